Source: an optimization exercise on an open RTL-to-GDS flow (aim: small area). Production flows keep margins and buffers that such runs may drop.
Where RTL was checked, it was by simulation tests only, not by an equivalence proof against the original.
The runs stand in the order in which they began. Some may have run side by side, so a run need not build on the results above it, and the first need not be the original design.
The series may have gaps, and a smaller design here may also do less where the tests do not look.
For runs 1, 5 and 6, only the layout was checked, not whether the RTL still works.

[design.v]
`default_nettype none
package game_pkg;
  localparam logic [2:0] START     = 3'd0;
  localparam logic [2:0] CLEAR     = 3'd1;
  localparam logic [2:0] PLAY      = 3'd2;
  localparam logic [2:0] GAME_OVER = 3'd3;
  localparam logic [2:0] WIN       = 3'd4;
  localparam logic [7:0] SCREEN_W = 8'd160;
  localparam logic [6:0] SCREEN_H = 7'd120;
  localparam logic [7:0] SHIP_W   = 8'd16;
  localparam logic [6:0] SHIP_H   = 7'd10;
  localparam logic [7:0] ENEMY_W  = 8'd16;
  localparam logic [6:0] ENEMY_H  = 7'd10;
  localparam logic [7:0] BULLET_W = 8'd4;
  localparam logic [6:0] BULLET_H = 7'd1;
  localparam logic [7:0] ENEMY_START_X = 8'd140;   
  localparam logic [7:0] BULLET_DX     = 8'd16;    
  localparam logic [6:0] BULLET_DY     = 7'd4;
  localparam logic [2:0] COL_BLACK  = 3'b000;
  localparam logic [2:0] COL_SHIP   = 3'b010;
  localparam logic [2:0] COL_ENEMY  = 3'b100;
  localparam logic [2:0] COL_BULLET = 3'b110;
  localparam logic [2:0] COL_LOSE   = 3'b101;
  localparam logic [2:0] COL_WIN    = 3'b011;
  localparam logic [6:0] LFSR_SEED = 7'h3f;   
endpackage
`default_nettype wire
`timescale 1ns/1ps
`default_nettype none
import game_pkg::*;
module game_ctrl #(
  parameter int TICK_DIV = 64
) (
  input  logic        CLOCK_50,
  input  logic        rst_n,
  input  logic        btn_left,
  input  logic        btn_right,
  input  logic        btn_up,
  input  logic        btn_down,
  input  logic        fire,
  input  logic        restart,
  input  logic        req_ready,
  output logic        req_valid,
  output logic [7:0]          req_x,
  output logic [6:0]          req_y,
  output logic [7:0]          req_w,
  output logic [6:0]          req_h,
  output logic [2:0]      req_color,
  output logic [2:0] game_state
);
  localparam int TW = (TICK_DIV > 1) ? $clog2(TICK_DIV) : 1;
  logic [TW-1:0] tick_cnt;   
  logic          tick;
  logic          frame_go;   
  logic [6:0]    lfsr;
  logic [6:0]    pending;    
  logic [6:0]    first_box;  
  logic          end_drawn;  
  logic [7:0]            ship_x, enemy_x, bul_x;
  logic [6:0]            ship_y, enemy_y, bul_y;
  logic          bul_act;
  logic [7:0]            ers_ship_x, ers_enemy_x, ers_bul_x;   
  logic [6:0]            ers_ship_y, ers_enemy_y, ers_bul_y;
  logic [7:0]            nxt_ship_x, nxt_enemy_x, nxt_bul_x;
  logic [6:0]            nxt_ship_y, nxt_bul_y;
  logic          nxt_bul_act;
  logic [6:0]            spawn_y;
  logic          hit_lose, hit_win, draw_en;
  function automatic logic overlap(logic [7:0] ax, logic [6:0] ay, logic [7:0] aw, logic [6:0] ah,
                                   logic [7:0] bx, logic [6:0] by, logic [7:0] bw, logic [6:0] bh);
    overlap = (9'(ax) < 9'(bx) + 9'(bw)) && (9'(bx) < 9'(ax) + 9'(aw)) &&
           (8'(ay) < 8'(by) + 8'(bh)) && (8'(by) < 8'(ay) + 8'(ah));
  endfunction
  assign tick      = (tick_cnt == TW'(TICK_DIV - 1));
  assign frame_go  = tick && (pending == '0);
  assign req_valid = |pending;
  assign first_box = pending & (~pending + 7'd1);
  assign spawn_y   = (lfsr <= SCREEN_H - ENEMY_H) ? lfsr : lfsr - 7'd32;   
  always_comb
  begin
    nxt_ship_x  = ship_x;
    nxt_ship_y  = ship_y;
    nxt_enemy_x = enemy_x - 8'd1;   
    nxt_bul_x   = bul_x;
    nxt_bul_y   = bul_y;
    nxt_bul_act = bul_act;
    if (btn_left && nxt_ship_x != '0)
      nxt_ship_x = nxt_ship_x - 8'd1;
    if (btn_right && nxt_ship_x < SCREEN_W - SHIP_W)
      nxt_ship_x = nxt_ship_x + 8'd1;
    if (btn_up && nxt_ship_y < SCREEN_H - SHIP_H)   
      nxt_ship_y = nxt_ship_y + 7'd1;
    if (btn_down && nxt_ship_y != '0)
      nxt_ship_y = nxt_ship_y - 7'd1;
    if (bul_act)
    begin
      nxt_bul_x = bul_x + 8'd1;
      if (nxt_bul_x >= SCREEN_W - BULLET_W)
        nxt_bul_act = 1'b0;   
    end
    if (fire && !nxt_bul_act)
    begin
      nxt_bul_x   = nxt_ship_x + BULLET_DX;
      nxt_bul_y   = nxt_ship_y + BULLET_DY;
      nxt_bul_act = 1'b1;
    end
    hit_lose = overlap(nxt_ship_x, nxt_ship_y, SHIP_W, SHIP_H,
                       nxt_enemy_x, enemy_y, ENEMY_W, ENEMY_H) || (nxt_enemy_x == '0);
    hit_win  = nxt_bul_act && overlap(nxt_bul_x, nxt_bul_y, BULLET_W, BULLET_H,
                                      nxt_enemy_x, enemy_y, ENEMY_W, ENEMY_H);
    draw_en  = !hit_lose && !hit_win;
  end
  always_comb
  begin
    req_x     = '0;
    req_y     = '0;
    req_w     = SCREEN_W;   
    req_h     = SCREEN_H;
    req_color = (game_state == WIN) ? COL_WIN :
                (game_state == GAME_OVER) ? COL_LOSE : COL_BLACK;
    if (first_box[0])
      req_x = '0;   
    else if (first_box[1] || first_box[4])
    begin
      req_x     = first_box[1] ? ers_ship_x : ship_x;
      req_y     = first_box[1] ? ers_ship_y : ship_y;
      req_w     = SHIP_W;
      req_h     = SHIP_H;
      req_color = first_box[1] ? COL_BLACK : COL_SHIP;
    end
    else if (first_box[2] || first_box[5])
    begin
      req_x     = first_box[2] ? ers_enemy_x : enemy_x;
      req_y     = first_box[2] ? ers_enemy_y : enemy_y;
      req_w     = ENEMY_W;
      req_h     = ENEMY_H;
      req_color = first_box[2] ? COL_BLACK : COL_ENEMY;
    end
    else if (first_box[3] || first_box[6])
    begin
      req_x     = first_box[3] ? ers_bul_x : bul_x;
      req_y     = first_box[3] ? ers_bul_y : bul_y;
      req_w     = BULLET_W;
      req_h     = BULLET_H;
      req_color = first_box[3] ? COL_BLACK : COL_BULLET;
    end
  end
  always_ff @(posedge CLOCK_50 or negedge rst_n)
  begin
    if (!rst_n)
    begin
      tick_cnt   <= '0;
      lfsr       <= LFSR_SEED;
      pending    <= '0;
      end_drawn  <= 1'b0;
      game_state <= START;
      ship_x     <= '0;
      ship_y     <= '0;
      enemy_x    <= ENEMY_START_X;
      enemy_y    <= '0;
      bul_x      <= '0;
      bul_y      <= '0;
      bul_act    <= 1'b0;
    end
    else
    begin
      tick_cnt <= tick ? '0 : tick_cnt + 1'b1;
      if (tick && game_state == START)
        lfsr <= {lfsr[5:0], lfsr[4] ^ lfsr[1]};
      if (req_valid && req_ready)
        pending <= pending & (pending - 7'd1);   
      if (frame_go)
      begin
        case (game_state)
          START:
            if (btn_left || btn_right || btn_up || btn_down)
              game_state <= CLEAR;
          CLEAR:
          begin
            ship_x     <= '0;
            ship_y     <= '0;
            enemy_x    <= ENEMY_START_X;
            enemy_y    <= spawn_y;
            bul_act    <= 1'b0;
            pending    <= 7'b0000001;   
            game_state <= PLAY;
          end
          PLAY:
          begin
            ship_x  <= nxt_ship_x;
            ship_y  <= nxt_ship_y;
            enemy_x <= nxt_enemy_x;
            bul_x   <= nxt_bul_x;
            bul_y   <= nxt_bul_y;
            bul_act <= nxt_bul_act;
            pending <= {draw_en && nxt_bul_act, draw_en, draw_en, bul_act, 2'b11, 1'b0};
            if (hit_lose)
              game_state <= GAME_OVER;
            else if (hit_win)
              game_state <= WIN;
          end
          GAME_OVER, WIN:
            if (!end_drawn)
            begin
              pending   <= 7'b0000001;   
              end_drawn <= 1'b1;
            end
            else if (restart)
            begin
              end_drawn  <= 1'b0;
              ship_x     <= '0;
              ship_y     <= '0;
              enemy_x    <= ENEMY_START_X;
              bul_act    <= 1'b0;
              game_state <= START;
            end
          default:
            game_state <= START;
        endcase
      end
    end
  end
  always_ff @(posedge CLOCK_50)
  begin
    if (frame_go)
    begin
      ers_ship_x  <= ship_x;
      ers_ship_y  <= ship_y;
      ers_enemy_x <= enemy_x;
      ers_enemy_y <= enemy_y;
      ers_bul_x   <= bul_x;
      ers_bul_y   <= bul_y;
    end
  end
endmodule
`default_nettype wire
`timescale 1ns/1ps
`default_nettype none
import game_pkg::*;
module box_raster (
  input  logic   CLOCK_50,
  input  logic   rst_n,
  input  logic   req_valid,
  input  logic [7:0]     req_x,
  input  logic [6:0]     req_y,
  input  logic [7:0]     req_w,
  input  logic [6:0]     req_h,
  input  logic [2:0] req_color,
  input  logic   pix_ready,
  output logic   req_ready,
  output logic   pix_valid,
  output logic [7:0]     pix_x,
  output logic [6:0]     pix_y,
  output logic [2:0] pix_color
);
  logic busy;        
  logic [7:0]   box_x, box_w, col;
  logic [6:0]   box_y, box_h, row;
  assign req_ready = !busy;
  assign pix_valid = busy;
  assign pix_x     = box_x + col;   
  assign pix_y     = box_y + row;
  always_ff @(posedge CLOCK_50 or negedge rst_n)
  begin
    if (!rst_n)
    begin
      busy <= 1'b0;
      col  <= '0;
      row  <= '0;
    end
    else if (req_valid && req_ready)
    begin
      busy <= 1'b1;
      col  <= '0;
      row  <= '0;
    end
    else if (pix_valid && pix_ready)
    begin
      if (col == box_w - 8'd1)   
      begin
        col <= '0;
        if (row == box_h - 7'd1)
          busy <= 1'b0;   
        else
          row <= row + 7'd1;
      end
      else
        col <= col + 8'd1;
    end
  end
  always_ff @(posedge CLOCK_50)
  begin
    if (req_valid && req_ready)
    begin
      box_x     <= req_x;
      box_y     <= req_y;
      box_w     <= req_w;
      box_h     <= req_h;
      pix_color <= req_color;
    end
  end
endmodule
`default_nettype wire
`timescale 1ns/1ps
`default_nettype none
import game_pkg::*;
module plot_fifo #(
  parameter int FIFO_DEPTH = 16
) (
  input  logic   CLOCK_50,
  input  logic   rst_n,
  input  logic   pix_valid,
  input  logic [7:0]     pix_x,
  input  logic [6:0]     pix_y,
  input  logic [2:0] pix_color,
  input  logic   out_ready,
  output logic   pix_ready,
  output logic   out_valid,
  output logic [7:0]     out_x,
  output logic [6:0]     out_y,
  output logic [2:0] out_color
);
  localparam int AW = (FIFO_DEPTH > 1) ? $clog2(FIFO_DEPTH) : 1;
  localparam logic [AW:0] FULL_CNT = (AW+1)'(FIFO_DEPTH);
  logic [17:0]   mem [FIFO_DEPTH];   
  logic [AW-1:0] wr_ptr, rd_ptr;
  logic [AW:0]   count;              
  logic          push, pop;
  assign pix_ready = (count != FULL_CNT);
  assign out_valid = (count != '0);
  assign push      = pix_valid && pix_ready;
  assign pop       = out_valid && out_ready;
  assign {out_x, out_y, out_color} = mem[rd_ptr];   
  always_ff @(posedge CLOCK_50 or negedge rst_n)
  begin
    if (!rst_n)
    begin
      wr_ptr <= '0;
      rd_ptr <= '0;
      count  <= '0;
    end
    else
    begin
      if (push)
        wr_ptr <= wr_ptr + 1'b1;   
      if (pop)
        rd_ptr <= rd_ptr + 1'b1;
      if (push && !pop)
        count <= count + 1'b1;
      else if (pop && !push)
        count <= count - 1'b1;
    end
  end
  always_ff @(posedge CLOCK_50)
  begin
    if (push)
      mem[wr_ptr] <= {pix_x, pix_y, pix_color};
  end
endmodule
`default_nettype wire
`timescale 1ns/1ps
`default_nettype none
import game_pkg::*;
module plot_clip (
  input  logic   CLOCK_50,
  input  logic   rst_n,
  input  logic   out_valid,
  input  logic [7:0]     out_x,
  input  logic [6:0]     out_y,
  input  logic [2:0] out_color,
  input  logic   plot_ready,
  output logic   out_ready,
  output logic   plot_valid,
  output logic [7:0]     plot_x,
  output logic [6:0]     plot_y,
  output logic [2:0] plot_color
);
  logic load;        
  logic on_screen;
  assign load      = !plot_valid || plot_ready;
  assign out_ready = load;   
  assign on_screen = (out_x < SCREEN_W) && (out_y < SCREEN_H);
  always_ff @(posedge CLOCK_50 or negedge rst_n)
  begin
    if (!rst_n)
      plot_valid <= 1'b0;
    else if (load)
      plot_valid <= out_valid && on_screen;
  end
  always_ff @(posedge CLOCK_50)
  begin
    if (load)
    begin
      plot_x     <= out_x;
      plot_y     <= out_y;
      plot_color <= out_color;
    end
  end
endmodule
`default_nettype wire
`timescale 1ns/1ps
`default_nettype none
import game_pkg::*;
module shooter_top #(
  parameter int TICK_DIV   = 64,
  parameter int FIFO_DEPTH = 16
) (
  input  logic        CLOCK_50,
  input  logic        rst_n,
  input  logic        btn_left,
  input  logic        btn_right,
  input  logic        btn_up,
  input  logic        btn_down,
  input  logic        fire,
  input  logic        restart,
  input  logic        plot_ready,
  output logic        plot_valid,
  output logic [7:0]          plot_x,
  output logic [6:0]          plot_y,
  output logic [2:0]      plot_color,
  output logic [2:0] game_state
);
  logic   req_valid, req_ready;   
  logic [7:0]     req_x, req_w;
  logic [6:0]     req_y, req_h;
  logic [2:0] req_color;
  logic   pix_valid, pix_ready;   
  logic [7:0]     pix_x;
  logic [6:0]     pix_y;
  logic [2:0] pix_color;
  logic   out_valid, out_ready;   
  logic [7:0]     out_x;
  logic [6:0]     out_y;
  logic [2:0] out_color;
  game_ctrl #(
    .TICK_DIV (TICK_DIV)
  ) u_ctrl (
    .CLOCK_50   (CLOCK_50),
    .rst_n      (rst_n),
    .btn_left   (btn_left),
    .btn_right  (btn_right),
    .btn_up     (btn_up),
    .btn_down   (btn_down),
    .fire       (fire),
    .restart    (restart),
    .req_ready  (req_ready),
    .req_valid  (req_valid),
    .req_x      (req_x),
    .req_y      (req_y),
    .req_w      (req_w),
    .req_h      (req_h),
    .req_color  (req_color),
    .game_state (game_state)
  );
  box_raster u_raster (
    .CLOCK_50  (CLOCK_50),
    .rst_n     (rst_n),
    .req_valid (req_valid),
    .req_x     (req_x),
    .req_y     (req_y),
    .req_w     (req_w),
    .req_h     (req_h),
    .req_color (req_color),
    .pix_ready (pix_ready),
    .req_ready (req_ready),
    .pix_valid (pix_valid),
    .pix_x     (pix_x),
    .pix_y     (pix_y),
    .pix_color (pix_color)
  );
  plot_fifo #(
    .FIFO_DEPTH (FIFO_DEPTH)
  ) u_fifo (
    .CLOCK_50  (CLOCK_50),
    .rst_n     (rst_n),
    .pix_valid (pix_valid),
    .pix_x     (pix_x),
    .pix_y     (pix_y),
    .pix_color (pix_color),
    .out_ready (out_ready),
    .pix_ready (pix_ready),
    .out_valid (out_valid),
    .out_x     (out_x),
    .out_y     (out_y),
    .out_color (out_color)
  );
  plot_clip u_clip (
    .CLOCK_50   (CLOCK_50),
    .rst_n      (rst_n),
    .out_valid  (out_valid),
    .out_x      (out_x),
    .out_y      (out_y),
    .out_color  (out_color),
    .plot_ready (plot_ready),
    .out_ready  (out_ready),
    .plot_valid (plot_valid),
    .plot_x     (plot_x),
    .plot_y     (plot_y),
    .plot_color (plot_color)
  );
endmodule
`default_nettype wire
[run.sh]
#!/bin/bash
# synth_recipe.tcl (not shown) runs the flow's synth.tcl, then flattens the netlist and writes it again
# the make line also repeats each setting of config.mk as NAME=value (left out here)
make -C /OpenROAD-flow-scripts/flow DESIGN_CONFIG=/design/flow/config.mk WORK_HOME=/design/flow/orfs CLKGATE_MAP_FILE= SYNTH_SCRIPT=/design/flow/synth_recipe.tcl finish
[constraint.sdc]
create_clock -name core_clock -period 10.0 [get_ports {CLOCK_50}]
set_input_delay 2.0000 -clock core_clock [delete_from_list [all_inputs] [get_ports {CLOCK_50}]]
set_output_delay 2.0000 -clock core_clock [all_outputs]
set_load 0.01 [all_outputs]
[config.mk]
export PLATFORM = sky130hd
export DESIGN_NAME = shooter_top
export DESIGN_NICKNAME = shooter_top
export VERILOG_FILES = /design/flow/design.v
export SDC_FILE = /design/flow/constraint.sdc
export NUM_CORES = 4
export LEC_CHECK = 0
export CAP_MARGIN = 20
export CORE_MARGIN = 2
export CORE_UTILIZATION = 40
export SLEW_MARGIN = 20
==> results_dict.tcl, run 1 <==
set metrics [dict create \
    placedCellCount 2386 \
    viasPerCell 5.60 \
    synthesis.nets 1750 \
    rsz0062_at_grt "false" \
    dieArea_sq_um 59000 \
    fp.dieH_um 243 \
    setup_viol 0 \
    cts_max_level 2 \
    cp-endpoint "u_ctrl.game_state[1]$_DFFE_PN0P_" \
    synth_seq_cells 473 \
    area_growth_syn_to_layout_pct 13.5 \
    cp.arrival_ns 7.29 \
    fin_crit_sh 0.689 \
    io_pins 31 \
    fin_util 0.460 \
    finalHoldViolCount 0 \
    netlist.top_cell.by_area "edfxtp_1" \
    hold_buffers 0 \
    gp_congestion 0.870 \
    drv_slew 0 \
    floorplan.initialDensity 0.405 \
    post-route-drc-count 0 \
    fill_cells 5011 \
    maxCapViolCount 0 \
    clock_skew_ns 0.0282 \
    cts_setup_buffers 0 \
    cts_tree "built" \
    r2r_start "u_ctrl.ship_x[0]$_DFFE_PN0P_" \
    syn_area_sq_um 22800 \
    endpoint_kind "flop" \
    dp_hpwl_um 35000 \
    wire_per_inst_um 21.4 \
    min_path_type "reg2reg" \
    worstSetupStartpoint "btn_up" \
    stdcell_count 2477 \
    vias 13864 \
    grt_max_degree 73 \
    synth-seq-area-share 0.601 \
    clock_latency_ns 0.59 \
    wirelength_um 52900 \
    grt_usage 0.180 \
    cts_buffers 49 \
    fin_tns_setup_ns 0 \
    crit_path_start_kind "primary input" \
    grt_pass1_wl_um 82400 \
    nets 1787 \
    setup.worst_path.class "in2reg" \
    ant_nets 0 \
    die_w_um 243 \
    yosys-top-cells-count "edfxtp_1, nand2_1, nor2_1, ha_1, dfrtp_1" \
    diodes 0 \
    drtIter0Drc 1109 \
    overflow 0 \
    ys_types 94 \
    post_cts_resized 0 \
    cts_buffer_depth 3 \
    placementRows 87 \
    yosysWarnings 4 \
    synth-main-ff-cell "edfxtp_1" \
    netlist_instances 1644 \
    fin_crit_ns 6.89 \
    layout-drive-gt1-share 0.161 \
    numClockSinks 473 \
    antenna_found_initial 0 \
    cts-root-buf "clkbuf_16" \
    clkSlewWorstSetupHoldPaths_ns 0.06 \
    r2r_end "u_ctrl.game_state[1]$_DFFE_PN0P_" \
    synth_top_area_frac 0.491 \
    r2r_cells 21 \
    firstDrtPassIters 5 \
    async_reset_ff_frac 0.211 \
    crit_path_max_fanout 8 \
    avgSynthCellArea_sq_um 13.9 \
    synth-edff-count 373 \
    timing.fmax_ghz 0.145 \
    yosysMostFrequentCell "edfxtp_1" \
    status "complete, no violations" \
    portBuffers 30 \
    reg2reg_slack_ns 4.22 \
    grt_pass1_vias 13862 \
    cp_data_required_time_ns 10.40 \
    synth_area_leaders "edfxtp_1, dfrtp_1, mux4_2" \
    relSlewSlack 0.325 \
    worst_pin_slew_ns 1.01 \
    core-area_sq_um 56400 \
]
layout by cell type (no fill, tap or decap), types with 17 or more instances in the layout:
master / netlist / routed
ha_1: 94 / 94
a221o_1: 17 / 17
xnor2_1: 56 / 47
buf_4: 1 / 27
edfxtp_1: 373 / 373
clkbuf_16: 0 / 50
xor2_1: 38 / 36
clkdlybuf4s50_1: 0 / 29
mux4_2: 90 / 90
a21oi_1: 46 / 46
inv_1: 70 / 70
nand4_1: 19 / 19
nor2_1: 99 / 87
dfrtp_1: 91 / 89
o21ai_0: 90 / 90
nand3_1: 31 / 31
nand2_1: 136 / 136
nor3_1: 36 / 32
cells by family after synthesis:
| logic type | Yosys count | synth area share |
|---|---|---|
| AOI/OAI and AO/OA | 303 | 0.0937 |
| xor gates and xnor gates | 95 | 0.0368 |
| adders and majority gates | 97 | 0.0541 |
| buffers and inverters | 143 | 0.0243 |
| DFF | 473 | 0.601 |
| muxes | 119 | 0.103 |
| and+or+nand+nor | 414 | 0.0876 |
metal layers:
layer,GRT usage,vias to the layer above,part of all wire
met1,0.245,6998,0.44
met2,0.301,392,0.48
li1,-,6408,-
met4,0.0494,0,0.023
met5,0,-,0
met3,0.0281,66,0.052
layout make-up:
| class | count | area [sq um] | area share |
|---|---|---|---|
| clock inverter | 29 | 447 | 0.0172 |
| inverter | 73 | 274 | 0.0106 |
| multi-input combinational | 1028 | 8730 | 0.337 |
| tap | 756 | 946 | 0.0365 |
| clock buffer | 62 | 1320 | 0.0508 |
| sequential | 473 | 13700 | 0.529 |
| timing repair buffer | 56 | 493 | 0.0190 |
sequential cells by signal, indices dropped and copies added, names as in the netlist, 8 cells and up:
signal and cells:
u_ctrl.ers_bul_x 8, u_ctrl.bul_x 8, u_raster.col 8, u_raster.box_x 8
u_ctrl.enemy_x 8, u_ctrl.ers_ship_x 8, u_ctrl.ers_enemy_x 8, u_clip.plot_x 8
u_fifo.mem 288, u_ctrl.ship_x 8
how the worst min path moves through the flow:
stage / startpoint / end / slack, ns / cells past startpoint
2_1_floorplan: u_ctrl.bul_x[2]$_DFFE_PN0P_ / u_ctrl.ers_bul_x[2]$_DFFE_PP_ / 0.42 / 0
3_3_place_gp: u_ctrl.tick_cnt[5]$_DFF_PN0_ / u_ctrl.tick_cnt[5]$_DFF_PN0_ / 0.46 / 1
3_5_place_dp: u_ctrl.tick_cnt[5]$_DFF_PN0_ / u_ctrl.tick_cnt[5]$_DFF_PN0_ / 0.47 / 1
4_1_cts: u_ctrl.tick_cnt[5]$_DFF_PN0_ / u_ctrl.tick_cnt[5]$_DFF_PN0_ / 0.48 / 1
5_1_grt: u_ctrl.tick_cnt[5]$_DFF_PN0_ / u_ctrl.tick_cnt[5]$_DFF_PN0_ / 0.49 / 1
6_report: u_ctrl.tick_cnt[5]$_DFF_PN0_ / u_ctrl.tick_cnt[5]$_DFF_PN0_ / 0.48 / 1
stage by stage:
step	hold slack (ns)	area, sq um	worst slack [ns]
2_1_floorplan	0.420	22800	3.95
3_3_place_gp	0.465	24100	2.77
3_5_place_dp	0.473	24100	2.56
4_1_cts	0.480	25800	3.16
5_1_grt	0.491	25900	2.67
6_report	0.481	25900	3.11
critical path: stages:
cell,delay [ns]
clkdlybuf4s50_1,0.61
o211ai_2,0.21
xnor2_1,0.37
inv_1,0.17
ha_1,0.23
nor2b_1,0.14
o21a_1,0.18
a31oi_1,0.22
xnor2_1,0.22
inv_1,0.21
ha_1,0.24
inv_1,0.09
a21oi_1,0.05
nand2b_1,0.15
o21ai_0,0.31
ha_1,0.29
and3_1,0.15
a22o_1,0.20
o21ai_0,0.21
o311a_1,0.20
o31a_1,0.17
o311ai_4,0.11
nor4_2,0.39
o221ai_1,0.16
Power of run 1 is not shown: the default activity estimate is doubtful for this run.
==> run 2: changes to the inputs <==
==> design.v (replaced) <==
`default_nettype none
package game_pkg;
  localparam logic [2:0] START     = 3'd0;
  localparam logic [2:0] CLEAR     = 3'd1;
  localparam logic [2:0] PLAY      = 3'd2;
  localparam logic [2:0] GAME_OVER = 3'd3;
  localparam logic [2:0] WIN       = 3'd4;
  localparam logic [7:0] SCREEN_W = 8'd160;
  localparam logic [6:0] SCREEN_H = 7'd120;
  localparam logic [7:0] SHIP_W   = 8'd16;
  localparam logic [6:0] SHIP_H   = 7'd10;
  localparam logic [7:0] ENEMY_W  = 8'd16;
  localparam logic [6:0] ENEMY_H  = 7'd10;
  localparam logic [7:0] BULLET_W = 8'd4;
  localparam logic [6:0] BULLET_H = 7'd1;
  localparam logic [7:0] ENEMY_START_X = 8'd140;   
  localparam logic [7:0] BULLET_DX     = 8'd16;    
  localparam logic [6:0] BULLET_DY     = 7'd4;
  localparam logic [2:0] COL_BLACK  = 3'b000;
  localparam logic [2:0] COL_SHIP   = 3'b010;
  localparam logic [2:0] COL_ENEMY  = 3'b100;
  localparam logic [2:0] COL_BULLET = 3'b110;
  localparam logic [2:0] COL_LOSE   = 3'b101;
  localparam logic [2:0] COL_WIN    = 3'b011;
  localparam logic [6:0] LFSR_SEED = 7'h3f;   
endpackage
`default_nettype wire
`timescale 1ns/1ps
`default_nettype none
import game_pkg::*;
module shooter_top #(
  parameter int TICK_DIV   = 64,
  parameter int FIFO_DEPTH = 16
) (
  input  logic        CLOCK_50,
  input  logic        rst_n,
  input  logic        btn_left,
  input  logic        btn_right,
  input  logic        btn_up,
  input  logic        btn_down,
  input  logic        fire,
  input  logic        restart,
  input  logic        plot_ready,
  output logic        plot_valid,
  output logic [7:0]  plot_x,
  output logic [6:0]  plot_y,
  output logic [2:0]  plot_color,
  output logic [2:0]  game_state
);
  localparam int TW = (TICK_DIV > 1) ? $clog2(TICK_DIV) : 1;
  localparam int AW = (FIFO_DEPTH > 1) ? $clog2(FIFO_DEPTH) : 1;
  localparam logic [AW:0] FULL_CNT = (AW+1)'(FIFO_DEPTH);
  localparam logic [1:0] T_FILL = 2'd0;
  localparam logic [1:0] T_SHIP = 2'd1;
  localparam logic [1:0] T_ENEMY = 2'd2;
  localparam logic [1:0] T_BUL  = 2'd3;
  logic [TW-1:0] tick_cnt;
  logic          tick;
  logic          frame_go;
  logic [6:0]    lfsr;
  logic [6:0]    pending;
  logic [6:0]    first_box;
  logic          end_drawn;
  logic [7:0]    ship_x, enemy_x, bul_x;
  logic [6:0]    ship_y, enemy_y, bul_y;
  logic          bul_act;
  logic [7:0]    ers_ship_x, ers_enemy_x, ers_bul_x;
  logic [6:0]    ers_ship_y, ers_enemy_y, ers_bul_y;
  logic [7:0]    nxt_ship_x, nxt_enemy_x, nxt_bul_x;
  logic [6:0]    nxt_ship_y, nxt_bul_y;
  logic          nxt_bul_act;
  logic [6:0]    spawn_y;
  logic          hit_lose, hit_win, draw_en;
  logic          play_go;
  function automatic logic overlap(logic [7:0] ax, logic [6:0] ay, logic [7:0] aw, logic [6:0] ah,
                                   logic [7:0] bx, logic [6:0] by, logic [7:0] bw, logic [6:0] bh);
    overlap = (9'(ax) < 9'(bx) + 9'(bw)) && (9'(bx) < 9'(ax) + 9'(aw)) &&
           (8'(ay) < 8'(by) + 8'(bh)) && (8'(by) < 8'(ay) + 8'(ah));
  endfunction
  assign tick     = (tick_cnt == TW'(TICK_DIV - 1));
  assign frame_go = tick && (pending == '0);
  assign play_go  = frame_go && (game_state == PLAY);
  assign first_box = pending & (~pending + 7'd1);
  assign spawn_y  = (lfsr <= SCREEN_H - ENEMY_H) ? lfsr : lfsr - 7'd32;
  always_comb
  begin
    nxt_ship_x  = ship_x;
    nxt_ship_y  = ship_y;
    nxt_enemy_x = enemy_x - 8'd1;
    nxt_bul_x   = bul_x;
    nxt_bul_y   = bul_y;
    nxt_bul_act = bul_act;
    if (btn_left && nxt_ship_x != '0)
      nxt_ship_x = nxt_ship_x - 8'd1;
    if (btn_right && nxt_ship_x < SCREEN_W - SHIP_W)
      nxt_ship_x = nxt_ship_x + 8'd1;
    if (btn_up && nxt_ship_y < SCREEN_H - SHIP_H)
      nxt_ship_y = nxt_ship_y + 7'd1;
    if (btn_down && nxt_ship_y != '0)
      nxt_ship_y = nxt_ship_y - 7'd1;
    if (bul_act)
    begin
      nxt_bul_x = bul_x + 8'd1;
      if (nxt_bul_x >= SCREEN_W - BULLET_W)
        nxt_bul_act = 1'b0;
    end
    if (fire && !nxt_bul_act)
    begin
      nxt_bul_x   = nxt_ship_x + BULLET_DX;
      nxt_bul_y   = nxt_ship_y + BULLET_DY;
      nxt_bul_act = 1'b1;
    end
    hit_lose = overlap(nxt_ship_x, nxt_ship_y, SHIP_W, SHIP_H,
                       nxt_enemy_x, enemy_y, ENEMY_W, ENEMY_H) || (nxt_enemy_x == '0);
    hit_win  = nxt_bul_act && overlap(nxt_bul_x, nxt_bul_y, BULLET_W, BULLET_H,
                                      nxt_enemy_x, enemy_y, ENEMY_W, ENEMY_H);
    draw_en  = !hit_lose && !hit_win;
  end
  logic          busy;
  logic [7:0]    wcol;
  logic [6:0]    wrow;
  logic [3:0]    kq0, kq1, kq2;    
  logic [3:0]    req_kind;
  logic          accept, push, pop, load;
  logic [AW:0]   count;
  always_comb
  begin
    if (first_box[0])
      req_kind = {T_FILL, (game_state == WIN) ? 2'd2 : (game_state == GAME_OVER) ? 2'd1 : 2'd0};
    else if (first_box[1] || first_box[4])
      req_kind = {T_SHIP, first_box[4], first_box[4]};
    else if (first_box[2] || first_box[5])
      req_kind = {T_ENEMY, first_box[5], first_box[5]};
    else
      req_kind = {T_BUL, first_box[6], first_box[6]};
  end
  function automatic logic row_end(logic [1:0] t, logic [7:0] c);
    case (t)
      T_FILL:  row_end = (c == SCREEN_W - 8'd1);
      T_BUL:   row_end = (c == BULLET_W - 8'd1);
      default: row_end = (c == SHIP_W - 8'd1);
    endcase
  endfunction
  function automatic logic box_end(logic [1:0] t, logic [6:0] r);
    case (t)
      T_FILL:  box_end = (r == SCREEN_H - 7'd1);
      T_BUL:   box_end = (r == BULLET_H - 7'd1);
      default: box_end = (r == SHIP_H - 7'd1);
    endcase
  endfunction
  assign accept = (pending != '0) && !busy;
  assign push   = busy && (count != FULL_CNT);
  assign load   = !plot_valid || plot_ready;
  assign pop    = load && (count != '0);
  always_ff @(posedge CLOCK_50 or negedge rst_n)
  begin
    if (!rst_n)
    begin
      busy <= 1'b0;
      wcol <= '0;
      wrow <= '0;
    end
    else if (accept)
    begin
      busy <= 1'b1;
      wcol <= '0;
      wrow <= '0;
    end
    else if (push)
    begin
      if (row_end(kq0[3:2], wcol))
      begin
        wcol <= '0;
        if (box_end(kq0[3:2], wrow))
          busy <= 1'b0;
        else
          wrow <= wrow + 7'd1;
      end
      else
        wcol <= wcol + 8'd1;
    end
  end
  always_ff @(posedge CLOCK_50)
  begin
    if (accept)
    begin
      kq0 <= req_kind;
      kq1 <= kq0;
      kq2 <= kq1;
    end
    else if (play_go)
    begin
      if (kq0[3:2] != T_FILL) kq0[0] <= 1'b0;
      if (kq1[3:2] != T_FILL) kq1[0] <= 1'b0;
      if (kq2[3:2] != T_FILL) kq2[0] <= 1'b0;
    end
  end
  logic [1:0]    rb;       
  logic [7:0]    rcol;
  logic [6:0]    rrow;
  logic [3:0]    hk;       
  logic          rd_row_end, rd_box_end;
  logic [7:0]    hx0, hx;
  logic [6:0]    hy0, hy;
  logic [2:0]    hc;
  logic          on_screen;
  always_comb
  begin
    case (rb)
      2'd1:    hk = kq0;
      2'd2:    hk = kq1;
      default: hk = kq2;
    endcase
  end
  assign rd_row_end = row_end(hk[3:2], rcol);
  assign rd_box_end = rd_row_end && box_end(hk[3:2], rrow);
  always_comb
  begin
    case (hk[3:2])
      T_FILL:  begin hx0 = '0; hy0 = '0; end
      T_SHIP:  begin hx0 = hk[0] ? ship_x  : ers_ship_x;  hy0 = hk[0] ? ship_y  : ers_ship_y;  end
      T_ENEMY: begin hx0 = hk[0] ? enemy_x : ers_enemy_x; hy0 = hk[0] ? enemy_y : ers_enemy_y; end
      default: begin hx0 = hk[0] ? bul_x   : ers_bul_x;   hy0 = hk[0] ? bul_y   : ers_bul_y;   end
    endcase
    if (hk[3:2] == T_FILL)
      hc = (hk[1:0] == 2'd2) ? COL_WIN : (hk[1:0] == 2'd1) ? COL_LOSE : COL_BLACK;
    else if (!hk[1])
      hc = COL_BLACK;
    else if (hk[3:2] == T_SHIP)
      hc = COL_SHIP;
    else if (hk[3:2] == T_ENEMY)
      hc = COL_ENEMY;
    else
      hc = COL_BULLET;
  end
  assign hx = hx0 + rcol;
  assign hy = hy0 + rrow;
  assign on_screen = (hx < SCREEN_W) && (hy < SCREEN_H);
  always_ff @(posedge CLOCK_50 or negedge rst_n)
  begin
    if (!rst_n)
    begin
      count <= '0;
      rb    <= '0;
      rcol  <= '0;
      rrow  <= '0;
    end
    else
    begin
      if (push && !pop)
        count <= count + 1'b1;
      else if (pop && !push)
        count <= count - 1'b1;
      rb <= rb + 2'(accept) - 2'(pop && rd_box_end);
      if (pop)
      begin
        if (rd_row_end)
        begin
          rcol <= '0;
          rrow <= rd_box_end ? '0 : rrow + 7'd1;
        end
        else
          rcol <= rcol + 8'd1;
      end
    end
  end
  always_ff @(posedge CLOCK_50 or negedge rst_n)
  begin
    if (!rst_n)
      plot_valid <= 1'b0;
    else if (load)
      plot_valid <= (count != '0) && on_screen;
  end
  always_ff @(posedge CLOCK_50)
  begin
    if (load)
    begin
      plot_x     <= hx;
      plot_y     <= hy;
      plot_color <= hc;
    end
  end
  always_ff @(posedge CLOCK_50 or negedge rst_n)
  begin
    if (!rst_n)
    begin
      tick_cnt   <= '0;
      lfsr       <= LFSR_SEED;
      pending    <= '0;
      end_drawn  <= 1'b0;
      game_state <= START;
      ship_x     <= '0;
      ship_y     <= '0;
      enemy_x    <= ENEMY_START_X;
      enemy_y    <= '0;
      bul_x      <= '0;
      bul_y      <= '0;
      bul_act    <= 1'b0;
    end
    else
    begin
      tick_cnt <= tick ? '0 : tick_cnt + 1'b1;
      if (tick && game_state == START)
        lfsr <= {lfsr[5:0], lfsr[4] ^ lfsr[1]};
      if (accept)
        pending <= pending & (pending - 7'd1);
      if (frame_go)
      begin
        case (game_state)
          START:
            if (btn_left || btn_right || btn_up || btn_down)
              game_state <= CLEAR;
          CLEAR:
          begin
            ship_x     <= '0;
            ship_y     <= '0;
            enemy_x    <= ENEMY_START_X;
            enemy_y    <= spawn_y;
            bul_act    <= 1'b0;
            pending    <= 7'b0000001;
            game_state <= PLAY;
          end
          PLAY:
          begin
            ship_x  <= nxt_ship_x;
            ship_y  <= nxt_ship_y;
            enemy_x <= nxt_enemy_x;
            bul_x   <= nxt_bul_x;
            bul_y   <= nxt_bul_y;
            bul_act <= nxt_bul_act;
            pending <= {draw_en && nxt_bul_act, draw_en, draw_en, bul_act, 2'b11, 1'b0};
            if (hit_lose)
              game_state <= GAME_OVER;
            else if (hit_win)
              game_state <= WIN;
          end
          GAME_OVER, WIN:
            if (!end_drawn)
            begin
              pending   <= 7'b0000001;
              end_drawn <= 1'b1;
            end
            else if (restart)
            begin
              end_drawn  <= 1'b0;
              ship_x     <= '0;
              ship_y     <= '0;
              enemy_x    <= ENEMY_START_X;
              bul_act    <= 1'b0;
              game_state <= START;
            end
          default:
            game_state <= START;
        endcase
      end
    end
  end
  always_ff @(posedge CLOCK_50)
  begin
    if (play_go)
    begin
      ers_ship_x  <= ship_x;
      ers_ship_y  <= ship_y;
      ers_enemy_x <= enemy_x;
      ers_enemy_y <= enemy_y;
      ers_bul_x   <= bul_x;
      ers_bul_y   <= bul_y;
    end
  end
endmodule
`default_nettype wire
==> results_dict.tcl, run 2 <==
set metrics [dict create \
    hold_buffers 0 \
    wirelength_um 30000 \
    cpPeakStageDelay_ns 0.66 \
    firstDrtPassIters 5 \
    fin_crit_sh 0.783 \
    post_cts_resized 0 \
    status "complete, no violations" \
    synth-edff-count 75 \
    grt_pass1_vias 9189 \
    cts_buffer_depth 2 \
    worst_pin_slew_ns 0.946 \
    fin_tns_setup_ns 0 \
    dieArea_sq_um 32600 \
    synth_top_area_frac 0.201 \
    syn_area_sq_um 12500 \
    dp_hpwl_um 22100 \
    timing.fmax_ghz 0.128 \
    core-area_sq_um 30700 \
    path_cells "clkdlybuf4s50_1 -> o21ai_2 -> xor2_1 -> ha_1 -> inv_1 -> a311oi_1 -> o21ai_1 -> o31ai_2 -> mux2i_1 -> a21oi_1 -> a211oi_1 -> xnor2_1 -> ha_1 -> a2111oi_0 -> inv_1 -> a2111oi_0 -> a21oi_1 -> o311a_1 -> o41ai_4 -> nor3_2 -> a22o_1" \
    layout-drive-gt1-share 0.0864 \
    endpoint_kind "flop" \
    area_growth_syn_to_layout_pct 9.77 \
    routed.top_layer "met4" \
    final_common_cell "nand2_1" \
    synth_seq_cells 184 \
    wire_per_inst_um 17.8 \
    final_cell_mix "nand2_1, dfrtp_1, ha_1" \
    grt_pass1_wl_um 50000 \
    finalHoldViolCount 0 \
    floorplan.initialDensity 0.407 \
    numClockSinks 184 \
    gp_congestion 0.885 \
    cp_data_required_time_ns 10.33 \
    cts_tree "built" \
    yosys-top-cells-count "nand2_1, dfrtp_1, ha_1, o21ai_0, nor2_1" \
    cp.arrival_ns 8.17 \
    synth-seq-area-share 0.400 \
    antenna_found_initial 0 \
    cp_slowest_cell "clkdlybuf4s50_1" \
    cts_buffers 17 \
    synth_area_leaders "dfrtp_1, edfxtp_1, ha_1" \
    crit_path_start_kind "primary input" \
    crit_path_max_fanout 9 \
    vias 9634 \
    cts_max_level 4 \
    drv_slew 0 \
    grt_max_degree 68 \
    wl_met3_um 1080 \
    netlist_instances 1278 \
    fp.dieH_um 181 \
    synthesis.nets 1389 \
    synth-main-ff-cell "dfrtp_1" \
    die_w_um 181 \
    yosysMostFrequentCell "nand2_1" \
    ys_types 98 \
    placementRows 64 \
    nets 1394 \
    io_pins 31 \
    min_path_type "reg2reg" \
    fin_crit_ns 7.83 \
    cts_setup_buffers 0 \
    clock_latency_ns 0.45 \
    fill_cells 2890 \
    diodes 0 \
    wl_met1_um 14900 \
    ant_nets 0 \
    clock_skew_ns 0.0218 \
    rsz0062_at_grt "false" \
    maxCapViolCount 0 \
    viasPerCell 5.69 \
    clkSlewWorstSetupHoldPaths_ns 0.07 \
    grt_usage 0.189 \
    async_reset_ff_frac 0.592 \
    overflow 0 \
    relSlewSlack 0.369 \
    drtIter0Drc 636 \
    cts-root-buf "clkbuf_16" \
    netlist.top_cell.by_area "dfrtp_1" \
    avgSynthCellArea_sq_um 9.76 \
    portBuffers 30 \
    post-route-drc-count 0 \
    setup.worst_path.class "in2reg" \
    yosysWarnings 1 \
    setup_viol 0 \
    met2WireLength_um 13500 \
]
-- run 2: stage by stage --
| step | area, sq um | cells | hold slack (ns) | setup WS, ns | util |
|---|---|---|---|---|---|
| after floorplan | 12500 | 1278 | 0.420 | 3.24 | - |
| after global placement | 13100 | 1660 | 0.435 | 2.02 | 0.427 |
| after detailed placement | 13100 | 1660 | 0.439 | 1.74 | 0.427 |
| after CTS | 13700 | 1692 | 0.456 | 2.20 | 0.446 |
| after global routing | 13700 | 1692 | 0.479 | 1.21 | 0.446 |
| final | 13700 | 1692 | 0.461 | 2.17 | 0.446 |
-- run 2: layout make-up --
class | count | area [sq um] | share of cell area
repair buffers | 37 | 350 | 0.0256
well taps | 396 | 495 | 0.0362
flip-flops and latches | 184 | 4990 | 0.365
inverters | 65 | 244 | 0.0178
clock inverters | 13 | 128 | 0.00932
clock buffers | 19 | 454 | 0.0332
multi-input cells | 978 | 7020 | 0.513
-- run 2: worst max-delay path, delay by kind of cell --
| family | cells | cell delay (ns) |
|---|---|---|
| compound gates | 12 | 3.62 |
| buf+inv | 3 | 0.79 |
| xor+xnor | 2 | 0.64 |
| fa+ha+maj | 2 | 0.52 |
| mux | 1 | 0.51 |
| simple gates | 1 | 0.08 |
-- run 2: kinds of logic after synthesis --
kind of cell	count (synthesis)	share of synthesized area
compound gates	320	0.171
xor+xnor	87	0.0635
fa+ha+maj	102	0.104
buf+inv	116	0.0375
flops	184	0.400
mux	56	0.0605
simple gates	413	0.163
-- run 2: worst paths after layout --
check,from,to,slack (ns),cells past startpoint
max in group asynchronous,rst_n,rrow[3]$_DFFE_PN0P_,7.08,2
min in group asynchronous,rst_n,enemy_y[2]$_DFFE_PN0P_,1.54,1
worst min register to register,kq1[1]$_DFFE_PP_,kq2[1]$_DFFE_PP_,0.46,0
worst max register to register,ship_y[4]$_DFFE_PN0P_,game_state[2]$_DFFE_PN0P_,3.42,21
worst min-delay path,kq1[1]$_DFFE_PP_,kq2[1]$_DFFE_PP_,0.46,0
worst max-delay path,btn_up,game_state[2]$_DFFE_PN0P_,2.17,21
-- run 2: layer usage --
layer | vias up | global-route usage
met4 | 0 | 0.0535
li1 | 4705 | -
met3 | 26 | 0.0271
met5 | - | 0
met1 | 4710 | 0.274
met2 | 193 | 0.295
Power of run 2 is not shown: the default activity estimate is doubtful for this run.
==> run 3: changes to the inputs <==
==> design.v (replaced) <==
`default_nettype none
package game_pkg;
  localparam logic [2:0] START     = 3'd0;
  localparam logic [2:0] CLEAR     = 3'd1;
  localparam logic [2:0] PLAY      = 3'd2;
  localparam logic [2:0] GAME_OVER = 3'd3;
  localparam logic [2:0] WIN       = 3'd4;
  localparam logic [7:0] SCREEN_W = 8'd160;
  localparam logic [6:0] SCREEN_H = 7'd120;
  localparam logic [7:0] SHIP_W   = 8'd16;
  localparam logic [6:0] SHIP_H   = 7'd10;
  localparam logic [7:0] ENEMY_W  = 8'd16;
  localparam logic [6:0] ENEMY_H  = 7'd10;
  localparam logic [7:0] BULLET_W = 8'd4;
  localparam logic [6:0] BULLET_H = 7'd1;
  localparam logic [7:0] ENEMY_START_X = 8'd140;   
  localparam logic [7:0] BULLET_DX     = 8'd16;    
  localparam logic [6:0] BULLET_DY     = 7'd4;
  localparam logic [2:0] COL_BLACK  = 3'b000;
  localparam logic [2:0] COL_SHIP   = 3'b010;
  localparam logic [2:0] COL_ENEMY  = 3'b100;
  localparam logic [2:0] COL_BULLET = 3'b110;
  localparam logic [2:0] COL_LOSE   = 3'b101;
  localparam logic [2:0] COL_WIN    = 3'b011;
  localparam logic [6:0] LFSR_SEED = 7'h3f;   
endpackage
`default_nettype wire
`timescale 1ns/1ps
`default_nettype none
import game_pkg::*;
module shooter_top #(
  parameter int TICK_DIV   = 64,
  parameter int FIFO_DEPTH = 16
) (
  input  logic        CLOCK_50,
  input  logic        rst_n,
  input  logic        btn_left,
  input  logic        btn_right,
  input  logic        btn_up,
  input  logic        btn_down,
  input  logic        fire,
  input  logic        restart,
  input  logic        plot_ready,
  output logic        plot_valid,
  output logic [7:0]  plot_x,
  output logic [6:0]  plot_y,
  output logic [2:0]  plot_color,
  output logic [2:0]  game_state
);
  localparam int TW = (TICK_DIV > 1) ? $clog2(TICK_DIV) : 1;
  localparam int AW = (FIFO_DEPTH > 1) ? $clog2(FIFO_DEPTH) : 1;
  localparam logic [AW:0] FULL_CNT = (AW+1)'(FIFO_DEPTH);
  localparam logic [1:0] T_FILL = 2'd0;
  localparam logic [1:0] T_SHIP = 2'd1;
  localparam logic [1:0] T_ENEMY = 2'd2;
  localparam logic [1:0] T_BUL  = 2'd3;
  logic [TW-1:0] tick_cnt;
  logic          tick;
  logic          frame_go;
  logic [6:0]    lfsr;
  logic [6:0]    pending;
  logic [6:0]    first_box;
  logic          end_drawn;    
  logic [7:0]    ship_x, enemy_x, bul_x;
  logic [6:0]    ship_y, enemy_y, bul_y;
  logic          bul_act;
  logic [7:0]    cur_ship_x, cur_enemy_x;    
  logic [6:0]    cur_ship_y, cur_enemy_y;
  logic          cur_bul_act;
  logic [7:0]    ers_ship_x, ers_bul_x;
  logic [6:0]    ers_ship_y, ers_bul_y;
  logic [7:0]    nxt_ship_x, nxt_enemy_x, nxt_bul_x;
  logic [6:0]    nxt_ship_y, nxt_bul_y;
  logic          nxt_bul_act;
  logic [6:0]    spawn_y;
  logic          hit_lose, hit_win, draw_en;
  logic          inc_x, dec_x, inc_y, dec_y;
  logic [8:0]    dsx, dbx;
  logic [7:0]    dsy, dby;
  logic          play_go;
  assign tick     = (tick_cnt == TW'(TICK_DIV - 1));
  assign frame_go = tick && (pending == '0);
  assign play_go  = frame_go && (game_state == PLAY);
  always_comb
  begin
    logic seen;
    seen = 1'b0;
    for (int i = 0; i < 7; i++)
    begin
      first_box[i] = pending[i] && !seen;
      seen = seen || pending[i];
    end
  end
  assign spawn_y  = (lfsr <= SCREEN_H - ENEMY_H) ? lfsr : lfsr - 7'd32;
  assign fresh       = (kq0[3:2] == T_FILL);
  assign end_drawn   = (kq0[3:2] == T_FILL);
  assign cur_ship_x  = fresh ? '0 : ship_x;
  assign cur_ship_y  = fresh ? '0 : ship_y;
  assign cur_enemy_x = fresh ? ENEMY_START_X : enemy_x;
  assign cur_enemy_y = fresh ? spawn_y : enemy_y;
  assign cur_bul_act = !fresh && bul_act;
  assign inc_x = btn_right && (btn_left ? (cur_ship_x == '0) : (cur_ship_x < SCREEN_W - SHIP_W));
  assign dec_x = btn_left && (btn_right ? (cur_ship_x > SCREEN_W - SHIP_W) : (cur_ship_x != '0));
  assign inc_y = btn_up && !btn_down && (cur_ship_y < SCREEN_H - SHIP_H);
  assign dec_y = btn_down && (btn_up ? (cur_ship_y >= SCREEN_H - SHIP_H) : (cur_ship_y != '0));
  always_comb
  begin
    nxt_ship_x  = cur_ship_x + {{7{dec_x}}, dec_x || inc_x};
    nxt_ship_y  = cur_ship_y + {{6{dec_y}}, dec_y || inc_y};
    nxt_enemy_x = cur_enemy_x - 8'd1;
    nxt_bul_x   = bul_x;
    nxt_bul_y   = bul_y;
    nxt_bul_act = cur_bul_act;
    if (cur_bul_act)
    begin
      nxt_bul_x = bul_x + 8'd1;
      if ((bul_x >= SCREEN_W - BULLET_W - 8'd1) && (bul_x != 8'd255))
        nxt_bul_act = 1'b0;
    end
    if (fire && !nxt_bul_act)
    begin
      nxt_bul_x   = nxt_ship_x + BULLET_DX;
      nxt_bul_y   = nxt_ship_y + BULLET_DY;
      nxt_bul_act = 1'b1;
    end
    dsx = {1'b0, nxt_ship_x} - {1'b0, cur_enemy_x};
    dsy = {1'b0, nxt_ship_y} - {1'b0, cur_enemy_y};
    dbx = {1'b0, nxt_bul_x} - {1'b0, cur_enemy_x};
    dby = {1'b0, nxt_bul_y} - {1'b0, cur_enemy_y};
    hit_lose = ((dsx < 9'd15) || (dsx >= 9'd496)) && ((dsy < 8'd10) || (dsy > 8'd246)) ||
               (cur_enemy_x == 8'd1);
    hit_win  = nxt_bul_act && ((dbx < 9'd15) || (dbx >= 9'd508)) && (dby < 8'd10);
    draw_en  = !hit_lose && !hit_win;
  end
  logic          busy;
  logic [7:0]    wcol;
  logic [6:0]    wrow;
  logic [3:0]    kq0, kq1, kq2;    
  logic          fresh;            
  logic [3:0]    req_kind;
  logic          accept, push, pop, load;
  logic [AW:0]   count;
  always_comb
  begin
    if (first_box[0])
      req_kind = {T_FILL, (game_state == WIN) ? 2'd2 : (game_state == GAME_OVER) ? 2'd1 : 2'd0};
    else if (first_box[1] || first_box[4])
      req_kind = {T_SHIP, first_box[4], first_box[4]};
    else if (first_box[2] || first_box[5])
      req_kind = {T_ENEMY, first_box[5], first_box[5]};
    else
      req_kind = {T_BUL, first_box[6], first_box[6]};
  end
  function automatic logic row_end(logic [1:0] t, logic [7:0] c);
    case (t)
      T_FILL:  row_end = (c == SCREEN_W - 8'd1);
      T_BUL:   row_end = (c == BULLET_W - 8'd1);
      default: row_end = (c == SHIP_W - 8'd1);
    endcase
  endfunction
  function automatic logic box_end(logic [1:0] t, logic [6:0] r);
    case (t)
      T_FILL:  box_end = (r == SCREEN_H - 7'd1);
      T_BUL:   box_end = (r == BULLET_H - 7'd1);
      default: box_end = (r == SHIP_H - 7'd1);
    endcase
  endfunction
  function automatic logic w_row_end(logic [1:0] t, logic [7:0] c);
    case (t)
      T_FILL:  w_row_end = (c == 8'd45);    
      T_BUL:   w_row_end = (c == 8'd7);     
      default: w_row_end = (c == 8'd28);    
    endcase
  endfunction
  function automatic logic w_box_end(logic [1:0] t, logic [6:0] r);
    case (t)
      T_FILL:  w_box_end = (r == 7'd106);   
      T_BUL:   w_box_end = (r == 7'd0);     
      default: w_box_end = (r == 7'd123);   
    endcase
  endfunction
  assign accept = (pending != '0) && !busy;
  assign push   = busy && (count != FULL_CNT);
  assign load   = !plot_valid || plot_ready;
  assign pop    = load && (count != '0);
  always_ff @(posedge CLOCK_50 or negedge rst_n)
  begin
    if (!rst_n)
    begin
      busy <= 1'b0;
      wcol <= '0;
      wrow <= '0;
    end
    else if (accept)
    begin
      busy <= 1'b1;
      wcol <= '0;
      wrow <= '0;
    end
    else if (push)
    begin
      if (w_row_end(kq0[3:2], wcol))
      begin
        wcol <= '0;
        if (w_box_end(kq0[3:2], wrow))
          busy <= 1'b0;
        else
          wrow <= {wrow[5:0], !(wrow[6] ^ wrow[5])};
      end
      else
        wcol <= {wcol[6:0], !(wcol[7] ^ wcol[5] ^ wcol[4] ^ wcol[3])};
    end
  end
  always_ff @(posedge CLOCK_50)
  begin
    if (accept)
    begin
      kq0 <= req_kind;
      kq1 <= kq0;
    end
    else if (play_go)
    begin
      if (kq0[3:2] != T_FILL) kq0[0] <= 1'b0;
      if (kq1[3:2] != T_FILL) kq1[0] <= 1'b0;
    end
  end
  logic [1:0]    ob;           
  logic          oend;         
  logic [7:0]    ocol;
  logic [6:0]    orow;
  logic [3:0]    ok;           
  logic [3:0]    nk;           
  logic          o_row_end, o_pre_end, nb_off;
  logic [7:0]    ox0;
  logic [6:0]    oy0;
  logic          on_screen;
  assign kq2 = {T_ENEMY, kq1[1:0]};
  always_comb
  begin
    case (ob)
      2'd1:    ok = kq0;
      2'd2:    ok = kq1;
      default: ok = kq2;
    endcase
    nk = (ob == 2'd3) ? kq1 : kq0;
  end
  function automatic logic pre_end(logic [1:0] t, logic [7:0] c, logic [6:0] r);
    case (t)
      T_FILL:  pre_end = (c == SCREEN_W - 8'd2) && (r == SCREEN_H - 7'd1);
      T_BUL:   pre_end = (c == BULLET_W - 8'd2) && (r == BULLET_H - 7'd1);
      default: pre_end = (c == SHIP_W - 8'd2) && (r == SHIP_H - 7'd1);
    endcase
  endfunction
  assign o_row_end = row_end(ok[3:2], ocol);
  assign o_pre_end = pre_end(ok[3:2], ocol, orow);
  assign nb_off    = (nk[3:2] == T_BUL) && ((nk[0] ? bul_x : ers_bul_x) >= SCREEN_W);
  always_comb
  begin
    case (ok[3:2])
      T_FILL:  begin ox0 = '0; oy0 = '0; end
      T_SHIP:  begin ox0 = ok[0] ? ship_x : ers_ship_x; oy0 = ok[0] ? ship_y : ers_ship_y; end
      T_ENEMY: begin ox0 = enemy_x;                     oy0 = enemy_y;                     end
      default: begin ox0 = ok[0] ? bul_x  : ers_bul_x;  oy0 = ok[0] ? bul_y  : ers_bul_y;  end
    endcase
    if (ok[3:2] == T_FILL)
      plot_color = (ok[1:0] == 2'd2) ? COL_WIN : (ok[1:0] == 2'd1) ? COL_LOSE : COL_BLACK;
    else if (!ok[1])
      plot_color = COL_BLACK;
    else if (ok[3:2] == T_SHIP)
      plot_color = COL_SHIP;
    else if (ok[3:2] == T_ENEMY)
      plot_color = COL_ENEMY;
    else
      plot_color = COL_BULLET;
  end
  assign plot_x = ox0 + ocol + 8'((ok[3:2] == T_ENEMY) && !ok[0]);
  assign plot_y = oy0 + orow;
  always_comb
  begin
    if (oend)
      on_screen = !nb_off;
    else if (o_row_end)
      on_screen = (plot_y < SCREEN_H - 7'd1) || (plot_y == 7'd127);
    else
      on_screen = ((plot_x < SCREEN_W - 8'd1) || (plot_x == 8'd255)) && (plot_y < SCREEN_H);
  end
  always_ff @(posedge CLOCK_50 or negedge rst_n)
  begin
    if (!rst_n)
    begin
      count <= '0;
      ob    <= 2'd1;
      oend  <= 1'b1;   
    end
    else
    begin
      if (push && !pop)
        count <= count + 1'b1;
      else if (pop && !push)
        count <= count - 1'b1;
      ob <= ob + 2'(accept) - 2'(pop && oend);
      if (pop)
        oend <= !oend && !o_row_end && o_pre_end;
    end
  end
  always_ff @(posedge CLOCK_50)
  begin
    if (pop)
    begin
      if (oend || o_row_end)
        ocol <= '0;
      else
        ocol <= ocol + 8'd1;
      if (oend)
        orow <= '0;
      else if (o_row_end)
        orow <= orow + 7'd1;
    end
  end
  always_ff @(posedge CLOCK_50 or negedge rst_n)
  begin
    if (!rst_n)
      plot_valid <= 1'b0;
    else if (load)
      plot_valid <= (count != '0) && on_screen;
  end
  always_ff @(posedge CLOCK_50 or negedge rst_n)
  begin
    if (!rst_n)
    begin
      tick_cnt   <= '0;
      lfsr       <= LFSR_SEED;
      pending    <= '0;
      game_state <= START;
    end
    else
    begin
      tick_cnt <= tick ? '0 : tick_cnt + 1'b1;
      if (tick && game_state == START)
        lfsr <= {lfsr[5:0], lfsr[4] ^ lfsr[1]};
      if (accept)
        pending <= pending & ~first_box;
      if (frame_go)
      begin
        case (game_state)
          START:
            if (btn_left || btn_right || btn_up || btn_down)
              game_state <= CLEAR;
          CLEAR:
          begin
            pending    <= 7'b0000001;   
            game_state <= PLAY;
          end
          PLAY:
          begin
            pending <= {draw_en && nxt_bul_act, draw_en, draw_en, cur_bul_act, 2'b11, 1'b0};
            if (hit_lose)
              game_state <= GAME_OVER;
            else if (hit_win)
              game_state <= WIN;
          end
          GAME_OVER, WIN:
            if (!end_drawn)
              pending <= 7'b0000001;   
            else if (restart)
              game_state <= START;
          default:
            game_state <= START;
        endcase
      end
    end
  end
  always_ff @(posedge CLOCK_50)
  begin
    if (play_go)
    begin
      ship_x      <= nxt_ship_x;
      ship_y      <= nxt_ship_y;
      enemy_x     <= nxt_enemy_x;
      enemy_y     <= cur_enemy_y;
      bul_x       <= nxt_bul_x;
      bul_y       <= nxt_bul_y;
      bul_act     <= nxt_bul_act;
      ers_ship_x  <= cur_ship_x;
      ers_ship_y  <= cur_ship_y;
      ers_bul_x   <= bul_x;
      ers_bul_y   <= bul_y;
    end
  end
endmodule
`default_nettype wire
==> results_dict.tcl, run 3 <==
set metrics [dict create \
    yosysWarnings 1 \
    portBuffers 30 \
    gr-usage-met3 0.0212 \
    grt_util_met1 0.265 \
    async_reset_ff_frac 0.327 \
    synth_seq_cells 147 \
    finalHoldViolCount 0 \
    drv_slew 0 \
    synthSimpleGateAreaFrac 0.184 \
    synth_compound_area_frac 0.169 \
    synth_area_leaders "edfxtp_1, ha_1, dfrtp_1" \
    final_cell_mix "nand2_1, edfxtp_1, nor2_1" \
    viasPerCell 5.46 \
    dieArea_sq_um 27800 \
    r2r_cells 27 \
    grt_max_degree 78 \
    numClockSinks 147 \
    timing.fmax_ghz 0.132 \
    post-route-drc-count 0 \
    top_usage_layer "met2" \
    die_w_um 167 \
    hold_buffers 0 \
    status "complete, no violations" \
    synth_top_area_frac 0.281 \
    relSlewSlack 0.297 \
    setup_viol 0 \
    crit_path_max_fanout 31 \
    netlist_instances 1108 \
    synthesis.nets 1210 \
    grt_usage 0.185 \
    syn_area_sq_um 10600 \
    wirelength_um 25000 \
    placementRows 59 \
    ant_nets 0 \
    fill_cells 2479 \
    gp_congestion 0.824 \
    io_pins 31 \
    antenna_found_initial 0 \
    fin_util 0.453 \
    use_met2 0.291 \
    setup_ws_ns 2.44 \
    rsz0062_at_grt "false" \
    clock_skew_ns 0.0132 \
    synth_comb_area_leader "simple AND/OR/NAND/NOR gates" \
    dpl_worst_slack_ns 2.33 \
    crit_path_start_kind "flop" \
    cts_setup_buffers 0 \
    yosys-top-cells-count "nand2_1, edfxtp_1, nor2_1, ha_1, inv_1" \
    cp_num_cells 21 \
    min_path_type "reg2reg" \
    cts_tree "built" \
    vias 8071 \
    fin_tns_setup_ns 0 \
    area_growth_syn_to_layout_pct 11.4 \
    fp.dieH_um 167 \
    netlist.top_cell.by_area "edfxtp_1" \
    fin_crit_sh 0.756 \
    core-area_sq_um 26100 \
    cp_num_buf_inv 5 \
    synth-seq-area-share 0.395 \
    cts-root-buf "clkbuf_16" \
    seqCellArea_sq_um 4180 \
    synth.mux.area_fraction 0.0273 \
    worst_pin_slew_ns 1.05 \
    dp_hpwl_um 18500 \
    critical_path.top_delay_family "compound AO/OA/AOI/OAI gates" \
    maxCapViolCount 0 \
    post_cts_resized 0 \
    avgSynthCellArea_sq_um 9.56 \
    grt_pass1_wl_um 41400 \
    crit_top_cell "o21ai_0" \
    wire_per_inst_um 16.9 \
    layout-drive-gt1-share 0.0814 \
    cts_buffers 17 \
    endpoint_kind "output pin" \
    firstDrtPassIters 5 \
    cp_data_required_time_ns 8.00 \
    cp.arrival_ns 5.56 \
    final_common_cell "nand2_1" \
    synth_adder_area_share 0.117 \
    ys_types 83 \
    nets 1231 \
    multi_input_area_sq_um 5970 \
    yosysMostFrequentCell "nand2_1" \
    clock_latency_ns 0.43 \
    floorplan.initialDensity 0.407 \
    cpPeakStageDelay_ns 0.55 \
    cts_buffer_depth 2 \
    synth-main-ff-cell "edfxtp_1" \
    clkSlewWorstSetupHoldPaths_ns 0.07 \
    synthXorXnorAreaFrac 0.0659 \
    synth-edff-count 99 \
    min_path_cells 0 \
    fin_crit_ns 7.56 \
    cts_max_level 4 \
    grt_pass1_vias 7718 \
    overflow 0 \
    drtIter0Drc 568 \
    setup.worst_path.class "reg2out" \
    cp_slowest_cell "dfstp_2" \
    diodes 0 \
    path_cells "inv_1 -> ha_1 -> or2_2 -> a22o_1 -> buf_4 -> inv_1 -> buf_4 -> nand2_1 -> nand2_1 -> a221oi_1 -> a31o_2 -> fa_1 -> nor2b_1 -> o21ai_0 -> a21boi_0 -> o21ai_0 -> a21boi_0 -> o21ai_0 -> nor3b_1 -> or2_2 -> clkdlybuf4s50_1" \
]
run 3: cell families (layout without fill, tap and decap cells):
kind of cell | Yosys count | after routing
xor+xnor | 78 | 78
mux | 25 | 25
flops | 147 | 147
buf+inv | 112 | 146
fa+ha+maj | 93 | 93
compound gates | 246 | 246
simple gates | 407 | 407
run 3: cell type report:
| class | instances | area share |
|---|---|---|
| repair buffers | 37 | 0.0295 |
| clock buffers | 17 | 0.0361 |
| clock inverters | 15 | 0.0136 |
| well taps | 335 | 0.0355 |
| inverters | 77 | 0.0251 |
| multi-input cells | 849 | 0.506 |
| flip-flops and latches | 147 | 0.355 |
run 3: routing by layer:
metal | up-vias | wire [um] | part of all wire
met4 | 0 | 520 | 0.021
li1 | 4067 | - | -
met5 | - | 0 | 0
met2 | 142 | 11400 | 0.46
met1 | 3833 | 12200 | 0.49
met3 | 29 | 782 | 0.031
run 3: per-stage QoR:
step                      area [sq um]  std cells  hold WS [ns]
after floorplan                  10600       1108         0.424
after global placement           11200       1445         0.447
after detailed placement         11200       1445         0.451
after CTS                        11800       1477         0.467
after global routing             11800       1477         0.479
final                            11800       1477         0.462
run 3: final timing paths:
check,slack (ns),startpoint,endpoint
worst max-delay path,2.44,ob[0]$_DFF_PN1_,plot_x[7]
worst min-delay path,0.46,kq0[1]$_DFFE_PP_,kq1[1]$_DFFE_PP_
worst max register to register,3.51,kq0[3]$_SDFFCE_PP0P_,game_state[1]$_DFFE_PN0P_
worst min register to register,0.46,kq0[1]$_DFFE_PP_,kq1[1]$_DFFE_PP_
max in group asynchronous,7.89,rst_n,pending[6]$_DFF_PN0_
min in group asynchronous,1.66,rst_n,count[0]$_DFFE_PN0P_
Power of run 3 is not shown: the default activity estimate is doubtful for this run.
==> run 4: changes to the inputs <==
--- a/config.mk
+++ b/config.mk
@@ -7,5 +7,8 @@
 export LEC_CHECK = 0
 export CAP_MARGIN = 20
 export CORE_MARGIN = 2
-export CORE_UTILIZATION = 40
+export CORE_UTILIZATION = 60
+export CTS_CLUSTER_DIAMETER = 100
+export CTS_CLUSTER_SIZE = 40
+export PLACE_DENSITY = 0.7
 export SLEW_MARGIN = 20
==> results_dict.tcl, run 4 <==
set metrics [dict create \
    async_reset_ff_frac 0.327 \
    yosysMostFrequentCell "nand2_1" \
    use_met2 0.398 \
    cp.arrival_ns 5.68 \
    final_common_cell "nand2_1" \
    final_cell_mix "nand2_1, edfxtp_1, nor2_1" \
    dpl_cell_area_sq_um 11100 \
    overflow 0 \
    crit_path_start_kind "flop" \
    wirelength_um 24200 \
    core-area_sq_um 17300 \
    ant_nets 0 \
    synth-main-ff-cell "edfxtp_1" \
    status "complete, no violations" \
    maxCapViolCount 0 \
    setup.worst_path.class "reg2out" \
    dp_hpwl_um 18200 \
    clock_skew_ns 0.00838 \
    timing.fmax_ghz 0.130 \
    cts_buffer_depth 2 \
    io_pins 31 \
    top_usage_layer "met2" \
    syn_area_sq_um 10600 \
    endpoint_kind "output pin" \
    drv_slew 0 \
    synth_top_area_frac 0.281 \
    relSlewSlack 0.340 \
    synth.mux.area_fraction 0.0273 \
    grt_util_met1 0.387 \
    finalHoldViolCount 0 \
    fill_cells 1388 \
    avgSynthCellArea_sq_um 9.56 \
    wire_per_inst_um 17.7 \
    synth_adder_area_share 0.117 \
    vias 8336 \
    yosys-top-cells-count "nand2_1, edfxtp_1, nor2_1, ha_1, inv_1" \
    dieArea_sq_um 18700 \
    cts_max_level 4 \
    portBuffers 30 \
    cts-root-buf "clkbuf_16" \
    grt_pass1_wl_um 38700 \
    final_area_sq_um 11600 \
    diodes 0 \
    area_growth_syn_to_layout_pct 9.94 \
    grt_pass1_vias 7473 \
    drtIter0Drc 653 \
    rsz0062_at_grt "false" \
    worst_pin_slew_ns 0.990 \
    synthSimpleGateAreaFrac 0.184 \
    yosysWarnings 1 \
    synth-edff-count 99 \
    floorplan.initialDensity 0.612 \
    grt_max_degree 78 \
    antenna_found_initial 0 \
    fin_crit_ns 7.68 \
    ys_types 83 \
    hold_buffers 0 \
    die_w_um 137 \
    clock_latency_ns 0.43 \
    post-route-drc-count 0 \
    cts_setup_buffers 0 \
    fin_tns_setup_ns 0 \
    layout-drive-gt1-share 0.0806 \
    synth-seq-area-share 0.395 \
    synth_seq_cells 147 \
    clkSlewWorstSetupHoldPaths_ns 0.06 \
    cp_data_required_time_ns 8.00 \
    viasPerCell 6.10 \
    cts_buffers 17 \
    min_path_type "reg2reg" \
    synth_compound_area_frac 0.169 \
    setup_viol 0 \
    placementRows 48 \
    crit_path_max_fanout 30 \
    synth_comb_area_leader "simple AND/OR/NAND/NOR gates" \
    cts_tree "built" \
    firstDrtPassIters 6 \
    netlist_instances 1108 \
    nets 1231 \
    fp.dieH_um 137 \
    gr-usage-met3 0.0570 \
    synthesis.nets 1210 \
    gp_congestion 0.899 \
    netlist.top_cell.by_area "edfxtp_1" \
    post_cts_resized 0 \
    synth_area_leaders "edfxtp_1, ha_1, dfrtp_1" \
    grt_usage 0.266 \
    synthXorXnorAreaFrac 0.0659 \
    numClockSinks 147 \
    fin_crit_sh 0.768 \
]
run 4: cell count changes in the layout (fill, tap and decap cells not counted), sizes merged:
cell,delta
inv,-6
clkinvlp,+2
clkbuf,+2
clkinv,+2
run 4: area by class of cell:
cell class	count	area [sq um]	area share
clock inverter	13	96.3	0.00827
clock buffer	19	475	0.0408
tap	225	282	0.0242
timing repair buffer	37	348	0.0299
inverter	77	297	0.0255
sequential	147	4180	0.359
multi-input combinational	849	5970	0.512
run 4: metrics by stage:
stage | std cells | utilization | hold WS (ns) | setup slack [ns]
floorplan | 1108 | - | 0.424 | 3.49
global route | 1367 | 0.673 | 0.499 | 1.87
detailed placement | 1335 | 0.640 | 0.468 | 2.36
CTS | 1367 | 0.673 | 0.484 | 2.26
global placement | 1335 | 0.640 | 0.461 | 2.49
finish | 1367 | 0.673 | 0.482 | 2.32
run 4: kinds of logic after synthesis:
group | after synthesis
xor gates and xnor gates | 78
buffers and inverters | 112
muxes | 25
AOI/OAI and AO/OA | 246
adders and majority gates | 93
and+or+nand+nor | 407
DFF | 147
run 4: layer usage:
metal	share of wire	vias to the layer above
li1	-	4065
met1	0.48	3981
met2	0.44	257
met3	0.055	33
met4	0.022	0
met5	0	-
run 4: critical path, cell delays in order, from the launching register on:
cell	delay [ns]
dfstp_2	0.55
inv_1	0.06
ha_1	0.33
or2_2	0.32
a22o_1	0.18
buf_4	0.24
inv_1	0.55
nand2_1	0.11
nand2_1	0.09
a221oi_1	0.07
a31o_2	0.27
fa_1	0.40
nor2b_1	0.12
o21ai_0	0.11
a21boi_0	0.24
o21ai_0	0.14
a21boi_0	0.37
o21ai_0	0.16
nor3b_1	0.17
or2_2	0.28
clkdlybuf4s50_1	0.48
run 4: worst paths after layout:
| kind | slack [ns] | start | endpoint | depth (start not counted) |
|---|---|---|---|---|
| min in group asynchronous | 1.66 | rst_n | plot_valid$_DFFE_PN0P_ | 2 |
| max in group asynchronous | 7.92 | rst_n | tick_cnt[2]$_DFF_PN0_ | 2 |
| worst max register to register | 3.47 | kq0[2]$_SDFFCE_PP0P_ | pending[4]$_DFF_PN0_ | 24 |
| worst max-delay path | 2.32 | ob[0]$_DFF_PN1_ | plot_x[7] | 20 |
| worst min register to register | 0.48 | kq0[1]$_DFFE_PP_ | kq1[1]$_DFFE_PP_ | 0 |
| worst min-delay path | 0.48 | kq0[1]$_DFFE_PP_ | kq1[1]$_DFFE_PP_ | 0 |
Power of run 4 is not shown: the default activity estimate is doubtful for this run.
==> run 5: changes to the inputs <==
--- a/design.v
+++ b/design.v
@@ -67,8 +67,9 @@
   logic [7:0]    cur_ship_x, cur_enemy_x;    
   logic [6:0]    cur_ship_y, cur_enemy_y;
   logic          cur_bul_act;
-  logic [7:0]    ers_ship_x, ers_bul_x;
-  logic [6:0]    ers_ship_y, ers_bul_y;
+  logic [7:0]    ers_bul_x;
+  logic [6:0]    ers_bul_y;
+  logic          mv_l, mv_r, mv_u, mv_d;   
   logic [7:0]    nxt_ship_x, nxt_enemy_x, nxt_bul_x;
   logic [6:0]    nxt_ship_y, nxt_bul_y;
   logic          nxt_bul_act;
@@ -132,9 +133,7 @@
     hit_win  = nxt_bul_act && ((dbx < 9'd15) || (dbx >= 9'd508)) && (dby < 8'd10);
     draw_en  = !hit_lose && !hit_win;
   end
-  logic          busy;
-  logic [7:0]    wcol;
-  logic [6:0]    wrow;
+  logic          busy;        
   logic [3:0]    kq0, kq1, kq2;    
   logic          fresh;            
   logic [3:0]    req_kind;
@@ -165,52 +164,10 @@
       default: box_end = (r == SHIP_H - 7'd1);
     endcase
   endfunction
-  function automatic logic w_row_end(logic [1:0] t, logic [7:0] c);
-    case (t)
-      T_FILL:  w_row_end = (c == 8'd45);    
-      T_BUL:   w_row_end = (c == 8'd7);     
-      default: w_row_end = (c == 8'd28);    
-    endcase
-  endfunction
-  function automatic logic w_box_end(logic [1:0] t, logic [6:0] r);
-    case (t)
-      T_FILL:  w_box_end = (r == 7'd106);   
-      T_BUL:   w_box_end = (r == 7'd0);     
-      default: w_box_end = (r == 7'd123);   
-    endcase
-  endfunction
   assign accept = (pending != '0) && !busy;
   assign push   = busy && (count != FULL_CNT);
   assign load   = !plot_valid || plot_ready;
   assign pop    = load && (count != '0);
-  always_ff @(posedge CLOCK_50 or negedge rst_n)
-  begin
-    if (!rst_n)
-    begin
-      busy <= 1'b0;
-      wcol <= '0;
-      wrow <= '0;
-    end
-    else if (accept)
-    begin
-      busy <= 1'b1;
-      wcol <= '0;
-      wrow <= '0;
-    end
-    else if (push)
-    begin
-      if (w_row_end(kq0[3:2], wcol))
-      begin
-        wcol <= '0;
-        if (w_box_end(kq0[3:2], wrow))
-          busy <= 1'b0;
-        else
-          wrow <= {wrow[5:0], !(wrow[6] ^ wrow[5])};
-      end
-      else
-        wcol <= {wcol[6:0], !(wcol[7] ^ wcol[5] ^ wcol[4] ^ wcol[3])};
-    end
-  end
   always_ff @(posedge CLOCK_50)
   begin
     if (accept)
@@ -232,6 +189,7 @@
   logic [3:0]    nk;           
   logic          o_row_end, o_pre_end, nb_off;
   logic [7:0]    ox0;
+  logic          ers_sh, kx_neg, kx_pos, ky_neg, ky_pos;
   logic [6:0]    oy0;
   logic          on_screen;
   assign kq2 = {T_ENEMY, kq1[1:0]};
@@ -258,7 +216,7 @@
   begin
     case (ok[3:2])
       T_FILL:  begin ox0 = '0; oy0 = '0; end
-      T_SHIP:  begin ox0 = ok[0] ? ship_x : ers_ship_x; oy0 = ok[0] ? ship_y : ers_ship_y; end
+      T_SHIP:  begin ox0 = ship_x;                      oy0 = ship_y;                      end
       T_ENEMY: begin ox0 = enemy_x;                     oy0 = enemy_y;                     end
       default: begin ox0 = ok[0] ? bul_x  : ers_bul_x;  oy0 = ok[0] ? bul_y  : ers_bul_y;  end
     endcase
@@ -273,8 +231,53 @@
     else
       plot_color = COL_BULLET;
   end
-  assign plot_x = ox0 + ocol + 8'((ok[3:2] == T_ENEMY) && !ok[0]);
-  assign plot_y = oy0 + orow;
+  assign ers_sh = (ok[3:2] == T_SHIP) && !ok[0];
+  assign kx_neg = ers_sh && mv_r;
+  assign kx_pos = ers_sh && mv_l || (ok[3:2] == T_ENEMY) && !ok[0];
+  assign ky_neg = ers_sh && mv_u;
+  assign ky_pos = ers_sh && mv_d;
+  assign plot_x = ox0 + ocol + {{7{kx_neg}}, kx_neg || kx_pos};
+  assign plot_y = oy0 + orow + {{6{ky_neg}}, ky_neg || ky_pos};
+  logic          o_near;
+  logic [4:0]    o_rem;
+  always_comb
+  begin
+    o_near = 1'b0;
+    o_rem  = '0;
+    if (oend)
+      o_near = 1'b1;
+    else
+      case (ok[3:2])
+        T_FILL:
+          if ((orow == SCREEN_H - 7'd1) && (ocol >= SCREEN_W - 8'd17))
+          begin
+            o_near = 1'b1;
+            o_rem  = ~ocol[4:0];   
+          end
+        T_BUL:
+        begin
+          o_near = 1'b1;
+          o_rem  = {3'd0, ~ocol[1:0]};
+        end
+        default:
+          if (orow == SHIP_H - 7'd1)
+          begin
+            o_near = 1'b1;
+            o_rem  = {1'b0, ~ocol[3:0]};
+          end
+          else if ((orow == SHIP_H - 7'd2) && (ocol == SHIP_W - 8'd1))
+          begin
+            o_near = 1'b1;
+            o_rem  = 5'd16;
+          end
+      endcase
+    if (ob == 2'd1)
+      busy = !o_near || (o_rem > count);
+    else if ((ob == 2'd2) && (kq0[3:2] == T_BUL))
+      busy = !o_near || ({1'b0, o_rem} + 6'd4 > {1'b0, count});
+    else
+      busy = 1'b1;
+  end
   always_comb
   begin
     if (oend)
@@ -381,8 +384,10 @@
       bul_x       <= nxt_bul_x;
       bul_y       <= nxt_bul_y;
       bul_act     <= nxt_bul_act;
-      ers_ship_x  <= cur_ship_x;
-      ers_ship_y  <= cur_ship_y;
+      mv_l        <= dec_x;
+      mv_r        <= inc_x;
+      mv_u        <= inc_y;
+      mv_d        <= dec_y;
       ers_bul_x   <= bul_x;
       ers_bul_y   <= bul_y;
     end
--- a/config.mk
+++ b/config.mk
@@ -8,7 +8,6 @@
 export CAP_MARGIN = 20
 export CORE_MARGIN = 2
 export CORE_UTILIZATION = 60
-export CTS_CLUSTER_DIAMETER = 100
-export CTS_CLUSTER_SIZE = 40
+export CTS_BUF_LIST = sky130_fd_sc_hd__clkbuf_4 sky130_fd_sc_hd__clkbuf_8
 export PLACE_DENSITY = 0.7
 export SLEW_MARGIN = 20
==> results_dict.tcl, run 5 <==
set metrics [dict create \
    setup_ws_ns 2.00 \
    endpoint_kind "output pin" \
    grt_usage 0.280 \
    cp_data_required_time_ns 8.00 \
    netlist_instances 1018 \
    clock_skew_ns 0.0125 \
    fin_crit_ns 8.00 \
    synth-edff-count 88 \
    fp.dieH_um 131 \
    final_area_sq_um 10600 \
    numClockSinks 120 \
    cts-root-buf "clkbuf_8" \
    vias 7682 \
    dpl_worst_slack_ns 2.39 \
    viasPerCell 6.03 \
    yosys-top-cells-count "inv_1, ha_1, nand2_1, edfxtp_1, nor2_1" \
    wire_per_inst_um 17.9 \
    synth-seq-area-share 0.357 \
    final_common_cell "inv_1" \
    firstDrtPassIters 5 \
    min_path_type "reg2reg" \
    synth_area_leaders "edfxtp_1, ha_1, dfrtp_1" \
    grt_pass1_wl_um 36800 \
    synthesis.nets 1139 \
    yosysMostFrequentCell "inv_1" \
    fin_crit_sh 0.800 \
    synth_top_area_frac 0.274 \
    grt_max_degree 74 \
    syn_area_sq_um 9660 \
    cts_buffers 17 \
    overflow 0 \
    ys_types 80 \
    io_pins 31 \
    timing.fmax_ghz 0.125 \
    diodes 0 \
    cts_max_level 4 \
    grt_pass1_vias 7187 \
    relSlewSlack 0.367 \
    yosysWarnings 1 \
    layout-drive-gt1-share 0.0757 \
    crit_path_max_fanout 20 \
    setup_viol 0 \
    rsz0062_at_grt "false" \
    placedCellCount 1241 \
    maxCapViolCount 0 \
    floorplan.initialDensity 0.610 \
    ant_nets 0 \
    clock_latency_ns 0.45 \
    drtIter0Drc 641 \
    stdcell_count 1273 \
    area_growth_syn_to_layout_pct 9.40 \
    core-area_sq_um 15800 \
    setup.worst_path.class "reg2out" \
    finalHoldViolCount 0 \
    netlist.top_cell.by_area "edfxtp_1" \
    worst_pin_slew_ns 0.950 \
    status "complete, no violations" \
    portBuffers 30 \
    cp.arrival_ns 6.00 \
    nets 1165 \
    dp_hpwl_um 17600 \
    dpl_cell_area_sq_um 10100 \
    wirelength_um 22800 \
    fin_tns_setup_ns 0 \
    crit_path_start_kind "flop" \
    placementRows 46 \
    die_w_um 131 \
    synth-main-ff-cell "edfxtp_1" \
    cts_setup_buffers 0 \
    cts_tree "built" \
    drv_slew 0 \
    post-route-drc-count 0 \
    antenna_found_initial 0 \
    async_reset_ff_frac 0.267 \
    clkSlewWorstSetupHoldPaths_ns 0.07 \
    gp_congestion 0.864 \
    hold_buffers 0 \
    dieArea_sq_um 17100 \
    avgSynthCellArea_sq_um 9.49 \
    cts_buffer_depth 2 \
    synth_seq_cells 120 \
    post_cts_resized 0 \
    final_cell_mix "inv_1, nand2_1, ha_1" \
]
## run 5: per-stage QoR
step	utilization	hold slack, ns
after floorplan	-	0.427
after global placement	0.641	0.464
after detailed placement	0.641	0.462
after CTS	0.668	0.474
after global routing	0.668	0.492
final	0.668	0.473
## run 5: layout make-up
| cell class | instances | area [sq um] |
|---|---|---|
| repair buffers | 36 | 345 |
| fillers | 1301 | 5260 |
| multi-input cells | 771 | 5710 |
| well taps | 216 | 270 |
| clock buffers | 20 | 275 |
| flip-flops and latches | 120 | 3450 |
| inverters | 98 | 368 |
| clock inverters | 12 | 145 |
## run 5: final timing paths
path                                 startpoint                    to  slack (ns)  depth (start not counted)
min in group asynchronous                 rst_n  count[1]$_DFFE_PN0P_        1.95                          2
setup / recovery                ob[0]$_DFF_PN1_             plot_x[7]        2.00                         16
hold reg to reg                kq0[1]$_DFFE_PP_      kq1[1]$_DFFE_PP_        0.47                          0
max in group asynchronous                 rst_n   lfsr[0]$_DFFE_PN1P_        7.70                          2
hold / removal                 kq0[1]$_DFFE_PP_      kq1[1]$_DFFE_PP_        0.47                          0
setup reg to reg           kq0[2]$_SDFFCE_PP0P_  pending[4]$_DFF_PN0_        3.40                         23
## run 5: routing by layer
layer,share of wire,vias up,wire (um),GRT usage
met5,0,-,0,0
met4,0.024,0,544,0.0907
met3,0.049,32,1120,0.0448
met2,0.47,219,10700,0.453
met1,0.46,3683,10400,0.387
li1,-,3748,-,-
## run 5: critical path: stages (launching register included)
cell	delay, ns
dfstp_2	0.55
inv_1	0.06
ha_1	0.38
a221o_1	0.38
inv_1	0.11
ha_1	0.64
nand4_1	0.63
fa_1	0.71
inv_1	0.05
ha_1	0.21
fa_1	0.42
a21o_1	0.18
a21oi_1	0.20
o21ai_0	0.11
a21oi_1	0.18
xnor2_1	0.17
clkdlybuf4s50_1	0.57
## run 5: cell families (layout without fill, tap and decap cells)
| kind of cell | count (synthesis) | in the layout | share of synthesized area |
|---|---|---|---|
| compound gates | 242 | 242 | 0.175 |
| xor+xnor | 75 | 75 | 0.0680 |
| fa+ha+maj | 113 | 113 | 0.163 |
| buf+inv | 127 | 166 | 0.0514 |
| flops | 120 | 120 | 0.357 |
| mux | 17 | 17 | 0.0188 |
| simple gates | 324 | 324 | 0.166 |
Power of run 5 is not shown: the default activity estimate is doubtful for this run.
==> run 6: changes to the inputs <==
--- a/config.mk
+++ b/config.mk
@@ -8,6 +8,8 @@
 export CAP_MARGIN = 20
 export CORE_MARGIN = 2
 export CORE_UTILIZATION = 60
-export CTS_BUF_LIST = sky130_fd_sc_hd__clkbuf_4 sky130_fd_sc_hd__clkbuf_8
+export CTS_BUF_LIST = sky130_fd_sc_hd__clkbuf_4
+export CTS_CLUSTER_DIAMETER = 50
+export CTS_CLUSTER_SIZE = 8
 export PLACE_DENSITY = 0.7
 export SLEW_MARGIN = 20
==> results_dict.tcl, run 6 <==
set metrics [dict create \
    placementRows 46 \
    synth.mux.area_fraction 0.0188 \
    numClockSinks 120 \
    setup_viol 0 \
    fin_crit_ns 8.09 \
    die_w_um 131 \
    hp-start "kq0[1]$_DFFE_PP_" \
    drv_slew 0 \
    netlist.top_cell.by_area "edfxtp_1" \
    min_path_type "reg2reg" \
    gp_congestion 0.864 \
    status "complete, no violations" \
    dp_hpwl_um 17600 \
    fin_tns_setup_ns 0 \
    firstDrtPassIters 6 \
    nets 1165 \
    cts_buffer_depth 2 \
    placedCellCount 1241 \
    netlist_instances 1018 \
    avgSynthCellArea_sq_um 9.49 \
    timing.fmax_ghz 0.124 \
    maxCapViolCount 0 \
    crit_path_start_kind "flop" \
    clkSlewWorstSetupHoldPaths_ns 0.11 \
    grt_pass1_wl_um 36700 \
    yosys-top-cells-count "inv_1, ha_1, nand2_1, edfxtp_1, nor2_1" \
    crit_path_max_fanout 20 \
    synth_adder_area_share 0.163 \
    ys_types 80 \
    vias 7700 \
    fp.dieH_um 131 \
    synth-seq-area-share 0.357 \
    post-route-drc-count 0 \
    relSlewSlack 0.361 \
    core-area_sq_um 15800 \
    grt_usage 0.279 \
    min_path_cells 0 \
    finalHoldViolCount 0 \
    r2r_end "pending[4]$_DFF_PN0_" \
    synthXorXnorAreaFrac 0.0680 \
    wire_per_inst_um 17.9 \
    drtIter0Drc 689 \
    grt_pass1_vias 7189 \
    wirelength_um 22800 \
    cts_max_level 4 \
    hold_buffers 0 \
    reg2reg_slack_ns 3.43 \
    cts_tree "built" \
    setup.worst_path.class "reg2out" \
    yosysMostFrequentCell "inv_1" \
    cts_setup_buffers 0 \
    endpoint_kind "output pin" \
    fin_crit_sh 0.809 \
    synth_area_leaders "edfxtp_1, ha_1, dfrtp_1" \
    synthesis.nets 1139 \
    area_growth_syn_to_layout_pct 8.02 \
    layout-drive-gt1-share 0.0728 \
    cts-root-buf "clkbuf_4" \
    worst_pin_slew_ns 0.958 \
    synth_compound_area_frac 0.175 \
    portBuffers 30 \
    async_reset_ff_frac 0.267 \
    cts_buffers 17 \
    grt_max_degree 74 \
    synth_seq_cells 120 \
    floorplan.initialDensity 0.610 \
    rsz0062_at_grt "false" \
    overflow 0 \
    stdcell_count 1274 \
    cp.arrival_ns 6.09 \
    dieArea_sq_um 17100 \
    clock_latency_ns 0.55 \
    post_cts_resized 0 \
    synth-edff-count 88 \
    r2r_start "kq0[2]$_SDFFCE_PP0P_" \
    io_pins 31 \
    final_cell_mix "inv_1, nand2_1, ha_1" \
    synth-main-ff-cell "edfxtp_1" \
    synth_comb_area_leader "compound AO/OA/AOI/OAI gates" \
    synth_top_area_frac 0.274 \
    final_common_cell "inv_1" \
    syn_area_sq_um 9660 \
    antenna_found_initial 1 \
    worstHoldEndpoint "kq1[1]$_DFFE_PP_" \
    clock_skew_ns 0.0226 \
    ant_nets 0 \
    r2r_cells 23 \
    synthSimpleGateAreaFrac 0.166 \
    cp_data_required_time_ns 8.00 \
    viasPerCell 6.04 \
    yosysWarnings 1 \
]
[run 6: cell type report]
| cell class | count | area (sq um) |
|---|---|---|
| Multi-Input combinational cell | 771 | 5710 |
| Fill cell | 1319 | 5390 |
| Sequential cell | 120 | 3450 |
| Inverter | 98 | 368 |
| Timing Repair Buffer | 36 | 345 |
| Tap cell | 216 | 270 |
| Clock inverter | 15 | 156 |
| Clock buffer | 17 | 128 |
| Antenna cell | 1 | 2.50 |
[run 6: critical path, cell delays in order, from the launching register on]
cell and delay [ns]:
dfstp_2 0.56, inv_1 0.06, ha_1 0.38, a221o_1 0.38, inv_1 0.11, ha_1 0.64, nand4_1 0.62, fa_1 0.71
inv_1 0.05, ha_1 0.21, fa_1 0.42, a21o_1 0.18, a21oi_1 0.20, o21ai_0 0.11, a21oi_1 0.18, xnor2_1 0.16
clkdlybuf4s50_1 0.57
[run 6: per-stage QoR]
| step | hold slack [ns] | cell area [sq um] | utilization | setup slack, ns |
|---|---|---|---|---|
| after floorplan | 0.427 | 9660 | - | 3.41 |
| after global placement | 0.464 | 10100 | 0.641 | 2.51 |
| after detailed placement | 0.462 | 10100 | 0.641 | 2.39 |
| after CTS | 0.473 | 10400 | 0.659 | 1.83 |
| after global routing | 0.500 | 10400 | 0.659 | 1.45 |
| final | 0.473 | 10400 | 0.659 | 1.91 |
[run 6: worst max-delay path by stage]
stage | end | slack, ns | cells past startpoint | startpoint
after floorplan | pending[4]$_DFF_PN0_ | 3.41 | 22 | btn_left
after global placement | pending[5]$_DFF_PN0_ | 2.51 | 20 | btn_left
after detailed placement | pending[4]$_DFF_PN0_ | 2.39 | 19 | btn_right
after CTS | plot_x[7] | 1.83 | 16 | ob[0]$_DFF_PN1_
after global routing | plot_x[7] | 1.45 | 16 | ob[0]$_DFF_PN1_
final | plot_x[7] | 1.91 | 16 | ob[0]$_DFF_PN1_
[run 6: logic make-up (layout without fill, tap and decap cells)]
kind of cell               Yosys count  count (layout)
buffers and inverters              127             166
xor gates and xnor gates            75              75
adders and majority gates          113             113
muxes                               17              17
and+or+nand+nor                    324             324
AOI/OAI and AO/OA                  242             242
other                                0               1
DFF                                120             120
[run 6: layer usage]
metal,share of wire,vias to the layer above,GRT usage
li1,-,3752,-
met1,0.46,3666,0.384
met2,0.46,250,0.446
met3,0.051,32,0.0497
met4,0.024,0,0.0976
met5,0,-,0
Power of run 6 is not shown: the default activity estimate is doubtful for this run.
==> run 7: changes to the inputs <==
--- a/design.v
+++ b/design.v
@@ -183,14 +183,15 @@
   end
   logic [1:0]    ob;           
   logic          oend;         
-  logic [7:0]    ocol;
-  logic [6:0]    orow;
   logic [3:0]    ok;           
   logic [3:0]    nk;           
-  logic          o_row_end, o_pre_end, nb_off;
-  logic [7:0]    ox0;
+  logic [3:0]    sk;           
+  logic          o_row_end, o_pre_end;
+  logic [7:0]    sx0;          
+  logic [6:0]    sy0;
   logic          ers_sh, kx_neg, kx_pos, ky_neg, ky_pos;
-  logic [6:0]    oy0;
+  logic [3:0]    rc4;          
+  logic [3:0]    rr4;
   logic          on_screen;
   assign kq2 = {T_ENEMY, kq1[1:0]};
   always_comb
@@ -201,25 +202,23 @@
       default: ok = kq2;
     endcase
     nk = (ob == 2'd3) ? kq1 : kq0;
+    sk = oend ? nk : ok;
   end
-  function automatic logic pre_end(logic [1:0] t, logic [7:0] c, logic [6:0] r);
-    case (t)
-      T_FILL:  pre_end = (c == SCREEN_W - 8'd2) && (r == SCREEN_H - 7'd1);
-      T_BUL:   pre_end = (c == BULLET_W - 8'd2) && (r == BULLET_H - 7'd1);
-      default: pre_end = (c == SHIP_W - 8'd2) && (r == SHIP_H - 7'd1);
-    endcase
-  endfunction
-  assign o_row_end = row_end(ok[3:2], ocol);
-  assign o_pre_end = pre_end(ok[3:2], ocol, orow);
-  assign nb_off    = (nk[3:2] == T_BUL) && ((nk[0] ? bul_x : ers_bul_x) >= SCREEN_W);
+  assign ers_sh = (sk[3:2] == T_SHIP) && !sk[0];
+  assign kx_neg = ers_sh && mv_r;
+  assign kx_pos = ers_sh && mv_l || (sk[3:2] == T_ENEMY) && !sk[0];
+  assign ky_neg = ers_sh && mv_u;
+  assign ky_pos = ers_sh && mv_d;
   always_comb
   begin
-    case (ok[3:2])
-      T_FILL:  begin ox0 = '0; oy0 = '0; end
-      T_SHIP:  begin ox0 = ship_x;                      oy0 = ship_y;                      end
-      T_ENEMY: begin ox0 = enemy_x;                     oy0 = enemy_y;                     end
-      default: begin ox0 = ok[0] ? bul_x  : ers_bul_x;  oy0 = ok[0] ? bul_y  : ers_bul_y;  end
+    case (sk[3:2])
+      T_FILL:  begin sx0 = '0;      sy0 = '0;      end
+      T_SHIP:  begin sx0 = ship_x;  sy0 = ship_y;  end
+      T_ENEMY: begin sx0 = enemy_x; sy0 = enemy_y; end
+      default: begin sx0 = sk[0] ? bul_x : ers_bul_x; sy0 = sk[0] ? bul_y : ers_bul_y; end
     endcase
+    sx0 = sx0 + {{7{kx_neg}}, kx_neg || kx_pos};
+    sy0 = sy0 + {{6{ky_neg}}, ky_neg || ky_pos};
     if (ok[3:2] == T_FILL)
       plot_color = (ok[1:0] == 2'd2) ? COL_WIN : (ok[1:0] == 2'd1) ? COL_LOSE : COL_BLACK;
     else if (!ok[1])
@@ -231,13 +230,28 @@
     else
       plot_color = COL_BULLET;
   end
-  assign ers_sh = (ok[3:2] == T_SHIP) && !ok[0];
-  assign kx_neg = ers_sh && mv_r;
-  assign kx_pos = ers_sh && mv_l || (ok[3:2] == T_ENEMY) && !ok[0];
-  assign ky_neg = ers_sh && mv_u;
-  assign ky_pos = ers_sh && mv_d;
-  assign plot_x = ox0 + ocol + {{7{kx_neg}}, kx_neg || kx_pos};
-  assign plot_y = oy0 + orow + {{6{ky_neg}}, ky_neg || ky_pos};
+  assign rc4 = plot_x[3:0] - sx0[3:0];
+  assign rr4 = plot_y[3:0] - sy0[3:0];
+  always_comb
+  begin
+    case (ok[3:2])
+      T_FILL:
+      begin
+        o_row_end = (plot_x == SCREEN_W - 8'd1);
+        o_pre_end = (plot_x == SCREEN_W - 8'd2) && (plot_y == SCREEN_H - 7'd1);
+      end
+      T_BUL:
+      begin
+        o_row_end = (rc4[1:0] == 2'd3);
+        o_pre_end = (rc4[1:0] == 2'd2);
+      end
+      default:
+      begin
+        o_row_end = (rc4 == 4'd15);
+        o_pre_end = (rc4 == 4'd14) && (rr4 == 4'(SHIP_H - 7'd1));
+      end
+    endcase
+  end
   logic          o_near;
   logic [4:0]    o_rem;
   always_comb
@@ -249,23 +263,23 @@
     else
       case (ok[3:2])
         T_FILL:
-          if ((orow == SCREEN_H - 7'd1) && (ocol >= SCREEN_W - 8'd17))
+          if ((plot_y == SCREEN_H - 7'd1) && (plot_x >= SCREEN_W - 8'd17))
           begin
             o_near = 1'b1;
-            o_rem  = ~ocol[4:0];   
+            o_rem  = ~plot_x[4:0];   
           end
         T_BUL:
         begin
           o_near = 1'b1;
-          o_rem  = {3'd0, ~ocol[1:0]};
+          o_rem  = {3'd0, ~rc4[1:0]};
         end
         default:
-          if (orow == SHIP_H - 7'd1)
+          if (rr4 == 4'(SHIP_H - 7'd1))
           begin
             o_near = 1'b1;
-            o_rem  = {1'b0, ~ocol[3:0]};
+            o_rem  = {1'b0, ~rc4};
           end
-          else if ((orow == SHIP_H - 7'd2) && (ocol == SHIP_W - 8'd1))
+          else if ((rr4 == 4'(SHIP_H - 7'd2)) && (rc4 == 4'd15))
           begin
             o_near = 1'b1;
             o_rem  = 5'd16;
@@ -281,9 +295,9 @@
   always_comb
   begin
     if (oend)
-      on_screen = !nb_off;
+      on_screen = (sx0 < SCREEN_W) && (sy0 < SCREEN_H);
     else if (o_row_end)
-      on_screen = (plot_y < SCREEN_H - 7'd1) || (plot_y == 7'd127);
+      on_screen = (sx0 < SCREEN_W) && ((plot_y < SCREEN_H - 7'd1) || (plot_y == 7'd127));
     else
       on_screen = ((plot_x < SCREEN_W - 8'd1) || (plot_x == 8'd255)) && (plot_y < SCREEN_H);
   end
@@ -311,13 +325,13 @@
     if (pop)
     begin
       if (oend || o_row_end)
-        ocol <= '0;
+        plot_x <= sx0;
       else
-        ocol <= ocol + 8'd1;
+        plot_x <= plot_x + 8'd1;
       if (oend)
-        orow <= '0;
+        plot_y <= sy0;
       else if (o_row_end)
-        orow <= orow + 7'd1;
+        plot_y <= plot_y + 7'd1;
     end
   end
   always_ff @(posedge CLOCK_50 or negedge rst_n)
--- a/config.mk
+++ b/config.mk
@@ -8,8 +8,6 @@
 export CAP_MARGIN = 20
 export CORE_MARGIN = 2
 export CORE_UTILIZATION = 60
-export CTS_BUF_LIST = sky130_fd_sc_hd__clkbuf_4
-export CTS_CLUSTER_DIAMETER = 50
-export CTS_CLUSTER_SIZE = 8
+export CTS_BUF_LIST = sky130_fd_sc_hd__clkbuf_4 sky130_fd_sc_hd__clkbuf_8
 export PLACE_DENSITY = 0.7
 export SLEW_MARGIN = 20
==> results_dict.tcl, run 7 <==
set metrics [dict create \
    ys_types 85 \
    holdWs_ns 0.484 \
    setup_viol 0 \
    placementRows 46 \
    avgSynthCellArea_sq_um 9.54 \
    fin_crit_sh 0.835 \
    synth_seq_cells 120 \
    cts_buffer_depth 2 \
    layout-drive-gt1-share 0.0783 \
    drtIter0Drc 543 \
    finalHoldViolCount 0 \
    wirelength_um 22000 \
    critical_path.top_delay_family "compound AO/OA/AOI/OAI gates" \
    hold_buffers 0 \
    syn_area_sq_um 9550 \
    core-area_sq_um 15700 \
    final_common_cell "ha_1" \
    setup.worst_path.class "reg2reg" \
    yosys-top-cells-count "ha_1, edfxtp_1, nand2_1, nor2_1, o21ai_0" \
    setup_ws_ns 1.65 \
    crit_path_start_kind "flop" \
    nets 1149 \
    cts-root-buf "clkbuf_8" \
    diodes 0 \
    final_cell_mix "ha_1, nand2_1, edfxtp_1" \
    yosysMostFrequentCell "ha_1" \
    cp_num_buf_inv 3 \
    dpl_worst_slack_ns 1.70 \
    endpoint_kind "flop" \
    cp_data_required_time_ns 10.32 \
    ant_nets 0 \
    grt_pass1_vias 7243 \
    timing.fmax_ghz 0.120 \
    cts_buffers 17 \
    synth-seq-area-share 0.361 \
    fin_crit_ns 8.35 \
    synth_top_area_frac 0.277 \
    crit_top_cell "ha_1" \
    netlist.top_cell.by_area "edfxtp_1" \
    rsz0062_at_grt "false" \
    die_w_um 130 \
    synth-main-ff-cell "edfxtp_1" \
    vias 7492 \
    cts_setup_buffers 0 \
    antenna_found_initial 0 \
    drv_slew 0 \
    clock_latency_ns 0.44 \
    netlist_instances 1001 \
    dieArea_sq_um 16900 \
    relSlewSlack 0.345 \
    cpPeakStageDelay_ns 0.55 \
    overflow 0 \
    synth_area_leaders "edfxtp_1, ha_1, dfrtp_1" \
    portBuffers 30 \
    wire_per_inst_um 17.5 \
    fill_cells 1318 \
    dp_hpwl_um 16800 \
    grt_pass1_wl_um 36300 \
    gp_congestion 0.910 \
    post_cts_resized 0 \
    cts_max_level 4 \
    floorplan.initialDensity 0.608 \
    firstDrtPassIters 5 \
    status "complete, no violations" \
    yosysWarnings 1 \
    min_path_type "reg2reg" \
    synth-edff-count 88 \
    cp.arrival_ns 8.67 \
    maxCapViolCount 0 \
    area_growth_syn_to_layout_pct 10.3 \
    grt_usage 0.275 \
    fin_tns_setup_ns 0 \
    viasPerCell 5.93 \
    grt_max_degree 68 \
    worst_pin_slew_ns 0.957 \
    async_reset_ff_frac 0.267 \
    clock_skew_ns 0.00843 \
    crit_path_max_fanout 12 \
    cp_slowest_cell "dfstp_2" \
    cts_tree "built" \
    io_pins 31 \
    clkSlewWorstSetupHoldPaths_ns 0.07 \
    post-route-drc-count 0 \
    numClockSinks 120 \
    synthesis.nets 1116 \
    fp.dieH_um 130 \
]
-- run 7: cell count changes in the layout (fill, tap and decap cells not counted), sizes merged, moves of 11 or more --
cell / before / now
a22o: 2 / 18
mux2i: 8 / 25
o21ai: 46 / 77
nand3: 38 / 26
a31o: 13 / 2
inv: 101 / 65
fa: 22 / 11
xor2: 27 / 38
nor2: 67 / 79
a221oi: 15 / 2
o21a: 22 / 11
-- run 7: per-layer routing --
layer	wire [um]	track usage
met3	782	0.0455
met1	10300	0.371
met5	0	0
met4	612	0.104
met2	10300	0.446
-- run 7: kinds of logic (layout without fill, tap and decap cells) --
logic type,Yosys count,after routing,share of synthesized area
AND/OR/NAND/NOR,313,313,0.164
AO/OA/AOI/OAI,253,253,0.174
flip-flops,120,120,0.361
adder cells (fa/ha/maj),107,107,0.149
buffers and inverters,90,136,0.0368
XOR/XNOR,84,84,0.0784
multiplexers,34,34,0.0368
-- run 7: worst reg2reg max path: cells and delay by family (launching register included) --
family	cells	cell delay [ns]
AOI/OAI and AO/OA	14	2.77
adders and majority gates	8	2.29
and+or+nand+nor	10	1.88
DFF	1	0.55
xor gates and xnor gates	3	0.46
buffers and inverters	3	0.29
-- run 7: area by class of cell --
cell class	instances	area, sq um	share of cell area
Tap cell	216	270	0.0256
Timing Repair Buffer	40	375	0.0356
Sequential cell	120	3450	0.328
Multi-Input combinational cell	791	5750	0.546
Clock buffer	24	305	0.0290
Inverter	64	240	0.0228
Clock inverter	8	144	0.0136
-- run 7: per-stage QoR --
stage,cell area (sq um),util,cells
2_1_floorplan,9550,-,1001
3_3_place_gp,10100,0.642,1231
3_5_place_dp,10100,0.642,1231
4_1_cts,10500,0.671,1263
5_1_grt,10500,0.671,1263
6_report,10500,0.671,1263
-- run 7: path summary, 6_finish.rpt --
kind / startpoint / end / cells past startpoint / slack (ns)
max: ob[0]$_DFF_PN1_ / count[4]$_DFFE_PN0P_ / 38 / 1.65
min: tick_cnt[5]$_DFF_PN0_ / tick_cnt[5]$_DFF_PN0_ / 1 / 0.48
max reg2reg: ob[0]$_DFF_PN1_ / count[4]$_DFFE_PN0P_ / 38 / 1.65
min reg2reg: tick_cnt[5]$_DFF_PN0_ / tick_cnt[5]$_DFF_PN0_ / 1 / 0.48
max in group asynchronous: rst_n / ob[0]$_DFF_PN1_ / 2 / 7.70
min in group asynchronous: rst_n / tick_cnt[4]$_DFF_PN0_ / 2 / 1.97
Power of run 7 is not shown: the default activity estimate is doubtful for this run.
==> run 8: changes to the inputs <==
--- a/design.v
+++ b/design.v
@@ -67,8 +67,9 @@
   logic [7:0]    cur_ship_x, cur_enemy_x;    
   logic [6:0]    cur_ship_y, cur_enemy_y;
   logic          cur_bul_act;
-  logic [7:0]    ers_bul_x;
-  logic [6:0]    ers_bul_y;
+  logic          bul_new;
+  logic [7:0]    beff_x;       
+  logic [6:0]    beff_y;
   logic          mv_l, mv_r, mv_u, mv_d;   
   logic [7:0]    nxt_ship_x, nxt_enemy_x, nxt_bul_x;
   logic [6:0]    nxt_ship_y, nxt_bul_y;
@@ -76,8 +77,11 @@
   logic [6:0]    spawn_y;
   logic          hit_lose, hit_win, draw_en;
   logic          inc_x, dec_x, inc_y, dec_y;
-  logic [8:0]    dsx, dbx;
-  logic [7:0]    dsy, dby;
+  logic          fresh;        
+  logic          launch;
+  logic [8:0]    dsx;
+  logic [7:0]    dsy;
+  logic          mx, my;       
   logic          play_go;
   assign tick     = (tick_cnt == TW'(TICK_DIV - 1));
   assign frame_go = tick && (pending == '0);
@@ -93,7 +97,6 @@
     end
   end
   assign spawn_y  = (lfsr <= SCREEN_H - ENEMY_H) ? lfsr : lfsr - 7'd32;
-  assign fresh       = (kq0[3:2] == T_FILL);
   assign end_drawn   = (kq0[3:2] == T_FILL);
   assign cur_ship_x  = fresh ? '0 : ship_x;
   assign cur_ship_y  = fresh ? '0 : ship_y;
@@ -104,38 +107,40 @@
   assign dec_x = btn_left && (btn_right ? (cur_ship_x > SCREEN_W - SHIP_W) : (cur_ship_x != '0));
   assign inc_y = btn_up && !btn_down && (cur_ship_y < SCREEN_H - SHIP_H);
   assign dec_y = btn_down && (btn_up ? (cur_ship_y >= SCREEN_H - SHIP_H) : (cur_ship_y != '0));
+  assign beff_x = bul_new ? ship_x + BULLET_DX : bul_x;
+  assign beff_y = bul_new ? ship_y + BULLET_DY : bul_y;
   always_comb
   begin
     nxt_ship_x  = cur_ship_x + {{7{dec_x}}, dec_x || inc_x};
     nxt_ship_y  = cur_ship_y + {{6{dec_y}}, dec_y || inc_y};
     nxt_enemy_x = cur_enemy_x - 8'd1;
-    nxt_bul_x   = bul_x;
-    nxt_bul_y   = bul_y;
+    nxt_bul_x   = beff_x;
+    nxt_bul_y   = beff_y;
     nxt_bul_act = cur_bul_act;
     if (cur_bul_act)
     begin
-      nxt_bul_x = bul_x + 8'd1;
-      if ((bul_x >= SCREEN_W - BULLET_W - 8'd1) && (bul_x != 8'd255))
+      nxt_bul_x = beff_x + 8'd1;
+      if ((beff_x >= SCREEN_W - BULLET_W - 8'd1) && (beff_x != 8'd255))
         nxt_bul_act = 1'b0;
     end
-    if (fire && !nxt_bul_act)
+    launch = fire && !nxt_bul_act;
+    if (launch)
     begin
       nxt_bul_x   = nxt_ship_x + BULLET_DX;
       nxt_bul_y   = nxt_ship_y + BULLET_DY;
       nxt_bul_act = 1'b1;
     end
-    dsx = {1'b0, nxt_ship_x} - {1'b0, cur_enemy_x};
-    dsy = {1'b0, nxt_ship_y} - {1'b0, cur_enemy_y};
-    dbx = {1'b0, nxt_bul_x} - {1'b0, cur_enemy_x};
-    dby = {1'b0, nxt_bul_y} - {1'b0, cur_enemy_y};
+    dsx = {1'b0, tick ? nxt_ship_x : beff_x} - {1'b0, cur_enemy_x};
+    dsy = {1'b0, tick ? nxt_ship_y : beff_y} - {1'b0, cur_enemy_y};
     hit_lose = ((dsx < 9'd15) || (dsx >= 9'd496)) && ((dsy < 8'd10) || (dsy > 8'd246)) ||
                (cur_enemy_x == 8'd1);
-    hit_win  = nxt_bul_act && ((dbx < 9'd15) || (dbx >= 9'd508)) && (dby < 8'd10);
+    hit_win  = nxt_bul_act && (launch ? (dsx >= 9'd492) && (dsx <= 9'd510) &&
+                                        ((dsy >= 8'd252) || (dsy <= 8'd5))
+                                      : mx && my);
     draw_en  = !hit_lose && !hit_win;
   end
   logic          busy;        
   logic [3:0]    kq0, kq1, kq2;    
-  logic          fresh;            
   logic [3:0]    req_kind;
   logic          accept, push, pop, load;
   logic [AW:0]   count;
@@ -205,7 +210,7 @@
     sk = oend ? nk : ok;
   end
   assign ers_sh = (sk[3:2] == T_SHIP) && !sk[0];
-  assign kx_neg = ers_sh && mv_r;
+  assign kx_neg = ers_sh && mv_r || (sk[3:2] == T_BUL) && !sk[0] && !bul_new;
   assign kx_pos = ers_sh && mv_l || (sk[3:2] == T_ENEMY) && !sk[0];
   assign ky_neg = ers_sh && mv_u;
   assign ky_pos = ers_sh && mv_d;
@@ -215,7 +220,7 @@
       T_FILL:  begin sx0 = '0;      sy0 = '0;      end
       T_SHIP:  begin sx0 = ship_x;  sy0 = ship_y;  end
       T_ENEMY: begin sx0 = enemy_x; sy0 = enemy_y; end
-      default: begin sx0 = sk[0] ? bul_x : ers_bul_x; sy0 = sk[0] ? bul_y : ers_bul_y; end
+      default: begin sx0 = sk[0] ? beff_x : bul_x; sy0 = sk[0] ? beff_y : bul_y; end
     endcase
     sx0 = sx0 + {{7{kx_neg}}, kx_neg || kx_pos};
     sy0 = sy0 + {{6{ky_neg}}, ky_neg || ky_pos};
@@ -389,21 +394,32 @@
   end
   always_ff @(posedge CLOCK_50)
   begin
+    if (!tick)
+    begin
+      mx <= (dsx <= 9'd13) || (dsx >= 9'd507);
+      my <= (dsy <= 8'd9);
+    end
+  end
+  always_ff @(posedge CLOCK_50)
+  begin
+    if (frame_go && (game_state == CLEAR))
+      fresh <= 1'b1;
+    else if (play_go)
+      fresh <= 1'b0;
     if (play_go)
     begin
       ship_x      <= nxt_ship_x;
       ship_y      <= nxt_ship_y;
       enemy_x     <= nxt_enemy_x;
       enemy_y     <= cur_enemy_y;
-      bul_x       <= nxt_bul_x;
-      bul_y       <= nxt_bul_y;
+      bul_new     <= launch;
+      bul_x       <= launch ? beff_x : nxt_bul_x;
+      bul_y       <= beff_y;
       bul_act     <= nxt_bul_act;
       mv_l        <= dec_x;
       mv_r        <= inc_x;
       mv_u        <= inc_y;
       mv_d        <= dec_y;
-      ers_bul_x   <= bul_x;
-      ers_bul_y   <= bul_y;
     end
   end
 endmodule
==> results_dict.tcl, run 8 <==
set metrics [dict create \
    synth_compound_area_frac 0.184 \
    cpPeakStageDelay_ns 0.56 \
    fin_crit_ns 8.83 \
    cts_tree "built" \
    post_cts_resized 0 \
    cts_buffers 9 \
    synthXorXnorAreaFrac 0.0719 \
    r2r_start "ob[0]$_DFF_PN1_" \
    synth-edff-count 76 \
    worstHoldEndpoint "kq1[1]$_DFFE_PN_" \
    setup.worst_path.class "reg2reg" \
    timing.fmax_ghz 0.113 \
    drv_slew 0 \
    grt_pass1_vias 7268 \
    r2r_cells 37 \
    rsz0062_at_grt "false" \
    layout-drive-gt1-share 0.0787 \
    netlist_instances 988 \
    viasPerCell 6.28 \
    netlist.top_cell.by_area "edfxtp_1" \
    antenna_found_initial 0 \
    avgSynthCellArea_sq_um 9.13 \
    grt_max_degree 53 \
    floorplan.initialDensity 0.618 \
    cts_buffer_depth 2 \
    finalHoldViolCount 0 \
    clock_latency_ns 0.39 \
    setup_viol 0 \
    placementRows 44 \
    crit_path_start_kind "flop" \
    endpoint_kind "flop" \
    syn_area_sq_um 9020 \
    cts_setup_buffers 0 \
    synth-seq-area-share 0.345 \
    fp.dieH_um 127 \
    dieArea_sq_um 16000 \
    yosysMostFrequentCell "nand2_1" \
    io_pins 31 \
    gp_congestion 0.924 \
    synth-main-ff-cell "edfxtp_1" \
    portBuffers 30 \
    synthesis.nets 1087 \
    synth_area_leaders "edfxtp_1, ha_1, dfrtp_1" \
    cp_slowest_cell "dfstp_2" \
    synth_adder_area_share 0.132 \
    drtIter0Drc 704 \
    clkSlewWorstSetupHoldPaths_ns 0.11 \
    cts_max_level 3 \
    firstDrtPassIters 6 \
    cp_data_required_time_ns 10.29 \
    synth_seq_cells 109 \
    synth_top_area_frac 0.253 \
    ys_types 90 \
    core-area_sq_um 14600 \
    final_cell_mix "nand2_1, nor2_1, ha_1" \
    cp.arrival_ns 9.12 \
    fin_crit_sh 0.883 \
    stdcell_count 1200 \
    relSlewSlack 0.411 \
    numClockSinks 109 \
    grt_pass1_wl_um 37000 \
    hp-start "kq0[1]$_DFFE_PN_" \
    yosys-top-cells-count "nand2_1, nor2_1, ha_1, edfxtp_1, a21oi_1" \
    overflow 0 \
    fill_cells 1200 \
    vias 7541 \
    status "complete, no violations" \
    synth.mux.area_fraction 0.0484 \
    cts-root-buf "clkbuf_8" \
    yosysWarnings 1 \
    final_common_cell "nand2_1" \
    maxCapViolCount 0 \
    grt_usage 0.288 \
    fin_tns_setup_ns 0 \
    ant_nets 0 \
    post-route-drc-count 0 \
    crit_path_max_fanout 12 \
    worst_pin_slew_ns 0.880 \
    crit_top_cell "ha_1" \
    clock_skew_ns 0.0171 \
    min_path_cells 0 \
    min_path_type "reg2reg" \
    dp_hpwl_um 17700 \
    wirelength_um 22800 \
    placedCellCount 1184 \
    wire_per_inst_um 19.0 \
    synthSimpleGateAreaFrac 0.177 \
    nets 1110 \
    hold_buffers 0 \
    async_reset_ff_frac 0.294 \
    diodes 0 \
    die_w_um 127 \
    area_growth_syn_to_layout_pct 7.52 \
    synth_comb_area_leader "compound AO/OA/AOI/OAI gates" \
    r2r_end "count[4]$_DFFE_PN0P_" \
    reg2reg_slack_ns 1.17 \
]
## run 8: cell types whose count changed in the layout (fill, tap and decap cells not counted), moves of 6 or more
cell      delta
edfxtp_1    -12
a21oi_1     +23
clkbuf_8    -10
xor2_1       -8
nor2b_1     +12
o21ai_0      -8
a22o_1      -15
ha_1        -14
nand2b_1     -6
nor2_1       +8
mux2_2       +8
and2_1       -9
## run 8: worst max-delay path: cells and delay by family, from the launching register on
kind	cells	cell delay (ns)
flip-flops	1	0.56
buffers and inverters	3	0.36
multiplexers	1	0.24
adder cells (fa/ha/maj)	8	2.32
XOR/XNOR	4	0.66
AND/OR/NAND/NOR	6	0.87
AO/OA/AOI/OAI	15	3.71
## run 8: how the worst max path moves through the flow
stage | startpoint | endpoint | slack, ns | cells after the start
floorplan | ob[0]$_DFF_PN1_ | count[4]$_DFFE_PN0P_ | 2.05 | 38
global placement | ob[0]$_DFF_PN1_ | count[4]$_DFFE_PN0P_ | 1.62 | 37
detailed placement | ob[0]$_DFF_PN1_ | count[4]$_DFFE_PN0P_ | 1.22 | 37
CTS | ob[0]$_DFF_PN1_ | count[4]$_DFFE_PN0P_ | 1.21 | 37
global route | ob[0]$_DFF_PN1_ | count[4]$_DFFE_PN0P_ | 0.65 | 37
finish | ob[0]$_DFF_PN1_ | count[4]$_DFFE_PN0P_ | 1.17 | 37
## run 8: final cells by class
type	instances	area [sq um]	area share
clock buffer	10	138	0.0142
inverter	71	267	0.0275
clock inverter	6	56.3	0.00581
timing repair buffer	36	345	0.0356
multi-input combinational	784	5550	0.572
sequential	109	3110	0.321
tap	184	230	0.0237
## run 8: cell families after synthesis
| family | Yosys count |
|---|---|
| mux | 41 |
| compound gates | 250 |
| fa+ha+maj | 90 |
| buf+inv | 95 |
| xor+xnor | 74 |
| simple gates | 329 |
| flops | 109 |
## run 8: through the flow
step / setup WS [ns] / area, sq um / hold WS, ns / utilization
after floorplan: 2.05 / 9020 / 0.427 / -
after global placement: 1.62 / 9500 / 0.466 / 0.651
after detailed placement: 1.22 / 9500 / 0.477 / 0.651
after CTS: 1.21 / 9700 / 0.501 / 0.665
after global routing: 0.650 / 9700 / 0.509 / 0.665
final: 1.17 / 9700 / 0.506 / 0.665
## run 8: per-layer routing
metal / vias to the layer above / wire length, um / global-route usage
li1: 3621 / - / -
met1: 3633 / 10300 / 0.396
met2: 261 / 10900 / 0.480
met3: 26 / 1250 / 0.0472
met4: 0 / 354 / 0.0692
met5: - / 0 / 0
Power of run 8 is not shown: the default activity estimate is doubtful for this run.
==> run 9: changes to the inputs <==
==> flow/run.sh (new file) <==
#!/bin/bash
# Standard layout, with clock tree synthesis told not to add dummy loads.
set -euo pipefail
export CTS_ARGS="-sink_clustering_enable -repair_clock_nets -buf_list sky130_fd_sc_hd__clkbuf_8 -dont_use_dummy_load"
bash standard.sh > standard_flow.log 2>&1
==> standard.sh (new file) <==
#!/bin/bash
# synth_recipe.tcl (not shown) runs the flow's synth.tcl, then flattens the netlist and writes it again
# the make line also repeats each setting of config.mk as NAME=value (left out here)
make -C /OpenROAD-flow-scripts/flow DESIGN_CONFIG=/design/flow/config.mk WORK_HOME=/design/flow/orfs CLKGATE_MAP_FILE= SYNTH_SCRIPT=/design/flow/synth_recipe.tcl "${@:-finish}"
removed: run.sh
==> results_dict.tcl, run 9 <==
set metrics [dict create \
    status "complete, no violations" \
    drtIter0Drc 659 \
    crit_path_max_fanout 12 \
    clkSlewWorstSetupHoldPaths_ns 0.09 \
    wirelength_um 22800 \
    numClockSinks 109 \
    post_cts_resized 0 \
    synth_top_area_frac 0.253 \
    cpPeakStageDelay_ns 0.55 \
    antenna_found_initial 0 \
    relSlewSlack 0.412 \
    cp_data_required_time_ns 10.27 \
    cts_buffer_depth 2 \
    placedCellCount 1184 \
    fin_util 0.660 \
    clock_latency_ns 0.40 \
    fin_tns_setup_ns 0 \
    post-route-drc-count 0 \
    setup.worst_path.class "reg2reg" \
    portBuffers 30 \
    fin_crit_sh 0.883 \
    syn_area_sq_um 9020 \
    floorplan.initialDensity 0.618 \
    crit_path_start_kind "flop" \
    cp_num_cells 37 \
    min_path_cells 0 \
    core-area_sq_um 14600 \
    yosysWarnings 1 \
    vias 7512 \
    synth-edff-count 76 \
    yosys-top-cells-count "nand2_1, nor2_1, ha_1, edfxtp_1, a21oi_1" \
    clock_skew_ns 0.0302 \
    yosysMostFrequentCell "nand2_1" \
    io_pins 31 \
    setup_ws_ns 1.17 \
    synth_area_leaders "edfxtp_1, ha_1, dfrtp_1" \
    endpoint_kind "flop" \
    synth_seq_cells 109 \
    final_cell_mix "nand2_1, nor2_1, ha_1" \
    nets 1110 \
    r2r_cells 37 \
    timing.fmax_ghz 0.113 \
    cp_slowest_cell "dfstp_2" \
    netlist.top_cell.by_area "edfxtp_1" \
    stdcell_count 1193 \
    area_growth_syn_to_layout_pct 6.74 \
    grt_usage 0.289 \
    grt_pass1_wl_um 37000 \
    worst_pin_slew_ns 0.879 \
    ys_types 90 \
    finalHoldViolCount 0 \
    cts_max_level 3 \
    multi_input_area_sq_um 5550 \
    drv_slew 0 \
    critical_path.top_delay_family "compound AO/OA/AOI/OAI gates" \
    rsz0062_at_grt "false" \
    wire_per_inst_um 19.1 \
    synth-main-ff-cell "edfxtp_1" \
    placementRows 44 \
    cp.arrival_ns 9.10 \
    overflow 0 \
    cts_buffers 9 \
    grt_max_degree 53 \
    netlist_instances 988 \
    diodes 0 \
    setup_viol 0 \
    seqCellArea_sq_um 3110 \
    fp.dieH_um 127 \
    async_reset_ff_frac 0.294 \
    cts_setup_buffers 0 \
    synth-seq-area-share 0.345 \
    min_path_type "reg2reg" \
    viasPerCell 6.30 \
    gp_congestion 0.924 \
    firstDrtPassIters 5 \
    final_common_cell "nand2_1" \
    synthesis.nets 1087 \
    avgSynthCellArea_sq_um 9.13 \
    fin_crit_ns 8.83 \
    fill_cells 1201 \
    die_w_um 127 \
    maxCapViolCount 0 \
    hold_buffers 0 \
    dp_hpwl_um 17700 \
    crit_top_cell "ha_1" \
    cp_num_buf_inv 3 \
    grt_pass1_vias 7261 \
    dpl_worst_slack_ns 1.22 \
    ant_nets 0 \
    layout-drive-gt1-share 0.0723 \
    dieArea_sq_um 16000 \
    cts-root-buf "clkbuf_8" \
    cts_tree "built" \
]
-- run 9: cell counts after synthesis --
Identical to the previous run, type by type.
-- run 9: final timing paths --
| path | end | slack [ns] | from |
|---|---|---|---|
| max | count[4]$_DFFE_PN0P_ | 1.17 | ob[0]$_DFF_PN1_ |
| min | kq1[1]$_DFFE_PN_ | 0.50 | kq0[1]$_DFFE_PN_ |
| min in group asynchronous | tick_cnt[5]$_DFF_PN0_ | 2.03 | rst_n |
| max reg2reg | count[4]$_DFFE_PN0P_ | 1.17 | ob[0]$_DFF_PN1_ |
| max in group asynchronous | ob[0]$_DFF_PN1_ | 7.60 | rst_n |
| min reg2reg | kq1[1]$_DFFE_PN_ | 0.50 | kq0[1]$_DFFE_PN_ |
-- run 9: worst register-to-register path, delay by kind of cell, from the launching register on --
kind                       cells  cell delay, ns
and+or+nand+nor                6            0.87
muxes                          1            0.25
buffers and inverters          3            0.36
xor gates and xnor gates       4            0.67
AOI/OAI and AO/OA             15            3.71
adders and majority gates      8            2.32
DFF                            1            0.55
-- run 9: area by class of cell --
class | count | share of cell area
flip-flops and latches | 109 | 0.323
clock buffers | 9 | 0.0129
repair buffers | 36 | 0.0359
well taps | 184 | 0.0239
inverters | 71 | 0.0277
multi-input cells | 784 | 0.576
-- run 9: cell families (layout without fill, tap and decap cells) --
family                     after synthesis  count (layout)  share of synthesized area
and+or+nand+nor                        329             329                      0.177
AOI/OAI and AO/OA                      250             250                      0.184
DFF                                    109             109                      0.345
buffers and inverters                   95             116                     0.0405
adders and majority gates               90              90                      0.132
xor gates and xnor gates                74              74                     0.0719
muxes                                   41              41                     0.0484
-- run 9: routing by layer --
layer,share of wire,vias to the layer above,global-route usage
li1,-,3610,-
met1,0.45,3628,0.396
met2,0.48,239,0.481
met3,0.054,35,0.0481
met4,0.018,0,0.0698
met5,0,-,0
-- run 9: metrics by stage --
| step | hold slack, ns | instance area, sq um |
|---|---|---|
| after floorplan | 0.427 | 9020 |
| after global placement | 0.466 | 9500 |
| after detailed placement | 0.477 | 9500 |
| after CTS | 0.495 | 9630 |
| after global routing | 0.504 | 9630 |
| final | 0.498 | 9630 |
Power of run 9 is not shown: the default activity estimate is doubtful for this run.
==> run 10: changes to the inputs <==
==> flow/run.sh (replaced) <==
#!/bin/bash
# Standard layout, with clock tree synthesis told not to add dummy loads and to
# cluster at most 10 flip-flops per leaf buffer.
set -euo pipefail
export CTS_ARGS="-sink_clustering_enable -repair_clock_nets -buf_list sky130_fd_sc_hd__clkbuf_8 -sink_clustering_size 10 -sink_clustering_max_diameter 60 -dont_use_dummy_load"
bash standard.sh > standard_flow.log 2>&1
==> results_dict.tcl, run 10 <==
set metrics [dict create \
    min_path_type "reg2reg" \
    cpPeakStageDelay_ns 0.55 \
    clkSlewWorstSetupHoldPaths_ns 0.09 \
    yosysMostFrequentCell "nand2_1" \
    synth_seq_cells 109 \
    die_w_um 127 \
    floorplan.initialDensity 0.618 \
    fin_crit_ns 8.83 \
    crit_path_start_kind "flop" \
    ys_types 90 \
    wire_per_inst_um 19.1 \
    io_pins 31 \
    rsz0062_at_grt "false" \
    critical_path.top_delay_family "compound AO/OA/AOI/OAI gates" \
    nets 1110 \
    core-area_sq_um 14600 \
    clock_latency_ns 0.40 \
    netlist.top_cell.by_area "edfxtp_1" \
    gr-usage-met3 0.0481 \
    diodes 0 \
    fill_cells 1201 \
    cts_max_level 3 \
    final_cell_mix "nand2_1, nor2_1, ha_1" \
    yosys-top-cells-count "nand2_1, nor2_1, ha_1, edfxtp_1, a21oi_1" \
    grt_usage 0.289 \
    cts_setup_buffers 0 \
    cts_buffer_depth 2 \
    use_met2 0.481 \
    cts_buffers 9 \
    fin_tns_setup_ns 0 \
    firstDrtPassIters 5 \
    setup_viol 0 \
    drtIter0Drc 659 \
    dp_hpwl_um 17700 \
    cp_data_required_time_ns 10.27 \
    overflow 0 \
    cp_slowest_cell "dfstp_2" \
    top_usage_layer "met2" \
    cp_num_buf_inv 3 \
    portBuffers 30 \
    hold_buffers 0 \
    vias 7512 \
    post-route-drc-count 0 \
    grt_max_degree 53 \
    dieArea_sq_um 16000 \
    placementRows 44 \
    synth-main-ff-cell "edfxtp_1" \
    syn_area_sq_um 9020 \
    crit_top_cell "ha_1" \
    synth-edff-count 76 \
    setup.worst_path.class "reg2reg" \
    finalHoldViolCount 0 \
    ant_nets 0 \
    status "complete, no violations" \
    fp.dieH_um 127 \
    grt_pass1_vias 7261 \
    cts-root-buf "clkbuf_8" \
    grt_util_met1 0.396 \
    maxCapViolCount 0 \
    fin_crit_sh 0.883 \
    cp.arrival_ns 9.10 \
    timing.fmax_ghz 0.113 \
    yosysWarnings 1 \
    cts_tree "built" \
    drv_slew 0 \
    layout-drive-gt1-share 0.0723 \
    final_common_cell "nand2_1" \
    avgSynthCellArea_sq_um 9.13 \
    synth_top_area_frac 0.253 \
    async_reset_ff_frac 0.294 \
    antenna_found_initial 0 \
    wirelength_um 22800 \
    relSlewSlack 0.412 \
    gp_congestion 0.924 \
    viasPerCell 6.30 \
    crit_path_max_fanout 12 \
    synthesis.nets 1087 \
    clock_skew_ns 0.0302 \
    worst_pin_slew_ns 0.879 \
    endpoint_kind "flop" \
    synth-seq-area-share 0.345 \
    grt_pass1_wl_um 37000 \
    numClockSinks 109 \
    netlist_instances 988 \
    post_cts_resized 0 \
    area_growth_syn_to_layout_pct 6.74 \
    synth_area_leaders "edfxtp_1, ha_1, dfrtp_1" \
]
-- run 10: cell counts after synthesis --
No cell type changed its count.
-- run 10: metal layers --
layer  up-vias  routed length (um)  share of wire
li1       3610                   -              -
met2       239               10900           0.48
met1      3628               10300           0.45
met5         -                   0              0
met4         0                 400          0.018
met3        35                1230          0.054
-- run 10: worst paths after layout --
kind	from	to	slack, ns	cells past startpoint
max	ob[0]$_DFF_PN1_	count[4]$_DFFE_PN0P_	1.17	37
min	kq0[1]$_DFFE_PN_	kq1[1]$_DFFE_PN_	0.50	0
max reg2reg	ob[0]$_DFF_PN1_	count[4]$_DFFE_PN0P_	1.17	37
min reg2reg	kq0[1]$_DFFE_PN_	kq1[1]$_DFFE_PN_	0.50	0
max in group asynchronous	rst_n	ob[0]$_DFF_PN1_	7.60	2
min in group asynchronous	rst_n	tick_cnt[5]$_DFF_PN0_	2.03	2
-- run 10: cell families after synthesis --
family / count (synthesis) / synth area share
and+or+nand+nor: 329 / 0.177
adders and majority gates: 90 / 0.132
AOI/OAI and AO/OA: 250 / 0.184
muxes: 41 / 0.0484
DFF: 109 / 0.345
buffers and inverters: 95 / 0.0405
xor gates and xnor gates: 74 / 0.0719
-- run 10: stage by stage --
step	util	cell area [sq um]	cells	setup slack (ns)	hold WS [ns]
3_3_place_gp	0.651	9500	1184	1.62	0.466
4_1_cts	0.660	9630	1193	1.22	0.495
6_report	0.660	9630	1193	1.17	0.498
3_5_place_dp	0.651	9500	1184	1.22	0.477
2_1_floorplan	-	9020	988	2.05	0.427
5_1_grt	0.660	9630	1193	0.657	0.504
-- run 10: area by class of cell --
| type | count | area [sq um] | area share |
|---|---|---|---|
| Tap cell | 184 | 230 | 0.0239 |
| Sequential cell | 109 | 3110 | 0.323 |
| Timing Repair Buffer | 36 | 345 | 0.0359 |
| Inverter | 71 | 267 | 0.0277 |
| Clock buffer | 9 | 124 | 0.0129 |
| Multi-Input combinational cell | 784 | 5550 | 0.576 |
Power of run 10 is not shown: the default activity estimate is doubtful for this run.
==> run 11: changes to the inputs <==
==> flow/run.sh (replaced) <==
#!/bin/bash
# Standard layout, with the smallest buffer on each port and clock tree
# synthesis told not to add dummy loads and to cluster at most 10 flip-flops
# per leaf buffer.
set -euo pipefail
export BUFFER_PORTS_ARGS="-inputs -outputs -buffer_cell sky130_fd_sc_hd__buf_1"
export CTS_ARGS="-sink_clustering_enable -repair_clock_nets -buf_list sky130_fd_sc_hd__clkbuf_8 -sink_clustering_size 10 -sink_clustering_max_diameter 60 -dont_use_dummy_load"
bash standard.sh > standard_flow.log 2>&1
==> results_dict.tcl, run 11 <==
set metrics [dict create \
    crit_top_cell "ha_1" \
    yosysWarnings 1 \
    r2r_cells 37 \
    fin_tns_setup_ns 0 \
    wirelength_um 21400 \
    synth_area_leaders "edfxtp_1, ha_1, dfrtp_1" \
    r2r_end "count[4]$_DFFE_PN0P_" \
    cts-root-buf "clkbuf_8" \
    async_reset_ff_frac 0.294 \
    clock_skew_ns 0.0303 \
    timing.fmax_ghz 0.116 \
    fp.dieH_um 127 \
    worstSetupStartpoint "ob[0]$_DFF_PN1_" \
    io_pins 31 \
    setup_ws_ns 1.39 \
    holdWs_ns 0.487 \
    antenna_found_initial 0 \
    netlist_instances 988 \
    floorplan.initialDensity 0.618 \
    diodes 0 \
    netlist.top_cell.by_area "edfxtp_1" \
    cp_data_required_time_ns 10.30 \
    r2r_start "ob[0]$_DFF_PN1_" \
    post-route-drc-count 0 \
    fin_util 0.646 \
    grt_usage 0.275 \
    dieArea_sq_um 16000 \
    grt_pass1_wl_um 35000 \
    drv_slew 0 \
    yosys-top-cells-count "nand2_1, nor2_1, ha_1, edfxtp_1, a21oi_1" \
    cts_tree "built" \
    endpoint_kind "flop" \
    dpl_worst_slack_ns 1.42 \
    maxCapViolCount 0 \
    clock_latency_ns 0.41 \
    cts_max_level 3 \
    syn_area_sq_um 9020 \
    min_path_type "reg2reg" \
    portBuffers 30 \
    reg2reg_slack_ns 1.39 \
    hold_buffers 0 \
    crit_path_start_kind "flop" \
    ys_types 90 \
    clkSlewWorstSetupHoldPaths_ns 0.12 \
    synth_seq_cells 109 \
    final_cell_mix "nand2_1, nor2_1, ha_1" \
    status "complete, no violations" \
    worst_pin_slew_ns 0.940 \
    relSlewSlack 0.371 \
    finalHoldViolCount 0 \
    viasPerCell 6.08 \
    cts_buffer_depth 2 \
    cts_buffers 9 \
    wire_per_inst_um 18.0 \
    crit_path_max_fanout 12 \
    grt_max_degree 53 \
    placementRows 44 \
    avgSynthCellArea_sq_um 9.13 \
    dp_hpwl_um 16700 \
    yosysMostFrequentCell "nand2_1" \
    setup.worst_path.class "reg2reg" \
    numClockSinks 109 \
    rsz0062_at_grt "false" \
    nets 1109 \
    firstDrtPassIters 5 \
    area_growth_syn_to_layout_pct 4.59 \
    core-area_sq_um 14600 \
    ant_nets 0 \
    cp_slowest_cell "dfstp_2" \
    cp.arrival_ns 8.90 \
    post_cts_resized 0 \
    synth-edff-count 76 \
    vias 7242 \
    cpPeakStageDelay_ns 0.55 \
    cts_setup_buffers 0 \
    overflow 0 \
    synth-seq-area-share 0.345 \
    final_common_cell "nand2_1" \
    die_w_um 127 \
    synthesis.nets 1087 \
    fin_crit_sh 0.861 \
    setup_viol 0 \
    grt_pass1_vias 6744 \
    cp-endpoint "count[4]$_DFFE_PN0P_" \
    drtIter0Drc 730 \
    synth_top_area_frac 0.253 \
    fin_crit_ns 8.61 \
    layout-drive-gt1-share 0.0724 \
    synth-main-ff-cell "edfxtp_1" \
    gp_congestion 0.870 \
]
==> run 11: cell counts after synthesis <==
Identical to the previous run, type by type.
==> run 11: cell type report <==
| class | instances | area (sq um) |
|---|---|---|
| Multi-Input combinational cell | 784 | 5550 |
| Inverter | 71 | 267 |
| Tap cell | 184 | 230 |
| Clock buffer | 9 | 124 |
| Sequential cell | 109 | 3110 |
| Fill cell | 1245 | 5160 |
| Timing Repair Buffer | 35 | 151 |
==> run 11: kinds of logic after synthesis <==
family          count (synthesis)  share of synthesized area
flops                         109                      0.345
compound gates                250                      0.184
fa+ha+maj                      90                      0.132
xor+xnor                       74                     0.0719
mux                            41                     0.0484
buf+inv                        95                     0.0405
simple gates                  329                      0.177
==> run 11: worst max-delay path, delay by kind of cell (launching register included) <==
family	cells	cell delay, ns
buffers and inverters	2	0.21
DFF	1	0.55
adders and majority gates	8	2.33
muxes	1	0.23
and+or+nand+nor	10	1.78
xor gates and xnor gates	4	0.66
AOI/OAI and AO/OA	12	2.78
==> run 11: how the worst min path moves through the flow <==
stage	startpoint	endpoint	depth (start not counted)
5_1_grt	kq0[1]$_DFFE_PN_	kq1[1]$_DFFE_PN_	0
3_3_place_gp	tick_cnt[5]$_DFF_PN0_	tick_cnt[5]$_DFF_PN0_	1
6_report	tick_cnt[5]$_DFF_PN0_	tick_cnt[5]$_DFF_PN0_	1
2_1_floorplan	kq0[1]$_DFFE_PN_	kq1[1]$_DFFE_PN_	0
3_5_place_dp	tick_cnt[5]$_DFF_PN0_	tick_cnt[5]$_DFF_PN0_	1
4_1_cts	tick_cnt[5]$_DFF_PN0_	tick_cnt[5]$_DFF_PN0_	1
==> run 11: layer usage <==
metal  routed length, um  GRT usage  up-vias
li1                    -          -     3606
met1               10000      0.405     3384
met2                9660      0.431      227
met3                1260     0.0266       25
met4                 457     0.0892        0
met5                   0          0        -
==> run 11: per-stage QoR <==
step                      std cells  area (sq um)
after floorplan                 988          9020
after global placement         1183          9310
after detailed placement       1183          9310
after CTS                      1192          9430
after global routing           1192          9430
final                          1192          9430
Power of run 11 is not shown: the default activity estimate is doubtful for this run.
==> run 12: changes to the inputs <==
==> flow/run.sh (replaced) <==
#!/bin/bash
# Standard layout with three changes:
#  - synthesis maps with an area-oriented ABC script (flow/abc_area.script, used
#    through ABC_AREA=1 from a copy of the ORFS scripts folder; all other scripts
#    are ORFS's own);
#  - the smallest buffer on each port;
#  - clock tree synthesis without dummy loads.
set -euo pipefail
here=$(pwd)
rm -rf "$here/orfs_scripts"
cp -r "$FLOW_HOME/scripts" "$here/orfs_scripts"
cp "$here/flow/abc_area.script" "$here/orfs_scripts/abc_area.script"
export SCRIPTS_DIR="$here/orfs_scripts"
export BUFFER_PORTS_ARGS="-inputs -outputs -buffer_cell sky130_fd_sc_hd__buf_1"
export CTS_ARGS="-sink_clustering_enable -repair_clock_nets -buf_list sky130_fd_sc_hd__clkbuf_8 -dont_use_dummy_load"
bash standard.sh > standard_flow.log 2>&1
==> flow/abc_area.script (new file) <==
strash
&get -n
&st
&syn2
&dch -f
&nf -a -R 1000
&put
topo
--- a/config.mk
+++ b/config.mk
@@ -5,9 +5,9 @@
 export SDC_FILE = /design/flow/constraint.sdc
 export NUM_CORES = 4
 export LEC_CHECK = 0
+export ABC_AREA = 1
 export CAP_MARGIN = 20
 export CORE_MARGIN = 2
 export CORE_UTILIZATION = 60
-export CTS_BUF_LIST = sky130_fd_sc_hd__clkbuf_4 sky130_fd_sc_hd__clkbuf_8
 export PLACE_DENSITY = 0.7
 export SLEW_MARGIN = 20
==> results_dict.tcl, run 12 <==
set metrics [dict create \
    post_cts_resized 0 \
    dp_hpwl_um 15400 \
    async_reset_ff_frac 0.294 \
    placedCellCount 1119 \
    floorplan.initialDensity 0.620 \
    maxCapViolCount 0 \
    diodes 0 \
    synth_seq_cells 109 \
    hp-start "tick_cnt[0]$_DFF_PN0_" \
    final_cell_mix "nor2_1, nand2_1, ha_1" \
    cts_tree "built" \
    setup_viol 0 \
    final_common_cell "nor2_1" \
    io_pins 31 \
    numClockSinks 109 \
    grt_usage 0.279 \
    cts_buffers 9 \
    synth_top_area_frac 0.275 \
    placementRows 42 \
    finalHoldViolCount 0 \
    endpoint_kind "flop" \
    core-area_sq_um 13400 \
    drv_slew 0 \
    seqCellArea_sq_um 3110 \
    syn_area_sq_um 8300 \
    clkSlewWorstSetupHoldPaths_ns 0.11 \
    antenna_found_initial 0 \
    overflow 0 \
    synth-seq-area-share 0.375 \
    grt_pass1_vias 6555 \
    fill_cells 1187 \
    nets 1053 \
    relSlewSlack 0.319 \
    ant_nets 0 \
    gp_congestion 0.922 \
    portBuffers 30 \
    worstSetupStartpoint "ob[0]$_DFF_PN1_" \
    synth-edff-count 76 \
    fin_tns_setup_ns 0 \
    worst_pin_slew_ns 1.02 \
    ys_types 49 \
    clock_skew_ns 0.0291 \
    fp.dieH_um 122 \
    crit_path_max_fanout 12 \
    vias 6876 \
    yosysWarnings 1 \
    post-route-drc-count 0 \
    synth_area_leaders "edfxtp_1, ha_1, dfrtp_1" \
    avgSynthCellArea_sq_um 9.16 \
    crit_path_start_kind "flop" \
    cts_setup_buffers 0 \
    dieArea_sq_um 14800 \
    rsz0062_at_grt "false" \
    cts_buffer_depth 2 \
    synth-main-ff-cell "edfxtp_1" \
    fin_crit_sh 0.883 \
    netlist.top_cell.by_area "edfxtp_1" \
    yosysMostFrequentCell "nor2_1" \
    holdWs_ns 0.466 \
    cp.arrival_ns 9.09 \
    cts_max_level 3 \
    wirelength_um 19800 \
    grt_max_degree 53 \
    stdcell_count 1128 \
    cpPeakStageDelay_ns 0.66 \
    grt_pass1_wl_um 32300 \
    multi_input_area_sq_um 4970 \
    viasPerCell 6.10 \
    timing.fmax_ghz 0.113 \
    fin_crit_ns 8.83 \
    cp_data_required_time_ns 10.26 \
    min_path_type "reg2reg" \
    status "complete, no violations" \
    hold_buffers 0 \
    netlist_instances 906 \
    layout-drive-gt1-share 0.0273 \
    wire_per_inst_um 17.6 \
    synthesis.nets 1005 \
    setup.worst_path.class "reg2reg" \
    yosys-top-cells-count "nor2_1, nand2_1, ha_1, edfxtp_1, o21ai_0" \
    cts-root-buf "clkbuf_8" \
    clock_latency_ns 0.39 \
    firstDrtPassIters 5 \
    r2r_start "ob[0]$_DFF_PN1_" \
    cp_slowest_cell "a21oi_1" \
    die_w_um 122 \
    area_growth_syn_to_layout_pct 6.16 \
    drtIter0Drc 558 \
]
## run 12: worst paths after layout
kind | endpoint | slack, ns | cells past startpoint
worst min-delay path | tick_cnt[0]$_DFF_PN0_ | 0.47 | 1
worst max-delay path | count[4]$_DFFE_PN0P_ | 1.17 | 40
worst max register to register | count[4]$_DFFE_PN0P_ | 1.17 | 40
worst min register to register | tick_cnt[0]$_DFF_PN0_ | 0.47 | 1
max in group asynchronous | count[1]$_DFFE_PN0P_ | 7.68 | 1
min in group asynchronous | tick_cnt[5]$_DFF_PN0_ | 1.74 | 1
## run 12: critical path: cells and delay by family (launching register included)
family	cells	cell delay [ns]
simple gates	12	2.21
fa+ha+maj	8	2.34
xor+xnor	5	0.71
compound gates	11	2.52
buf+inv	4	0.40
flops	1	0.56
## run 12: layout make-up
cell class,instances,share of cell area
Clock buffer,9,0.0141
Inverter,58,0.0248
Multi-Input combinational cell,739,0.564
Sequential cell,109,0.353
Tap cell,176,0.0250
Timing Repair Buffer,37,0.0189
## run 12: per-stage QoR
stage / worst slack (ns) / area (sq um) / utilization
after floorplan: 1.93 / 8300 / -
after global placement: 1.76 / 8690 / 0.648
after detailed placement: 1.28 / 8690 / 0.648
after CTS: 1.24 / 8810 / 0.658
after global routing: 0.550 / 8810 / 0.658
final: 1.17 / 8810 / 0.658
## run 12: cell families after synthesis
| family | Yosys count | share of synthesized area |
|---|---|---|
| flops | 109 | 0.375 |
| fa+ha+maj | 90 | 0.144 |
| buf+inv | 58 | 0.0262 |
| xor+xnor | 82 | 0.0865 |
| simple gates | 320 | 0.177 |
| compound gates | 222 | 0.160 |
| mux | 25 | 0.0313 |
## run 12: per-layer routing
metal / global-route usage / wire length, um / up-vias
met5: 0 / 0 / -
met4: 0.0912 / 566 / 0
met3: 0.0478 / 962 / 33
met2: 0.459 / 9220 / 223
met1: 0.377 / 9100 / 3263
li1: - / - / 3357
Power of run 12 is not shown: the default activity estimate is doubtful for this run.
==> run 13: changes to the inputs <==
==> flow/run.sh (replaced) <==
#!/bin/bash
# Standard layout with four changes:
#  - synthesis maps with an area-oriented ABC script (flow/abc_area.script, used
#    through ABC_AREA=1 from a copy of the ORFS scripts folder; all other scripts
#    are ORFS's own);
#  - adders are left to ABC instead of being mapped to half/full adder cells
#    beforehand (ADDER_MAP_FILE empty);
#  - the smallest buffer on each port;
#  - clock tree synthesis without dummy loads.
# Registers are mapped before ABC runs, so they are those of the standard synthesis.
set -euo pipefail
here=$(pwd)
rm -rf "$here/orfs_scripts"
cp -r "$FLOW_HOME/scripts" "$here/orfs_scripts"
cp "$here/flow/abc_area.script" "$here/orfs_scripts/abc_area.script"
export SCRIPTS_DIR="$here/orfs_scripts"
export ADDER_MAP_FILE=
export BUFFER_PORTS_ARGS="-inputs -outputs -buffer_cell sky130_fd_sc_hd__buf_1"
export CTS_ARGS="-sink_clustering_enable -repair_clock_nets -buf_list sky130_fd_sc_hd__clkbuf_8 -dont_use_dummy_load"
bash standard.sh > standard_flow.log 2>&1
==> flow/abc_area.script (replaced) <==
strash
&get -n
&st
&syn2
&dch -f
&nf -a -R 1000
&st
&syn2
&dch -f
&nf -a -R 1000
&put
topo
==> results_dict.tcl, run 13 <==
set metrics [dict create \
    firstDrtPassIters 6 \
    viasPerCell 6.27 \
    dieArea_sq_um 13900 \
    synth_compound_area_frac 0.208 \
    diodes 0 \
    grt_pass1_wl_um 32800 \
    cpPeakStageDelay_ns 0.88 \
    cp_num_buf_inv 1 \
    min_path_cells 2 \
    vias 7231 \
    crit_path_start_kind "flop" \
    synthSimpleGateAreaFrac 0.245 \
    overflow 0 \
    setup_ws_ns 2.01 \
    stdcell_count 1153 \
    clock_latency_ns 0.39 \
    synth_seq_cells 109 \
    cts_setup_buffers 0 \
    dpl_worst_slack_ns 2.12 \
    cp_slowest_cell "dfstp_2" \
    cp.arrival_ns 8.26 \
    yosysMostFrequentCell "nor2_1" \
    setup_viol 0 \
    netlist_instances 937 \
    netlist.top_cell.by_area "edfxtp_1" \
    core-area_sq_um 12600 \
    synth_top_area_frac 0.294 \
    r2r_cells 29 \
    antenna_found_initial 0 \
    fin_crit_ns 7.99 \
    fin_crit_sh 0.799 \
    relSlewSlack 0.333 \
    synth-main-ff-cell "edfxtp_1" \
    fin_tns_setup_ns 0 \
    synthesis.nets 946 \
    cts_tree "built" \
    post_cts_resized 0 \
    crit_top_cell "a21oi_1" \
    gp_congestion 1.00 \
    cts_max_level 3 \
    placedCellCount 1144 \
    status "complete, no violations" \
    synthXorXnorAreaFrac 0.0971 \
    synth.mux.area_fraction 0.0308 \
    wirelength_um 19900 \
    cts-root-buf "clkbuf_8" \
    die_w_um 118 \
    synth_area_leaders "edfxtp_1, dfrtp_1, nor2_1" \
    floorplan.initialDensity 0.615 \
    grt_usage 0.291 \
    final_common_cell "nor2_1" \
    dp_hpwl_um 14900 \
    portBuffers 30 \
    fp.dieH_um 118 \
    yosys-top-cells-count "nor2_1, nand2_1, o21ai_0, a21oi_1, edfxtp_1" \
    rsz0062_at_grt "false" \
    ys_types 58 \
    area_growth_syn_to_layout_pct 6.37 \
    clkSlewWorstSetupHoldPaths_ns 0.10 \
    cts_buffer_depth 2 \
    numClockSinks 109 \
    ant_nets 0 \
    final_cell_mix "nor2_1, nand2_1, o21ai_0" \
    reg2reg_slack_ns 2.01 \
    wire_per_inst_um 17.2 \
    async_reset_ff_frac 0.294 \
    setup.worst_path.class "reg2reg" \
    maxCapViolCount 0 \
    synth-edff-count 76 \
    syn_area_sq_um 7760 \
    layout-drive-gt1-share 0.0255 \
    nets 992 \
    cp_data_required_time_ns 10.28 \
    grt_max_degree 53 \
    hold_buffers 0 \
    finalHoldViolCount 0 \
    placementRows 41 \
    fin_util 0.654 \
    critical_path.top_delay_family "simple AND/OR/NAND/NOR gates" \
    grt_pass1_vias 6680 \
    synth_adder_area_share 0.00387 \
    crit_path_max_fanout 33 \
    min_path_type "reg2reg" \
    yosysWarnings 1 \
    drtIter0Drc 895 \
    worst_pin_slew_ns 0.999 \
    post-route-drc-count 0 \
    cp_num_cells 29 \
    timing.fmax_ghz 0.125 \
    io_pins 31 \
    avgSynthCellArea_sq_um 8.28 \
    endpoint_kind "flop" \
    clock_skew_ns 0.0229 \
    fill_cells 1094 \
    drv_slew 0 \
    synth-seq-area-share 0.401 \
    synth_comb_area_leader "simple AND/OR/NAND/NOR gates" \
    cts_buffers 9 \
]
-- run 13: cell types whose count changed in the layout (fill, tap and decap cells not counted), moves of 9 or more --
cell	change
ha_1	-81
clkinv_1	-29
a21o_1	-18
o21ai_0	+27
fa_1	-9
a21oi_1	+9
nor2_1	+29
and2_0	+10
nor3_1	+16
nand2_1	+42
-- run 13: stage by stage --
step                hold slack (ns)  instance area (sq um)
detailed placement            0.452                   8130
global placement              0.444                   8130
floorplan                     0.426                   7760
CTS                           0.476                   8250
finish                        0.472                   8250
global route                  0.493                   8250
-- run 13: area by class of cell --
cell class,instances,area (sq um),area share
Multi-Input combinational cell,799,4540,0.550
Sequential cell,109,3110,0.377
Tap cell,172,215,0.0261
Timing Repair Buffer,35,151,0.0183
Clock buffer,9,124,0.0150
Inverter,29,110,0.0133
-- run 13: routing by layer --
metal  share of wire  up-vias  GRT usage  routed length, um
met3           0.069       49     0.0310               1360
met4           0.036        0      0.132                715
met5               0        -          0                  0
li1                -     3505          -                  -
met2            0.47      329      0.473               9290
met1            0.43     3348      0.396               8500
-- run 13: path summary, 6_finish.rpt --
path | start | to
setup / recovery | oend$_DFFE_PN1P_ | pending[6]$_DFF_PN0_
hold / removal | lfsr[5]$_DFFE_PN1P_ | lfsr[5]$_DFFE_PN1P_
setup reg to reg | oend$_DFFE_PN1P_ | pending[6]$_DFF_PN0_
hold reg to reg | lfsr[5]$_DFFE_PN1P_ | lfsr[5]$_DFFE_PN1P_
max in group asynchronous | rst_n | lfsr[6]$_DFFE_PN0P_
min in group asynchronous | rst_n | count[4]$_DFFE_PN0P_
-- run 13: tightest hold or removal path, cell delays in order (launching register included) --
cell     delay [ns]
dfstp_2        0.38
nand2_1        0.05
nand2_1        0.04
-- run 13: cells by family (layout without fill, tap and decap cells) --
logic type | count (synthesis) | after routing
flops | 109 | 109
xor+xnor | 86 | 86
simple gates | 418 | 418
compound gates | 269 | 269
mux | 23 | 23
buf+inv | 29 | 73
fa+ha+maj | 3 | 3
Power of run 13 is not shown: the default activity estimate is doubtful for this run.
==> run 14: changes to the inputs <==
==> flow/abc_area.script (replaced) <==
strash
&get -n
&st
&dc2
&syn2
&dch -f
&nf -a -R 1000
&st
&dc2
&syn2
&dch -f
&nf -a -R 1000
&st
&dc2
&syn2
&dch -f
&nf -a -R 1000
&put
topo
==> results_dict.tcl, run 14 <==
set metrics [dict create \
    crit_path_start_kind "flop" \
    placementRows 40 \
    grt_max_degree 52 \
    drtIter0Drc 664 \
    grt_pass1_vias 6232 \
    cp_num_buf_inv 1 \
    fp.dieH_um 115 \
    clkSlewWorstSetupHoldPaths_ns 0.10 \
    synth-edff-count 76 \
    grt_usage 0.300 \
    netlist_instances 859 \
    post_cts_resized 0 \
    synth_seq_cells 109 \
    portBuffers 30 \
    maxCapViolCount 0 \
    holdWs_ns 0.484 \
    cts_setup_buffers 0 \
    worst_pin_slew_ns 1.03 \
    area_growth_syn_to_layout_pct 6.34 \
    synth_area_leaders "edfxtp_1, dfrtp_1, xnor2_1" \
    dp_hpwl_um 14200 \
    cts-root-buf "clkbuf_8" \
    wire_per_inst_um 17.9 \
    status "complete, no violations" \
    diodes 0 \
    clock_skew_ns 0.0161 \
    cp.arrival_ns 7.44 \
    ys_types 53 \
    antenna_found_initial 0 \
    setup.worst_path.class "reg2reg" \
    min_path_type "reg2reg" \
    avgSynthCellArea_sq_um 8.67 \
    drv_slew 0 \
    critical_path.top_delay_family "simple AND/OR/NAND/NOR gates" \
    firstDrtPassIters 5 \
    wirelength_um 19200 \
    crit_top_cell "o21ai_0" \
    crit_path_max_fanout 27 \
    relSlewSlack 0.309 \
    setup_ws_ns 2.70 \
    finalHoldViolCount 0 \
    fin_tns_setup_ns 0 \
    dpl_cell_area_sq_um 7790 \
    gp_congestion 0.938 \
    post-route-drc-count 0 \
    async_reset_ff_frac 0.294 \
    final_cell_mix "nor2_1, nand2_1, a21oi_1" \
    dpl_worst_slack_ns 2.84 \
    cts_buffer_depth 2 \
    setup_viol 0 \
    synth-main-ff-cell "edfxtp_1" \
    met2WireLength_um 8930 \
    final_area_sq_um 7920 \
    timing.fmax_ghz 0.137 \
    cts_max_level 3 \
    routed.top_layer "met4" \
    nets 912 \
    fin_crit_sh 0.730 \
    hold_buffers 0 \
    synth-seq-area-share 0.418 \
    cp_data_required_time_ns 10.15 \
    yosysMostFrequentCell "nor2_1" \
    yosysWarnings 1 \
    die_w_um 115 \
    vias 6712 \
    endpoint_kind "flop" \
    syn_area_sq_um 7440 \
    floorplan.initialDensity 0.617 \
    cts_buffers 9 \
    ant_nets 0 \
    fin_crit_ns 7.30 \
    cts_tree "built" \
    rsz0062_at_grt "false" \
    final_common_cell "nor2_1" \
    netlist.top_cell.by_area "edfxtp_1" \
    overflow 0 \
    viasPerCell 6.28 \
    yosys-top-cells-count "nor2_1, nand2_1, a21oi_1, edfxtp_1, o21ai_0" \
    wl_met3_um 1260 \
    cpPeakStageDelay_ns 0.82 \
    grt_pass1_wl_um 31400 \
    clock_latency_ns 0.38 \
    synth_top_area_frac 0.307 \
    synthesis.nets 868 \
    io_pins 31 \
    cp_slowest_cell "dfstp_2" \
    layout-drive-gt1-share 0.0244 \
    dieArea_sq_um 13300 \
    core-area_sq_um 12100 \
    numClockSinks 109 \
    wl_met1_um 8420 \
]
==> run 14: cell types whose count changed after synthesis, moves of 5 or more <==
cell and delta:
a21oi_1 +6, a22oi_1 -6, mux2_1 +5, nand2_1 -30
nor2_1 -26, nor2b_1 +5, nor4_1 +6, o21a_1 -7
o21ai_0 -37, o22ai_1 +10, or2_0 +9
==> run 14: layer usage <==
metal | up-vias | track usage
met5 | - | 0
met4 | 0 | 0.122
met3 | 34 | 0.0569
met2 | 288 | 0.474
met1 | 3149 | 0.407
li1 | 3241 | -
==> run 14: worst paths after layout <==
kind                                        from                     end  slack, ns  depth (start not counted)
max                             oend$_DFFE_PN1P_    kq1[0]$_SDFFCE_PP0P_       2.70                         25
min                        tick_cnt[1]$_DFF_PN0_   tick_cnt[1]$_DFF_PN0_       0.48                          1
max reg2reg                     oend$_DFFE_PN1P_    kq1[0]$_SDFFCE_PP0P_       2.70                         25
min reg2reg                tick_cnt[1]$_DFF_PN0_   tick_cnt[1]$_DFF_PN0_       0.48                          1
max in group asynchronous                  rst_n    count[2]$_DFFE_PN0P_       7.75                          1
min in group asynchronous                  rst_n  plot_valid$_DFFE_PN0P_       1.69                          1
==> run 14: area by class of cell <==
cell class,count,area (sq um)
multi-input combinational,724,4230
fill,1036,4150
sequential,109,3110
tap,168,210
timing repair buffer,33,136
clock buffer,9,124
inverter,26,97.6
==> run 14: through the flow <==
| stage | util | cells |
|---|---|---|
| after floorplan | - | 859 |
| after global placement | 0.646 | 1060 |
| after detailed placement | 0.646 | 1060 |
| after CTS | 0.656 | 1069 |
| after global routing | 0.656 | 1069 |
| final | 0.656 | 1069 |
==> run 14: cells by family (layout without fill, tap and decap cells) <==
family | after synthesis | count (layout) | share of synthesized area
muxes | 30 | 30 | 0.0424
and+or+nand+nor | 376 | 376 | 0.236
DFF | 109 | 109 | 0.418
buffers and inverters | 26 | 68 | 0.0131
AOI/OAI and AO/OA | 231 | 231 | 0.187
adders and majority gates | 5 | 5 | 0.00672
xor gates and xnor gates | 82 | 82 | 0.0965
==> run 14: worst register-to-register path: stages, from the launching register on <==
cell      delay [ns]
dfstp_2         0.82
nor2b_1         0.24
nor2_1          0.10
o22ai_1         0.63
and2_0          0.74
o21ai_0         0.24
a21oi_1         0.25
and2_0          0.31
nor3_1          0.12
nand2_1         0.11
o21ai_0         0.11
xor2_1          0.22
xnor2_1         0.32
o21ai_0         0.22
or3_1           0.44
o21ai_0         0.10
nand2b_1        0.10
nand2_1         0.09
nand2_1         0.07
a31oi_1         0.20
o22ai_1         0.09
a41o_1          0.25
o221ai_1        0.18
or2_0           0.50
clkinv_1        0.37
and2_0          0.25
Power of run 14 is not shown: the default activity estimate is doubtful for this run.
==> run 15: changes to the inputs <==
--- a/flow/abc_area.script
+++ b/flow/abc_area.script
@@ -1,5 +1,7 @@
 strash
 &get -n
+&st
+&deepsyn -J 20
 &st
 &dc2
 &syn2
==> results_dict.tcl, run 15 <==
set metrics [dict create \
    status "complete, no violations" \
    syn_area_sq_um 7270 \
    wire_per_inst_um 18.5 \
    dieArea_sq_um 13000 \
    cts-root-buf "clkbuf_8" \
    final_common_cell "nand2_1" \
    synth-seq-area-share 0.428 \
    cts_tree "built" \
    placedCellCount 1019 \
    overflow 0 \
    netlist_instances 834 \
    viasPerCell 6.40 \
    avgSynthCellArea_sq_um 8.72 \
    yosysMostFrequentCell "nand2_1" \
    layout-drive-gt1-share 0.0318 \
    numClockSinks 109 \
    cp.arrival_ns 7.09 \
    gp_congestion 0.941 \
    die_w_um 114 \
    cp_data_required_time_ns 10.29 \
    drv_slew 0 \
    rsz0062_at_grt "false" \
    vias 6584 \
    setup_viol 0 \
    cts_buffer_depth 2 \
    final_area_sq_um 7760 \
    fill_cells 1033 \
    floorplan.initialDensity 0.610 \
    cts_max_level 3 \
    netlist.top_cell.by_area "edfxtp_1" \
    firstDrtPassIters 8 \
    drtIter0Drc 841 \
    synth_area_leaders "edfxtp_1, dfrtp_1, nand2_1" \
    crit_path_start_kind "primary input" \
    antenna_found_initial 0 \
    fp.dieH_um 114 \
    clock_latency_ns 0.39 \
    post-route-drc-count 0 \
    ant_nets 0 \
    yosysWarnings 1 \
    placementRows 40 \
    hold_buffers 0 \
    grt_max_degree 53 \
    maxCapViolCount 0 \
    dpl_cell_area_sq_um 7630 \
    grt_pass1_vias 6070 \
    area_growth_syn_to_layout_pct 6.69 \
    post_cts_resized 0 \
    cts_setup_buffers 0 \
    async_reset_ff_frac 0.294 \
    endpoint_kind "flop" \
    grt_usage 0.301 \
    io_pins 31 \
    clock_skew_ns 0.0258 \
    setup.worst_path.class "in2reg" \
    core-area_sq_um 11900 \
    grt_pass1_wl_um 30600 \
    synth-main-ff-cell "edfxtp_1" \
    min_path_type "reg2reg" \
    diodes 0 \
    fin_tns_setup_ns 0 \
    dp_hpwl_um 14000 \
    stdcell_count 1028 \
    clkSlewWorstSetupHoldPaths_ns 0.09 \
    synth-edff-count 76 \
    cts_buffers 9 \
    final_cell_mix "nand2_1, nor2_1, edfxtp_1" \
    synthesis.nets 843 \
    yosys-top-cells-count "nand2_1, nor2_1, edfxtp_1, a21oi_1, o21ai_0" \
    nets 892 \
    finalHoldViolCount 0 \
    ys_types 56 \
    fin_crit_sh 0.680 \
    crit_path_max_fanout 6 \
    relSlewSlack 0.372 \
    portBuffers 30 \
    synth_seq_cells 109 \
    fin_crit_ns 6.80 \
    timing.fmax_ghz 0.147 \
    worst_pin_slew_ns 0.932 \
    synth_top_area_frac 0.314 \
    wirelength_um 19000 \
]
==> run 15: logic make-up after synthesis <==
logic type | Yosys count | synth area share
AND/OR/NAND/NOR | 359 | 0.223
AO/OA/AOI/OAI | 223 | 0.190
flip-flops | 109 | 0.428
XOR/XNOR | 79 | 0.0952
buffers and inverters | 31 | 0.0160
multiplexers | 30 | 0.0439
adder cells (fa/ha/maj) | 3 | 0.00413
==> run 15: per-stage QoR <==
| step | hold WS, ns | worst slack, ns | util |
|---|---|---|---|
| after global routing | 0.501 | 2.63 | 0.651 |
| after CTS | 0.490 | 2.96 | 0.651 |
| final | 0.477 | 3.20 | 0.651 |
| after detailed placement | 0.460 | 2.61 | 0.640 |
| after floorplan | 0.426 | 3.44 | - |
| after global placement | 0.456 | 2.87 | 0.640 |
==> run 15: final cells by class <==
cell class / count / area (sq um) / area share
tap: 147 / 184 / 0.0237
timing repair buffer: 38 / 174 / 0.0224
sequential: 109 / 3110 / 0.401
inverter: 31 / 118 / 0.0152
multi-input combinational: 694 / 4050 / 0.521
clock buffer: 9 / 124 / 0.0160
==> run 15: routing by layer <==
layer  global-route usage  vias up  share of wire
met2                0.490      250           0.47
met5                    0        -              0
li1                     -     3151              -
met3               0.0498       43          0.065
met1                0.405     3140           0.43
met4                0.117        0          0.033
==> run 15: critical path, cell delays in order <==
cell,delay (ns)
buf_1,0.13
clkinv_1,0.07
o311ai_1,0.69
clkinv_1,0.27
nor2_1,0.18
xnor2_1,0.15
a21oi_1,0.13
nand2_1,0.13
nor2_1,0.05
maj3_1,0.35
and3_1,0.20
nor2b_1,0.09
or2_0,0.19
nor2_1,0.10
o32ai_1,0.28
nor2_1,0.09
nor2_1,0.24
o21ai_0,0.16
a21o_1,0.22
o311ai_0,0.40
a21oi_1,0.08
o22ai_1,0.22
nand2_1,0.10
or3_1,0.38
o21ai_0,0.14
==> run 15: path summary, 6_finish.rpt <==
kind / start / to / slack, ns / depth (start not counted)
max in group asynchronous: rst_n / game_state[1]$_DFFE_PN0P_ / 7.74 / 1
worst max register to register: oend$_DFFE_PN1P_ / kq1[0]$_SDFFCE_PP0P_ / 3.50 / 26
worst min-delay path: kq0[1]$_DFFE_PN_ / kq1[1]$_DFFE_PN_ / 0.48 / 0
worst min register to register: kq0[1]$_DFFE_PN_ / kq1[1]$_DFFE_PN_ / 0.48 / 0
min in group asynchronous: rst_n / lfsr[6]$_DFFE_PN0P_ / 1.71 / 1
worst max-delay path: btn_right / pending[6]$_DFF_PN0_ / 3.20 / 25
Power of run 15 is not shown: the default activity estimate is doubtful for this run.
==> run 16: changes to the inputs <==
--- a/flow/abc_area.script
+++ b/flow/abc_area.script
@@ -17,5 +17,9 @@
 &syn2
 &dch -f
 &nf -a -R 1000
+&st
+&deepsyn -J 20
 &put
+dch -f
+amap
 topo
==> results_dict.tcl, run 16 <==
set metrics [dict create \
    gp_congestion 0.960 \
    ys_types 49 \
    floorplan.initialDensity 0.613 \
    rsz0062_at_grt "false" \
    cpPeakStageDelay_ns 0.69 \
    synth_top_area_frac 0.327 \
    numClockSinks 109 \
    cts_max_level 3 \
    antenna_found_initial 0 \
    viasPerCell 6.30 \
    seqCellArea_sq_um 3110 \
    io_pins 31 \
    final_area_sq_um 7430 \
    drv_slew 0 \
    clkSlewWorstSetupHoldPaths_ns 0.07 \
    critical_path.top_delay_family "compound AO/OA/AOI/OAI gates" \
    grt_max_degree 55 \
    synth-seq-area-share 0.446 \
    final_cell_mix "nor2_1, clkinv_1, nand2_1" \
    fin_util 0.654 \
    setup_ws_ns 2.76 \
    syn_area_sq_um 6970 \
    drtIter0Drc 832 \
    relSlewSlack 0.335 \
    worst_pin_slew_ns 0.993 \
    netlist_instances 893 \
    dpl_worst_slack_ns 2.75 \
    layout-drive-gt1-share 0.0256 \
    setup.worst_path.class "reg2reg" \
    dieArea_sq_um 12500 \
    grt_pass1_wl_um 30600 \
    hp-start "kq0[1]$_DFFE_PN_" \
    core-area_sq_um 11400 \
    synthesis.nets 902 \
    clock_latency_ns 0.41 \
    finalHoldViolCount 0 \
    cp_num_buf_inv 6 \
    synth-edff-count 76 \
    maxCapViolCount 0 \
    r2r_start "oend$_DFFE_PN1P_" \
    synth-main-ff-cell "edfxtp_1" \
    status "complete, no violations" \
    hold_buffers 0 \
    clock_skew_ns 0.0410 \
    fin_tns_setup_ns 0 \
    crit_path_max_fanout 14 \
    post_cts_resized 0 \
    netlist.top_cell.by_area "edfxtp_1" \
    synth_seq_cells 109 \
    grt_usage 0.306 \
    nets 948 \
    yosysMostFrequentCell "nor2_1" \
    placementRows 39 \
    firstDrtPassIters 5 \
    fin_crit_ns 7.24 \
    yosysWarnings 1 \
    wirelength_um 18500 \
    setup_viol 0 \
    portBuffers 30 \
    worstSetupStartpoint "oend$_DFFE_PN1P_" \
    ant_nets 0 \
    die_w_um 112 \
    endpoint_kind "flop" \
    overflow 0 \
    grt_pass1_vias 6377 \
    yosys-top-cells-count "nor2_1, clkinv_1, nand2_1, o21ai_0, edfxtp_1" \
    fin_crit_sh 0.724 \
    post-route-drc-count 0 \
    cts-root-buf "clkbuf_8" \
    cp.arrival_ns 7.50 \
    final_common_cell "nor2_1" \
    diodes 0 \
    cp_slowest_cell "dfstp_2" \
    avgSynthCellArea_sq_um 7.81 \
    multi_input_area_sq_um 3370 \
    cts_tree "built" \
    dpl_cell_area_sq_um 7310 \
    crit_top_cell "o21ai_0" \
    timing.fmax_ghz 0.138 \
    cp_data_required_time_ns 10.26 \
    area_growth_syn_to_layout_pct 6.58 \
    dp_hpwl_um 14100 \
    crit_path_start_kind "flop" \
    cts_buffers 9 \
    async_reset_ff_frac 0.294 \
    cts_buffer_depth 2 \
    fp.dieH_um 112 \
    wire_per_inst_um 17.1 \
    synth_area_leaders "edfxtp_1, nor2_1, dfrtp_1" \
    min_path_type "reg2reg" \
    fill_cells 999 \
    vias 6806 \
    cts_setup_buffers 0 \
]
run 16: cell types whose count changed after synthesis, sizes merged, moves of 22 or more:
cell    previous run  this run
clkinv            31       132
xnor2             47         0
xor2              32         0
nor2             112       170
o21ai             64        86
nand2            124        91
o22ai              9        72
run 16: kinds of logic after synthesis:
group,share of synthesized area
and+or+nand+nor,0.209
AOI/OAI and AO/OA,0.274
buffers and inverters,0.0710
DFF,0.446
run 16: worst register-to-register path, delay by kind of cell, from the launching register on:
kind,cells,cell delay [ns]
AOI/OAI and AO/OA,14,3.51
and+or+nand+nor,12,1.68
buffers and inverters,6,1.25
DFF,1,0.69
run 16: worst paths after layout:
check                      depth (start not counted)                   end  slack, ns
max                                               32  count[3]$_DFFE_PN0P_       2.76
min in group asynchronous                          1  pending[1]$_DFF_PN0_       1.67
max reg2reg                                       32  count[3]$_DFFE_PN0P_       2.76
min                                                0      kq1[1]$_DFFE_PN_       0.49
min reg2reg                                        0      kq1[1]$_DFFE_PN_       0.49
max in group asynchronous                          1       ob[1]$_DFF_PN0_       7.77
run 16: area by class of cell:
type                       count  area share
inverter                     132      0.0667
tap                          143      0.0241
clock buffer                   9      0.0167
timing repair buffer          35      0.0204
sequential                   109       0.419
multi-input combinational    652       0.453
run 16: through the flow:
stage                     hold slack [ns]  instances
after floorplan                     0.428        893
after global placement              0.444       1071
after detailed placement            0.477       1071
after CTS                           0.493       1080
after global routing                0.509       1080
final                               0.489       1080
run 16: per-layer routing:
metal | up-vias | routed length (um) | GRT usage
li1 | 3349 | - | -
met1 | 3121 | 7930 | 0.418
met2 | 288 | 8550 | 0.487
met3 | 48 | 1340 | 0.0512
met4 | 0 | 688 | 0.127
met5 | - | 0 | 0
Power of run 16 is not shown: the default activity estimate is doubtful for this run.

[static timing again, ports no longer ideal]
Ports are ideal in the flow. The routed layouts listed here were re-timed in OpenROAD. Step 1: set_driving_cell puts a clkbuf_16 on CLOCK_50 and a buf_2 on each other input, an assumption about the parent block. Step 2 adds t to the input delays and takes it off the output delays; t is the mean of the earliest and latest rising clock arrival at the registers after step 1. Input paths then give back, and output paths get back, about the clock's delay inside the block. Slacks: ideal ports / drivers / drivers and shift; pairs: ideal ports / drivers.
| run | shift t [ns] | slack for setup (ns) | worst slew at a driven data input, ns | pins driven straight from the clock port |
|---|---|---|---|---|
| run 1 | 0.631 | 3.110 / 3.143 / 2.512 | 0.04 | 1 |
| run 2 | 0.481 | 2.166 / 2.191 / 1.710 | 0.03 | 1 |
| run 3 | 0.475 | 2.437 / 2.390 / 2.296 | 0.03 | 1 |
| run 4 | 0.470 | 2.322 / 2.275 / 2.354 | 0.04 | 1 |
| run 5 | 0.479 | 2.002 / 1.967 / 2.303 | 0.03 | 1 |
| run 6 | 0.577 | 1.906 / 1.870 / 2.364 | 0.03 | 1 |
| run 7 | 0.478 | 1.649 / 1.649 / 1.649 | 0.03 | 1 |
| run 8 | 0.425 | 1.166 / 1.166 / 1.166 | 0.03 | 1 |
| run 9 | 0.421 | 1.174 / 1.174 / 1.174 | 0.03 | 1 |
| run 10 | 0.421 | 1.174 / 1.174 / 1.174 | 0.03 | 1 |
| run 11 | 0.431 | 1.394 / 1.394 / 1.394 | 0.03 | 1 |
| run 12 | 0.418 | 1.170 / 1.170 / 1.170 | 0.03 | 1 |
| run 13 | 0.415 | 2.013 / 2.013 / 2.013 | 0.05 | 1 |
| run 14 | 0.412 | 2.703 / 2.703 / 2.703 | 0.03 | 1 |
| run 15 | 0.409 | 3.205 / 3.221 / 2.811 | 0.03 | 1 |
| run 16 | 0.423 | 2.756 / 2.756 / 2.538 | 0.03 | 1 |
After both steps every run listed still meets setup and hold. For run 1, which loses most, drivers alone change the setup slack by +0.033 ns; drivers and shift together by -0.598 ns.
